Background: an optimization exercise with open tools, aiming at small area, a short achievable clock period and few clock cycles per item. Do not read the settings as production practice. Where RTL was checked, it was by simulation tests only, not by an equivalence proof against the original. Order is by start time. A run may have started before the one above it ended, and the first run may already hold edits. The series may have gaps, and a smaller design here may also do less where the tests do not look. For run 3, only the layout was checked, not whether the RTL still works.

`config.mk`:
```
export PLATFORM = sky130hd
export DESIGN_NAME = tri_setup_top
export DESIGN_NICKNAME = tri_setup_top
export VERILOG_FILES = /design/flow/design.v
export SDC_FILE = /design/flow/constraint.sdc
export NUM_CORES = 4
export LEC_CHECK = 0
export CAP_MARGIN = 20
export CORE_MARGIN = 2
export CORE_UTILIZATION = 40
export SLEW_MARGIN = 20
```
`constraint.sdc`:
```
create_clock -name core_clock -period 4.5 [get_ports {clk100}]
set_input_delay 0.9000 -clock core_clock [delete_from_list [all_inputs] [get_ports {clk100}]]
set_output_delay 0.9000 -clock core_clock [all_outputs]
set_load 0.01 [all_outputs]
```
`design.v`:
```
package tri_setup_pkg;
	localparam int COORD_W   = 12;
	localparam int ROW_W     = 10;
	localparam int FRAC_W    = 10;
	localparam int SLOPE_W   = 24;
	localparam int QUOT_BITS = 22;                       
	localparam int HDR_W     = 2 * COORD_W + 3 * ROW_W;
endpackage
`timescale 1ns/10ps
module tri_setup_top (
	input  logic          clk100,
	input  logic          rst_n,
	input  logic          next_frame,
	input  logic [71:0]   vtx_data,
	input  logic          vtx_empty,
	input  logic          tri_wait,
	output logic          vtx_pop,
	output logic [125:0]  tri_data,
	output logic          tri_push
);
	localparam int CW    = tri_setup_pkg::COORD_W;     
	localparam int NQ    = tri_setup_pkg::QUOT_BITS;   
	localparam int STEPS = 2;                          
	localparam int NST   = (NQ + STEPS - 1) / STEPS;   
	assign vtx_pop = !vtx_empty && !tri_wait && !next_frame && rst_n;
	logic [CW-1:0] vx [0:2];
	logic [CW-1:0] vy [0:2];
	always_comb
		for (int i = 0; i < 3; i++)
		begin
			vx[i] = vtx_data[(5-i)*CW +: CW];
			vy[i] = vtx_data[(2-i)*CW +: CW];
		end
	logic [CW-1:0] p_dy  [0:2];
	logic [CW-1:0] p_adx [0:2];
	logic          p_neg [0:2];
	logic          p_le  [0:2];    
	logic          p_row [0:2];    
	for (genvar p = 0; p < 3; p++)
	begin : g_pair
		localparam int I = (p == 2) ? 1 : 0;
		localparam int J = (p == 0) ? 1 : 2;
		logic [CW:0] yd_f, yd_b, xd_f, xd_b;
		assign yd_f = {1'b0, vy[J]} - {1'b0, vy[I]};
		assign yd_b = {1'b0, vy[I]} - {1'b0, vy[J]};
		assign xd_f = {1'b0, vx[J]} - {1'b0, vx[I]};
		assign xd_b = {1'b0, vx[I]} - {1'b0, vx[J]};
		assign p_le[p]  = !yd_f[CW];
		assign p_dy[p]  = p_le[p] ? yd_f[CW-1:0] : yd_b[CW-1:0];
		assign p_adx[p] = xd_f[CW] ? xd_b[CW-1:0] : xd_f[CW-1:0];
		assign p_neg[p] = p_le[p] ? xd_f[CW] : xd_b[CW];
		assign p_row[p] = vy[I][CW-1:2] == vy[J][CW-1:2];
	end
	logic [1:0]    i_top, i_mid;
	logic [1:0]    s_long, s_top, s_bot;
	logic [CW-1:0] e_dy  [0:2];
	logic [CW-1:0] e_adx [0:2];
	logic          e_neg [0:2];
	logic [CW-1:0] h_xtop, h_xright, h_ytop;
	always_comb
	begin
		case ({p_le[0], p_le[1], p_le[2]})
			3'b111:  begin i_top = 2'd0; i_mid = 2'd1; s_long = 2'd1; s_top = 2'd0; s_bot = 2'd2; end
			3'b110:  begin i_top = 2'd0; i_mid = 2'd2; s_long = 2'd0; s_top = 2'd1; s_bot = 2'd2; end
			3'b011:  begin i_top = 2'd1; i_mid = 2'd0; s_long = 2'd2; s_top = 2'd0; s_bot = 2'd1; end
			3'b100:  begin i_top = 2'd2; i_mid = 2'd0; s_long = 2'd2; s_top = 2'd1; s_bot = 2'd0; end
			3'b001:  begin i_top = 2'd1; i_mid = 2'd2; s_long = 2'd0; s_top = 2'd2; s_bot = 2'd1; end
			default: begin i_top = 2'd2; i_mid = 2'd1; s_long = 2'd1; s_top = 2'd2; s_bot = 2'd0; end
		endcase
		e_dy[0]  = p_dy[s_long];
		e_dy[1]  = p_dy[s_top];
		e_dy[2]  = p_dy[s_bot];
		e_adx[0] = p_adx[s_long];
		e_adx[1] = p_adx[s_top];
		e_adx[2] = p_adx[s_bot];
		e_neg[0] = p_neg[s_long];
		e_neg[1] = p_neg[s_top];
		e_neg[2] = p_neg[s_bot];
		h_xtop   = vx[i_top];
		h_ytop   = vy[i_top];
		h_xright = p_row[s_top] ? vx[i_mid] : vx[i_top];
	end
	logic          v    [0:NST];
	logic [CW-1:0] xtop [0:NST];
	logic [CW-1:0] xrgt [0:NST];
	logic [CW-1:0] ytop [0:NST];
	logic [CW-1:0] dy   [0:NST][0:2];
	logic          neg  [0:NST][0:2];
	logic [CW-1:0] rem  [0:NST][0:2];   
	logic [NQ-1:0] nq   [0:NST][0:2];   
	always_ff @(posedge clk100 or negedge rst_n)
	begin
		if (!rst_n)
			for (int s = 0; s <= NST; s++)
				v[s] <= 1'b0;
		else if (next_frame)
			for (int s = 0; s <= NST; s++)
				v[s] <= 1'b0;
		else
		begin
			v[0] <= vtx_pop;
			for (int s = 1; s <= NST; s++)
				v[s] <= v[s-1];
		end
	end
	always_ff @(posedge clk100)
	begin
		xtop[0] <= h_xtop;
		xrgt[0] <= h_xright;
		ytop[0] <= h_ytop;
		for (int e = 0; e < 3; e++)
		begin
			dy[0][e]  <= e_dy[e];
			neg[0][e] <= e_neg[e];
			rem[0][e] <= '0;
			nq[0][e]  <= {e_adx[e], {(NQ-CW){1'b0}}};
		end
	end
	for (genvar s = 1; s <= NST; s++)
	begin : g_stage
		localparam int K0 = (s - 1) * STEPS;                      
		localparam int K1 = (s * STEPS > NQ) ? NQ : s * STEPS;    
		for (genvar e = 0; e < 3; e++)
		begin : g_div
			logic [CW-1:0] r [0:STEPS];
			logic [NQ-1:0] n [0:STEPS];
			assign r[0] = rem[s-1][e];
			assign n[0] = nq[s-1][e];
			for (genvar t = 0; t < STEPS; t++)
			begin : g_step
				localparam int K = K0 + t + 1;                    
				if (K <= NQ)
				begin : g_do
					logic [CW:0]   trial;
					logic [CW+1:0] diff;
					logic          q;
					logic [CW-1:0] r_new;
					logic [NQ-1:0] n_new;
					assign trial = {r[t], n[t][NQ-1]};
					assign diff  = {1'b0, trial} - {2'b0, dy[s-1][e]};
					assign q     = !diff[CW+1];
					assign r_new = q ? diff[CW-1:0] : trial[CW-1:0];
					assign n_new = {n[t][NQ-2:0], q};
					for (genvar b = 0; b < CW; b++)
					begin : g_rb
						assign r[t+1][b] = (b < K) ? r_new[b] : 1'b0;
					end
					for (genvar b = 0; b < NQ; b++)
					begin : g_nb
						assign n[t+1][b] = (b >= K && b < K + NQ - CW) ? 1'b0 : n_new[b];
					end
				end
				else
				begin : g_skip
					assign r[t+1] = r[t];
					assign n[t+1] = n[t];
				end
			end
			always_ff @(posedge clk100)
			begin
				dy[s][e]  <= dy[s-1][e];
				neg[s][e] <= neg[s-1][e];
				rem[s][e] <= (K1 == NQ) ? '0 : r[STEPS];
				nq[s][e]  <= n[STEPS];
			end
		end
		always_ff @(posedge clk100)
		begin
			xtop[s] <= xtop[s-1];
			xrgt[s] <= xrgt[s-1];
			ytop[s] <= ytop[s-1];
		end
	end
	logic [23:0]   slope [0:2];
	logic [CW-1:0] y_mid, y_bot;
	for (genvar e = 0; e < 3; e++)
	begin : g_out
		logic [23:0] mag;
		assign mag      = {2'b00, nq[NST][e]};
		assign slope[e] = (dy[NST][e] == '0) ? 24'd0 : (neg[NST][e] ? -mag : mag);
	end
	assign y_mid = ytop[NST] + dy[NST][1];
	assign y_bot = ytop[NST] + dy[NST][0];
	assign tri_data = {xtop[NST], xrgt[NST], ytop[NST][CW-1:2], y_mid[CW-1:2], y_bot[CW-1:2],
		slope[0], slope[1], slope[2]};
	assign tri_push = v[NST];
endmodule
```
`run.sh`:
```
#!/bin/bash
# synth_recipe.tcl (not shown) runs the flow's synth.tcl, then flattens the netlist and writes it again
# the make line also repeats each setting of config.mk as NAME=value (left out here)
make -C /OpenROAD-flow-scripts/flow DESIGN_CONFIG=/design/flow/config.mk WORK_HOME=/design/flow/orfs CLKGATE_MAP_FILE= SYNTH_SCRIPT=/design/flow/synth_recipe.tcl finish
```
==> summary.txt, run 1 <==
status=failed layout checks; Fail Reasons=negative setup slack; pin count of the biggest net entering global routing=25; Port Buffer Count=204; pins over their slew limit=0; clk sinks=1,704; fmax=0.2211 GHz; Yosys top cell area share=45.43%; Placed Instances=10.74k; Cell Area, Synth=74,570 µm²; Post-synth EDFFs=0; crit path DAT=5.23 ns; Non-Filler Instances=11.24k; commonest cells after routing, fill and taps aside=dfxtp_1 (1,655), buf_4 (913), ha_1 (667), inv_1 (597), nor2_1 (506); post-synth cell types=94; RSZ-0062 raised after global routing=true; slew margin rel.=36.35%; clock latency (worst-skew pair)=0.83 ns; Starting Density=40.25%; Synth Area per Inst=10.06 µm²; Synth Flop Type=dfxtp_1; commonest non-fill, non-tap cell in the layout=dfxtp_1; CP required=5.20 ns; YS warnings=86; final net count=9,478; Final Cycle Share=100.5%; Ports=205; Max Cap Viol=0; fraction of registers with async set/reset=0.7042%; slew of the pin with the lowest slew margin=0.9547 ns; Layout area overhead=28.48%; Yosys reg bits=1,704; grt total ovfl=0; via/cell ratio=4.990; GPL Wtd Cong=0.9155; clock transition at the registers of the reported paths=0.07 ns; vias in the first global route=55.94k; remaining antenna violation count=0; antenna violations before repair=4; first-pass GRT wire length=290,300 µm; core area=185,200 µm²; worst setup margin=-0.02339 ns; Final Hold Viols=0; fin crit period=4.523 ns; CP endpoint kind=register; DRT Pass-1 Iters=5; # rows=158; critical path startpoint category=register; aggregate routed wire length=184,600 µm; CTS Buf Count=173; Die W=435.8 µm; fill count=16.45k; Root Buffer=clkbuf_16; CTS Buffer Depth=3; routed via count=56.11k; TritonCTS clock tree=done; ranking of synthesized cells by area=dfxtp_1 (45%), ha_1 (12%), mux2_2 (5.3%); drt wl/cell=16.42 µm; Cells after Synth=7,410; Hold WC Path Type=reg -> reg; die footprint=189,900 µm²; setup_tns=-0.09979 ns; H-tree Lvls=4; CP Max Fanout=6; Die Height=435.8 µm; post-synth top area cell=dfxtp_1; WS Path Type=reg -> reg; Seq/Total Area, Yosys=45.83%; DRT iter0 DRCs=2,813; Total GRT Usage=18.60%; share of layout cells above drive strength 1=24.19%; post-DP HPWL=140,200 µm; DRC Markers=0; Setup Skew=0.05333 ns; Final setup viols=6
final cells by class:
cell class | count | area [µm²] | area share, %
Multi-Input combinational cell | 4936 | 40090 | 41.85
Sequential cell | 1704 | 34220 | 35.72
Timing Repair Buffer | 1176 | 9716 | 10.14
Clock buffer | 225 | 4826 | 5.037
Tap cell | 2480 | 3103 | 3.239
Inverter | 627 | 2377 | 2.481
Clock inverter | 91 | 1448 | 1.511
Antenna cell | 4 | 10.01 | 0.01045
Timing Repair inverter | 1 | 7.507 | 0.007836
worst paths after layout:
check,start,end,slack (ns),cells after the start
hold reg to reg,nq[9][16],nq[12][18],0.28,0
setup / recovery,nq[16][21],rem[19][3],-0.02,23
setup reg to reg,nq[16][21],rem[19][3],-0.02,23
min in group asynchronous,rst_n,v[6],0.48,1
max in group asynchronous,rst_n,v[7],3.64,1
hold / removal,nq[9][16],nq[12][18],0.28,0
routing by layer:
layer  vias up  GRT usage [%]  share of wire, %
met5         -              0            0.0070
met4         2          6.944               3.5
met3       351          2.551               3.7
met2      1122          31.71                48
met1     26370          23.84                45
li1      28260              -                 -
repair_timing:
action,CTS,global route
endpoints found under the setup margin,224,274
cloned,5,6
hold buffers,0,0
resized for setup,231,481
pin swaps,91,211
setup buffers,117,72
synth_stat cells (all sizes together), types with 68 or more instances:
master,n
a211oi,68
a21o,127
a21oi,414
a31oi,71
clkbuf,90
dfxtp,1692
ha,722
inv,626
mux2,354
mux2i,86
nand2,391
nand2b,72
nand3,82
nor2,535
nor2b,155
nor3,144
o21a,113
o21ai,346
xnor2,229
xor2,215
per-stage QoR:
step | setup slack, ns | util (%) | area [µm²] | hold slack [ns]
6_report | -0.02339 | 51.72 | 95800 | 0.2758
3_5_place_dp | -0.4300 | 46.09 | 85380 | 0.3121
5_1_grt | -0.2392 | 51.72 | 95800 | 0.2834
2_1_floorplan | 0.001175 | - | 74840 | 0.3096
4_1_cts | -0.1509 | 50.45 | 93450 | 0.2750
3_3_place_gp | -0.4433 | 46.09 | 85380 | 0.3103
state kept, by name, summed over array words and instances (netlist names):
| name | count |
|---|---|
| ytop | 144 |
| xtop | 144 |
| nq | 282 |
| neg | 36 |
| rem | 180 |
| g_stage.g_div.r | 90 |
| xrgt | 144 |
| g_stage.g_div.n | 240 |
| v | 12 |
| dy | 432 |
critical path, stage by stage, from the launching register on:
cell      delay, ns
dfxtp_2        0.32
inv_2          0.08
ha_4           0.14
fa_2           0.21
nor2b_2        0.05
o21ai_2        0.14
a21boi_2       0.10
o31a_1         0.27
o211ai_1       0.20
nand3b_1       0.15
a311oi_2       0.36
buf_4          0.21
mux2_4         0.33
fa_2           0.37
nor2b_1        0.13
o21a_1         0.16
o21ai_2        0.09
a21oi_2        0.15
o21ai_2        0.08
a21oi_2        0.23
o41ai_4        0.10
inv_2          0.09
buf_6          0.14
mux2_4         0.31
cells by family after synthesis:
family	after synthesis	synth area share, %
mux	440	6.501
buf+inv	772	4.015
fa+ha+maj	782	13.73
compound gates	1605	14.05
simple gates	1663	10.66
flops	1704	45.83
xor+xnor	444	5.215
Testbench counts, summed over its fixed seeds: cycles 1,696, items 1,600.
Power of run 1 is not shown: default switching activity piles up to over one toggle a cycle in this logic, so the estimate is an artifact.
==> run 2: changes to the inputs <==
==> design.v (replaced) <==
package tri_setup_pkg;
	localparam int COORD_W   = 12;
	localparam int ROW_W     = 10;
	localparam int FRAC_W    = 10;
	localparam int SLOPE_W   = 24;
	localparam int QUOT_BITS = 22;                       
	localparam int HDR_W     = 2 * COORD_W + 3 * ROW_W;
endpackage
`timescale 1ns/10ps
module tri_setup_top (
	input  logic          clk100,
	input  logic          rst_n,
	input  logic          next_frame,
	input  logic [71:0]   vtx_data,
	input  logic          vtx_empty,
	input  logic          tri_wait,
	output logic          vtx_pop,
	output logic [125:0]  tri_data,
	output logic          tri_push
);
	localparam int CW  = tri_setup_pkg::COORD_W;     
	localparam int NQ  = tri_setup_pkg::QUOT_BITS;   
	localparam int NR4 = NQ / 2;                     
	localparam int DS  = 2;                          
	localparam int LS  = DS + NR4;                   
	assign vtx_pop = !vtx_empty && !tri_wait && !next_frame && rst_n;
	logic v [0:LS];
	always_ff @(posedge clk100 or negedge rst_n)
	begin
		if (!rst_n)
			for (int s = 0; s <= LS; s++)
				v[s] <= 1'b0;
		else if (next_frame)
			for (int s = 0; s <= LS; s++)
				v[s] <= 1'b0;
		else
		begin
			v[0] <= vtx_pop;
			for (int s = 1; s <= LS; s++)
				v[s] <= v[s-1];
		end
	end
	logic [71:0] w0;
	always_ff @(posedge clk100)
		w0 <= vtx_data;
	logic [CW-1:0] vx [0:2];
	logic [CW-1:0] vy [0:2];
	always_comb
		for (int i = 0; i < 3; i++)
		begin
			vx[i] = w0[(5-i)*CW +: CW];
			vy[i] = w0[(2-i)*CW +: CW];
		end
	logic [CW-1:0] p_dy  [0:2];
	logic [CW-1:0] p_adx [0:2];
	logic          p_neg [0:2];
	logic          p_le  [0:2];    
	logic          p_row [0:2];    
	for (genvar p = 0; p < 3; p++)
	begin : g_pair
		localparam int I = (p == 2) ? 1 : 0;
		localparam int J = (p == 0) ? 1 : 2;
		logic [CW-1:0] yd_f, yd_b, xd_f, xd_b;
		logic          yge_f, yge_b, xge_f, xge_b;
		sub_ge #(.W(CW)) u_yf (.a(vy[J]), .b(vy[I]), .ge(yge_f), .diff(yd_f));
		sub_ge #(.W(CW)) u_yb (.a(vy[I]), .b(vy[J]), .ge(yge_b), .diff(yd_b));
		sub_ge #(.W(CW)) u_xf (.a(vx[J]), .b(vx[I]), .ge(xge_f), .diff(xd_f));
		sub_ge #(.W(CW)) u_xb (.a(vx[I]), .b(vx[J]), .ge(xge_b), .diff(xd_b));
		assign p_le[p]  = yge_f;
		assign p_dy[p]  = yge_f ? yd_f : yd_b;
		assign p_adx[p] = xge_f ? xd_f : xd_b;
		assign p_neg[p] = yge_f ? !xge_f : !xge_b;
		assign p_row[p] = vy[I][CW-1:2] == vy[J][CW-1:2];
	end
	logic [5:0]    o;
	logic [CW-1:0] e_dy  [0:2];
	logic [CW-1:0] e_adx [0:2];
	logic          e_neg [0:2];
	logic [CW-1:0] h_xtop, h_xright, h_ytop;
	assign o[0] =  p_le[0] &  p_le[1] &  p_le[2];
	assign o[1] =  p_le[0] &  p_le[1] & !p_le[2];
	assign o[2] = !p_le[0] &  p_le[1] &  p_le[2];
	assign o[3] =  p_le[0] & !p_le[1] & !p_le[2];
	assign o[4] = !p_le[0] & !p_le[1] &  p_le[2];
	assign o[5] = !p_le[0] & !p_le[1] & !p_le[2];
	localparam logic [11:0] LONG_P = {2'd1, 2'd0, 2'd2, 2'd2, 2'd0, 2'd1};
	localparam logic [11:0] TOP_P = {2'd2, 2'd2, 2'd1, 2'd0, 2'd1, 2'd0};
	localparam logic [11:0] BOT_P = {2'd0, 2'd1, 2'd0, 2'd1, 2'd2, 2'd2};
	localparam logic [11:0] TOP_V = {2'd2, 2'd1, 2'd2, 2'd1, 2'd0, 2'd0};
	localparam logic [11:0] MID_V = {2'd1, 2'd2, 2'd0, 2'd0, 2'd2, 2'd1};
	always_comb
	begin
		for (int e = 0; e < 3; e++)
		begin
			e_dy[e]  = '0;
			e_adx[e] = '0;
			e_neg[e] = 1'b0;
		end
		h_xtop   = '0;
		h_ytop   = '0;
		h_xright = '0;
		for (int k = 0; k < 6; k++)
		begin
			e_dy[0]  = e_dy[0]  | ({CW{o[k]}} & p_dy[LONG_P[2*k +: 2]]);
			e_dy[1]  = e_dy[1]  | ({CW{o[k]}} & p_dy[TOP_P[2*k +: 2]]);
			e_dy[2]  = e_dy[2]  | ({CW{o[k]}} & p_dy[BOT_P[2*k +: 2]]);
			e_adx[0] = e_adx[0] | ({CW{o[k]}} & p_adx[LONG_P[2*k +: 2]]);
			e_adx[1] = e_adx[1] | ({CW{o[k]}} & p_adx[TOP_P[2*k +: 2]]);
			e_adx[2] = e_adx[2] | ({CW{o[k]}} & p_adx[BOT_P[2*k +: 2]]);
			e_neg[0] = e_neg[0] | (o[k] & p_neg[LONG_P[2*k +: 2]]);
			e_neg[1] = e_neg[1] | (o[k] & p_neg[TOP_P[2*k +: 2]]);
			e_neg[2] = e_neg[2] | (o[k] & p_neg[BOT_P[2*k +: 2]]);
			h_xtop   = h_xtop   | ({CW{o[k]}} & vx[TOP_V[2*k +: 2]]);
			h_ytop   = h_ytop   | ({CW{o[k]}} & vy[TOP_V[2*k +: 2]]);
			h_xright = h_xright | ({CW{o[k]}} & (p_row[TOP_P[2*k +: 2]] ? vx[MID_V[2*k +: 2]] : vx[TOP_V[2*k +: 2]]));
		end
	end
	logic [CW-1:0] xtop [1:LS-1];
	logic [CW-1:0] xrgt [1:LS-1];
	logic [CW-1:0] ytop [1:LS-1];
	logic [CW-1:0] dy   [1:LS-1][0:2];
	logic [CW+1:0] dy3  [DS:LS-1][0:2];   
	logic          neg  [1:LS-1][0:2];
	logic [CW-1:0] rem  [1:LS-1][0:2];    
	logic [NQ-1:0] nq   [1:LS-1][0:2];    
	logic [NQ-2:0] plow [0:2];           
	always_ff @(posedge clk100)
	begin
		xtop[1] <= h_xtop;
		xrgt[1] <= h_xright;
		ytop[1] <= h_ytop;
		for (int e = 0; e < 3; e++)
		begin
			dy[1][e]  <= e_dy[e];
			neg[1][e] <= e_neg[e];
			rem[1][e] <= '0;
			nq[1][e]  <= {e_adx[e], {(NQ-CW){1'b0}}};
		end
	end
	for (genvar s = DS; s < LS; s++)
	begin : g_stage
		localparam int K = 2 * (s - DS + 1);              
		for (genvar e = 0; e < 3; e++)
		begin : g_div
			logic [CW+1:0] d3;
			logic [1:0]    q;
			logic [CW-1:0] r_new;
			logic [NQ-1:0] n_new;
			logic [CW+1:0] d3_reg;
			if (s == DS)
			begin : g_d3
				assign d3_reg = {2'b00, dy[s-1][e]} + {1'b0, dy[s-1][e], 1'b0};
				assign d3 = (dy[s-1][e][CW-1:1] == '0) ? {{CW{1'b0}}, dy[s-1][e][0], dy[s-1][e][0]} : '1;
			end
			else
			begin : g_d3r
				assign d3     = dy3[s-1][e];
				assign d3_reg = d3;
			end
			r4_step u_step (
				.rem   (rem[s-1][e]),
				.bin   (nq[s-1][e][NQ-1 -: 2]),
				.d     (dy[s-1][e]),
				.d3    (d3),
				.q     (q),
				.r_new (r_new)
			);
			logic [CW-1:0] r_m;
			for (genvar b = 0; b < CW; b++)
			begin : g_rb
				assign r_m[b] = (b < K) ? r_new[b] : 1'b0;
			end
			assign n_new[1:0] = q;
			for (genvar b = 2; b < NQ; b++)
			begin : g_nb
				assign n_new[b] = (b >= K && b < K + NQ - CW) ? 1'b0 : nq[s-1][e][b-2];
			end
			if (s == LS - 1)
			begin : g_pl
				logic [NQ-3:0] pl;
				assign pl[0] = 1'b0;
				for (genvar b = 1; b < NQ - 2; b++)
				begin : g_o
					assign pl[b] = pl[b-1] | nq[s-1][e][b-1];
				end
				always_ff @(posedge clk100)
					plow[e] <= {|nq[s-1][e][NQ-3:0], pl};
			end
			always_ff @(posedge clk100)
			begin
				dy[s][e]  <= dy[s-1][e];
				dy3[s][e] <= d3_reg;
				neg[s][e] <= neg[s-1][e];
				rem[s][e] <= r_m;
				nq[s][e]  <= n_new;
			end
		end
		always_ff @(posedge clk100)
		begin
			xtop[s] <= xtop[s-1];
			xrgt[s] <= xrgt[s-1];
			ytop[s] <= ytop[s-1];
		end
	end
	logic [23:0]   slope [0:2];
	logic [CW-1:0] y_mid, y_bot;
	logic [125:0]  res;
	for (genvar e = 0; e < 3; e++)
	begin : g_fin
		logic [NQ-1:0] qv;
		logic [NQ-1:0] low;      
		logic          s_neg;
		assign qv = nq[LS-1][e];
		logic q10;
		assign q10 = qv[1] | qv[0];
		assign low[0] = 1'b0;
		assign low[1] = qv[0];
		for (genvar b = 2; b < NQ; b++)
		begin : g_low
			assign low[b] = plow[e][b-2] | q10;
		end
		assign s_neg = neg[LS-1][e] && (plow[e][NQ-2] || q10);
		assign slope[e] = (dy[LS-1][e] == '0) ? 24'd0
			: {s_neg, s_neg, qv ^ ({NQ{neg[LS-1][e]}} & low)};
	end
	assign y_mid = ytop[LS-1] + dy[LS-1][1];
	assign y_bot = ytop[LS-1] + dy[LS-1][0];
	always_ff @(posedge clk100)
		res <= {xtop[LS-1], xrgt[LS-1], ytop[LS-1][CW-1:2], y_mid[CW-1:2], y_bot[CW-1:2],
			slope[0], slope[1], slope[2]};
	assign tri_data = res;
	assign tri_push = v[LS];
endmodule
module sub_ge #(
	parameter int W = 14
) (
	input  logic [W-1:0] a,
	input  logic [W-1:0] b,
	output logic         ge,
	output logic [W-1:0] diff
);
	localparam int LV = (W <= 2) ? 1 : (W <= 4) ? 2 : (W <= 8) ? 3 : (W <= 16) ? 4 : 5;
	logic [W-1:0] gt [0:LV];     
	logic [W-1:0] eq [0:LV];     
	assign gt[0] = a & ~b;
	assign eq[0] = ~(a ^ b);
	for (genvar l = 0; l < LV; l++)
	begin : g_lvl
		for (genvar i = 0; i < W; i++)
		begin : g_bit
			if (((i >> l) & 1) == 1)
			begin : g_cmb
				localparam int J = ((i >> l) << l) - 1;
				assign gt[l+1][i] = gt[l][i] | (eq[l][i] & gt[l][J]);
				assign eq[l+1][i] = eq[l][i] & eq[l][J];
			end
			else
			begin : g_thr
				assign gt[l+1][i] = gt[l][i];
				assign eq[l+1][i] = eq[l][i];
			end
		end
	end
	assign ge = gt[LV][W-1] | eq[LV][W-1];
	assign diff[0] = ~eq[0][0];
	for (genvar i = 1; i < W; i++)
	begin : g_d
		assign diff[i] = eq[0][i] ^ gt[LV][i-1] ^ eq[LV][i-1];
	end
endmodule
module r4_step (
	input  logic [11:0] rem,
	input  logic [1:0]  bin,
	input  logic [11:0] d,
	input  logic [13:0] d3,
	output logic [1:0]  q,
	output logic [11:0] r_new
);
	logic [13:0] t;
	logic        c1, c2, c3;
	logic [13:0] f1, f2, f3;
	assign t = {rem, bin};
	sub_ge #(.W(14)) u1 (.a(t), .b({2'b00, d}),       .ge(c1), .diff(f1));
	sub_ge #(.W(14)) u2 (.a(t), .b({1'b0, d, 1'b0}),  .ge(c2), .diff(f2));
	sub_ge #(.W(14)) u3 (.a(t), .b(d3),               .ge(c3), .diff(f3));
	assign q = {c2, c3 | (c1 & !c2)};
	always_comb
	begin
		if (c3)
			r_new = f3[11:0];
		else if (c2)
			r_new = f2[11:0];
		else if (c1)
			r_new = f1[11:0];
		else
			r_new = t[11:0];
	end
endmodule
--- a/config.mk
+++ b/config.mk
@@ -8,4 +8,5 @@
 export CAP_MARGIN = 20
 export CORE_MARGIN = 2
-export CORE_UTILIZATION = 40
+export CORE_UTILIZATION = 55
+export SETUP_SLACK_MARGIN = 1.4
 export SLEW_MARGIN = 20
==> run 2 against run 1 <==
Now clean on timing, DRC and antenna. Maximum frequency rose by 11%. Clock skew is 0.0023 ns higher. Count of clock-buffer cells in the layout is 77 higher. Worst setup slack better by 0.45 ns. Sequential cell count rose by 644. Die area rose by 4.2%. Wire length is 43% higher. Via count rose by 36%. Critical endpoint is now plow[0][20].
==> summary.txt, run 2 <==
TritonCTS clock tree=done (unchanged); Setup crit start=nq[30][3] (was nq[16][21]); met3 wire len=9920 µm (was 6861 µm); uppermost layer routed=met5 (unchanged); CP endpoint kind=register (unchanged); Post-synth EDFFs=0 (unchanged); core area=192,800 µm² (was 185,200 µm²); Die W=444.7 µm (was 435.8 µm); Root Buffer=clkbuf_16 (unchanged); routed via count=76.29k (was 56.11k); Total GRT Usage=25.44% (was 18.60%); CP required=5.24 ns (was 5.20 ns); Hold Path Sink=nq[26][2] (was nq[12][18]); critical path startpoint category=register (unchanged); vias in the first global route=76.13k (was 55.94k); Max Cap Viol=0 (unchanged); Cell Area, Synth=106,800 µm² (was 74,570 µm²); clk sinks=2,348 (was 1,704); CTS Buffer Depth=3 (unchanged); clock latency (worst-skew pair)=0.86 ns (was 0.83 ns); Die Height=444.7 µm (was 435.8 µm); Synth Area per Inst=10.03 µm² (was 10.06 µm²); post-DP HPWL=193,400 µm (was 140,200 µm); pins over their slew limit=0 (unchanged); flip-flop count of the largest register after layout=522 (was 432); GPL Wtd Cong=0.9375 (was 0.9155); Cells after Synth=10.65k (was 7,410); pin count of the biggest net entering global routing=40 (was 25); final net count=13.03k (was 9,478); antenna violations before repair=5 (was 4); Worst R2R Path Depth=11 (was 23); Hold WC Path Type=reg -> reg (unchanged); Ports=205 (unchanged); CP Max Fanout=3 (was 6); Yosys reg bits=2,348 (was 1,704); crit path DAT=4.81 ns (was 5.23 ns); fin crit period=4.071 ns (was 4.523 ns); fmax=0.2456 GHz (was 0.2211 GHz); Final setup viols=0 (was 6); clock transition at the registers of the reported paths=0.06 ns (was 0.07 ns); YS warnings=50 (was 86); Yosys top cell area share=43.73% (was 45.43%); count leader, synth=dfxtp_1 (unchanged); drt wl/cell=18.48 µm (was 16.42 µm); setup_tns=0 ns (was -0.09979 ns); r2r endpoint=plow[0][20] (was rem[19][3]); grt total ovfl=0 (unchanged); Final Cycle Share=90.47% (was 100.5%); Port Buffer Count=204 (unchanged); Reg2Reg Launch Point=nq[30][3] (was nq[16][21]); DRT Pass-1 Iters=8 (was 5); slew of the pin with the lowest slew margin=1.055 ns (was 0.9547 ns); post-synth top area cell=dfxtp_1 (unchanged); slew margin rel.=29.70% (was 36.35%); status=no timing/DRC/antenna violations (was failed layout checks); Final Hold Viols=0 (unchanged); commonest non-fill, non-tap cell in the layout=dfxtp_1 (unchanged); WS Path Type=reg -> reg (unchanged); Setup Skew=0.05559 ns (was 0.05333 ns); DRC Markers=0 (unchanged); Starting Density=55.42% (was 40.25%); M1 WL=114,600 µm (was 83,270 µm); CTS Buf Count=226 (was 173); aggregate routed wire length=263,400 µm (was 184,600 µm); share of layout cells above drive strength 1=18.40% (was 24.19%); largest reg by FF count=nq (was dy); first-pass GRT wire length=404,100 µm (was 290,300 µm); reg2reg setup slack=0.43 ns (was -0.02 ns); hold path cells=0 (unchanged); die footprint=197,800 µm² (was 189,900 µm²); remaining antenna violation count=0 (unchanged); H-tree Lvls=4 (unchanged); fraction of registers with async set/reset=0.5963% (was 0.7042%); via/cell ratio=5.352 (was 4.990); Layout area overhead=22.67% (was 28.48%); DRT iter0 DRCs=3,860 (was 2,813); post-synth cell types=81 (was 94); commonest cells after routing, fill and taps aside=dfxtp_1 (2,172), ha_1 (1,046), inv_1 (1,006), xnor2_1 (682), nand2_1 (643) (was dfxtp_1 (1,655), buf_4 (913), ha_1 (667), inv_1 (597), nor2_1 (506)); # rows=161 (was 158); synth cell count leaders=dfxtp_1 (2,334), ha_1 (1,148), inv_1 (1,077) (was dfxtp_1 (1,692), ha_1 (722), inv_1 (621)); Seq/Total Area, Yosys=44.06% (was 45.83%); met2 routed WL=126,100 µm (was 87,970 µm); ranking of synthesized cells by area=dfxtp_1 (44%), ha_1 (13%), xnor2_1 (5.9%) (was dfxtp_1 (45%), ha_1 (12%), mux2_2 (5.3%)); Synth Flop Type=dfxtp_1 (unchanged); RSZ-0062 raised after global routing=true (unchanged); Hold Crit Start=nq[23][0] (was nq[9][16])
==> run 2: changes by cell type after synthesis, sizes merged, moves of 99 or more <==
cell / previous run / this run
nand2: 391 / 666
dfxtp: 1692 / 2334
clkbuf: 90 / 213
fa: 60 / 264
xnor2: 229 / 717
o21ai: 346 / 458
nand3: 82 / 190
a21oi: 414 / 657
inv: 626 / 1077
ha: 722 / 1148
a21o: 127 / 286
xor2: 215 / 397
nor2: 535 / 634
mux2: 354 / 26
==> run 2: layout make-up <==
class,instances,area (µm²)
multi-input combinational,7010,60210
sequential,2348,47390
timing repair buffer,867,8112
antenna,2,5.005
clock inverter,114,1670
timing repair inverter,7,60.06
tap,2526,3161
fill,14880,61720
clock buffer,302,6302
inverter,1079,4146
==> run 2: worst max path at each step <==
stage | to | slack, ns
after global routing | plow[0][20] | 0.37
final | plow[0][20] | 0.43
after floorplan | plow[0][20] | 0.73
after CTS | plow[0][20] | 0.45
after global placement | plow[0][20] | 0.48
after detailed placement | plow[0][20] | 0.45
==> run 2: cells by family after synthesis <==
kind of cell	Yosys count	share of synthesized area (%)
flip-flops	2348	44.06
AO/OA/AOI/OAI	2155	12.75
AND/OR/NAND/NOR	2138	9.363
adder cells (fa/ha/maj)	1412	18.39
buffers and inverters	1304	4.606
XOR/XNOR	1114	9.132
multiplexers	178	1.698
==> run 2: what timing repair did <==
action | CTS | global route
pin swaps | 237 | 533
hold buffers | 0 | 0
cloned | 37 | 17
setup endpoints to repair | 383 | 379
gates resized for setup | 651 | 915
setup buffers | 250 | 259
==> run 2: metal layers <==
| layer | up-vias | GRT usage [%] |
|---|---|---|
| li1 | 37760 | - |
| met1 | 36370 | 32.16 |
| met2 | 1599 | 43.30 |
| met3 | 561 | 3.302 |
| met4 | 4 | 11.52 |
| met5 | - | 0 |
==> run 2: metrics by stage <==
step	instances	setup WS, ns	hold WS (ns)	cell area [µm²]	utilization [%]
floorplan	10650	0.7333	0.3096	107600	-
global placement	13270	0.4847	0.3096	112700	58.47
detailed placement	13270	0.4527	0.3121	112700	58.47
CTS	13980	0.4492	0.2728	125600	65.17
global route	14250	0.3681	0.2894	131100	67.98
finish	14260	0.4287	0.2878	131100	67.98
==> run 2: critical path, cell delays in order, from the launching register on <==
cell and delay [ns]:
dfxtp_2 0.32, or4_4 0.55, or3_4 0.37, or2_4 0.26, or3_4 0.37, or3_4 0.36, or3_4 0.37, or2_4 0.24
or3_4 0.34, or2_4 0.24, or3_4 0.32, or2_1 0.22
Testbench counts for the RTL of run 2, summed over its fixed seeds: cycles 1,712, items 1,600.
Power of run 2 is not shown: the default activity estimate is doubtful for this run.
==> run 3: changes to the inputs <==
--- a/design.v
+++ b/design.v
@@ -21,7 +21,7 @@
 	localparam int CW  = tri_setup_pkg::COORD_W;     
 	localparam int NQ  = tri_setup_pkg::QUOT_BITS;   
-	localparam int NR4 = NQ / 2;                     
+	localparam int NST = NQ / 2;                     
 	localparam int DS  = 2;                          
-	localparam int LS  = DS + NR4;                   
+	localparam int LS  = DS + NST;                   
 	assign vtx_pop = !vtx_empty && !tri_wait && !next_frame && rst_n;
 	logic v [0:LS];
@@ -120,5 +120,4 @@
 	logic [CW-1:0] ytop [1:LS-1];
 	logic [CW-1:0] dy   [1:LS-1][0:2];
-	logic [CW+1:0] dy3  [DS:LS-1][0:2];   
 	logic          neg  [1:LS-1][0:2];
 	logic [CW-1:0] rem  [1:LS-1][0:2];    
@@ -141,35 +140,41 @@
 	begin : g_stage
 		localparam int K = 2 * (s - DS + 1);              
+		localparam int W1 = (K - 1 < CW + 1) ? K - 1 : CW + 1;
+		localparam int W2 = (K < CW + 1) ? K : CW + 1;
 		for (genvar e = 0; e < 3; e++)
 		begin : g_div
-			logic [CW+1:0] d3;
-			logic [1:0]    q;
-			logic [CW-1:0] r_new;
+			logic          q1, q2;
+			logic [CW-1:0] r1, r2;
 			logic [NQ-1:0] n_new;
-			logic [CW+1:0] d3_reg;
-			if (s == DS)
-			begin : g_d3
-				assign d3_reg = {2'b00, dy[s-1][e]} + {1'b0, dy[s-1][e], 1'b0};
-				assign d3 = (dy[s-1][e][CW-1:1] == '0) ? {{CW{1'b0}}, dy[s-1][e][0], dy[s-1][e][0]} : '1;
+			logic [W1-1:0] t1;
+			if (W1 == 1)
+			begin : g_t1
+				assign t1 = nq[s-1][e][NQ-1];
 			end
 			else
-			begin : g_d3r
-				assign d3     = dy3[s-1][e];
-				assign d3_reg = d3;
-			end
-			r4_step u_step (
-				.rem   (rem[s-1][e]),
-				.bin   (nq[s-1][e][NQ-1 -: 2]),
+			begin : g_t1w
+				assign t1 = {rem[s-1][e][W1-2:0], nq[s-1][e][NQ-1]};
+			end
+			r2_step #(.W(W1)) u_s1 (
+				.t     (t1),
+				.d     (dy[s-1][e]),
+				.q     (q1),
+				.r_new (r1[((W1 < CW) ? W1 : CW)-1:0])
+			);
+			if (W1 < CW)
+			begin : g_z1
+				assign r1[CW-1:W1] = '0;
+			end
+			r2_step #(.W(W2)) u_s2 (
+				.t     ({r1[W2-2:0], nq[s-1][e][NQ-2]}),
 				.d     (dy[s-1][e]),
-				.d3    (d3),
-				.q     (q),
-				.r_new (r_new)
+				.q     (q2),
+				.r_new (r2[((W2 < CW) ? W2 : CW)-1:0])
 			);
-			logic [CW-1:0] r_m;
-			for (genvar b = 0; b < CW; b++)
-			begin : g_rb
-				assign r_m[b] = (b < K) ? r_new[b] : 1'b0;
+			if (W2 < CW)
+			begin : g_z2
+				assign r2[CW-1:W2] = '0;
 			end
-			assign n_new[1:0] = q;
+			assign n_new[1:0] = {q1, q2};
 			for (genvar b = 2; b < NQ; b++)
 			begin : g_nb
@@ -178,19 +183,14 @@
 			if (s == LS - 1)
 			begin : g_pl
-				logic [NQ-3:0] pl;
-				assign pl[0] = 1'b0;
-				for (genvar b = 1; b < NQ - 2; b++)
-				begin : g_o
-					assign pl[b] = pl[b-1] | nq[s-1][e][b-1];
-				end
+				logic [NQ-2:0] pl;
+				or_prefix #(.W(NQ-2)) u_pl (.a(nq[s-1][e][NQ-3:0]), .o(pl));
 				always_ff @(posedge clk100)
-					plow[e] <= {|nq[s-1][e][NQ-3:0], pl};
+					plow[e] <= pl;
 			end
 			always_ff @(posedge clk100)
 			begin
 				dy[s][e]  <= dy[s-1][e];
-				dy3[s][e] <= d3_reg;
 				neg[s][e] <= neg[s-1][e];
-				rem[s][e] <= r_m;
+				rem[s][e] <= r2;
 				nq[s][e]  <= n_new;
 			end
@@ -232,17 +232,40 @@
 	assign tri_push = v[LS];
 endmodule
-module sub_ge #(
-	parameter int W = 14
+module pg_bit (
+	input  logic a,
+	input  logic b,
+	output logic gt,
+	output logic eq
+);
+	assign gt = a & !b;
+	assign eq = !(a ^ b);
+endmodule
+module pg_node (
+	input  logic gt_h,
+	input  logic eq_h,
+	input  logic gt_l,
+	input  logic eq_l,
+	output logic gt,
+	output logic eq
+);
+	assign gt = gt_h | (eq_h & gt_l);
+	assign eq = eq_h & eq_l;
+endmodule
+module ge_prefix #(
+	parameter int W = 13
 ) (
 	input  logic [W-1:0] a,
 	input  logic [W-1:0] b,
-	output logic         ge,
-	output logic [W-1:0] diff
+	output logic [W-1:0] eqb,    
+	output logic [W-1:0] ge
 );
-	localparam int LV = (W <= 2) ? 1 : (W <= 4) ? 2 : (W <= 8) ? 3 : (W <= 16) ? 4 : 5;
-	logic [W-1:0] gt [0:LV];     
-	logic [W-1:0] eq [0:LV];     
-	assign gt[0] = a & ~b;
-	assign eq[0] = ~(a ^ b);
+	localparam int LV = (W <= 1) ? 0 : (W <= 2) ? 1 : (W <= 4) ? 2 : (W <= 8) ? 3 : (W <= 16) ? 4 : 5;
+	logic [W-1:0] gt [0:LV];
+	logic [W-1:0] eq [0:LV];
+	for (genvar i = 0; i < W; i++)
+	begin : g_b
+		pg_bit u_b (.a(a[i]), .b(b[i]), .gt(gt[0][i]), .eq(eq[0][i]));
+	end
+	assign eqb = eq[0];
 	for (genvar l = 0; l < LV; l++)
 	begin : g_lvl
@@ -252,6 +275,6 @@
 			begin : g_cmb
 				localparam int J = ((i >> l) << l) - 1;
-				assign gt[l+1][i] = gt[l][i] | (eq[l][i] & gt[l][J]);
-				assign eq[l+1][i] = eq[l][i] & eq[l][J];
+				pg_node u_n (.gt_h(gt[l][i]), .eq_h(eq[l][i]), .gt_l(gt[l][J]), .eq_l(eq[l][J]),
+					.gt(gt[l+1][i]), .eq(eq[l+1][i]));
 			end
 			else
@@ -262,37 +285,90 @@
 		end
 	end
-	assign ge = gt[LV][W-1] | eq[LV][W-1];
-	assign diff[0] = ~eq[0][0];
-	for (genvar i = 1; i < W; i++)
-	begin : g_d
-		assign diff[i] = eq[0][i] ^ gt[LV][i-1] ^ eq[LV][i-1];
+	assign ge = gt[LV] | eq[LV];
+endmodule
+module r2_step #(
+	parameter int W = 13
+) (
+	input  logic [W-1:0]                  t,
+	input  logic [11:0]                   d,
+	output logic                          q,
+	output logic [((W < 12) ? W : 12)-1:0] r_new
+);
+	localparam int RW = (W < 12) ? W : 12;
+	logic [W-1:0] db;
+	logic [W-1:0] eqb;
+	logic [W-1:0] ge;
+	logic         d_fit;       
+	if (W < 12)
+	begin : g_nar
+		assign db    = d[W-1:0];
+		assign d_fit = d[11:W] == '0;
+	end
+	else if (W == 12)
+	begin : g_eq
+		assign db    = d;
+		assign d_fit = 1'b1;
+	end
+	else
+	begin : g_wide
+		assign db    = {1'b0, d};
+		assign d_fit = 1'b1;
+	end
+	ge_prefix #(.W(W)) u_ge (.a(t), .b(db), .eqb(eqb), .ge(ge));
+	assign q = d_fit & ge[W-1];
+	assign r_new[0] = q ? !eqb[0] : t[0];
+	for (genvar i = 1; i < RW; i++)
+	begin : g_r
+		assign r_new[i] = q ? (eqb[i] ^ ge[i-1]) : t[i];
 	end
 endmodule
-module r4_step (
-	input  logic [11:0] rem,
-	input  logic [1:0]  bin,
-	input  logic [11:0] d,
-	input  logic [13:0] d3,
-	output logic [1:0]  q,
-	output logic [11:0] r_new
+module or2_node (
+	input  logic a,
+	input  logic b,
+	output logic o
 );
-	logic [13:0] t;
-	logic        c1, c2, c3;
-	logic [13:0] f1, f2, f3;
-	assign t = {rem, bin};
-	sub_ge #(.W(14)) u1 (.a(t), .b({2'b00, d}),       .ge(c1), .diff(f1));
-	sub_ge #(.W(14)) u2 (.a(t), .b({1'b0, d, 1'b0}),  .ge(c2), .diff(f2));
-	sub_ge #(.W(14)) u3 (.a(t), .b(d3),               .ge(c3), .diff(f3));
-	assign q = {c2, c3 | (c1 & !c2)};
-	always_comb
-	begin
-		if (c3)
-			r_new = f3[11:0];
-		else if (c2)
-			r_new = f2[11:0];
-		else if (c1)
-			r_new = f1[11:0];
-		else
-			r_new = t[11:0];
+	assign o = a | b;
+endmodule
+module or_prefix #(
+	parameter int W = 20
+) (
+	input  logic [W-1:0] a,
+	output logic [W:0]   o
+);
+	localparam int LV = (W <= 2) ? 1 : (W <= 4) ? 2 : (W <= 8) ? 3 : (W <= 16) ? 4 : 5;
+	logic [W-1:0] p [0:LV];
+	assign p[0] = a;
+	for (genvar l = 0; l < LV; l++)
+	begin : g_lvl
+		for (genvar i = 0; i < W; i++)
+		begin : g_bit
+			if (((i >> l) & 1) == 1)
+			begin : g_cmb
+				or2_node u_o (.a(p[l][i]), .b(p[l][((i >> l) << l) - 1]), .o(p[l+1][i]));
+			end
+			else
+			begin : g_thr
+				assign p[l+1][i] = p[l][i];
+			end
+		end
+	end
+	assign o = {p[LV], 1'b0};
+endmodule
+module sub_ge #(
+	parameter int W = 12
+) (
+	input  logic [W-1:0] a,
+	input  logic [W-1:0] b,
+	output logic         ge,
+	output logic [W-1:0] diff
+);
+	logic [W-1:0] eqb;
+	logic [W-1:0] gep;
+	ge_prefix #(.W(W)) u_ge (.a(a), .b(b), .eqb(eqb), .ge(gep));
+	assign ge = gep[W-1];
+	assign diff[0] = !eqb[0];
+	for (genvar i = 1; i < W; i++)
+	begin : g_d
+		assign diff[i] = eqb[i] ^ gep[i-1];
 	end
 endmodule
--- a/config.mk
+++ b/config.mk
@@ -11,2 +11,3 @@
 export SETUP_SLACK_MARGIN = 1.4
 export SLEW_MARGIN = 20
+export SYNTH_HIERARCHICAL = 1
==> run 3 against run 2 <==
Final cell count fell by 8.3%. Die area is 9.9% lower. Synthesized cell count down 8.4%. Sequential cell count down 384. Count of clock-buffer cells in the layout down 47. Area after synthesis shrank 10%. Core utilization rose by 3.5 points. Non-clock buffer count increased by 170. Via count down 13%.
==> summary.txt, run 3 <==
status=no timing/DRC/antenna violations (unchanged); Starting Density=55.32% (was 55.42%); pins over their slew limit=0 (unchanged); # rows=153 (was 161); Critical-path top delay cell=dfxtp_2 (was or4_4); DRT iter0 DRCs=2,792 (was 3,860); r2r endpoint=rem[17][8] (was plow[0][20]); Layout area overhead=29.28% (was 22.67%); final net count=11.46k (was 13.03k); core area=173,800 µm² (was 192,800 µm²); vias in the first global route=67.51k (was 76.13k); grt total ovfl=0 (unchanged); first-pass GRT wire length=345,600 µm (was 404,100 µm); RSZ-0062 raised after global routing=true (unchanged); TritonCTS clock tree=done (unchanged); CP Max Fanout=5 (was 3); critical path startpoint category=register (unchanged); Final Cycle Share=88.67% (was 90.47%); Hold WC Path Type=reg -> reg (unchanged); fmax=0.2506 GHz (was 0.2456 GHz); Reg2Reg Launch Point=dy[14][1] (was nq[30][3]); clock transition at the registers of the reported paths=0.06 ns (about the same); clk sinks=1,964 (was 2,348); Max Cap Viol=0 (unchanged); CP required=5.24 ns (about the same); WS Path Type=reg -> reg (unchanged); DRC Markers=0 (unchanged); GPL Wtd Cong=0.8876 (was 0.9375); Synth Area per Inst=9.862 µm² (was 10.03 µm²); slowest stage delay, CP=0.33 ns (was 0.55 ns); CTS Buf Count=194 (was 226); Die Height=422.1 µm (was 444.7 µm); Final setup viols=0 (unchanged); drt wl/cell=16.63 µm (was 18.48 µm); Die W=422.1 µm (was 444.7 µm); CP endpoint kind=register (unchanged); crit path to=rem[17][8] (was plow[0][20]); WP buf/inv=3 (was 0); Cells after Synth=9,751 (was 10.65k); crit path DAT=4.73 ns (was 4.81 ns); H-tree Lvls=4 (unchanged); slew of the pin with the lowest slew margin=1.021 ns (was 1.055 ns); die footprint=178,200 µm² (was 197,800 µm²); Cell Area, Synth=96,160 µm² (was 106,800 µm²); remaining antenna violation count=0 (unchanged); Total GRT Usage=23.58% (was 25.44%); Worst R2R Path Depth=19 (was 11); commonest cells after routing, fill and taps aside=dfxtp_1 (1,490), a21o_1 (1,144), and2_1 (875), or2_1 (784), inv_1 (728) (was dfxtp_1 (2,172), ha_1 (1,046), inv_1 (1,006), xnor2_1 (682), nand2_1 (643)); largest reg by FF count=nq (unchanged); hold_buf cts=0 (unchanged); routed via count=66.43k (was 76.29k); antenna violations before repair=1 (was 5); Port Buffer Count=204 (unchanged); Setup crit start=dy[14][1] (was nq[30][3]); via/cell ratio=5.080 (was 5.352); Setup Skew=0.05748 ns (was 0.05559 ns); reg2reg setup slack=0.51 ns (was 0.43 ns); Crit. path cell count=19 (was 11); fin crit period=3.990 ns (was 4.071 ns); flip-flop count of the largest register after layout=522 (unchanged); post-DP HPWL=147,800 µm (was 193,400 µm); commonest non-fill, non-tap cell in the layout=dfxtp_1 (unchanged); Ports=205 (unchanged); CP Cell Sequence=inv_2, ha_4, a21o_1, a21o_1, a21o_1, a21o_1, or2_1, nor4b_4, buf_4, mux2_4, ha_4, and2_4, a21o_1, a21o_1, a21o_1, or2_1, nor3b_4, buf_6, mux2_4 (was or4_4, or3_4, or2_4, or3_4, or3_4, or3_4, or2_4, or3_4, or2_4, or3_4, or2_1); Final Hold Viols=0 (unchanged); fill count=12.77k (was 14.88k); clock latency (worst-skew pair)=0.86 ns (about the same); family with the most delay on the worst path=compound AO/OA/AOI/OAI gates (was simple AND/OR/NAND/NOR gates); YS warnings=113 (was 50); DRT Pass-1 Iters=7 (was 8); CTS Buffer Depth=3 (unchanged); share of layout cells above drive strength 1=34.45% (was 18.40%); aggregate routed wire length=217,500 µm (was 263,400 µm); CP most frequent cell=a21o_1 (was or3_4); slew margin rel.=31.93% (was 29.70%); pin count of the biggest net entering global routing=61 (was 40); setup_tns=0 ns (unchanged); Root Buffer=clkbuf_16 (unchanged)
run 3: area by class of cell:
type	instances	area (µm²)	area share [%]
repair buffers	1037	9067	7.294
flip-flops and latches	1964	40250	32.38
diodes	2	5.005	0.004026
inverters	862	3249	2.614
clock buffers	255	5405	4.348
clock inverters	99	1494	1.202
well taps	2325	2909	2.340
multi-input cells	6532	61940	49.82
run 3: worst min-delay path by stage:
stage | to | slack (ns) | cells past startpoint | from
finish | nq[32][7] | 0.28 | 0 | nq[29][5]
CTS | v[5] | 0.26 | 2 | rst_n
detailed placement | nq[30][4] | 0.31 | 0 | nq[27][2]
global route | xrgt[2][3] | 0.28 | 0 | xrgt[1][3]
global placement | res[111] | 0.31 | 0 | xrgt[12][9]
floorplan | neg[10] | 0.31 | 0 | neg[7]
run 3: routing by layer:
metal  GRT usage (%)  vias to the layer above  share of wire (%)
met5               0                        -                  0
met4           8.381                        0                3.4
met3           3.024                      404                3.4
met2           43.93                     1132                 51
met1           27.46                    31580                 42
li1                -                    33310                  -
run 3: per-stage QoR:
| step | utilization (%) | instance area (µm²) | hold slack [ns] | worst slack (ns) | cells |
|---|---|---|---|---|---|
| 2_1_floorplan | - | 103100 | 0.3096 | 0.7373 | 9807 |
| 3_3_place_gp | 59.92 | 104200 | 0.3095 | 0.2930 | 11850 |
| 4_1_cts | 68.77 | 119500 | 0.2629 | 0.4322 | 12820 |
| 6_report | 71.52 | 124300 | 0.2798 | 0.5100 | 13080 |
| 3_5_place_dp | 59.92 | 104200 | 0.3121 | 0.2212 | 11850 |
| 5_1_grt | 71.52 | 124300 | 0.2812 | 0.3594 | 13070 |
run 3: repair_timing:
item | CTS | global route
setup buffers | 517 | 247
gates resized for setup | 1040 | 577
pin swaps | 678 | 442
setup endpoints to repair | 405 | 355
cloned | 97 | 5
run 3: worst reg2reg max path: cells and delay by family (launching register included):
kind,cells,cell delay [ns]
AO/OA/AOI/OAI,7,1.30
AND/OR/NAND/NOR,5,0.86
adder cells (fa/ha/maj),2,0.43
flip-flops,1,0.33
multiplexers,2,0.61
buffers and inverters,3,0.36
Power of run 3 is not shown: default switching activity piles up to over one toggle a cycle in this logic, so the estimate is an artifact.
==> run 4: changes to the inputs <==
==> design.v (replaced) <==
package tri_setup_pkg;
	localparam int COORD_W   = 12;
	localparam int ROW_W     = 10;
	localparam int FRAC_W    = 10;
	localparam int SLOPE_W   = 24;
	localparam int QUOT_BITS = 22;                       
	localparam int HDR_W     = 2 * COORD_W + 3 * ROW_W;
endpackage
`timescale 1ns/10ps
module tri_setup_top (
	input  logic          clk100,
	input  logic          rst_n,
	input  logic          next_frame,
	input  logic [71:0]   vtx_data,
	input  logic          vtx_empty,
	input  logic          tri_wait,
	output logic          vtx_pop,
	output logic [125:0]  tri_data,
	output logic          tri_push
);
	localparam int CW  = tri_setup_pkg::COORD_W;     
	localparam int NQ  = tri_setup_pkg::QUOT_BITS;   
	localparam int NR4 = NQ / 2;                     
	localparam int DS  = 1;                          
	localparam int LS  = DS + NR4;                   
	assign vtx_pop = !vtx_empty && !tri_wait && !next_frame && rst_n;
	logic v [0:LS];
	always_ff @(posedge clk100 or negedge rst_n)
	begin
		if (!rst_n)
			for (int s = 0; s <= LS; s++)
				v[s] <= 1'b0;
		else if (next_frame)
			for (int s = 0; s <= LS; s++)
				v[s] <= 1'b0;
		else
		begin
			v[0] <= vtx_pop;
			for (int s = 1; s <= LS; s++)
				v[s] <= v[s-1];
		end
	end
	logic [CW-1:0] vx [0:2];
	logic [CW-1:0] vy [0:2];
	always_comb
		for (int i = 0; i < 3; i++)
		begin
			vx[i] = vtx_data[(5-i)*CW +: CW];
			vy[i] = vtx_data[(2-i)*CW +: CW];
		end
	logic [CW-1:0] p_dy  [0:2];
	logic [CW-1:0] p_adx [0:2];
	logic          p_neg [0:2];
	logic          p_le  [0:2];    
	logic          p_row [0:2];    
	for (genvar p = 0; p < 3; p++)
	begin : g_pair
		localparam int I = (p == 2) ? 1 : 0;
		localparam int J = (p == 0) ? 1 : 2;
		logic [CW-1:0] yd_f, yd_b, xd_f, xd_b;
		logic          yge_f, yge_b, xge_f, xge_b;
		sub_ge #(.W(CW)) u_yf (.a(vy[J]), .b(vy[I]), .ge(yge_f), .diff(yd_f));
		sub_ge #(.W(CW)) u_yb (.a(vy[I]), .b(vy[J]), .ge(yge_b), .diff(yd_b));
		sub_ge #(.W(CW)) u_xf (.a(vx[J]), .b(vx[I]), .ge(xge_f), .diff(xd_f));
		sub_ge #(.W(CW)) u_xb (.a(vx[I]), .b(vx[J]), .ge(xge_b), .diff(xd_b));
		assign p_le[p]  = yge_f;
		assign p_dy[p]  = yge_f ? yd_f : yd_b;
		assign p_adx[p] = xge_f ? xd_f : xd_b;
		assign p_neg[p] = yge_f ? !xge_f : !xge_b;
		assign p_row[p] = vy[I][CW-1:2] == vy[J][CW-1:2];
	end
	logic [5:0]    o;
	logic [CW-1:0] e_dy  [0:2];
	logic [CW-1:0] e_adx [0:2];
	logic          e_neg [0:2];
	logic [CW-1:0] h_xtop, h_xright, h_ytop;
	assign o[0] =  p_le[0] &  p_le[1] &  p_le[2];
	assign o[1] =  p_le[0] &  p_le[1] & !p_le[2];
	assign o[2] = !p_le[0] &  p_le[1] &  p_le[2];
	assign o[3] =  p_le[0] & !p_le[1] & !p_le[2];
	assign o[4] = !p_le[0] & !p_le[1] &  p_le[2];
	assign o[5] = !p_le[0] & !p_le[1] & !p_le[2];
	localparam logic [11:0] LONG_P = {2'd1, 2'd0, 2'd2, 2'd2, 2'd0, 2'd1};
	localparam logic [11:0] TOP_P = {2'd2, 2'd2, 2'd1, 2'd0, 2'd1, 2'd0};
	localparam logic [11:0] BOT_P = {2'd0, 2'd1, 2'd0, 2'd1, 2'd2, 2'd2};
	localparam logic [11:0] TOP_V = {2'd2, 2'd1, 2'd2, 2'd1, 2'd0, 2'd0};
	localparam logic [11:0] MID_V = {2'd1, 2'd2, 2'd0, 2'd0, 2'd2, 2'd1};
	always_comb
	begin
		for (int e = 0; e < 3; e++)
		begin
			e_dy[e]  = '0;
			e_adx[e] = '0;
			e_neg[e] = 1'b0;
		end
		h_xtop   = '0;
		h_ytop   = '0;
		h_xright = '0;
		for (int k = 0; k < 6; k++)
		begin
			e_dy[0]  = e_dy[0]  | ({CW{o[k]}} & p_dy[LONG_P[2*k +: 2]]);
			e_dy[1]  = e_dy[1]  | ({CW{o[k]}} & p_dy[TOP_P[2*k +: 2]]);
			e_dy[2]  = e_dy[2]  | ({CW{o[k]}} & p_dy[BOT_P[2*k +: 2]]);
			e_adx[0] = e_adx[0] | ({CW{o[k]}} & p_adx[LONG_P[2*k +: 2]]);
			e_adx[1] = e_adx[1] | ({CW{o[k]}} & p_adx[TOP_P[2*k +: 2]]);
			e_adx[2] = e_adx[2] | ({CW{o[k]}} & p_adx[BOT_P[2*k +: 2]]);
			e_neg[0] = e_neg[0] | (o[k] & p_neg[LONG_P[2*k +: 2]]);
			e_neg[1] = e_neg[1] | (o[k] & p_neg[TOP_P[2*k +: 2]]);
			e_neg[2] = e_neg[2] | (o[k] & p_neg[BOT_P[2*k +: 2]]);
			h_xtop   = h_xtop   | ({CW{o[k]}} & vx[TOP_V[2*k +: 2]]);
			h_ytop   = h_ytop   | ({CW{o[k]}} & vy[TOP_V[2*k +: 2]]);
			h_xright = h_xright | ({CW{o[k]}} & (p_row[TOP_P[2*k +: 2]] ? vx[MID_V[2*k +: 2]] : vx[TOP_V[2*k +: 2]]));
		end
	end
	logic [CW-1:0] xtop [0:LS-1];
	logic [CW-1:0] xrgt [0:LS-1];
	logic [CW-1:0] ytop [0:LS-1];
	logic [CW-1:0] dy   [0:LS-1][0:2];
	logic [CW+1:0] dy3  [DS:LS-1][0:2];   
	logic          neg  [0:LS-1][0:2];
	logic [CW-1:0] rem  [0:LS-1][0:2];    
	logic [NQ-1:0] nq   [0:LS-1][0:2];    
	logic [NQ-3:0] plow [0:2];           
	always_ff @(posedge clk100)
	begin
		xtop[0] <= h_xtop;
		xrgt[0] <= h_xright;
		ytop[0] <= h_ytop;
		for (int e = 0; e < 3; e++)
		begin
			dy[0][e]  <= e_dy[e];
			neg[0][e] <= e_neg[e];
			rem[0][e] <= '0;
			nq[0][e]  <= {e_adx[e], {(NQ-CW){1'b0}}};
		end
	end
	for (genvar s = DS; s < LS; s++)
	begin : g_stage
		localparam int K = 2 * (s - DS + 1);              
		for (genvar e = 0; e < 3; e++)
		begin : g_div
			logic [CW+1:0] d3;
			logic [1:0]    q;
			logic [CW-1:0] r_new;
			logic [NQ-1:0] n_new;
			logic [CW+1:0] d3_reg;
			if (s == DS)
			begin : g_d3
				assign d3_reg = {2'b00, dy[s-1][e]} + {1'b0, dy[s-1][e], 1'b0};
				assign d3 = (dy[s-1][e][CW-1:1] == '0) ? {{CW{1'b0}}, dy[s-1][e][0], dy[s-1][e][0]} : '1;
			end
			else
			begin : g_d3r
				assign d3     = dy3[s-1][e];
				assign d3_reg = d3;
			end
			r4_step u_step (
				.rem   (rem[s-1][e]),
				.bin   (nq[s-1][e][NQ-1 -: 2]),
				.d     (dy[s-1][e]),
				.d3    (d3),
				.q     (q),
				.r_new (r_new)
			);
			logic [CW-1:0] r_m;
			for (genvar b = 0; b < CW; b++)
			begin : g_rb
				assign r_m[b] = (b < K) ? r_new[b] : 1'b0;
			end
			assign n_new[1:0] = q;
			for (genvar b = 2; b < NQ; b++)
			begin : g_nb
				assign n_new[b] = (b >= K && b < K + NQ - CW) ? 1'b0 : nq[s-1][e][b-2];
			end
			if (s == LS - 1)
			begin : g_pl
				logic [NQ-3:0] pl;
				for (genvar b = 0; b < NQ - 2; b++)
				begin : g_o
					if (b % 5 == 0)
					begin : g_g0
						assign pl[b] = 1'b0;
					end
					else
					begin : g_gn
						assign pl[b] = pl[b-1] | nq[s-1][e][b-1];
					end
				end
				always_ff @(posedge clk100)
					plow[e] <= pl;
			end
			always_ff @(posedge clk100)
			begin
				dy[s][e]  <= dy[s-1][e];
				dy3[s][e] <= d3_reg;
				neg[s][e] <= neg[s-1][e];
				rem[s][e] <= r_m;
				nq[s][e]  <= n_new;
			end
		end
		always_ff @(posedge clk100)
		begin
			xtop[s] <= xtop[s-1];
			xrgt[s] <= xrgt[s-1];
			ytop[s] <= ytop[s-1];
		end
	end
	logic [23:0]   slope [0:2];
	logic [CW-1:0] y_mid, y_bot;
	logic [125:0]  res;
	for (genvar e = 0; e < 3; e++)
	begin : g_fin
		logic [NQ-1:0] qv;
		logic [NQ-1:0] low;      
		logic          s_neg;
		assign qv = nq[LS-1][e];
		logic       q10;
		logic [3:0] g;           
		logic [4:0] gb;          
		assign q10 = qv[1] | qv[0];
		for (genvar j = 0; j < 4; j++)
		begin : g_grp
			assign g[j] = |qv[2+5*j +: 5];
		end
		assign gb[0] = q10;
		assign gb[1] = q10 | g[0];
		assign gb[2] = q10 | g[0] | g[1];
		assign gb[3] = q10 | g[0] | g[1] | g[2];
		assign gb[4] = q10 | g[0] | g[1] | g[2] | g[3];
		assign low[0] = 1'b0;
		assign low[1] = qv[0];
		for (genvar b = 2; b < NQ; b++)
		begin : g_low
			assign low[b] = plow[e][b-2] | gb[(b-2)/5];
		end
		assign s_neg = neg[LS-1][e] && gb[4];
		assign slope[e] = (dy[LS-1][e] == '0) ? 24'd0
			: {s_neg, s_neg, qv ^ ({NQ{neg[LS-1][e]}} & low)};
	end
	assign y_mid = ytop[LS-1] + dy[LS-1][1];
	assign y_bot = ytop[LS-1] + dy[LS-1][0];
	always_ff @(posedge clk100)
		res <= {xtop[LS-1], xrgt[LS-1], ytop[LS-1][CW-1:2], y_mid[CW-1:2], y_bot[CW-1:2],
			slope[0], slope[1], slope[2]};
	assign tri_data = res;
	assign tri_push = v[LS];
endmodule
module sub_ge #(
	parameter int W = 14
) (
	input  logic [W-1:0] a,
	input  logic [W-1:0] b,
	output logic         ge,
	output logic [W-1:0] diff
);
	localparam int LV = (W <= 2) ? 1 : (W <= 4) ? 2 : (W <= 8) ? 3 : (W <= 16) ? 4 : 5;
	logic [W-1:0] gt [0:LV];     
	logic [W-1:0] eq [0:LV];     
	assign gt[0] = a & ~b;
	assign eq[0] = ~(a ^ b);
	for (genvar l = 0; l < LV; l++)
	begin : g_lvl
		for (genvar i = 0; i < W; i++)
		begin : g_bit
			if (((i >> l) & 1) == 1)
			begin : g_cmb
				localparam int J = ((i >> l) << l) - 1;
				assign gt[l+1][i] = gt[l][i] | (eq[l][i] & gt[l][J]);
				assign eq[l+1][i] = eq[l][i] & eq[l][J];
			end
			else
			begin : g_thr
				assign gt[l+1][i] = gt[l][i];
				assign eq[l+1][i] = eq[l][i];
			end
		end
	end
	assign ge = gt[LV][W-1] | eq[LV][W-1];
	assign diff[0] = ~eq[0][0];
	for (genvar i = 1; i < W; i++)
	begin : g_d
		assign diff[i] = eq[0][i] ^ gt[LV][i-1] ^ eq[LV][i-1];
	end
endmodule
module r4_step (
	input  logic [11:0] rem,
	input  logic [1:0]  bin,
	input  logic [11:0] d,
	input  logic [13:0] d3,
	output logic [1:0]  q,
	output logic [11:0] r_new
);
	logic [13:0] t;
	logic        c1, c2, c3;
	logic [13:0] f1, f2, f3;
	assign t = {rem, bin};
	sub_ge #(.W(14)) u1 (.a(t), .b({2'b00, d}),       .ge(c1), .diff(f1));
	sub_ge #(.W(14)) u2 (.a(t), .b({1'b0, d, 1'b0}),  .ge(c2), .diff(f2));
	sub_ge #(.W(14)) u3 (.a(t), .b(d3),               .ge(c3), .diff(f3));
	assign q = {c2, c3 | (c1 & !c2)};
	always_comb
	begin
		if (c3)
			r_new = f3[11:0];
		else if (c2)
			r_new = f2[11:0];
		else if (c1)
			r_new = f1[11:0];
		else
			r_new = t[11:0];
	end
endmodule
--- a/config.mk
+++ b/config.mk
@@ -11,3 +11,2 @@
 export SETUP_SLACK_MARGIN = 1.4
 export SLEW_MARGIN = 20
-export SYNTH_HIERARCHICAL = 1
==> run 4 against run 3 <==
Core utilization fell by 4.1 points. Still clean. Worst setup slack improved by 0.80 ns. Die area rose by 10%.
==> summary.txt, run 4 <==
antenna violations before repair=9 (was 1); CTS Buf Count=223 (was 194); H-tree Lvls=4 (unchanged); Synth Flop Type=dfxtp_1; commonest cells after routing, fill and taps aside=dfxtp_1 (2,129), ha_1 (1,040), inv_1 (1,039), xnor2_1 (685), nand2_1 (607) (was dfxtp_1 (1,490), a21o_1 (1,144), and2_1 (875), or2_1 (784), inv_1 (728)); Final Cycle Share=70.84% (was 88.67%); Yosys top cell area share=42.36%; YS warnings=50 (was 113); routed via count=75.54k (was 66.43k); largest reg by FF count=nq (unchanged); Cell Area, Synth=105,900 µm² (was 96,160 µm²); Final setup viols=0 (unchanged); aggregate routed wire length=260,200 µm (was 217,500 µm); final core occ=67.44% (was 71.52%); fin crit period=3.188 ns (was 3.990 ns); setup_tns=0 ns (unchanged); slew margin rel.=27.55% (was 31.93%); # rows=161 (was 153); slew of the pin with the lowest slew margin=1.077 ns (was 1.021 ns); CP required=5.25 ns (was 5.24 ns); clock transition at the registers of the reported paths=0.07 ns (was 0.06 ns); clk sinks=2,254 (was 1,964); Layout area overhead=22.23% (was 29.28%); Die Height=442.8 µm (was 422.1 µm); Design Area, Final=129,500 µm² (was 124,300 µm²); Max Cap Viol=0 (unchanged); RSZ-0062 raised after global routing=true (unchanged); synth cell count leaders=dfxtp_1 (2,241), ha_1 (1,148), inv_1 (1,110); CP Cell Sequence=inv_4, ha_4, fa_2, a21o_1, a21o_1, a211o_1, a2111o_1, a31oi_4, buf_6, o21ai_4, a21oi_2, nor3_2, a311oi_1 (was inv_2, ha_4, a21o_1, a21o_1, a21o_1, a21o_1, or2_1, nor4b_4, buf_4, mux2_4, ha_4, and2_4, a21o_1, a21o_1, a21o_1, or2_1, nor3b_4, buf_6, mux2_4); CP endpoint kind=register (unchanged); ranking of synthesized cells by area=dfxtp_1 (42%), ha_1 (14%), xnor2_1 (5.9%); fmax=0.3137 GHz (was 0.2506 GHz); post-DP HPWL=195,100 µm (was 147,800 µm); pins over their slew limit=0 (unchanged); hold_buf cts=0 (unchanged); post-synth top area cell=dfxtp_1; Post-synth EDFFs=0; critical path startpoint category=register (unchanged); Ports=205 (unchanged); Hold WC Path Type=reg -> reg (unchanged); grt total ovfl=0 (unchanged); TritonCTS clock tree=done (unchanged); vias in the first global route=76.25k (was 67.51k); remaining antenna violation count=0 (unchanged); clock latency (worst-skew pair)=0.88 ns (was 0.86 ns); die footprint=196,100 µm² (was 178,200 µm²); count leader, synth=dfxtp_1; Cells after Synth=10.46k (was 9,751); final net count=12.86k (was 11.46k); status=no timing/DRC/antenna violations (unchanged); GPL Wtd Cong=0.9337 (was 0.8876); first-pass GRT wire length=406,800 µm (was 345,600 µm); Seq/Total Area, Yosys=42.66%; DRT iter0 DRCs=3,840 (was 2,792); Port Buffer Count=204 (unchanged); Total GRT Usage=25.65% (was 23.58%); Die W=442.8 µm (was 422.1 µm); placed inst area=113,300 µm² (was 104,200 µm²); flip-flop count of the largest register after layout=522 (unchanged); post-synth cell types=99; CP Max Fanout=5 (unchanged); pin count of the biggest net entering global routing=27 (was 61); Critical-path top delay cell=a2111o_1 (was dfxtp_2); drt wl/cell=18.46 µm (was 16.63 µm); CTS Buffer Depth=3 (unchanged); core area=192,000 µm² (was 173,800 µm²); Root Buffer=clkbuf_16 (unchanged); via/cell ratio=5.360 (was 5.080); share of layout cells above drive strength 1=18.95% (was 34.45%); crit path DAT=3.94 ns (was 4.73 ns); Starting Density=55.17% (was 55.32%); Synth Area per Inst=10.13 µm² (was 9.862 µm²); slowest stage delay, CP=0.49 ns (was 0.33 ns); Setup Skew=0.06219 ns (was 0.05748 ns); Final Hold Viols=0 (unchanged); WS Path Type=reg -> reg (unchanged); DRT Pass-1 Iters=6 (was 7); Yosys reg bits=2,254; DRC Markers=0 (unchanged); commonest non-fill, non-tap cell in the layout=dfxtp_1 (unchanged); CP most frequent cell=a21o_1 (unchanged); fraction of registers with async set/reset=0.5768%
## run 4: cells by family after synthesis
logic type               synth area share [%]
flip-flops                              42.66
buffers and inverters                   4.758
multiplexers                            3.167
adder cells (fa/ha/maj)                 18.55
XOR/XNOR                                9.005
AO/OA/AOI/OAI                           12.97
AND/OR/NAND/NOR                         8.888
## run 4: area by class of cell
class	count	area [µm²]
Clock inverter	119	1787
Timing Repair Buffer	871	7722
Clock buffer	297	6289
Antenna cell	8	20.02
Inverter	1112	4282
Timing Repair inverter	1	7.507
Fill cell	14780	62510
Sequential cell	2254	45360
Multi-Input combinational cell	6905	60840
Tap cell	2526	3161
## run 4: critical path: cells and delay by family, from the launching register on
kind	cells	cell delay (ns)
AO/OA/AOI/OAI	8	1.95
adder cells (fa/ha/maj)	2	0.53
flip-flops	1	0.35
buffers and inverters	2	0.19
AND/OR/NAND/NOR	1	0.05
## run 4: per-layer routing
metal / routed length, µm / vias up / GRT usage, %
li1: - / 37450 / -
met1: 115800 / 36160 / 33.23
met2: 126200 / 1489 / 44.43
met3: 9966 / 441 / 3.015
met4: 8256 / 0 / 8.355
met5: 0 / - / 0
## run 4: final timing paths
kind,start,endpoint,slack [ns],depth (start not counted)
min in group asynchronous,rst_n,v[4],0.33,2
min reg2reg,ytop[4][11],ytop[5][11],0.28,0
max,dy[22][2],rem[25][10],1.31,13
max in group asynchronous,rst_n,v[5],4.02,2
min,ytop[4][11],ytop[5][11],0.28,0
max reg2reg,dy[22][2],rem[25][10],1.31,13
## run 4: repair_timing
item                                    4_1_cts  5_1_grt
setup buffers                               209      181
pin swaps                                   273      408
resized for setup                           638      804
gates cloned                                 21       21
endpoints found under the setup margin      357      342
## run 4: per-stage QoR
stage,setup slack [ns],hold WS (ns),instances
global placement,-0.03100,0.3095,13240
CTS,1.339,0.2545,13880
global route,1.194,0.2486,14090
floorplan,0.9033,0.3096,10460
finish,1.312,0.2812,14090
detailed placement,-0.05234,0.3121,13240
Testbench counts for the RTL of run 4, summed over its fixed seeds: cycles 1,704, items 1,600.
Power of run 4 is not shown: the default activity estimate is doubtful for this run.
==> run 5: changes to the inputs <==
--- a/config.mk
+++ b/config.mk
@@ -8,5 +8,5 @@
 export CAP_MARGIN = 20
 export CORE_MARGIN = 2
-export CORE_UTILIZATION = 55
+export CORE_UTILIZATION = 70
 export SETUP_SLACK_MARGIN = 1.4
 export SLEW_MARGIN = 20
==> run 5 against run 4 <==
Still clean. Core utilization grew 19 points. Sequential cell count is the same. Count of clock-buffer cells in the layout shrank 19. Non-clock buffer count rose by 66.
==> summary.txt, run 5 <==
status=no timing/DRC/antenna violations (unchanged); Placed Instances=12.74k (was 13.24k); post-synth top area cell=dfxtp_1 (unchanged); complex-gate fraction of the synthesized area=12.97% (unchanged); drt wl/cell=22.13 µm (was 18.46 µm); Final Hold Viols=0 (unchanged); RSZ-0062 raised after global routing=true (unchanged); CTS Buf Count=208 (was 223); WS Path Type=reg -> reg (unchanged); Root Buffer=clkbuf_16 (unchanged); hold_buf cts=0 (unchanged); Post-synth EDFFs=0 (unchanged); clk sinks=2,254 (unchanged); Yosys top cell area share=42.36% (unchanged); CP required=5.32 ns (was 5.25 ns); TritonCTS clock tree=done (unchanged); GPL Wtd Cong=0.9611 (was 0.9337); Design Area, Final=129,200 µm² (was 129,500 µm²); commonest cells after routing, fill and taps aside=dfxtp_1 (2,132), ha_1 (1,044), inv_1 (1,031), xnor2_1 (690), nand2_1 (614) (was dfxtp_1 (2,129), ha_1 (1,040), inv_1 (1,039), xnor2_1 (685), nand2_1 (607)); Layout area overhead=22.00% (was 22.23%); post-synthesis adder-cell area fraction=18.55% (unchanged); critical path startpoint category=register (unchanged); clock transition at the registers of the reported paths=0.07 ns (about the same); Final Cycle Share=76.98% (was 70.84%); fraction of registers with async set/reset=0.5768% (unchanged); post-DP HPWL=192,400 µm (was 195,100 µm); vias in the first global route=82.49k (was 76.25k); Max Cap Viol=0 (unchanged); fin crit period=3.464 ns (was 3.188 ns); final net count=12.91k (was 12.86k); first-pass GRT wire length=434,300 µm (was 406,800 µm); H-tree Lvls=4 (unchanged); Final setup viols=0 (unchanged); Port Buffer Count=204 (unchanged); final core occ=86.17% (was 67.44%); flip-flop count of the largest register after layout=522 (unchanged); Setup Skew=0.09355 ns (was 0.06219 ns); Non-Filler Instances=13.62k (was 14.09k); crit path DAT=4.28 ns (was 3.94 ns); ranking of synthesized cells by area=dfxtp_1 (42%), ha_1 (14%), xnor2_1 (5.9%) (unchanged); die footprint=154,400 µm² (was 196,100 µm²); Starting Density=70.63% (was 55.17%); Yosys reg bits=2,254 (unchanged); DRT iter0 DRCs=6,991 (was 3,840); fmax=0.2887 GHz (was 0.3137 GHz); YS warnings=50 (unchanged); # rows=142 (was 161); pin count of the biggest net entering global routing=30 (was 27); post-synthesis mux area share=3.167% (unchanged); slew margin rel.=18.56% (was 27.55%); fill count=7,223 (was 14.78k); Synth Area per Inst=10.13 µm² (unchanged); slew of the pin with the lowest slew margin=1.212 ns (was 1.077 ns); Hold WC Path Type=in -> reg (was reg -> reg); largest reg by FF count=nq (unchanged); grt total ovfl=0 (unchanged); via/cell ratio=6.065 (was 5.360); share of layout cells above drive strength 1=19.72% (was 18.95%); DRC Markers=0 (unchanged); Die W=393.0 µm (was 442.8 µm); synth cell count leaders=dfxtp_1 (2,241), ha_1 (1,148), inv_1 (1,110) (unchanged); commonest non-fill, non-tap cell in the layout=dfxtp_1 (unchanged); pins over their slew limit=0 (unchanged); antenna violations before repair=7 (was 9); CP Max Fanout=3 (was 5); Die Height=393.0 µm (was 442.8 µm); aggregate routed wire length=301,400 µm (was 260,200 µm); Total GRT Usage=35.24% (was 25.65%); Ports=205 (unchanged); placed inst area=112,700 µm² (was 113,300 µm²); routed via count=82.60k (was 75.54k); count leader, synth=dfxtp_1 (unchanged); Synth Flop Type=dfxtp_1 (unchanged); CP endpoint kind=register (unchanged); Seq/Total Area, Yosys=42.66% (unchanged); clock latency (worst-skew pair)=0.90 ns (was 0.88 ns); CTS Buffer Depth=3 (unchanged); post-synth cell types=99 (unchanged); Simple-Gate Fraction of Synth Area=8.888% (unchanged); Cell Area, Synth=105,900 µm² (unchanged); Cells after Synth=10.46k (unchanged); combinational family with the most area after synthesis=adder cells (unchanged); remaining antenna violation count=0 (unchanged); DRT Pass-1 Iters=9 (was 6); core area=150,000 µm² (was 192,000 µm²); post-synthesis xor/xnor area fraction=9.005% (unchanged)
==> run 5: what timing repair did <==
item	4_1_cts	5_1_grt
gates resized for setup	677	916
cloned	21	16
endpoints found under the setup margin	376	335
setup buffers	245	211
pin swaps	247	460
==> run 5: cell families (layout without fill, tap and decap cells) <==
| family | after synthesis | count (layout) |
|---|---|---|
| xor+xnor | 1089 | 1089 |
| other cells | 0 | 2 |
| flops | 2254 | 2254 |
| buf+inv | 1321 | 2438 |
| mux | 324 | 324 |
| compound gates | 2075 | 2095 |
| fa+ha+maj | 1412 | 1412 |
| simple gates | 1986 | 1988 |
==> run 5: worst max-delay path: stages (launching register included) <==
cell and delay, ns:
dfxtp_4 0.36, inv_4 0.07, ha_4 0.13, inv_4 0.04, fa_2 0.34, nor2b_1 0.13, o21ai_1 0.11, a21boi_1 0.31
o41a_1 0.24, buf_6 0.15, o21a_1 0.18, o21bai_4 0.09, buf_4 0.15, buf_6 0.12, a31oi_4 0.16, buf_6 0.13
a311oi_2 0.10, a2111o_1 0.49, a22oi_2 0.16
==> run 5: final timing paths <==
kind                            cells past startpoint  slack (ns)          from           to
worst max register to register                     18        1.04    dy3[13][0]  rem[19][11]
min in group asynchronous                           2        0.30         rst_n         v[2]
worst min-delay path                                3        0.24  vtx_data[13]   ytop[0][1]
max in group asynchronous                           2        4.06         rst_n        v[12]
worst max-delay path                               18        1.04    dy3[13][0]  rem[19][11]
worst min register to register                      0        0.26     nq[16][5]    nq[19][7]
==> run 5: cell type report <==
| class | count | area [µm²] | area share (%) |
|---|---|---|---|
| repair buffers | 937 | 8268 | 6.398 |
| clock buffers | 278 | 5919 | 4.581 |
| diodes | 2 | 5.005 | 0.003873 |
| well taps | 2016 | 2522 | 1.952 |
| repair inverters | 1 | 7.507 | 0.005810 |
| clock inverters | 110 | 1774 | 1.373 |
| flip-flops and latches | 2254 | 45380 | 35.12 |
| inverters | 1112 | 4275 | 3.309 |
| multi-input cells | 6908 | 61070 | 47.26 |
==> run 5: stage by stage <==
stage | TNS, ns | hold slack [ns] | worst slack, ns
after floorplan | 0 | 0.3096 | 0.9033
after global routing | 0 | 0.2159 | 1.002
after global placement | 0 | 0.3095 | 0.01102
final | 0 | 0.2355 | 1.036
after CTS | 0 | 0.2366 | 1.315
after detailed placement | -1.257 | 0.3121 | -0.1070
==> run 5: metal layers <==
layer / GRT usage [%] / part of all wire [%]
met5: 0 / 0.026
met4: 19.85 / 6.9
met3: 5.209 / 6.4
met1: 41.39 / 38
met2: 61.55 / 49
Power of run 5 is not shown: the default activity estimate is doubtful for this run.
==> run 6: changes to the inputs <==
--- a/config.mk
+++ b/config.mk
@@ -8,5 +8,5 @@
 export CAP_MARGIN = 20
 export CORE_MARGIN = 2
-export CORE_UTILIZATION = 70
-export SETUP_SLACK_MARGIN = 1.4
+export CORE_UTILIZATION = 55
+export SETUP_SLACK_MARGIN = 1.9
 export SLEW_MARGIN = 20
==> run 6 against run 5 <==
Clock skew fell by 0.012 ns. Sequential share of layout area decreased by 2.3 points. Die area up 27%. Maximum frequency increased by 11%. Count of clock-buffer cells in the layout is 1 higher. Register-to-register slack better by 0.33 ns. Wire length fell by 9.3%. Critical path depth is 4 lower. Via count fell by 5.3%. Core utilization down 14 points. Area after synthesis is the same. Largest cell class unchanged.
==> summary.txt, run 6 <==
critical path startpoint category=register (unchanged); CTS Buf Count=223 (was 208); CP Max Fanout=6 (was 3); clk sinks=2,254 (unchanged); Root Buffer=clkbuf_16 (unchanged); Final setup viols=0 (unchanged); RSZ-0062 raised after global routing=true (unchanged); hold_buf cts=0 (unchanged); grt total ovfl=0 (unchanged); final core occ=72.23% (was 86.17%); Setup Skew=0.08155 ns (was 0.09355 ns); DRT iter0 DRCs=4,022 (was 6,991); H-tree Lvls=4 (unchanged); pins over their slew limit=0 (unchanged); TritonCTS clock tree=done (unchanged); crit path DAT=3.85 ns (was 4.28 ns); post-synth top area cell=dfxtp_1 (unchanged); drt wl/cell=18.79 µm (was 22.13 µm); Seq/Total Area, Yosys=42.66% (unchanged); largest reg by FF count=nq (unchanged); DRT Pass-1 Iters=8 (was 9); synth cell count leaders=dfxtp_1 (2,241), ha_1 (1,148), inv_1 (1,110) (unchanged); die footprint=196,100 µm² (was 154,400 µm²); Max Cap Viol=0 (unchanged); first-pass GRT wire length=423,600 µm (was 434,300 µm); clock latency (worst-skew pair)=0.90 ns (about the same); # rows=161 (was 142); Non-Filler Instances=14.55k (was 13.62k); Yosys top cell area share=42.36% (unchanged); DRC Markers=0 (unchanged); Cells after Synth=10.46k (unchanged); vias in the first global route=79.64k (was 82.49k); Multi-input gate area=64,770 µm² (was 61,070 µm²); Placed Instances=13.20k (was 12.74k); Storage cell area=45,560 µm² (was 45,380 µm²); CP endpoint kind=register (unchanged); fin crit period=3.129 ns (was 3.464 ns); Simple-Gate Fraction of Synth Area=8.888% (unchanged); remaining antenna violation count=0 (unchanged); antenna violations before repair=5 (was 7); slew of the pin with the lowest slew margin=1.183 ns (was 1.212 ns); status=no timing/DRC/antenna violations (unchanged); CTS Buffer Depth=3 (unchanged); Total GRT Usage=26.76% (was 35.24%); post-synthesis mux area share=3.167% (unchanged); count leader, synth=dfxtp_1 (unchanged); WP buf/inv=2 (was 6); post-DP HPWL=193,000 µm (was 192,400 µm); Yosys reg bits=2,254 (unchanged); final net count=13.31k (was 12.91k); Ports=205 (unchanged); YS warnings=50 (unchanged); Hold Slack=0.1562 ns (was 0.2355 ns); WS Path Type=reg -> reg (unchanged); Synth Area per Inst=10.13 µm² (unchanged); post-synthesis xor/xnor area fraction=9.005% (unchanged); share of layout cells above drive strength 1=27.48% (was 19.72%); combinational family with the most area after synthesis=adder cells (unchanged); CP Cell Sequence=inv_4, ha_4, fa_2, a21o_1, a21o_1, a21oi_2, nor2b_2, o41ai_4, buf_4, a21bo_4, a31oi_4, mux2i_1, o21ai_2, mux2_2 (was inv_4, ha_4, inv_4, fa_2, nor2b_1, o21ai_1, a21boi_1, o41a_1, buf_6, o21a_1, o21bai_4, buf_4, buf_6, a31oi_4, buf_6, a311oi_2, a2111o_1, a22oi_2); routed via count=78.18k (was 82.60k); CP most frequent cell=a21o_1 (was buf_6); Critical-path top delay cell=dfxtp_2 (was a2111o_1); Final Cycle Share=69.54% (was 76.98%); Die W=442.8 µm (was 393.0 µm); Port Buffer Count=204 (unchanged); complex-gate fraction of the synthesized area=12.97% (unchanged); Design Area, Final=138,700 µm² (was 129,200 µm²); slew margin rel.=20.38% (was 18.56%); clock transition at the registers of the reported paths=0.06 ns (was 0.07 ns); post-synthesis adder-cell area fraction=18.55% (unchanged); fmax=0.3196 GHz (was 0.2887 GHz); post-synth cell types=99 (unchanged); fill count=13.71k (was 7,223); slowest stage delay, CP=0.36 ns (was 0.49 ns); commonest non-fill, non-tap cell in the layout=dfxtp_1 (unchanged); pin count of the biggest net entering global routing=28 (was 30); Final Hold Viols=0 (unchanged); family with the most delay on the worst path=compound AO/OA/AOI/OAI gates (unchanged); aggregate routed wire length=273,400 µm (was 301,400 µm); core area=192,000 µm² (was 150,000 µm²); Starting Density=55.17% (was 70.63%); Layout area overhead=30.92% (was 22.00%); flip-flop count of the largest register after layout=522 (unchanged); commonest cells after routing, fill and taps aside=dfxtp_1 (2,059), inv_1 (994), ha_1 (975), buf_4 (725), xnor2_1 (661) (was dfxtp_1 (2,132), ha_1 (1,044), inv_1 (1,031), xnor2_1 (690), nand2_1 (614)); placed inst area=114,300 µm² (was 112,700 µm²); Post-synth EDFFs=0 (unchanged); fraction of registers with async set/reset=0.5768% (unchanged); ranking of synthesized cells by area=dfxtp_1 (42%), ha_1 (14%), xnor2_1 (5.9%) (unchanged); CP required=5.22 ns (was 5.32 ns); via/cell ratio=5.374 (was 6.065); Die Height=442.8 µm (was 393.0 µm); Synth Flop Type=dfxtp_1 (unchanged); GPL Wtd Cong=0.9148 (was 0.9611); Cell Area, Synth=105,900 µm² (unchanged); Hold WC Path Type=in -> async (was in -> reg)
==> run 6: cell counts after synthesis <==
No cell type changed its count.
==> run 6: metal layers <==
| metal | wire length (µm) | vias to the layer above | track usage, % |
|---|---|---|---|
| met5 | 0 | - | 0 |
| met4 | 11380 | 0 | 10.57 |
| met3 | 9441 | 550 | 3.378 |
| met2 | 135300 | 1621 | 47.12 |
| met1 | 117300 | 37630 | 33.15 |
| li1 | - | 38380 | - |
==> run 6: kinds of logic after synthesis <==
group	count (synthesis)
adder cells (fa/ha/maj)	1412
XOR/XNOR	1089
flip-flops	2254
multiplexers	324
buffers and inverters	1321
AND/OR/NAND/NOR	1986
AO/OA/AOI/OAI	2075
==> run 6: repair_timing <==
item                                     CTS  global route
gates cloned                              63            15
endpoints found under the setup margin   562           430
setup buffers                            606           238
pin swaps                                725           603
gates resized for setup                 1776           788
==> run 6: path summary, 6_finish.rpt <==
path                                   start  cells past startpoint         end  slack (ns)
worst max-delay path               dy[18][2]                     14  rem[21][9]        1.37
worst min register to register    xtop[5][6]                      0  xtop[6][6]        0.29
worst max register to register     dy[18][2]                     14  rem[21][9]        1.37
min in group core_clock         vtx_data[65]                      3  xtop[0][5]        0.26
max in group asynchronous              rst_n                      3       v[11]        4.19
worst min-delay path                   rst_n                      3       v[12]        0.16
==> run 6: through the flow <==
step | TNS [ns] | setup slack, ns
3_5_place_dp | -0.6872 | -0.07967
3_3_place_gp | -0.1723 | -0.06442
2_1_floorplan | 0 | 0.9033
5_1_grt | 0 | 1.238
4_1_cts | 0 | 1.411
6_report | 0 | 1.371
==> run 6: final cells by class <==
type | instances | area share [%]
inverter | 1112 | 3.141
sequential | 2254 | 32.86
multi-input combinational | 6916 | 46.71
antenna | 4 | 0.007218
tap | 2526 | 2.279
timing repair inverter | 3 | 0.01534
clock buffer | 279 | 4.422
timing repair buffer | 1308 | 8.991
clock inverter | 147 | 1.577
==> run 6: worst min-delay path, delay by kind of cell <==
family | cells | cell delay, ns
buffers and inverters | 3 | 0.51
Power of run 6 is not shown: the default activity estimate is doubtful for this run.
==> run 7: changes to the inputs <==
--- a/design.v
+++ b/design.v
@@ -116,6 +116,6 @@
 	logic [CW-1:0] xrgt [0:LS-1];
 	logic [CW-1:0] ytop [0:LS-1];
-	logic [CW-1:0] dy   [0:LS-1][0:2];
-	logic [CW+1:0] dy3  [DS:LS-1][0:2];   
+	logic [CW-1:0] ndy  [0:LS-1][0:2];    
+	logic [CW+1:0] ndy3 [DS:LS-1][0:2];   
 	logic          neg  [0:LS-1][0:2];
 	logic [CW-1:0] rem  [0:LS-1][0:2];    
@@ -129,5 +129,5 @@
 		for (int e = 0; e < 3; e++)
 		begin
-			dy[0][e]  <= e_dy[e];
+			ndy[0][e] <= ~e_dy[e];
 			neg[0][e] <= e_neg[e];
 			rem[0][e] <= '0;
@@ -140,24 +140,26 @@
 		for (genvar e = 0; e < 3; e++)
 		begin : g_div
-			logic [CW+1:0] d3;
 			logic [1:0]    q;
 			logic [CW-1:0] r_new;
 			logic [NQ-1:0] n_new;
-			logic [CW+1:0] d3_reg;
+			logic [CW-1:0] d;
+			logic [CW+1:0] nd3;
+			logic [CW+1:0] nd3_reg;
+			assign d = ~ndy[s-1][e];
 			if (s == DS)
 			begin : g_d3
-				assign d3_reg = {2'b00, dy[s-1][e]} + {1'b0, dy[s-1][e], 1'b0};
-				assign d3 = (dy[s-1][e][CW-1:1] == '0) ? {{CW{1'b0}}, dy[s-1][e][0], dy[s-1][e][0]} : '1;
+				assign nd3_reg = ~({2'b00, d} + {1'b0, d, 1'b0});
+				assign nd3 = (d[CW-1:1] == '0) ? {{CW{1'b1}}, ~d[0], ~d[0]} : '0;
 			end
 			else
 			begin : g_d3r
-				assign d3     = dy3[s-1][e];
-				assign d3_reg = d3;
+				assign nd3     = ndy3[s-1][e];
+				assign nd3_reg = nd3;
 			end
 			r4_step u_step (
 				.rem   (rem[s-1][e]),
 				.bin   (nq[s-1][e][NQ-1 -: 2]),
-				.d     (dy[s-1][e]),
-				.d3    (d3),
+				.nd    (ndy[s-1][e]),
+				.nd3   (nd3),
 				.q     (q),
 				.r_new (r_new)
@@ -192,6 +194,6 @@
 			always_ff @(posedge clk100)
 			begin
-				dy[s][e]  <= dy[s-1][e];
-				dy3[s][e] <= d3_reg;
+				ndy[s][e] <= ndy[s-1][e];
+				ndy3[s][e] <= nd3_reg;
 				neg[s][e] <= neg[s-1][e];
 				rem[s][e] <= r_m;
@@ -235,9 +237,9 @@
 		end
 		assign s_neg = neg[LS-1][e] && gb[4];
-		assign slope[e] = (dy[LS-1][e] == '0) ? 24'd0
+		assign slope[e] = (ndy[LS-1][e] == '1) ? 24'd0
 			: {s_neg, s_neg, qv ^ ({NQ{neg[LS-1][e]}} & low)};
 	end
-	assign y_mid = ytop[LS-1] + dy[LS-1][1];
-	assign y_bot = ytop[LS-1] + dy[LS-1][0];
+	assign y_mid = ytop[LS-1] + ~ndy[LS-1][1];
+	assign y_bot = ytop[LS-1] + ~ndy[LS-1][0];
 	always_ff @(posedge clk100)
 		res <= {xtop[LS-1], xrgt[LS-1], ytop[LS-1][CW-1:2], y_mid[CW-1:2], y_bot[CW-1:2],
@@ -283,9 +285,46 @@
 	end
 endmodule
+module sub_ge_n #(
+	parameter int W = 14
+) (
+	input  logic [W-1:0] a,
+	input  logic [W-1:0] nb,
+	output logic         ge,
+	output logic [W-1:0] diff
+);
+	localparam int LV = (W <= 2) ? 1 : (W <= 4) ? 2 : (W <= 8) ? 3 : (W <= 16) ? 4 : 5;
+	logic [W-1:0] gt [0:LV];     
+	logic [W-1:0] eq [0:LV];     
+	assign gt[0] = a & nb;
+	assign eq[0] = a ^ nb;
+	for (genvar l = 0; l < LV; l++)
+	begin : g_lvl
+		for (genvar i = 0; i < W; i++)
+		begin : g_bit
+			if (((i >> l) & 1) == 1)
+			begin : g_cmb
+				localparam int J = ((i >> l) << l) - 1;
+				assign gt[l+1][i] = gt[l][i] | (eq[l][i] & gt[l][J]);
+				assign eq[l+1][i] = eq[l][i] & eq[l][J];
+			end
+			else
+			begin : g_thr
+				assign gt[l+1][i] = gt[l][i];
+				assign eq[l+1][i] = eq[l][i];
+			end
+		end
+	end
+	assign ge = gt[LV][W-1] | eq[LV][W-1];
+	assign diff[0] = ~eq[0][0];
+	for (genvar i = 1; i < W; i++)
+	begin : g_d
+		assign diff[i] = eq[0][i] ^ gt[LV][i-1] ^ eq[LV][i-1];
+	end
+endmodule
 module r4_step (
 	input  logic [11:0] rem,
 	input  logic [1:0]  bin,
-	input  logic [11:0] d,
-	input  logic [13:0] d3,
+	input  logic [11:0] nd,
+	input  logic [13:0] nd3,
 	output logic [1:0]  q,
 	output logic [11:0] r_new
@@ -295,7 +334,7 @@
 	logic [13:0] f1, f2, f3;
 	assign t = {rem, bin};
-	sub_ge #(.W(14)) u1 (.a(t), .b({2'b00, d}),       .ge(c1), .diff(f1));
-	sub_ge #(.W(14)) u2 (.a(t), .b({1'b0, d, 1'b0}),  .ge(c2), .diff(f2));
-	sub_ge #(.W(14)) u3 (.a(t), .b(d3),               .ge(c3), .diff(f3));
+	sub_ge_n #(.W(14)) u1 (.a(t), .nb({2'b11, nd}),      .ge(c1), .diff(f1));
+	sub_ge_n #(.W(14)) u2 (.a(t), .nb({1'b1, nd, 1'b1}), .ge(c2), .diff(f2));
+	sub_ge_n #(.W(14)) u3 (.a(t), .nb(nd3),              .ge(c3), .diff(f3));
 	assign q = {c2, c3 | (c1 & !c2)};
 	always_comb
--- a/config.mk
+++ b/config.mk
@@ -9,4 +9,4 @@
 export CORE_MARGIN = 2
 export CORE_UTILIZATION = 55
-export SETUP_SLACK_MARGIN = 1.9
+export SETUP_SLACK_MARGIN = 1.4
 export SLEW_MARGIN = 20
==> run 7 against run 6 <==
First-iteration DRC count fell by 18%. Clock skew is 0.032 ns lower. Core utilization shrank 5.9 points. Final cell count shrank 7.3%. Non-clock buffer count fell by 492. Area after synthesis decreased by 1.1%. Maximum frequency down 10%. Wire length fell by 6.8%. Largest cell class unchanged.
==> summary.txt, run 7 <==
pin count of the biggest net entering global routing=24 (was 28); flip-flop count of the largest register after layout=522 (unchanged); first-pass GRT wire length=400,600 µm (was 423,600 µm); Seq/Total Area, Yosys=43.12% (was 42.66%); pins over their slew limit=0 (unchanged); RSZ-0062 raised after global routing=true (unchanged); aggregate routed wire length=254,800 µm (was 273,400 µm); synth cell count leaders=dfxtp_1 (2,241), ha_1 (1,145), xnor2_1 (744) (was dfxtp_1 (2,241), ha_1 (1,148), inv_1 (1,110)); critical path startpoint category=register (unchanged); CTS Buf Count=221 (was 223); fmax=0.2862 GHz (was 0.3196 GHz); DRC Markers=0 (unchanged); Final setup viols=0 (unchanged); post-DP HPWL=199,500 µm (was 193,000 µm); Critical-path top delay cell=or4_4 (was dfxtp_2); die footprint=194,000 µm² (was 196,100 µm²); crit path DAT=4.24 ns (was 3.85 ns); TritonCTS clock tree=done (unchanged); Cell Area, Synth=104,800 µm² (was 105,900 µm²); post-synthesis adder-cell area fraction=18.72% (was 18.55%); largest reg by FF count=nq (unchanged); Total GRT Usage=25.90% (was 26.76%); YS warnings=50 (unchanged); Max Cap Viol=0 (unchanged); Yosys reg bits=2,254 (unchanged); Root Buffer=clkbuf_16 (unchanged); Port Buffer Count=204 (unchanged); remaining antenna violation count=0 (unchanged); Post-synth EDFFs=0 (unchanged); Cells after Synth=9,959 (was 10.46k); DRT Pass-1 Iters=8 (unchanged); combinational family with the most area after synthesis=adder cells (unchanged); antenna violations before repair=7 (was 5); post-synthesis mux area share=4.791% (was 3.167%); Starting Density=55.21% (was 55.17%); Hold WC Path Type=reg -> reg (was in -> async); routed via count=73.30k (was 78.18k); CTS Buffer Depth=3 (unchanged); WS Path Type=reg -> reg (unchanged); Setup Skew=0.04939 ns (was 0.08155 ns); vias in the first global route=74.86k (was 79.64k); drt wl/cell=18.89 µm (was 18.79 µm); CP endpoint kind=register (unchanged); Ports=205 (unchanged); Final Cycle Share=77.65% (was 69.54%); clock transition at the registers of the reported paths=0.06 ns (about the same); slew of the pin with the lowest slew margin=1.143 ns (was 1.183 ns); grt total ovfl=0 (unchanged); Yosys top cell area share=42.81% (was 42.36%); complex-gate fraction of the synthesized area=12.06% (was 12.97%); GPL Wtd Cong=0.8926 (was 0.9148); post-synth top area cell=dfxtp_1 (unchanged); ranking of synthesized cells by area=dfxtp_1 (43%), ha_1 (14%), xnor2_1 (6.2%) (was dfxtp_1 (42%), ha_1 (14%), xnor2_1 (5.9%)); via/cell ratio=5.435 (was 5.374); fraction of registers with async set/reset=0.5768% (unchanged); status=no timing/DRC/antenna violations (unchanged); post-synthesis xor/xnor area fraction=9.268% (was 9.005%); slowest stage delay, CP=0.51 ns (was 0.36 ns); final net count=12.27k (was 13.31k); core area=189,800 µm² (was 192,000 µm²); count leader, synth=dfxtp_1 (unchanged); fin crit period=3.494 ns (was 3.129 ns); DRT iter0 DRCs=3,285 (was 4,022); Synth Flop Type=dfxtp_1 (unchanged); share of layout cells above drive strength 1=17.99% (was 27.48%); Layout area overhead=20.08% (was 30.92%); setup_tns=0 ns (unchanged); Die W=440.5 µm (was 442.8 µm); CP Max Fanout=12 (was 6); hold path cells=0; Worst R2R Path Depth=14 (unchanged); Simple-Gate Fraction of Synth Area=8.871% (was 8.888%); CP most frequent cell=a21o_1 (unchanged); H-tree Lvls=4 (unchanged); commonest non-fill, non-tap cell in the layout=dfxtp_1 (unchanged); Synth Area per Inst=10.52 µm² (was 10.13 µm²); Die Height=440.5 µm (was 442.8 µm); slew margin rel.=23.66% (was 20.38%); commonest cells after routing, fill and taps aside=dfxtp_1 (2,135), ha_1 (1,046), xnor2_1 (721), inv_1 (587), nand2_1 (517) (was dfxtp_1 (2,059), inv_1 (994), ha_1 (975), buf_4 (725), xnor2_1 (661)); Final Hold Viols=0 (unchanged); hold_buf cts=0 (unchanged); clk sinks=2,254 (unchanged); clock latency (worst-skew pair)=0.88 ns (was 0.90 ns); # rows=160 (was 161); CP required=5.25 ns (was 5.22 ns); CP Cell Sequence=ha_4, fa_2, a21o_1, a21o_1, a21o_1, a2111oi_4, nor2_2, or4_4, a31oi_4, buf_12, buf_4, nor2_1, a211oi_1, o22ai_1 (was inv_4, ha_4, fa_2, a21o_1, a21o_1, a21oi_2, nor2b_2, o41ai_4, buf_4, a21bo_4, a31oi_4, mux2i_1, o21ai_2, mux2_2); post-synth cell types=99 (unchanged)
run 7: critical path, delay by kind of cell (launching register included):
family,cells,cell delay [ns]
AO/OA/AOI/OAI,7,1.51
AND/OR/NAND/NOR,3,0.64
adder cells (fa/ha/maj),2,0.52
flip-flops,1,0.39
buffers and inverters,2,0.29
run 7: area by class of cell:
class | instances | area, µm²
well taps | 2511 | 3142
multi-input cells | 6845 | 59920
inverters | 643 | 2502
fillers | 15010 | 63950
repair buffers | 816 | 7076
flip-flops and latches | 2254 | 45390
diodes | 6 | 15.01
clock buffers | 300 | 6274
clock inverters | 111 | 1510
run 7: repair_timing:
action | 4_1_cts | 5_1_grt
gates resized for setup | 512 | 506
setup buffers | 156 | 113
gates cloned | 6 | 2
pin swaps | 197 | 243
setup endpoints to repair | 366 | 331
run 7: final timing paths:
path                       slack [ns]    endpoint  startpoint
setup / recovery                 1.01  rem[18][8]  nq[15][20]
hold reg to reg                  0.30  nq[13][21]  nq[10][19]
hold / removal                   0.30  nq[13][21]  nq[10][19]
min in group asynchronous        0.33        v[3]       rst_n
setup reg to reg                 1.01  rem[18][8]  nq[15][20]
max in group asynchronous        4.01        v[0]       rst_n
run 7: routing by layer:
layer / vias to the layer above / routed length [µm] / global-route usage (%)
met3: 524 / 8807 / 3.346
li1: 36180 / - / -
met2: 1402 / 128200 / 46.81
met4: 2 / 11670 / 11.39
met5: - / 9 / 0
met1: 35190 / 106100 / 30.59
run 7: kinds of logic (layout without fill, tap and decap cells):
family,count (synthesis),count (layout)
buffers and inverters,861,1870
adders and majority gates,1409,1409
DFF,2254,2254
and+or+nand+nor,1934,1935
xor gates and xnor gates,1108,1108
AOI/OAI and AO/OA,1911,1911
muxes,482,482
other,0,6
run 7: per-stage QoR:
stage	instance area, µm²	cells	hold WS, ns	util (%)	worst slack [ns]
final	125800	13490	0.2972	66.30	1.006
after global routing	125800	13480	0.3007	66.30	0.8804
after CTS	123500	13370	0.2611	65.09	1.022
after detailed placement	112900	12790	0.3118	59.51	-0.2952
after global placement	112900	12790	0.3098	59.51	-0.2555
after floorplan	106100	9959	0.3089	-	0.8809
Testbench counts for the RTL of run 7, summed over its fixed seeds: cycles 1,704, items 1,600.
Power of run 7 is not shown: the default activity estimate is doubtful for this run.
==> run 8: changes to the inputs <==
--- a/config.mk
+++ b/config.mk
@@ -9,4 +9,5 @@
 export CORE_MARGIN = 2
 export CORE_UTILIZATION = 55
+export CTS_BUF_LIST = sky130_fd_sc_hd__clkbuf_4 sky130_fd_sc_hd__clkbuf_8
 export SETUP_SLACK_MARGIN = 1.4
 export SLEW_MARGIN = 20
==> run 8 against run 7 <==
Still clean on timing, DRC and antenna. Hold slack got worse by 0.17 ns. Wire length grew 0.39%. Core utilization is 0.065 points higher. Final cell count rose by 1.5%. Non-clock buffer count is 28 lower. Critical endpoint is now rem[18][4]. Highest routed layer unchanged.
==> summary.txt, run 8 <==
clk sinks=2,254 (unchanged); Max Cap Viol=0 (unchanged); Layout area overhead=20.20% (was 20.08%); Critical-path top delay cell=or4_4 (unchanged); reg2reg setup slack=1.04 ns (was 1.01 ns); post-synth cell types=99 (unchanged); crit path DAT=4.41 ns (was 4.24 ns); family with the most delay on the worst path=compound AO/OA/AOI/OAI gates (unchanged); Die W=440.5 µm (unchanged); post-DP HPWL=199,500 µm (unchanged); Synth Flop Type=dfxtp_1 (unchanged); Placed Instances=12.79k (unchanged); largest reg by FF count=nq (unchanged); Starting Density=55.21% (unchanged); drt wl/cell=18.68 µm (was 18.89 µm); commonest non-fill, non-tap cell in the layout=dfxtp_1 (unchanged); slew margin rel.=26.10% (was 23.66%); placed inst area=112,900 µm² (unchanged); WS Path Type=reg -> reg (unchanged); slowest stage delay, CP=0.51 ns (about the same); Die Height=440.5 µm (unchanged); GPL Wtd Cong=0.8926 (unchanged); Worst R2R Path Depth=15 (was 14); # rows=160 (unchanged); flip-flop count of the largest register after layout=522 (unchanged); count leader, synth=dfxtp_1 (unchanged); Setup Skew=0.07296 ns (was 0.04939 ns); share of layout cells above drive strength 1=19.12% (was 17.99%); r2r endpoint=rem[18][4] (was rem[18][8]); critical path startpoint category=register (unchanged); Hold WC Path Type=in -> async (was reg -> reg); Cells after Synth=9,959 (unchanged); pin count of the biggest net entering global routing=24 (unchanged); pins over their slew limit=0 (unchanged); Final Cycle Share=76.95% (was 77.65%); Total GRT Usage=25.95% (was 25.90%); fill count=15.00k (was 15.01k); clock latency (worst-skew pair)=1.09 ns (was 0.88 ns); CP endpoint kind=register (unchanged); Root Buffer=clkbuf_8 (was clkbuf_16); RSZ-0062 raised after global routing=true (unchanged); slew of the pin with the lowest slew margin=1.107 ns (was 1.143 ns); CP most frequent cell=a21o_1 (unchanged); aggregate routed wire length=255,700 µm (was 254,800 µm); Crit. path cell count=15 (was 14); Cell Area, Synth=104,800 µm² (unchanged); TritonCTS clock tree=done (unchanged); crit path to=rem[18][4] (was rem[18][8]); Setup crit start=nq[15][20] (unchanged); Yosys top cell area share=42.81% (unchanged); Yosys reg bits=2,254 (unchanged); DRC Markers=0 (unchanged); via/cell ratio=5.396 (was 5.435); Reg2Reg Launch Point=nq[15][20] (unchanged); DRT iter0 DRCs=3,350 (was 3,285); Synth Area per Inst=10.52 µm² (unchanged); clock transition at the registers of the reported paths=0.07 ns (was 0.06 ns); Final setup viols=0 (unchanged); Design Area, Final=126,000 µm² (was 125,800 µm²); YS warnings=50 (unchanged); Seq/Total Area, Yosys=43.12% (unchanged); worst setup margin=1.037 ns (was 1.006 ns); status=no timing/DRC/antenna violations (unchanged); hold_buf cts=0 (unchanged); CTS Buf Count=367 (was 221); fmax=0.2888 GHz (was 0.2862 GHz); synth cell count leaders=dfxtp_1 (2,241), ha_1 (1,145), xnor2_1 (744) (unchanged); Ports=205 (unchanged); CTS Buffer Depth=4 (was 3); H-tree Lvls=5 (was 4); vias in the first global route=75.77k (was 74.86k); CP required=5.44 ns (was 5.25 ns); DRT Pass-1 Iters=8 (unchanged); pre-CTS WS=-0.2952 ns (unchanged); grt total ovfl=0 (unchanged); first-pass GRT wire length=401,400 µm (was 400,600 µm); commonest cells after routing, fill and taps aside=dfxtp_1 (2,129), ha_1 (1,057), xnor2_1 (722), inv_1 (595), nand2_1 (516) (was dfxtp_1 (2,135), ha_1 (1,046), xnor2_1 (721), inv_1 (587), nand2_1 (517)); die footprint=194,000 µm² (unchanged); ranking of synthesized cells by area=dfxtp_1 (43%), ha_1 (14%), xnor2_1 (6.2%) (unchanged); fin crit period=3.463 ns (was 3.494 ns); Port Buffer Count=204 (unchanged); WP buf/inv=3 (was 2); Final Hold Viols=0 (unchanged); remaining antenna violation count=0 (unchanged); post-synth top area cell=dfxtp_1 (unchanged); fraction of registers with async set/reset=0.5768% (unchanged); antenna violations before repair=10 (was 7); core area=189,800 µm² (unchanged); routed via count=73.89k (was 73.30k); CP Max Fanout=7 (was 12); CP Cell Sequence=ha_4, fa_2, a21o_1, a21o_1, a21o_1, a2111oi_4, nor2_2, or4_4, a31oi_4, buf_12, buf_4, buf_6, nor2_2, a211oi_2, o22ai_1 (was ha_4, fa_2, a21o_1, a21o_1, a21o_1, a2111oi_4, nor2_2, or4_4, a31oi_4, buf_12, buf_4, nor2_1, a211oi_1, o22ai_1); Post-synth EDFFs=0 (unchanged); final net count=12.39k (was 12.27k); Non-Filler Instances=13.69k (was 13.49k)
==> run 8: cell counts after synthesis <==
Identical to the previous run, type by type.
==> run 8: how the worst min path moves through the flow <==
stage                     startpoint    endpoint  slack (ns)
after floorplan            nq[9][18]  nq[12][20]        0.31
after global routing           rst_n       v[11]        0.07
after global placement     nq[29][2]   nq[32][4]        0.31
after CTS                      rst_n        v[3]        0.02
final                          rst_n       v[11]        0.13
after detailed placement  nq[12][18]  nq[15][20]        0.31
==> run 8: metal layers <==
| metal | part of all wire, % | GRT usage, % | vias up |
|---|---|---|---|
| li1 | - | - | 36490 |
| met1 | 42 | 30.46 | 35340 |
| met2 | 50 | 46.26 | 1479 |
| met3 | 3.8 | 3.889 | 575 |
| met4 | 4.9 | 12.40 | 2 |
| met5 | 0.0051 | 0 | - |
==> run 8: final cells by class <==
cell class	instances	area (µm²)	area share, %
flip-flops and latches	2254	45390	36.04
multi-input cells	6845	59720	47.42
clock buffers	536	6833	5.425
clock inverters	108	1318	1.046
diodes	7	17.52	0.01391
repair buffers	788	7024	5.577
well taps	2511	3142	2.494
inverters	643	2505	1.989
==> run 8: stage by stage <==
step	hold WS (ns)	setup TNS, ns	util (%)
detailed placement	0.3118	-2.270	59.51
global route	0.07107	0	66.37
finish	0.1307	0	66.37
global placement	0.3098	-1.767	59.51
CTS	0.02052	0	64.98
floorplan	0.3089	0	-
==> run 8: timing repair <==
action                                  in CTS  in global routing
pin swaps                                  149                230
setup buffers                              124                116
cloned                                       4                  5
endpoints found under the setup margin     341                326
resized for setup                          388                472
==> run 8: logic make-up (layout without fill, tap and decap cells) <==
| family | Yosys count | after routing | share of synthesized area, % |
|---|---|---|---|
| other | 0 | 7 | 0 |
| XOR/XNOR | 1108 | 1108 | 9.268 |
| multiplexers | 482 | 482 | 4.791 |
| buffers and inverters | 861 | 2075 | 3.176 |
| AO/OA/AOI/OAI | 1911 | 1911 | 12.06 |
| AND/OR/NAND/NOR | 1934 | 1935 | 8.871 |
| adder cells (fa/ha/maj) | 1409 | 1409 | 18.72 |
| flip-flops | 2254 | 2254 | 43.12 |
Power of run 8 is not shown: the default activity estimate is doubtful for this run.
==> run 9: changes to the inputs <==
--- a/design.v
+++ b/design.v
@@ -25,17 +25,17 @@
 	localparam int LS  = DS + NR4;                   
 	assign vtx_pop = !vtx_empty && !tri_wait && !next_frame && rst_n;
-	logic v [0:LS];
+	logic v [0:LS-1];
 	always_ff @(posedge clk100 or negedge rst_n)
 	begin
 		if (!rst_n)
-			for (int s = 0; s <= LS; s++)
+			for (int s = 0; s < LS; s++)
 				v[s] <= 1'b0;
 		else if (next_frame)
-			for (int s = 0; s <= LS; s++)
+			for (int s = 0; s < LS; s++)
 				v[s] <= 1'b0;
 		else
 		begin
 			v[0] <= vtx_pop;
-			for (int s = 1; s <= LS; s++)
+			for (int s = 1; s < LS; s++)
 				v[s] <= v[s-1];
 		end
@@ -122,4 +122,6 @@
 	logic [NQ-1:0] nq   [0:LS-1][0:2];    
 	logic [NQ-3:0] plow [0:2];           
+	logic [3:0]    gblw [0:2];           
+	logic          nz   [0:2];           
 	always_ff @(posedge clk100)
 	begin
@@ -177,18 +179,27 @@
 			if (s == LS - 1)
 			begin : g_pl
-				logic [NQ-3:0] pl;
+				logic [NQ-3:0] loc;
+				logic [3:0]    grp;
+				for (genvar k = 0; k < 4; k++)
+				begin : g_g
+					assign grp[k] = |nq[s-1][e][5*k +: 5];
+				end
 				for (genvar b = 0; b < NQ - 2; b++)
 				begin : g_o
 					if (b % 5 == 0)
 					begin : g_g0
-						assign pl[b] = 1'b0;
+						assign loc[b] = 1'b0;
 					end
 					else
 					begin : g_gn
-						assign pl[b] = pl[b-1] | nq[s-1][e][b-1];
+						assign loc[b] = loc[b-1] | nq[s-1][e][b-1];
 					end
 				end
 				always_ff @(posedge clk100)
-					plow[e] <= pl;
+				begin
+					plow[e] <= loc;
+					gblw[e] <= {grp[3], grp[0] | grp[1] | grp[2], grp[0] | grp[1], grp[0]};
+					nz[e]   <= ndy[s-1][e] != '1;
+				end
 			end
 			always_ff @(posedge clk100)
@@ -210,24 +221,17 @@
 	logic [23:0]   slope [0:2];
 	logic [CW-1:0] y_mid, y_bot;
-	logic [125:0]  res;
+	logic [CW-3:0] row_mid, row_end;
 	for (genvar e = 0; e < 3; e++)
 	begin : g_fin
 		logic [NQ-1:0] qv;
 		logic [NQ-1:0] low;      
+		logic [3:0]    gb;       
 		logic          s_neg;
 		assign qv = nq[LS-1][e];
-		logic       q10;
-		logic [3:0] g;           
-		logic [4:0] gb;          
-		assign q10 = qv[1] | qv[0];
-		for (genvar j = 0; j < 4; j++)
-		begin : g_grp
-			assign g[j] = |qv[2+5*j +: 5];
-		end
-		assign gb[0] = q10;
-		assign gb[1] = q10 | g[0];
-		assign gb[2] = q10 | g[0] | g[1];
-		assign gb[3] = q10 | g[0] | g[1] | g[2];
-		assign gb[4] = q10 | g[0] | g[1] | g[2] | g[3];
+		assign gb[0] = qv[1] | qv[0];
+		for (genvar j = 1; j < 4; j++)
+		begin : g_gb
+			assign gb[j] = gblw[e][j-1] | qv[1] | qv[0];
+		end
 		assign low[0] = 1'b0;
 		assign low[1] = qv[0];
@@ -236,15 +240,17 @@
 			assign low[b] = plow[e][b-2] | gb[(b-2)/5];
 		end
-		assign s_neg = neg[LS-1][e] && gb[4];
-		assign slope[e] = (ndy[LS-1][e] == '1) ? 24'd0
-			: {s_neg, s_neg, qv ^ ({NQ{neg[LS-1][e]}} & low)};
+		assign s_neg = neg[LS-1][e] && (gb[3] || gblw[e][3]);
+		assign slope[e] = nz[e] ? {s_neg, s_neg, qv ^ ({NQ{neg[LS-1][e]}} & low)} : 24'd0;
 	end
-	assign y_mid = ytop[LS-1] + ~ndy[LS-1][1];
-	assign y_bot = ytop[LS-1] + ~ndy[LS-1][0];
+	assign y_mid = ytop[LS-2] + ~ndy[LS-2][1];
+	assign y_bot = ytop[LS-2] + ~ndy[LS-2][0];
 	always_ff @(posedge clk100)
-		res <= {xtop[LS-1], xrgt[LS-1], ytop[LS-1][CW-1:2], y_mid[CW-1:2], y_bot[CW-1:2],
-			slope[0], slope[1], slope[2]};
-	assign tri_data = res;
-	assign tri_push = v[LS];
+	begin
+		row_mid <= y_mid[CW-1:2];
+		row_end <= y_bot[CW-1:2];
+	end
+	assign tri_data = {xtop[LS-1], xrgt[LS-1], ytop[LS-1][CW-1:2], row_mid, row_end,
+		slope[0], slope[1], slope[2]};
+	assign tri_push = v[LS-1];
 endmodule
 module sub_ge #(
--- a/config.mk
+++ b/config.mk
@@ -9,5 +9,4 @@
 export CORE_MARGIN = 2
 export CORE_UTILIZATION = 55
-export CTS_BUF_LIST = sky130_fd_sc_hd__clkbuf_4 sky130_fd_sc_hd__clkbuf_8
 export SETUP_SLACK_MARGIN = 1.4
 export SLEW_MARGIN = 20
==> run 9 against run 8 <==
Via count shrank 1.7%. Cell area is 3.0% lower. Area after synthesis fell by 3.0%. Synthesized cell count is essentially flat. Count of clock-buffer cells in the layout down 274. Maximum frequency up 3.4%. Critical path depth decreased by 8. Clock skew shrank 0.021 ns. Still clean on timing, DRC and antenna. Core utilization grew 0.26 points. Register-to-register slack improved by 0.28 ns.
==> summary.txt, run 9 <==
drt wl/cell=18.94 µm (was 18.68 µm); clock transition at the registers of the reported paths=0.06 ns (was 0.07 ns); crit path DAT=2.45 ns (was 4.41 ns); setup_tns=0 ns (unchanged); aggregate routed wire length=252,500 µm (was 255,700 µm); DRT iter0 DRCs=3,864 (was 3,350); Cells after Synth=9,955 (was 9,959); pins over their slew limit=0 (unchanged); Port Buffer Count=204 (unchanged); post-DP HPWL=191,600 µm (was 199,500 µm); count leader, synth=dfxtp_1 (unchanged); die footprint=188,300 µm² (was 194,000 µm²); first-pass GRT wire length=392,100 µm (was 401,400 µm); final net count=12.16k (was 12.39k); post-synth cell types=98 (was 99); Synth Flop Type=dfxtp_1 (unchanged); vias in the first global route=72.93k (was 75.77k); share of layout cells above drive strength 1=17.66% (was 19.12%); commonest non-fill, non-tap cell in the layout=dfxtp_1 (unchanged); Hold Slack=0.2887 ns (was 0.1307 ns); commonest cells after routing, fill and taps aside=dfxtp_1 (2,003), ha_1 (1,059), xnor2_1 (725), inv_1 (627), nand2_1 (549) (was dfxtp_1 (2,129), ha_1 (1,057), xnor2_1 (722), inv_1 (595), nand2_1 (516)); flip-flop count of the largest register after layout=522 (unchanged); Root Buffer=clkbuf_16 (was clkbuf_8); pin count of the biggest net entering global routing=30 (was 24); Max Cap Viol=0 (unchanged); clock latency (worst-skew pair)=0.86 ns (was 1.09 ns); via/cell ratio=5.451 (was 5.396); Final Cycle Share=74.42% (was 76.95%); Setup Skew=0.05196 ns (was 0.07296 ns); # rows=157 (was 160); worst setup margin=1.151 ns (was 1.037 ns); CP Max Fanout=5 (was 7); remaining antenna violation count=0 (unchanged); Starting Density=55.46% (was 55.21%); RSZ-0062 raised after global routing=true (unchanged); Die Height=433.9 µm (was 440.5 µm); antenna violations before repair=9 (was 10); critical path startpoint category=register (unchanged); Ports=205 (unchanged); DRT Pass-1 Iters=7 (was 8); reg2reg setup slack=1.32 ns (was 1.04 ns); H-tree Lvls=4 (was 5); Total GRT Usage=26.02% (was 25.95%); CP endpoint kind=output pin (was register); CTS Buffer Depth=3 (was 4); slew of the pin with the lowest slew margin=0.8108 ns (was 1.107 ns); GPL Wtd Cong=0.9219 (was 0.8926); CTS Buf Count=209 (was 367); Final Hold Viols=0 (unchanged); Seq/Total Area, Yosys=41.95% (was 43.12%); Final setup viols=0 (unchanged); fmax=0.2986 GHz (was 0.2888 GHz); status=no timing/DRC/antenna violations (unchanged); pre-CTS WS=0.01242 ns (was -0.2952 ns); ranking of synthesized cells by area=dfxtp_1 (42%), ha_1 (14%), xnor2_1 (6.5%) (was dfxtp_1 (43%), ha_1 (14%), xnor2_1 (6.2%)); largest reg by FF count=nq (unchanged); routed via count=72.66k (was 73.89k); Layout area overhead=20.15% (was 20.20%); clk sinks=2,127 (was 2,254); DRC Markers=0 (unchanged); Yosys top cell area share=41.66% (was 42.81%); core area=183,300 µm² (was 189,800 µm²); Hold WC Path Type=reg -> reg (was in -> async); Yosys reg bits=2,127 (was 2,254); CP required=3.60 ns (was 5.44 ns); Post-synth EDFFs=0 (unchanged); TritonCTS clock tree=done (unchanged); WS Path Type=reg -> out (was reg -> reg); Cell Area, Synth=101,600 µm² (was 104,800 µm²); grt total ovfl=0 (unchanged); YS warnings=54 (was 50); fraction of registers with async set/reset=0.5642% (was 0.5768%); Die W=433.9 µm (was 440.5 µm); post-synth top area cell=dfxtp_1 (unchanged); Synth Area per Inst=10.21 µm² (was 10.52 µm²); fill count=14.43k (was 15.00k); fin crit period=3.349 ns (was 3.463 ns); synth cell count leaders=dfxtp_1 (2,115), ha_1 (1,145), xnor2_1 (755) (was dfxtp_1 (2,241), ha_1 (1,145), xnor2_1 (744)); slew margin rel.=45.87% (was 26.10%)
==> run 9: cell count changes after synthesis, sizes merged, moves of 38 or more <==
cell and delta:
mux2i -145, dfxtp -126, and2 +53, mux2 -103
a21o -125, o21ai +136, nor2 -38, nor2b +51
clkbuf +41, a21oi +76
==> run 9: cell families after synthesis <==
kind of cell / count (synthesis) / share of synthesized area, %
XOR/XNOR: 1099 / 9.470
AND/OR/NAND/NOR: 2070 / 9.967
multiplexers: 234 / 2.377
adder cells (fa/ha/maj): 1409 / 19.29
flip-flops: 2127 / 41.95
buffers and inverters: 894 / 3.359
AO/OA/AOI/OAI: 2122 / 13.58
==> run 9: worst paths after layout <==
check | end | cells after the start | start
min | ytop[10][4] | 0 | ytop[9][4]
min reg2reg | ytop[10][4] | 0 | ytop[9][4]
min in group asynchronous | v[0] | 2 | rst_n
max in group asynchronous | v[5] | 2 | rst_n
max | tri_data[32] | 7 | nq[34][1]
max reg2reg | rem[17][9] | 13 | nq[14][20]
==> run 9: metrics by stage <==
stage / util (%) / std cells / area [µm²]
3_3_place_gp: 59.29 / 12640 / 108700
3_5_place_dp: 59.29 / 12640 / 108700
2_1_floorplan: - / 9955 / 102600
4_1_cts: 64.82 / 13150 / 118800
6_report: 66.63 / 13330 / 122100
5_1_grt: 66.63 / 13330 / 122100
==> run 9: critical path, stage by stage (launching register included) <==
cell and delay, ns:
dfxtp_4 0.34, or2_4 0.33, o21a_4 0.28, buf_6 0.12, a21oi_2 0.10, xnor2_1 0.13, and2_1 0.14, buf_2 0.13
==> run 9: final cells by class <==
class	count	area (µm²)	share of cell area, %
clock buffers	262	5719	4.683
flip-flops and latches	2127	42860	35.09
inverters	666	2559	2.095
repair buffers	736	6440	5.273
repair inverters	1	7.507	0.006147
well taps	2464	3083	2.524
diodes	4	10.01	0.008196
multi-input cells	6937	59520	48.74
clock inverters	131	1931	1.581
==> run 9: metal layers <==
layer  vias up  track usage [%]  wire length [µm]
met5         -                0                28
met4         4            9.785              9789
met2      1360            44.21            120500
met3       461            3.100              8738
met1     34800            33.84            113400
li1      36030                -                 -
==> run 9: repair_timing <==
action	4_1_cts	5_1_grt
setup endpoints to repair	401	391
cloned	8	24
hold endpoints to repair	12	0
resized for setup	860	655
pin swaps	135	299
setup buffers	109	151
hold buffers	1	0
Testbench counts for the RTL of run 9, summed over its fixed seeds: cycles 1,696, items 1,600.
Power of run 9 is not shown: the default activity estimate is doubtful for this run.
==> run 10: changes to the inputs <==
--- a/config.mk
+++ b/config.mk
@@ -9,4 +9,4 @@
 export CORE_MARGIN = 2
 export CORE_UTILIZATION = 55
-export SETUP_SLACK_MARGIN = 1.4
+export SETUP_SLACK_MARGIN = 1.0
 export SLEW_MARGIN = 20
==> run 10 against run 9 <==
Still clean. Global-route usage down 0.80 points. Die area unchanged. Count of clock-buffer cells in the layout up 9. Final cell count shrank 1.8%. Worst setup slack lost 0.10 ns. Maximum frequency is 2.9% lower. Area after synthesis unchanged. Non-clock buffer count fell by 228. Largest cell class unchanged.
==> summary.txt, run 10 <==
drt wl/cell=18.24 µm (was 18.94 µm); DRT iter0 DRCs=3,621 (was 3,864); CP required=3.60 ns (about the same); CTS Buf Count=208 (was 209); largest reg by FF count=nq (unchanged); Design Area, Final=117,100 µm² (was 122,100 µm²); Worst R2R Path Depth=14 (was 13); pins over their slew limit=0 (unchanged); Synth Area per Inst=10.21 µm² (unchanged); fmax=0.2899 GHz (was 0.2986 GHz); critical path startpoint category=register (unchanged); Root Buffer=clkbuf_16 (unchanged); Hold Path Sink=nq[28][2] (was ytop[10][4]); GPL Wtd Cong=0.9074 (was 0.9219); Reg2Reg Launch Point=rem[22][0] (was nq[14][20]); core area=183,300 µm² (unchanged); Die Height=433.9 µm (unchanged); H-tree Lvls=4 (unchanged); YS warnings=54 (unchanged); met2 routed WL=116,400 µm (was 120,500 µm); Final Cycle Share=76.67% (was 74.42%); status=no timing/DRC/antenna violations (unchanged); crit path DAT=2.55 ns (was 2.45 ns); Hold Crit Start=nq[25][0] (was ytop[9][4]); Cell Area, Synth=101,600 µm² (unchanged); clock transition at the registers of the reported paths=0.06 ns (about the same); grt total ovfl=0 (unchanged); commonest cells after routing, fill and taps aside=dfxtp_1 (2,102), ha_1 (1,131), xnor2_1 (747), inv_1 (656), nand2_1 (562) (was dfxtp_1 (2,003), ha_1 (1,059), xnor2_1 (725), inv_1 (627), nand2_1 (549)); Final Hold Viols=0 (unchanged); count leader, synth=dfxtp_1 (unchanged); fraction of registers with async set/reset=0.5642% (unchanged); Final setup viols=0 (unchanged); uppermost layer routed=met4 (was met5); Hold Slack=0.3007 ns (was 0.2887 ns); r2r endpoint=rem[25][2] (was rem[17][9]); RSZ-0062 raised after global routing=true (unchanged); Ports=205 (unchanged); # rows=157 (unchanged); remaining antenna violation count=0 (unchanged); clock latency (worst-skew pair)=0.87 ns (was 0.86 ns); TritonCTS clock tree=done (unchanged); first-pass GRT wire length=382,800 µm (was 392,100 µm); pin count of the biggest net entering global routing=31 (was 30); Die W=433.9 µm (unchanged); via/cell ratio=5.415 (was 5.451); commonest non-fill, non-tap cell in the layout=dfxtp_1 (unchanged); final net count=11.93k (was 12.16k); Port Buffer Count=204 (unchanged); Cells after Synth=9,955 (unchanged); slew of the pin with the lowest slew margin=1.047 ns (was 0.8108 ns); flip-flop count of the largest register after layout=522 (unchanged); post-synth cell types=98 (unchanged); slew margin rel.=30.01% (was 45.87%); Seq/Total Area, Yosys=41.95% (unchanged); vias in the first global route=72.33k (was 72.93k); WS Path Type=reg -> out (unchanged); Hold WC Path Type=reg -> reg (unchanged); met3 wire len=7770 µm (was 8738 µm); reg2reg setup slack=1.17 ns (was 1.32 ns); Post-synth EDFFs=0 (unchanged); hold path cells=0 (unchanged); aggregate routed wire length=238,800 µm (was 252,500 µm); setup_tns=0 ns (unchanged); die footprint=188,300 µm² (unchanged); Layout area overhead=15.23% (was 20.15%); Setup Skew=0.05877 ns (was 0.05196 ns); fin crit period=3.450 ns (was 3.349 ns); share of layout cells above drive strength 1=10.07% (was 17.66%); antenna violations before repair=6 (was 9); Yosys top cell area share=41.66% (unchanged); clk sinks=2,127 (unchanged); CP Max Fanout=5 (unchanged); post-synth top area cell=dfxtp_1 (unchanged); CP endpoint kind=output pin (unchanged); Total GRT Usage=25.22% (was 26.02%); Max Cap Viol=0 (unchanged); ranking of synthesized cells by area=dfxtp_1 (42%), ha_1 (14%), xnor2_1 (6.5%) (unchanged); DRC Markers=0 (unchanged); placed inst area=108,300 µm² (was 108,700 µm²); CTS Buffer Depth=3 (unchanged); Synth Flop Type=dfxtp_1 (unchanged); hold_buf cts=0 (was 1); post-DP HPWL=189,500 µm (was 191,600 µm); Starting Density=55.46% (unchanged); routed via count=70.89k (was 72.66k); Yosys reg bits=2,127 (unchanged); synth cell count leaders=dfxtp_1 (2,115), ha_1 (1,145), xnor2_1 (755) (unchanged); DRT Pass-1 Iters=9 (was 7); M1 WL=106,800 µm (was 113,400 µm)
[run 10: cell types whose count changed in the layout (fill, tap and decap cells not counted), moves of 59 or more]
cell	change
a21oi_1	+77
dfxtp_2	-73
o21ai_0	+73
ha_1	+72
buf_4	-115
dfxtp_1	+99
a21oi_2	-59
buf_6	-92
[run 10: worst max-delay path by stage]
stage / from / to / slack, ns / depth (start not counted)
after floorplan: vtx_data[6] / ndy[0][3] / 0.98 / 13
after global placement: vtx_data[10] / xrgt[0][9] / -0.05 / 12
after detailed placement: vtx_data[10] / xrgt[0][3] / -0.15 / 12
after CTS: nq[34][0] / tri_data[44] / 0.94 / 7
after global routing: nq[35][0] / tri_data[20] / 0.90 / 7
final: nq[35][0] / tri_data[9] / 1.05 / 7
[run 10: what timing repair did]
item,4_1_cts,5_1_grt
setup endpoints to repair,163,194
setup buffers,16,20
gates cloned,2,2
pin swaps,11,35
hold endpoints to repair,0,0
resized for setup,188,223
[run 10: cell families after synthesis]
kind of cell	synth area share (%)
xor gates and xnor gates	9.470
muxes	2.377
DFF	41.95
AOI/OAI and AO/OA	13.58
buffers and inverters	3.359
adders and majority gates	19.29
and+or+nand+nor	9.967
[run 10: per-layer routing]
layer / track usage, % / vias to the layer above
li1: - / 35500
met1: 31.93 / 33790
met3: 3.018 / 416
met2: 44.22 / 1186
met4: 8.756 / 0
met5: 0 / -
[run 10: worst max-delay path: stages (launching register included)]
cell and delay, ns:
dfxtp_4 0.36, or2_4 0.28, buf_12 0.15, o21a_4 0.24
a21oi_2 0.15, xnor2_2 0.14, and2_1 0.14, clkdlybuf4s15_2 0.22
[run 10: final cells by class]
class | count | area (µm²)
timing repair buffer | 508 | 4512
clock buffer | 271 | 5903
tap | 2464 | 3083
multi-input combinational | 6936 | 56790
sequential | 2127 | 42670
antenna | 3 | 7.507
clock inverter | 117 | 1650
inverter | 666 | 2507
fill | 14960 | 66160
[run 10: metrics by stage]
step,setup slack [ns],cells,util (%)
3_3_place_gp,-0.05381,12660,59.07
4_1_cts,0.9428,13070,63.40
5_1_grt,0.8965,13090,63.90
2_1_floorplan,0.9844,9955,-
6_report,1.050,13090,63.90
3_5_place_dp,-0.1505,12660,59.07
Power of run 10 is not shown: the default activity estimate is doubtful for this run.
==> run 11: changes to the inputs <==
--- a/design.v
+++ b/design.v
@@ -24,5 +24,5 @@
 	localparam int DS  = 1;                          
 	localparam int LS  = DS + NR4;                   
-	assign vtx_pop = !vtx_empty && !tri_wait && !next_frame && rst_n;
+	assign vtx_pop = !vtx_empty && !tri_wait && !next_frame;    
 	logic v [0:LS-1];
 	always_ff @(posedge clk100 or negedge rst_n)
--- a/config.mk
+++ b/config.mk
@@ -6,7 +6,8 @@
 export NUM_CORES = 4
 export LEC_CHECK = 0
+export ABC_AREA = 1
 export CAP_MARGIN = 20
 export CORE_MARGIN = 2
 export CORE_UTILIZATION = 55
-export SETUP_SLACK_MARGIN = 1.0
+export SETUP_SLACK_MARGIN = 1.6
 export SLEW_MARGIN = 20
==> run 11 against run 10 <==
Still clean. Sequential cell count is the same. Hold slack got worse by 0.048 ns. Die area increased by 5.0%. Via count is 17% higher. Core utilization fell by 0.49 points. Worst setup slack better by 0.23 ns. Final cell count up 21%.
==> summary.txt, run 11 <==
status=no timing/DRC/antenna violations (unchanged); Final Hold Viols=0 (unchanged); routing usage on met1=35.79% (was 31.93%); slew of the pin with the lowest slew margin=0.9022 ns (was 1.047 ns); pin count of the biggest net entering global routing=49 (was 31); fraction of registers with async set/reset=0.5642% (unchanged); Port Buffer Count=204 (unchanged); GPL Wtd Cong=0.9820 (was 0.9074); Hold WC Path Type=reg -> reg (unchanged); flip-flop count of the largest register after layout=522 (unchanged); Yosys top cell area share=39.65% (was 41.66%); commonest cells after routing, fill and taps aside=nand2_1 (2,931), dfxtp_1 (2,067), inv_1 (1,377), ha_1 (1,121), nand3_1 (784) (was dfxtp_1 (2,102), ha_1 (1,131), xnor2_1 (747), inv_1 (656), nand2_1 (562)); CTS Buffer Depth=3 (unchanged); gr busiest metal=met2 (unchanged); pins over their slew limit=0 (unchanged); crit path DAT=2.32 ns (was 2.55 ns); routed via count=83.00k (was 70.89k); RSZ-0062 raised after global routing=true (unchanged); Starting Density=55.39% (was 55.46%); fin crit period=3.221 ns (was 3.450 ns); largest reg by FF count=nq (unchanged); CTS Buf Count=211 (was 208); aggregate routed wire length=274,600 µm (was 238,800 µm); reg2reg setup slack=1.73 ns (was 1.17 ns); antenna violations before repair=8 (was 6); Yosys reg bits=2,127 (unchanged); YS warnings=54 (unchanged); H-tree Lvls=4 (unchanged); DRT Pass-1 Iters=8 (was 9); clk sinks=2,127 (unchanged); setup_tns=0 ns (unchanged); CP endpoint kind=output pin (unchanged); TritonCTS clock tree=done (unchanged); final net count=14.59k (was 11.93k); Total GRT Usage=27.25% (was 25.22%); commonest non-fill, non-tap cell in the layout=nand2_1 (was dfxtp_1); via/cell ratio=5.248 (was 5.415); DRC Markers=0 (unchanged); Seq/Total Area, Yosys=39.93% (was 41.95%); post-synth cell types=71 (was 98); Final setup viols=0 (unchanged); fmax=0.3105 GHz (was 0.2899 GHz); WS Path Type=reg -> out (unchanged); die footprint=197,700 µm² (was 188,300 µm²); vias in the first global route=81.88k (was 72.33k); Cells after Synth=12.65k (was 9,955); synth cell count leaders=nand2_1 (2,971), dfxtp_1 (2,115), inv_1 (1,411) (was dfxtp_1 (2,115), ha_1 (1,145), xnor2_1 (755)); remaining antenna violation count=0 (unchanged); CP required=3.60 ns (about the same); ranking of synthesized cells by area=dfxtp_1 (40%), ha_1 (13%), nand2_1 (10%) (was dfxtp_1 (42%), ha_1 (14%), xnor2_1 (6.5%)); Root Buffer=clkbuf_16 (unchanged); Layout area overhead=14.49% (was 15.23%); Max Cap Viol=0 (unchanged); DRT iter0 DRCs=5,023 (was 3,621); Synth Area per Inst=8.439 µm² (was 10.21 µm²); hold_buf cts=0 (unchanged); post-DP HPWL=216,100 µm (was 189,500 µm); GRT met2 Usage=46.26% (was 44.22%); post-synth top area cell=dfxtp_1 (unchanged); Synth Flop Type=dfxtp_1 (unchanged); fill count=16.37k (was 14.96k); share of layout cells above drive strength 1=8.886% (was 10.07%); grt total ovfl=0 (unchanged); first-pass GRT wire length=434,900 µm (was 382,800 µm); Die W=444.6 µm (was 433.9 µm); Setup Skew=0.07650 ns (was 0.05877 ns); Post-synth EDFFs=0 (unchanged); clock latency (worst-skew pair)=0.87 ns (about the same); M3 GR Usage=3.230% (was 3.018%); Storage cell area=42,770 µm² (was 42,670 µm²); Die Height=444.6 µm (was 433.9 µm); drt wl/cell=17.36 µm (was 18.24 µm); clock transition at the registers of the reported paths=0.07 ns (was 0.06 ns); slew margin rel.=39.73% (was 30.01%); Final Cycle Share=71.57% (was 76.67%); Cell Area, Synth=106,800 µm² (was 101,600 µm²); CP Max Fanout=6 (was 5); critical path startpoint category=register (unchanged); Multi-input gate area=59,590 µm² (was 56,790 µm²); Ports=205 (unchanged); count leader, synth=nand2_1 (was dfxtp_1); # rows=161 (was 157); core area=192,800 µm² (was 183,300 µm²)
==> run 11: cell count changes in the layout (fill, tap and decap cells not counted), moves of 93 or more <==
cell / delta
inv_1: +721
nor2b_1: -111
mux2i_1: -172
a21o_1: -130
buf_4: -136
xor2_1: +125
nor2_1: +292
and2_1: -93
xnor2_1: -350
a21oi_1: +128
nand3_1: +575
nand2_1: +2369
==> run 11: final timing paths <==
kind | startpoint | endpoint | depth (start not counted)
setup / recovery | nq[34][1] | tri_data[38] | 7
hold / removal | nq[22][0] | nq[25][2] | 0
setup reg to reg | ndy[25][2] | rem[28][9] | 16
hold reg to reg | nq[22][0] | nq[25][2] | 0
max in group asynchronous | rst_n | v[0] | 1
min in group asynchronous | rst_n | v[11] | 1
==> run 11: final cells by class <==
class / instances / share of cell area, %
flip-flops and latches: 2127 / 34.98
repair buffers: 397 / 2.909
clock buffers: 278 / 4.871
diodes: 1 / 0.002047
clock inverters: 119 / 1.384
well taps: 2526 / 2.585
inverters: 1444 / 4.525
multi-input cells: 8925 / 48.74
==> run 11: logic make-up (layout without fill, tap and decap cells) <==
group | after synthesis | count (layout) | synth area share [%]
fa+ha+maj | 1409 | 1409 | 18.37
flops | 2127 | 2127 | 39.93
xor+xnor | 886 | 886 | 7.280
other cells | 0 | 1 | 0
buf+inv | 1609 | 2238 | 5.931
mux | 1 | 1 | 0.009374
simple gates | 5087 | 5095 | 20.30
compound gates | 1534 | 1534 | 8.182
==> run 11: routing by layer <==
| layer | share of wire (%) | up-vias |
|---|---|---|
| met2 | 47 | 1874 |
| met1 | 45 | 38780 |
| li1 | - | 41860 |
| met5 | 0.0025 | - |
| met4 | 3.9 | 2 |
| met3 | 4.5 | 487 |
==> run 11: timing repair <==
action	CTS	global route
gates resized for setup	604	299
pin swaps	80	80
setup buffers	49	84
endpoints found under the setup margin	287	349
cloned	4	6
==> run 11: critical path: stages (launching register included) <==
cell and delay (ns):
dfxtp_2 0.35, nor2_4 0.15, inv_4 0.08, o21a_4 0.27, a21oi_4 0.18, xor2_4 0.27, nor2_1 0.06, buf_2 0.14
==> run 11: through the flow <==
stage                     instances  worst slack, ns  hold slack (ns)  instance area [µm²]  utilization, %
after floorplan               12650            1.760           0.3096               106800               -
after global placement        15280          0.05473           0.3096               111500           57.85
after detailed placement      15280          0.07635           0.3121               111500           57.85
after CTS                     15730            1.216           0.2414               120500           62.52
after global routing          15820            1.186           0.2476               122300           63.42
final                         15820            1.279           0.2523               122300           63.42
Testbench counts for the RTL of run 11, summed over its fixed seeds: cycles 1,696, items 1,600.
Power of run 11 is not shown: the default activity estimate is doubtful for this run.
==> run 12: changes to the inputs <==
--- a/design.v
+++ b/design.v
@@ -25,17 +25,17 @@
 	localparam int LS  = DS + NR4;                   
 	assign vtx_pop = !vtx_empty && !tri_wait && !next_frame;    
-	logic v [0:LS-1];
+	logic v [0:LS];
 	always_ff @(posedge clk100 or negedge rst_n)
 	begin
 		if (!rst_n)
-			for (int s = 0; s < LS; s++)
+			for (int s = 0; s <= LS; s++)
 				v[s] <= 1'b0;
 		else if (next_frame)
-			for (int s = 0; s < LS; s++)
+			for (int s = 0; s <= LS; s++)
 				v[s] <= 1'b0;
 		else
 		begin
 			v[0] <= vtx_pop;
-			for (int s = 1; s < LS; s++)
+			for (int s = 1; s <= LS; s++)
 				v[s] <= v[s-1];
 		end
@@ -122,6 +122,4 @@
 	logic [NQ-1:0] nq   [0:LS-1][0:2];    
 	logic [NQ-3:0] plow [0:2];           
-	logic [3:0]    gblw [0:2];           
-	logic          nz   [0:2];           
 	always_ff @(posedge clk100)
 	begin
@@ -179,27 +177,18 @@
 			if (s == LS - 1)
 			begin : g_pl
-				logic [NQ-3:0] loc;
-				logic [3:0]    grp;
-				for (genvar k = 0; k < 4; k++)
-				begin : g_g
-					assign grp[k] = |nq[s-1][e][5*k +: 5];
-				end
+				logic [NQ-3:0] pl;
 				for (genvar b = 0; b < NQ - 2; b++)
 				begin : g_o
 					if (b % 5 == 0)
 					begin : g_g0
-						assign loc[b] = 1'b0;
+						assign pl[b] = 1'b0;
 					end
 					else
 					begin : g_gn
-						assign loc[b] = loc[b-1] | nq[s-1][e][b-1];
+						assign pl[b] = pl[b-1] | nq[s-1][e][b-1];
 					end
 				end
 				always_ff @(posedge clk100)
-				begin
-					plow[e] <= loc;
-					gblw[e] <= {grp[3], grp[0] | grp[1] | grp[2], grp[0] | grp[1], grp[0]};
-					nz[e]   <= ndy[s-1][e] != '1;
-				end
+					plow[e] <= pl;
 			end
 			always_ff @(posedge clk100)
@@ -221,17 +210,24 @@
 	logic [23:0]   slope [0:2];
 	logic [CW-1:0] y_mid, y_bot;
-	logic [CW-3:0] row_mid, row_end;
+	logic [125:0]  res;
 	for (genvar e = 0; e < 3; e++)
 	begin : g_fin
 		logic [NQ-1:0] qv;
 		logic [NQ-1:0] low;      
-		logic [3:0]    gb;       
 		logic          s_neg;
 		assign qv = nq[LS-1][e];
-		assign gb[0] = qv[1] | qv[0];
-		for (genvar j = 1; j < 4; j++)
-		begin : g_gb
-			assign gb[j] = gblw[e][j-1] | qv[1] | qv[0];
-		end
+		logic       q10;
+		logic [3:0] g;           
+		logic [4:0] gb;          
+		assign q10 = qv[1] | qv[0];
+		for (genvar j = 0; j < 4; j++)
+		begin : g_grp
+			assign g[j] = |qv[2+5*j +: 5];
+		end
+		assign gb[0] = q10;
+		assign gb[1] = q10 | g[0];
+		assign gb[2] = q10 | g[0] | g[1];
+		assign gb[3] = q10 | g[0] | g[1] | g[2];
+		assign gb[4] = q10 | g[0] | g[1] | g[2] | g[3];
 		assign low[0] = 1'b0;
 		assign low[1] = qv[0];
@@ -240,17 +236,15 @@
 			assign low[b] = plow[e][b-2] | gb[(b-2)/5];
 		end
-		assign s_neg = neg[LS-1][e] && (gb[3] || gblw[e][3]);
-		assign slope[e] = nz[e] ? {s_neg, s_neg, qv ^ ({NQ{neg[LS-1][e]}} & low)} : 24'd0;
+		assign s_neg = neg[LS-1][e] && gb[4];
+		assign slope[e] = (ndy[LS-1][e] == '1) ? 24'd0
+			: {s_neg, s_neg, qv ^ ({NQ{neg[LS-1][e]}} & low)};
 	end
-	assign y_mid = ytop[LS-2] + ~ndy[LS-2][1];
-	assign y_bot = ytop[LS-2] + ~ndy[LS-2][0];
+	assign y_mid = ytop[LS-1] + ~ndy[LS-1][1];
+	assign y_bot = ytop[LS-1] + ~ndy[LS-1][0];
 	always_ff @(posedge clk100)
-	begin
-		row_mid <= y_mid[CW-1:2];
-		row_end <= y_bot[CW-1:2];
-	end
-	assign tri_data = {xtop[LS-1], xrgt[LS-1], ytop[LS-1][CW-1:2], row_mid, row_end,
-		slope[0], slope[1], slope[2]};
-	assign tri_push = v[LS-1];
+		res <= {xtop[LS-1], xrgt[LS-1], ytop[LS-1][CW-1:2], y_mid[CW-1:2], y_bot[CW-1:2],
+			slope[0], slope[1], slope[2]};
+	assign tri_data = res;
+	assign tri_push = v[LS];
 endmodule
 module sub_ge #(
==> run 12 against run 11 <==
Worst setup slack better by 0.35 ns. Register-to-register slack better by 0.03 ns. Clock skew is 0.0050 ns higher. Hold slack better by 0.035 ns. Critical path type is now in -> reg.
==> summary.txt, run 12 <==
grt total ovfl=0 (unchanged); synth cell count leaders=nand2_1 (3,109), dfxtp_1 (2,241), inv_1 (1,412) (was nand2_1 (2,971), dfxtp_1 (2,115), inv_1 (1,411)); die footprint=202,500 µm² (was 197,700 µm²); antenna violations before repair=9 (was 8); Die W=450.0 µm (was 444.6 µm); drt wl/cell=17.14 µm (was 17.36 µm); routed via count=84.07k (was 83.00k); fraction of registers with async set/reset=0.5768% (was 0.5642%); Final Cycle Share=63.76% (was 71.57%); slew of the pin with the lowest slew margin=1.006 ns (was 0.9022 ns); RSZ-0062 raised after global routing=true (unchanged); Die Height=450.0 µm (was 444.6 µm); first-pass GRT wire length=440,800 µm (was 434,900 µm); vias in the first global route=83.10k (was 81.88k); fmax=0.3485 GHz (was 0.3105 GHz); worst setup margin=1.631 ns (was 1.279 ns); CTS Buffer Depth=3 (unchanged); via/cell ratio=5.207 (was 5.248); pin count of the biggest net entering global routing=49 (unchanged); Starting Density=55.41% (was 55.39%); Synth Area per Inst=8.494 µm² (was 8.439 µm²); slowest stage delay, CP=0.54 ns (was 0.35 ns); H-tree Lvls=4 (unchanged); WP buf/inv=5 (was 2); crit path DAT=3.68 ns (was 2.32 ns); aggregate routed wire length=276,700 µm (was 274,600 µm); hold_buf cts=0 (unchanged); clock latency (worst-skew pair)=0.88 ns (was 0.87 ns); CP endpoint kind=register (was output pin); commonest non-fill, non-tap cell in the layout=nand2_1 (unchanged); Port Buffer Count=204 (unchanged); Post-synth EDFFs=0 (unchanged); Final setup viols=0 (unchanged); DRC Markers=0 (unchanged); Setup Skew=0.08151 ns (was 0.07650 ns); status=no timing/DRC/antenna violations (unchanged); Max Cap Viol=0 (unchanged); ranking of synthesized cells by area=dfxtp_1 (41%), ha_1 (13%), nand2_1 (11%) (was dfxtp_1 (40%), ha_1 (13%), nand2_1 (10%)); Yosys reg bits=2,254 (was 2,127); family with the most delay on the worst path=buffers and inverters (was compound AO/OA/AOI/OAI gates); Total GRT Usage=26.90% (was 27.25%); share of layout cells above drive strength 1=7.229% (was 8.886%); remaining antenna violation count=0 (unchanged); post-synth top area cell=dfxtp_1 (unchanged); Setup crit start=vtx_data[6] (was nq[34][1]); # rows=163 (was 161); CP required=5.31 ns (was 3.60 ns); fin crit period=2.869 ns (was 3.221 ns); Ports=205 (unchanged); CP Cell Sequence=clkdlybuf4s50_1, inv_1, ha_1, nand2_1, inv_1, a21oi_2, nand3_2, nand2_4, nand2_8, nor2_8, buf_6, o2111ai_1, nand2_1, inv_1, nand2_1 (was nor2_4, inv_4, o21a_4, a21oi_4, xor2_4, nor2_1, buf_2); YS warnings=50 (was 54); post-DP HPWL=221,400 µm (was 216,100 µm); flip-flop count of the largest register after layout=522 (unchanged); pins over their slew limit=0 (unchanged); Cells after Synth=12.88k (was 12.65k); Hold WC Path Type=reg -> reg (unchanged); WS Path Type=in -> reg (was reg -> out); Root Buffer=clkbuf_16 (unchanged); clock transition at the registers of the reported paths=0.06 ns (was 0.07 ns); Non-Filler Instances=16.15k (was 15.82k); DRT Pass-1 Iters=7 (was 8); Final Hold Viols=0 (unchanged); CP Max Fanout=27 (was 6); critical path startpoint category=input port (was register); largest reg by FF count=nq (unchanged); setup_tns=0 ns (unchanged); clk sinks=2,254 (was 2,127); Hold Crit Start=ytop[3][5] (was nq[22][0]); Cell Area, Synth=109,400 µm² (was 106,800 µm²); pre-CTS WS=0.1099 ns (was 0.07635 ns); commonest cells after routing, fill and taps aside=nand2_1 (3,069), dfxtp_1 (2,209), inv_1 (1,378), ha_1 (1,113), nand3_1 (800) (was nand2_1 (2,931), dfxtp_1 (2,067), inv_1 (1,377), ha_1 (1,121), nand3_1 (784)); Layout area overhead=13.97% (was 14.49%); Yosys top cell area share=41.01% (was 39.65%); slew margin rel.=32.73% (was 39.73%); Synth Flop Type=dfxtp_1 (unchanged); final core occ=63.15% (was 63.42%); DRT iter0 DRCs=5,407 (was 5,023); final net count=14.79k (was 14.59k); TritonCTS clock tree=done (unchanged); core area=197,400 µm² (was 192,800 µm²); Critical-path top delay cell=clkdlybuf4s50_1 (was dfxtp_2); CTS Buf Count=222 (was 211); Seq/Total Area, Yosys=41.31% (was 39.93%); count leader, synth=nand2_1 (unchanged); GPL Wtd Cong=0.9897 (was 0.9820); post-synth cell types=68 (was 71); Reg2Reg Launch Point=rem[28][0] (was ndy[25][2]); Placed Instances=15.65k (was 15.28k)
==> run 12: cell count changes after synthesis, sizes merged, moves of 14 or more <==
cell,before,now
a21boi,33,18
a21oi,678,702
buf,114,82
clkbuf,51,83
dfxtp,2115,2241
nand2,3001,3130
nand4,142,128
nor2,807,720
nor3,88,111
o211ai,90,112
o21ai,477,518
or2,79,98
xnor2,402,384
xor2,483,469
==> run 12: worst paths after layout <==
kind / slack, ns / depth (start not counted) / endpoint
worst min-delay path: 0.29 / 0 / ytop[4][5]
min in group asynchronous: 0.38 / 1 / v[1]
max in group asynchronous: 3.75 / 1 / v[11]
worst min register to register: 0.29 / 0 / ytop[4][5]
worst max-delay path: 1.63 / 15 / xrgt[0][9]
worst max register to register: 1.76 / 15 / rem[31][8]
==> run 12: what timing repair did <==
action                     4_1_cts  5_1_grt
resized for setup              124      269
pin swaps                       11       39
cloned                           2        2
hold endpoints to repair         0        0
setup buffers                   16       48
setup endpoints to repair      253      307
==> run 12: cell families after synthesis <==
kind of cell	count (synthesis)	synth area share, %
xor+xnor	854	6.850
buf+inv	1607	5.692
flops	2254	41.31
compound gates	1583	8.164
simple gates	5172	20.06
fa+ha+maj	1409	17.93
==> run 12: area by class of cell <==
cell class | instances | area (µm²)
antenna | 3 | 7.507
clock buffer | 278 | 6108
clock inverter | 144 | 2107
fill | 16840 | 72740
inverter | 1442 | 5487
multi-input combinational | 9021 | 58950
sequential | 2254 | 45280
tap | 2640 | 3303
timing repair buffer | 362 | 3430
timing repair inverter | 1 | 7.507
==> run 12: per-stage QoR <==
stage / instance area (µm²) / hold slack [ns]
finish: 124700 / 0.2869
global route: 124700 / 0.3019
CTS: 123400 / 0.2789
detailed placement: 114600 / 0.3121
global placement: 114600 / 0.3098
floorplan: 109400 / 0.3096
==> run 12: layer usage <==
layer / track usage [%] / part of all wire [%] / vias up
li1: - / - / 42600
met4: 10.55 / 4.1 / 2
met1: 34.99 / 45 / 39030
met2: 45.53 / 47 / 1918
met5: 0 / 0.0054 / -
met3: 3.258 / 4.2 / 521
Testbench counts for the RTL of run 12, summed over its fixed seeds: cycles 1,704, items 1,600.
Power of run 12 is not shown: the default activity estimate is doubtful for this run.
==> run 13: changes to the inputs <==
--- a/design.v
+++ b/design.v
@@ -25,17 +25,17 @@
 	localparam int LS  = DS + NR4;                   
 	assign vtx_pop = !vtx_empty && !tri_wait && !next_frame;    
-	logic v [0:LS];
+	logic v [0:LS-1];
 	always_ff @(posedge clk100 or negedge rst_n)
 	begin
 		if (!rst_n)
-			for (int s = 0; s <= LS; s++)
+			for (int s = 0; s < LS; s++)
 				v[s] <= 1'b0;
 		else if (next_frame)
-			for (int s = 0; s <= LS; s++)
+			for (int s = 0; s < LS; s++)
 				v[s] <= 1'b0;
 		else
 		begin
 			v[0] <= vtx_pop;
-			for (int s = 1; s <= LS; s++)
+			for (int s = 1; s < LS; s++)
 				v[s] <= v[s-1];
 		end
@@ -122,4 +122,7 @@
 	logic [NQ-1:0] nq   [0:LS-1][0:2];    
 	logic [NQ-3:0] plow [0:2];           
+	logic [3:0]    gblw [0:2];           
+	logic          nz   [0:2];           
+	logic          q10  [0:2];           
 	always_ff @(posedge clk100)
 	begin
@@ -141,4 +144,5 @@
 		begin : g_div
 			logic [1:0]    q;
+			logic          q_nz;
 			logic [CW-1:0] r_new;
 			logic [NQ-1:0] n_new;
@@ -163,4 +167,5 @@
 				.nd3   (nd3),
 				.q     (q),
+				.q_nz  (q_nz),
 				.r_new (r_new)
 			);
@@ -177,18 +182,28 @@
 			if (s == LS - 1)
 			begin : g_pl
-				logic [NQ-3:0] pl;
+				logic [NQ-3:0] loc;
+				logic [3:0]    grp;
+				for (genvar k = 0; k < 4; k++)
+				begin : g_g
+					assign grp[k] = |nq[s-1][e][5*k +: 5];
+				end
 				for (genvar b = 0; b < NQ - 2; b++)
 				begin : g_o
 					if (b % 5 == 0)
 					begin : g_g0
-						assign pl[b] = 1'b0;
+						assign loc[b] = 1'b0;
 					end
 					else
 					begin : g_gn
-						assign pl[b] = pl[b-1] | nq[s-1][e][b-1];
+						assign loc[b] = loc[b-1] | nq[s-1][e][b-1];
 					end
 				end
 				always_ff @(posedge clk100)
-					plow[e] <= pl;
+				begin
+					plow[e] <= loc;
+					gblw[e] <= {grp[3], grp[0] | grp[1] | grp[2], grp[0] | grp[1], grp[0]};
+					nz[e]   <= ndy[s-1][e] != '1;
+					q10[e]  <= q_nz;
+				end
 			end
 			always_ff @(posedge clk100)
@@ -210,24 +225,17 @@
 	logic [23:0]   slope [0:2];
 	logic [CW-1:0] y_mid, y_bot;
-	logic [125:0]  res;
+	logic [CW-3:0] row_mid, row_end;
 	for (genvar e = 0; e < 3; e++)
 	begin : g_fin
 		logic [NQ-1:0] qv;
 		logic [NQ-1:0] low;      
+		logic [3:0]    gb;       
 		logic          s_neg;
 		assign qv = nq[LS-1][e];
-		logic       q10;
-		logic [3:0] g;           
-		logic [4:0] gb;          
-		assign q10 = qv[1] | qv[0];
-		for (genvar j = 0; j < 4; j++)
-		begin : g_grp
-			assign g[j] = |qv[2+5*j +: 5];
-		end
-		assign gb[0] = q10;
-		assign gb[1] = q10 | g[0];
-		assign gb[2] = q10 | g[0] | g[1];
-		assign gb[3] = q10 | g[0] | g[1] | g[2];
-		assign gb[4] = q10 | g[0] | g[1] | g[2] | g[3];
+		assign gb[0] = q10[e];
+		for (genvar j = 1; j < 4; j++)
+		begin : g_gb
+			assign gb[j] = gblw[e][j-1] | q10[e];
+		end
 		assign low[0] = 1'b0;
 		assign low[1] = qv[0];
@@ -236,15 +244,17 @@
 			assign low[b] = plow[e][b-2] | gb[(b-2)/5];
 		end
-		assign s_neg = neg[LS-1][e] && gb[4];
-		assign slope[e] = (ndy[LS-1][e] == '1) ? 24'd0
-			: {s_neg, s_neg, qv ^ ({NQ{neg[LS-1][e]}} & low)};
+		assign s_neg = neg[LS-1][e] && (gb[3] || gblw[e][3]);
+		assign slope[e] = nz[e] ? {s_neg, s_neg, qv ^ ({NQ{neg[LS-1][e]}} & low)} : 24'd0;
 	end
-	assign y_mid = ytop[LS-1] + ~ndy[LS-1][1];
-	assign y_bot = ytop[LS-1] + ~ndy[LS-1][0];
+	assign y_mid = ytop[LS-2] + ~ndy[LS-2][1];
+	assign y_bot = ytop[LS-2] + ~ndy[LS-2][0];
 	always_ff @(posedge clk100)
-		res <= {xtop[LS-1], xrgt[LS-1], ytop[LS-1][CW-1:2], y_mid[CW-1:2], y_bot[CW-1:2],
-			slope[0], slope[1], slope[2]};
-	assign tri_data = res;
-	assign tri_push = v[LS];
+	begin
+		row_mid <= y_mid[CW-1:2];
+		row_end <= y_bot[CW-1:2];
+	end
+	assign tri_data = {xtop[LS-1], xrgt[LS-1], ytop[LS-1][CW-1:2], row_mid, row_end,
+		slope[0], slope[1], slope[2]};
+	assign tri_push = v[LS-1];
 endmodule
 module sub_ge #(
@@ -328,4 +338,5 @@
 	input  logic [13:0] nd3,
 	output logic [1:0]  q,
+	output logic        q_nz,      
 	output logic [11:0] r_new
 );
@@ -337,5 +348,6 @@
 	sub_ge_n #(.W(14)) u2 (.a(t), .nb({1'b1, nd, 1'b1}), .ge(c2), .diff(f2));
 	sub_ge_n #(.W(14)) u3 (.a(t), .nb(nd3),              .ge(c3), .diff(f3));
-	assign q = {c2, c3 | (c1 & !c2)};
+	assign q    = {c2, c3 | (c1 & !c2)};
+	assign q_nz = c1;
 	always_comb
 	begin
==> run 13 against run 12 <==
Die area down 2.5%. Highest routed layer unchanged. Cell area shrank 2.1%. Critical path depth down 5. Wire length grew 4.1%. Core utilization up 0.22 points. Maximum frequency down 13%. Sequential share of layout area is 1.2 points lower. Area after synthesis is 2.5% lower. Non-clock buffer count is 59 higher.
==> summary.txt, run 13 <==
grt total ovfl=0 (unchanged); Yosys reg bits=2,130 (was 2,254); Seq/Total Area, Yosys=40.05% (was 41.31%); flip-flop count of the largest register after layout=522 (unchanged); aggregate routed wire length=288,000 µm (was 276,700 µm); CP endpoint kind=output pin (was register); CP Cell Sequence=buf_8, clkinvlp_4, buf_6, nor2_4, inv_2, buf_4, nand2_2, o21ai_1, a21oi_1, buf_2 (was clkdlybuf4s50_1, inv_1, ha_1, nand2_1, inv_1, a21oi_2, nand3_2, nand2_4, nand2_8, nor2_8, buf_6, o2111ai_1, nand2_1, inv_1, nand2_1); post-DP HPWL=228,000 µm (was 221,400 µm); die footprint=197,400 µm² (was 202,500 µm²); pins over their slew limit=0 (unchanged); final net count=14.65k (was 14.79k); Setup Skew=0.04122 ns (was 0.08151 ns); fin crit period=3.283 ns (was 2.869 ns); Final Cycle Share=72.96% (was 63.76%); largest reg by FF count=nq (unchanged); slew of the pin with the lowest slew margin=0.7763 ns (was 1.006 ns); via/cell ratio=5.295 (was 5.207); clock latency (worst-skew pair)=0.87 ns (was 0.88 ns); setup_tns=0 ns (unchanged); status=no timing/DRC/antenna violations (unchanged); routed via count=84.04k (was 84.07k); WS Path Type=reg -> out (was in -> reg); DRT iter0 DRCs=5,441 (was 5,407); WP buf/inv=6 (was 5); Total GRT Usage=28.64% (was 26.90%); RSZ-0062 raised after global routing=true (unchanged); Critical-path top delay cell=dfxtp_4 (was clkdlybuf4s50_1); DRC Markers=0 (unchanged); Post-synth EDFFs=0 (unchanged); clk sinks=2,130 (was 2,254); Cells after Synth=12.69k (was 12.88k); pin count of the biggest net entering global routing=49 (unchanged); Layout area overhead=14.46% (was 13.97%); Die Height=444.3 µm (was 450.0 µm); Yosys top cell area share=39.77% (was 41.01%); Final Hold Viols=0 (unchanged); Hold WC Path Type=reg -> reg (unchanged); hold_buf cts=0 (unchanged); ranking of synthesized cells by area=dfxtp_1 (40%), ha_1 (13%), nand2_1 (11%) (was dfxtp_1 (41%), ha_1 (13%), nand2_1 (11%)); remaining antenna violation count=0 (unchanged); Max Cap Viol=0 (unchanged); commonest cells after routing, fill and taps aside=nand2_1 (3,001), dfxtp_1 (2,067), inv_1 (1,346), ha_1 (1,109), nand3_1 (779) (was nand2_1 (3,069), dfxtp_1 (2,209), inv_1 (1,378), ha_1 (1,113), nand3_1 (800)); Port Buffer Count=204 (unchanged); # rows=161 (was 163); Cell Area, Synth=106,600 µm² (was 109,400 µm²); antenna violations before repair=13 (was 9); post-synth top area cell=dfxtp_1 (unchanged); H-tree Lvls=4 (unchanged); slowest stage delay, CP=0.35 ns (was 0.54 ns); commonest non-fill, non-tap cell in the layout=nand2_1 (unchanged); DRT Pass-1 Iters=7 (unchanged); critical path startpoint category=register (was input port); Starting Density=55.37% (was 55.41%); Final setup viols=0 (unchanged); vias in the first global route=82.48k (was 83.10k); fmax=0.3046 GHz (was 0.3485 GHz); CTS Buffer Depth=3 (unchanged); slew margin rel.=48.18% (was 32.73%); Synth Flop Type=dfxtp_1 (unchanged); count leader, synth=nand2_1 (unchanged); TritonCTS clock tree=done (unchanged); family with the most delay on the worst path=buffers and inverters (unchanged); Synth Area per Inst=8.400 µm² (was 8.494 µm²); CP Max Fanout=4 (was 27); core area=192,600 µm² (was 197,400 µm²); share of layout cells above drive strength 1=9.190% (was 7.229%); Die W=444.3 µm (was 450.0 µm); clock transition at the registers of the reported paths=0.07 ns (was 0.06 ns); synth cell count leaders=nand2_1 (3,066), dfxtp_1 (2,118), inv_1 (1,390) (was nand2_1 (3,109), dfxtp_1 (2,241), inv_1 (1,412)); post-synth cell types=67 (was 68); Ports=205 (unchanged); GPL Wtd Cong=0.9696 (was 0.9897); CP required=3.60 ns (was 5.31 ns); YS warnings=56 (was 50); CTS Buf Count=209 (was 222); fraction of registers with async set/reset=0.5634% (was 0.5768%); first-pass GRT wire length=450,800 µm (was 440,800 µm); Hold Slack=0.3002 ns (was 0.2869 ns); Root Buffer=clkbuf_16 (unchanged); crit path DAT=2.38 ns (was 3.68 ns); drt wl/cell=18.15 µm (was 17.14 µm)
[run 13: kinds of logic after synthesis]
logic type / Yosys count / synth area share [%]
xor+xnor: 851 / 6.990
flops: 2130 / 40.05
simple gates: 5171 / 20.54
fa+ha+maj: 1409 / 18.39
compound gates: 1544 / 8.217
buf+inv: 1588 / 5.808
[run 13: worst paths after layout]
path,from,endpoint,slack [ns],cells after the start
setup / recovery,neg[35],tri_data[9],1.22,10
setup reg to reg,ndy[1][11],rem[4][1],1.71,9
max in group asynchronous,rst_n,v[4],3.77,1
min in group asynchronous,rst_n,v[1],0.38,1
hold reg to reg,neg[13],neg[16],0.30,0
hold / removal,neg[13],neg[16],0.30,0
[run 13: worst reg2reg max path: stages (launching register included)]
cell	delay, ns
dfxtp_1	0.65
inv_1	0.26
nor4_4	0.47
inv_1	0.09
nor2_1	0.23
ha_1	0.22
fa_1	0.42
xor2_1	0.17
nor2_1	0.11
a31oi_1	0.05
[run 13: cell type report]
type | count | area [µm²]
Fill cell | 16460 | 70540
Multi-Input combinational cell | 8976 | 59340
Sequential cell | 2130 | 42840
Clock buffer | 262 | 5761
Inverter | 1421 | 5455
Timing Repair Buffer | 421 | 3769
Tap cell | 2526 | 3161
Clock inverter | 128 | 1693
Timing Repair inverter | 3 | 20.02
Antenna cell | 3 | 7.507
[run 13: what timing repair did]
item / CTS / global route
setup endpoints to repair: 325 / 380
endpoints found under the hold margin: 0 / 0
resized for setup: 561 / 431
gates cloned: 4 / 5
setup buffers: 55 / 93
pin swaps: 45 / 105
[run 13: per-layer routing]
layer | wire [µm] | track usage (%)
met1 | 128500 | 37.66
met2 | 133400 | 47.78
met3 | 15010 | 4.086
met4 | 11090 | 10.65
met5 | 11 | 0
[run 13: through the flow]
stage,worst slack (ns),cells,cell area (µm²),utilization [%]
after floorplan,1.752,12690,106600,-
after global placement,0.3526,15320,111500,57.89
after detailed placement,0.3221,15320,111500,57.89
after CTS,1.179,15770,119800,62.23
after global routing,1.121,15870,122000,63.37
final,1.217,15870,122000,63.37
Testbench counts for the RTL of run 13, summed over its fixed seeds: cycles 1,696, items 1,600.
Power of run 13 is not shown: the default activity estimate is doubtful for this run.
==> run 14: changes to the inputs <==
--- a/config.mk
+++ b/config.mk
@@ -9,5 +9,5 @@
 export CAP_MARGIN = 20
 export CORE_MARGIN = 2
-export CORE_UTILIZATION = 55
+export CORE_UTILIZATION = 45
 export SETUP_SLACK_MARGIN = 1.6
 export SLEW_MARGIN = 20
==> run 14 against run 13 <==
Via count down 1.4%. Worst setup slack better by 0.056 ns. Clock skew rose by 0.044 ns. Cell area grew 0.98%. Hold slack worse by 0.014 ns. Still clean.
==> summary.txt, run 14 <==
status=no timing/DRC/antenna violations (unchanged); Final Cycle Share=71.73% (was 72.96%); setup_tns=0 ns (unchanged); drt wl/cell=17.09 µm (was 18.15 µm); reg2reg setup slack=1.77 ns (was 1.71 ns); # rows=178 (was 161); Multi-input gate area=59,150 µm² (was 59,340 µm²); core area=235,400 µm² (was 192,600 µm²); Reg2Reg Launch Point=rem[19][0] (was ndy[1][11]); GPL Wtd Cong=0.9255 (was 0.9696); Synth Flop Type=dfxtp_1 (unchanged); Yosys reg bits=2,130 (unchanged); post-DP HPWL=226,000 µm (was 228,000 µm); Port Buffer Count=204 (unchanged); Crit. path cell count=6 (was 10); clk sinks=2,130 (unchanged); hold path cells=0 (unchanged); pins over their slew limit=0 (unchanged); grt total ovfl=0 (unchanged); WS Path Type=reg -> out (unchanged); synth cell count leaders=nand2_1 (3,066), dfxtp_1 (2,118), inv_1 (1,390) (unchanged); Setup crit start=q10[2] (was neg[35]); Yosys top cell area share=39.77% (unchanged); Storage cell area=42,820 µm² (was 42,840 µm²); RSZ-0062 raised after global routing=true (unchanged); placed inst area=112,400 µm² (was 111,500 µm²); CP required=3.60 ns (about the same); Hold WC Path Type=reg -> reg (unchanged); YS warnings=56 (unchanged); H-tree Lvls=4 (unchanged); Layout area overhead=15.59% (was 14.46%); CTS Buf Count=219 (was 209); Root Buffer=clkbuf_16 (unchanged); routed via count=82.83k (was 84.04k); clock transition at the registers of the reported paths=0.06 ns (was 0.07 ns); Setup Skew=0.08531 ns (was 0.04122 ns); Design Area, Final=123,200 µm² (was 122,000 µm²); Final Hold Viols=0 (unchanged); Cell Area, Synth=106,600 µm² (unchanged); crit path DAT=2.33 ns (was 2.38 ns); Max Cap Viol=0 (unchanged); vias in the first global route=82.82k (was 82.48k); Final setup viols=0 (unchanged); Die Height=490.8 µm (was 444.3 µm); die footprint=240,900 µm² (was 197,400 µm²); CP Max Fanout=6 (was 4); antenna violations before repair=14 (was 13); WP buf/inv=2 (was 6); CP endpoint kind=output pin (unchanged); clock latency (worst-skew pair)=0.90 ns (was 0.87 ns); DRT Pass-1 Iters=6 (was 7); critical path startpoint category=register (unchanged); fill count=21.72k (was 16.46k); CP Cell Sequence=nor2_4, buf_6, nor2_1, xnor2_1, nor2_2, buf_2 (was buf_8, clkinvlp_4, buf_6, nor2_4, inv_2, buf_4, nand2_2, o21ai_1, a21oi_1, buf_2); post-synth top area cell=dfxtp_1 (unchanged); pin count of the biggest net entering global routing=50 (was 49); remaining antenna violation count=0 (unchanged); share of layout cells above drive strength 1=8.929% (was 9.190%); crit path to=tri_data[17] (was tri_data[9]); Ports=205 (unchanged); first-pass GRT wire length=442,900 µm (was 450,800 µm); commonest non-fill, non-tap cell in the layout=nand2_1 (unchanged); Synth Area per Inst=8.400 µm² (unchanged); fraction of registers with async set/reset=0.5634% (unchanged); Cells after Synth=12.69k (unchanged); Total GRT Usage=22.84% (was 28.64%); Post-synth EDFFs=0 (unchanged); Starting Density=45.29% (was 55.37%); Critical-path top delay cell=dfxtp_4 (unchanged); largest reg by FF count=nq (unchanged); Worst R2R Path Depth=14 (was 9); slew margin rel.=48.10% (was 48.18%); count leader, synth=nand2_1 (unchanged); DRT iter0 DRCs=4,663 (was 5,441); Die W=490.8 µm (was 444.3 µm); r2r endpoint=rem[22][2] (was rem[4][1]); TritonCTS clock tree=done (unchanged); flip-flop count of the largest register after layout=522 (unchanged); fmax=0.3098 GHz (was 0.3046 GHz); fin crit period=3.228 ns (was 3.283 ns); ranking of synthesized cells by area=dfxtp_1 (40%), ha_1 (13%), nand2_1 (11%) (unchanged); commonest cells after routing, fill and taps aside=nand2_1 (2,998), dfxtp_1 (2,076), inv_1 (1,354), ha_1 (1,113), nand3_1 (783) (was nand2_1 (3,001), dfxtp_1 (2,067), inv_1 (1,346), ha_1 (1,109), nand3_1 (779)); aggregate routed wire length=282,300 µm (was 288,000 µm); slew of the pin with the lowest slew margin=0.7749 ns (was 0.7763 ns); post-synth cell types=67 (unchanged); DRC Markers=0 (unchanged); final net count=14.65k (about the same); CTS Buffer Depth=3 (unchanged); via/cell ratio=5.015 (was 5.295); slowest stage delay, CP=0.39 ns (was 0.35 ns); Seq/Total Area, Yosys=40.05% (unchanged); family with the most delay on the worst path=simple AND/OR/NAND/NOR gates (was buffers and inverters)
[run 14: cell counts after synthesis]
Identical to the previous run, type by type.
[run 14: layer usage]
| layer | wire length (µm) | vias to the layer above | GRT usage (%) | part of all wire, % |
|---|---|---|---|---|
| li1 | - | 42060 | - | - |
| met1 | 125200 | 38450 | 28.86 | 44 |
| met2 | 133000 | 1790 | 39.13 | 47 |
| met3 | 12630 | 528 | 3.213 | 4.5 |
| met4 | 11390 | 4 | 9.056 | 4.0 |
| met5 | 26 | - | 0 | 0.0092 |
[run 14: worst min-delay path by stage]
| stage | start | endpoint | slack [ns] |
|---|---|---|---|
| after CTS | nq[20][5] | nq[23][7] | 0.28 |
| after detailed placement | xrgt[7][11] | xrgt[8][11] | 0.31 |
| after global placement | xrgt[4][5] | xrgt[5][5] | 0.31 |
| after floorplan | neg[7] | neg[10] | 0.31 |
| after global routing | nq[23][6] | nq[26][8] | 0.29 |
| final | nq[23][6] | nq[26][8] | 0.29 |
[run 14: through the flow]
step	setup WS (ns)	std cells	utilization (%)	hold WS, ns
finish	1.272	16520	52.35	0.2858
detailed placement	0.3112	15960	47.76	0.3121
global placement	0.3339	15960	47.76	0.3096
floorplan	1.752	12690	-	0.3096
CTS	1.164	16410	51.51	0.2834
global route	1.147	16510	52.34	0.2888
[run 14: logic make-up (layout without fill, tap and decap cells)]
kind of cell             Yosys count  count (layout)  share of synthesized area [%]
flip-flops                      2130            2130                          40.05
other                              0              16                              0
buffers and inverters           1588            2242                          5.808
XOR/XNOR                         851             851                          6.990
AO/OA/AOI/OAI                   1544            1544                          8.217
adder cells (fa/ha/maj)         1409            1409                          18.39
AND/OR/NAND/NOR                 5171            5174                          20.54
[run 14: layout make-up]
type / count / area share, %
Sequential cell: 2130 / 34.75
Clock buffer: 281 / 4.887
Timing Repair inverter: 3 / 0.01827
Multi-Input combinational cell: 8978 / 48.00
Inverter: 1421 / 4.428
Timing Repair Buffer: 413 / 3.083
Antenna cell: 16 / 0.03249
Tap cell: 3150 / 3.198
Clock inverter: 124 / 1.606
[run 14: worst register-to-register path, stage by stage (launching register included)]
cell,delay [ns]
dfxtp_4,0.35
buf_4,0.13
ha_1,0.29
nand3_1,0.16
nor2_1,0.20
nand2_1,0.13
nor2_1,0.27
nand2_1,0.13
inv_1,0.12
nand2_1,0.08
nand3_2,0.24
clkinvlp_4,0.13
buf_4,0.20
o211ai_1,0.10
nand2_1,0.08
[run 14: repair_timing]
action                     4_1_cts  5_1_grt
setup endpoints to repair      285      357
resized for setup              546      381
setup buffers                   43       77
cloned                           3        9
hold buffers                     0        0
pin swaps                       47      101
Power of run 14 is not shown: the default activity estimate is doubtful for this run.
==> run 15: changes to the inputs <==
--- a/design.v
+++ b/design.v
@@ -23,5 +23,5 @@
 	localparam int NR4 = NQ / 2;                     
 	localparam int DS  = 1;                          
-	localparam int LS  = DS + NR4;                   
+	localparam int LS  = DS + NR4 - 1;               
 	assign vtx_pop = !vtx_empty && !tri_wait && !next_frame;    
 	logic v [0:LS-1];
@@ -140,5 +140,5 @@
 	for (genvar s = DS; s < LS; s++)
 	begin : g_stage
-		localparam int K = 2 * (s - DS + 1);              
+		localparam int K = 2 * (s - DS + 2);              
 		for (genvar e = 0; e < 3; e++)
 		begin : g_div
@@ -152,22 +152,56 @@
 			assign d = ~ndy[s-1][e];
 			if (s == DS)
-			begin : g_d3
+			begin : g_two
+				logic [1:0]    qa;
+				logic          qa_nz;
+				logic [CW-1:0] ra, ra_m;
+				logic [CW+1:0] nd3a, nd3b;
 				assign nd3_reg = ~({2'b00, d} + {1'b0, d, 1'b0});
-				assign nd3 = (d[CW-1:1] == '0) ? {{CW{1'b1}}, ~d[0], ~d[0]} : '0;
+				assign nd3a = (d[CW-1:1] == '0) ? {{CW{1'b1}}, ~d[0], ~d[0]} : '0;
+				assign nd3b = (d[CW-1:3] == '0) ? ~{9'd0, {2'b00, d[2:0]} + {1'b0, d[2:0], 1'b0}} : '0;
+				r4_step u_sa (
+					.rem   (rem[s-1][e]),
+					.bin   (nq[s-1][e][NQ-1 -: 2]),
+					.nd    (ndy[s-1][e]),
+					.nd3   (nd3a),
+					.q     (qa),
+					.q_nz  (qa_nz),
+					.r_new (ra)
+				);
+				assign ra_m = {{(CW-2){1'b0}}, ra[1:0]};
+				r4_step u_sb (
+					.rem   (ra_m),
+					.bin   (nq[s-1][e][NQ-3 -: 2]),
+					.nd    (ndy[s-1][e]),
+					.nd3   (nd3b),
+					.q     (q),
+					.q_nz  (q_nz),
+					.r_new (r_new)
+				);
+				assign n_new[3:0] = {qa, q};
+				for (genvar b = 4; b < NQ; b++)
+				begin : g_nb
+					assign n_new[b] = (b >= K && b < K + NQ - CW) ? 1'b0 : nq[s-1][e][b-4];
+				end
 			end
 			else
-			begin : g_d3r
+			begin : g_one
 				assign nd3     = ndy3[s-1][e];
 				assign nd3_reg = nd3;
+				r4_step u_step (
+					.rem   (rem[s-1][e]),
+					.bin   (nq[s-1][e][NQ-1 -: 2]),
+					.nd    (ndy[s-1][e]),
+					.nd3   (nd3),
+					.q     (q),
+					.q_nz  (q_nz),
+					.r_new (r_new)
+				);
+				assign n_new[1:0] = q;
+				for (genvar b = 2; b < NQ; b++)
+				begin : g_nb
+					assign n_new[b] = (b >= K && b < K + NQ - CW) ? 1'b0 : nq[s-1][e][b-2];
+				end
 			end
-			r4_step u_step (
-				.rem   (rem[s-1][e]),
-				.bin   (nq[s-1][e][NQ-1 -: 2]),
-				.nd    (ndy[s-1][e]),
-				.nd3   (nd3),
-				.q     (q),
-				.q_nz  (q_nz),
-				.r_new (r_new)
-			);
 			logic [CW-1:0] r_m;
 			for (genvar b = 0; b < CW; b++)
@@ -175,9 +209,4 @@
 				assign r_m[b] = (b < K) ? r_new[b] : 1'b0;
 			end
-			assign n_new[1:0] = q;
-			for (genvar b = 2; b < NQ; b++)
-			begin : g_nb
-				assign n_new[b] = (b >= K && b < K + NQ - CW) ? 1'b0 : nq[s-1][e][b-2];
-			end
 			if (s == LS - 1)
 			begin : g_pl
@@ -201,8 +230,8 @@
 				always_ff @(posedge clk100)
 				begin
-					plow[e] <= loc;
-					gblw[e] <= {grp[3], grp[0] | grp[1] | grp[2], grp[0] | grp[1], grp[0]};
+					plow[e] <= {(NQ-2){neg[s-1][e]}} & loc;
+					gblw[e] <= {4{neg[s-1][e]}} & {grp[3], grp[0] | grp[1] | grp[2], grp[0] | grp[1], grp[0]};
 					nz[e]   <= ndy[s-1][e] != '1;
-					q10[e]  <= q_nz;
+					q10[e]  <= neg[s-1][e] & q_nz;
 				end
 			end
@@ -229,5 +258,5 @@
 	begin : g_fin
 		logic [NQ-1:0] qv;
-		logic [NQ-1:0] low;      
+		logic [NQ-1:0] flip;
 		logic [3:0]    gb;       
 		logic          s_neg;
@@ -238,12 +267,12 @@
 			assign gb[j] = gblw[e][j-1] | q10[e];
 		end
-		assign low[0] = 1'b0;
-		assign low[1] = qv[0];
+		assign flip[0] = 1'b0;
+		assign flip[1] = neg[LS-1][e] & qv[0];
 		for (genvar b = 2; b < NQ; b++)
 		begin : g_low
-			assign low[b] = plow[e][b-2] | gb[(b-2)/5];
+			assign flip[b] = plow[e][b-2] | gb[(b-2)/5];
 		end
-		assign s_neg = neg[LS-1][e] && (gb[3] || gblw[e][3]);
-		assign slope[e] = nz[e] ? {s_neg, s_neg, qv ^ ({NQ{neg[LS-1][e]}} & low)} : 24'd0;
+		assign s_neg = gb[3] | gblw[e][3];
+		assign slope[e] = nz[e] ? {s_neg, s_neg, qv ^ flip} : 24'd0;
 	end
 	assign y_mid = ytop[LS-2] + ~ndy[LS-2][1];
--- a/config.mk
+++ b/config.mk
@@ -9,5 +9,5 @@
 export CAP_MARGIN = 20
 export CORE_MARGIN = 2
-export CORE_UTILIZATION = 45
+export CORE_UTILIZATION = 55
 export SETUP_SLACK_MARGIN = 1.6
 export SLEW_MARGIN = 20
==> run 15 against run 14 <==
Sequential share of layout area shrank 1.5 points. Clock skew fell by 0.024 ns. Sequential cell count is 145 lower. Register-to-register slack got worse by 0.55 ns. Non-clock buffer count up 82. Critical path type is now reg -> reg. Critical endpoint is now rem[3][0]. Highest routed layer is now met4.
==> summary.txt, run 15 <==
GPL Wtd Cong=0.9817 (was 0.9255); antenna violations before repair=5 (was 14); Yosys reg bits=1,985 (was 2,130); aggregate routed wire length=274,600 µm (was 282,300 µm); core area=187,800 µm² (was 235,400 µm²); drt wl/cell=17.36 µm (was 17.09 µm); Cells after Synth=12.62k (was 12.69k); first-pass GRT wire length=435,000 µm (was 442,900 µm); Ports=205 (unchanged); Die Height=438.9 µm (was 490.8 µm); M3 GR Usage=3.249% (was 3.213%); routed via count=83.70k (was 82.83k); Design Area, Final=120,400 µm² (was 123,200 µm²); grt total ovfl=0 (unchanged); ranking of synthesized cells by area=dfxtp_1 (38%), ha_1 (14%), nand2_1 (11%) (was dfxtp_1 (40%), ha_1 (13%), nand2_1 (11%)); flip-flop count of the largest register after layout=486 (was 522); remaining antenna violation count=0 (unchanged); die footprint=192,600 µm² (was 240,900 µm²); share of layout cells above drive strength 1=10.35% (was 8.929%); YS warnings=56 (unchanged); Hold WC Path Type=reg -> reg (unchanged); CTS Buffer Depth=3 (unchanged); status=no timing/DRC/antenna violations (unchanged); Synth Flop Type=dfxtp_1 (unchanged); via/cell ratio=5.292 (was 5.015); routing usage on met1=35.71% (was 28.86%); pins over their slew limit=0 (unchanged); Cell Area, Synth=104,000 µm² (was 106,600 µm²); gr busiest metal=met2 (unchanged); clock transition at the registers of the reported paths=0.07 ns (was 0.06 ns); Yosys top cell area share=37.99% (was 39.77%); slew margin rel.=45.60% (was 48.10%); CP endpoint kind=register (was output pin); Synth Area per Inst=8.243 µm² (was 8.400 µm²); fraction of registers with async set/reset=0.5542% (was 0.5634%); critical path startpoint category=register (unchanged); Total GRT Usage=28.01% (was 22.84%); count leader, synth=nand2_1 (unchanged); CP Max Fanout=4 (was 6); slowest stage delay, CP=0.39 ns (about the same); CP Cell Sequence=ha_4, inv_2, fa_2, a21boi_2, nor3_2, o21ai_2, nand2_1, o21ai_1, inv_1, nand2_4, o21ai_4, clkinv_4, ha_4, nand2_2, nand2_2, o21ai_2, a21oi_2, inv_2, nand2_2, inv_2, o211ai_1, o21ai_1 (was nor2_4, buf_6, nor2_1, xnor2_1, nor2_2, buf_2); post-synth cell types=67 (unchanged); # rows=159 (was 178); fmax=0.3046 GHz (was 0.3098 GHz); CTS Buf Count=198 (was 219); slew of the pin with the lowest slew margin=0.8151 ns (was 0.7749 ns); Critical-path top delay cell=dfxtp_4 (unchanged); WS Path Type=reg -> reg (was reg -> out); synth cell count leaders=nand2_1 (3,007), dfxtp_1 (1,974), inv_1 (1,402) (was nand2_1 (3,066), dfxtp_1 (2,118), inv_1 (1,390)); Final setup viols=0 (unchanged); Max Cap Viol=0 (unchanged); Final Cycle Share=72.96% (was 71.73%); clk sinks=1,985 (was 2,130); Layout area overhead=15.74% (was 15.59%); final net count=14.63k (was 14.65k); Hold Slack=0.3001 ns (was 0.2858 ns); H-tree Lvls=4 (unchanged); TritonCTS clock tree=done (unchanged); Root Buffer=clkbuf_16 (unchanged); commonest cells after routing, fill and taps aside=nand2_1 (2,925), dfxtp_1 (1,891), inv_1 (1,341), ha_1 (1,093), nand3_1 (827) (was nand2_1 (2,998), dfxtp_1 (2,076), inv_1 (1,354), ha_1 (1,113), nand3_1 (783)); DRT iter0 DRCs=4,857 (was 4,663); Seq/Total Area, Yosys=38.26% (was 40.05%); largest reg by FF count=nq (unchanged); Port Buffer Count=204 (unchanged); crit path DAT=3.97 ns (was 2.33 ns); Post-synth EDFFs=0 (unchanged); DRC Markers=0 (unchanged); commonest non-fill, non-tap cell in the layout=nand2_1 (unchanged); GRT met2 Usage=48.72% (was 39.13%); vias in the first global route=82.57k (was 82.82k); DRT Pass-1 Iters=19 (was 6); Setup Skew=0.06111 ns (was 0.08531 ns); placed inst area=109,200 µm² (was 112,400 µm²); clock latency (worst-skew pair)=0.87 ns (was 0.90 ns); fin crit period=3.283 ns (was 3.228 ns); pin count of the biggest net entering global routing=49 (was 50); CP required=5.19 ns (was 3.60 ns); setup_tns=0 ns (unchanged); post-DP HPWL=215,400 µm (was 226,000 µm); Starting Density=55.39% (was 45.29%); post-synth top area cell=dfxtp_1 (unchanged); Final Hold Viols=0 (unchanged); Die W=438.9 µm (was 490.8 µm); RSZ-0062 raised after global routing=true (unchanged)
## run 15: layout make-up
type	instances	area, µm²
Timing Repair inverter	8	57.56
Multi-Input combinational cell	9022	60060
Antenna cell	4	10.01
Timing Repair Buffer	495	4394
Inverter	1436	5553
Clock inverter	107	1526
Tap cell	2495	3122
Fill cell	15950	67410
Sequential cell	1985	40050
Clock buffer	264	5614
## run 15: final timing paths
path / startpoint / end / slack, ns / cells after the start
worst max-delay path: nq[0][20] / rem[3][0] / 1.22 / 22
worst min-delay path: nq[3][2] / nq[6][4] / 0.30 / 0
worst max register to register: nq[0][20] / rem[3][0] / 1.22 / 22
worst min register to register: nq[3][2] / nq[6][4] / 0.30 / 0
max in group asynchronous: rst_n / v[4] / 3.77 / 1
min in group asynchronous: rst_n / v[0] / 0.40 / 1
## run 15: kinds of logic after synthesis
kind of cell	Yosys count	synth area share, %
simple gates	5217	21.38
xor+xnor	827	6.977
flops	1985	38.26
fa+ha+maj	1409	18.83
buf+inv	1613	5.996
compound gates	1567	8.557
## run 15: per-stage QoR
| stage | setup WS, ns | instances | utilization, % |
|---|---|---|---|
| 3_3_place_gp | 0.3467 | 15210 | 58.17 |
| 6_report | 1.217 | 15820 | 64.10 |
| 2_1_floorplan | 1.532 | 12620 | - |
| 3_5_place_dp | 0.2773 | 15210 | 58.17 |
| 4_1_cts | 1.348 | 15740 | 63.14 |
| 5_1_grt | 1.067 | 15810 | 64.10 |
## run 15: timing repair
item,CTS,global route
setup buffers,149,69
pin swaps,94,102
endpoints found under the hold margin,0,0
endpoints found under the setup margin,331,382
cloned,7,4
hold buffers,0,0
gates resized for setup,612,409
## run 15: per-layer routing
layer / part of all wire (%) / wire length, µm
met3: 4.1 / 11150
met5: 0 / 0
met1: 44 / 121700
met2: 48 / 132100
met4: 3.5 / 9578
## run 15: critical path: cells and delay by family, from the launching register on
family	cells	cell delay, ns
AO/OA/AOI/OAI	8	1.01
AND/OR/NAND/NOR	6	0.58
flip-flops	1	0.39
buffers and inverters	5	0.40
adder cells (fa/ha/maj)	3	0.73
Testbench counts for the RTL of run 15, summed over its fixed seeds: cycles 1,688, items 1,600.
Power of run 15 is not shown: the default activity estimate is doubtful for this run.
==> run 16: changes to the inputs <==
--- a/design.v
+++ b/design.v
@@ -25,17 +25,17 @@
 	localparam int LS  = DS + NR4 - 1;               
 	assign vtx_pop = !vtx_empty && !tri_wait && !next_frame;    
-	logic v [0:LS-1];
+	logic v [0:LS];
 	always_ff @(posedge clk100 or negedge rst_n)
 	begin
 		if (!rst_n)
-			for (int s = 0; s < LS; s++)
+			for (int s = 0; s <= LS; s++)
 				v[s] <= 1'b0;
 		else if (next_frame)
-			for (int s = 0; s < LS; s++)
+			for (int s = 0; s <= LS; s++)
 				v[s] <= 1'b0;
 		else
 		begin
 			v[0] <= vtx_pop;
-			for (int s = 1; s < LS; s++)
+			for (int s = 1; s <= LS; s++)
 				v[s] <= v[s-1];
 		end
@@ -122,7 +122,4 @@
 	logic [NQ-1:0] nq   [0:LS-1][0:2];    
 	logic [NQ-3:0] plow [0:2];           
-	logic [3:0]    gblw [0:2];           
-	logic          nz   [0:2];           
-	logic          q10  [0:2];           
 	always_ff @(posedge clk100)
 	begin
@@ -211,28 +208,18 @@
 			if (s == LS - 1)
 			begin : g_pl
-				logic [NQ-3:0] loc;
-				logic [3:0]    grp;
-				for (genvar k = 0; k < 4; k++)
-				begin : g_g
-					assign grp[k] = |nq[s-1][e][5*k +: 5];
-				end
+				logic [NQ-3:0] pl;
 				for (genvar b = 0; b < NQ - 2; b++)
 				begin : g_o
 					if (b % 5 == 0)
 					begin : g_g0
-						assign loc[b] = 1'b0;
+						assign pl[b] = 1'b0;
 					end
 					else
 					begin : g_gn
-						assign loc[b] = loc[b-1] | nq[s-1][e][b-1];
+						assign pl[b] = pl[b-1] | nq[s-1][e][b-1];
 					end
 				end
 				always_ff @(posedge clk100)
-				begin
-					plow[e] <= {(NQ-2){neg[s-1][e]}} & loc;
-					gblw[e] <= {4{neg[s-1][e]}} & {grp[3], grp[0] | grp[1] | grp[2], grp[0] | grp[1], grp[0]};
-					nz[e]   <= ndy[s-1][e] != '1;
-					q10[e]  <= neg[s-1][e] & q_nz;
-				end
+					plow[e] <= pl;
 			end
 			always_ff @(posedge clk100)
@@ -254,36 +241,41 @@
 	logic [23:0]   slope [0:2];
 	logic [CW-1:0] y_mid, y_bot;
-	logic [CW-3:0] row_mid, row_end;
+	logic [125:0]  res;
 	for (genvar e = 0; e < 3; e++)
 	begin : g_fin
 		logic [NQ-1:0] qv;
-		logic [NQ-1:0] flip;
-		logic [3:0]    gb;       
+		logic [NQ-1:0] low;      
 		logic          s_neg;
 		assign qv = nq[LS-1][e];
-		assign gb[0] = q10[e];
-		for (genvar j = 1; j < 4; j++)
-		begin : g_gb
-			assign gb[j] = gblw[e][j-1] | q10[e];
+		logic       q10;
+		logic [3:0] g;           
+		logic [4:0] gb;          
+		assign q10 = qv[1] | qv[0];
+		for (genvar j = 0; j < 4; j++)
+		begin : g_grp
+			assign g[j] = |qv[2+5*j +: 5];
 		end
-		assign flip[0] = 1'b0;
-		assign flip[1] = neg[LS-1][e] & qv[0];
+		assign gb[0] = q10;
+		assign gb[1] = q10 | g[0];
+		assign gb[2] = q10 | g[0] | g[1];
+		assign gb[3] = q10 | g[0] | g[1] | g[2];
+		assign gb[4] = q10 | g[0] | g[1] | g[2] | g[3];
+		assign low[0] = 1'b0;
+		assign low[1] = qv[0];
 		for (genvar b = 2; b < NQ; b++)
 		begin : g_low
-			assign flip[b] = plow[e][b-2] | gb[(b-2)/5];
+			assign low[b] = plow[e][b-2] | gb[(b-2)/5];
 		end
-		assign s_neg = gb[3] | gblw[e][3];
-		assign slope[e] = nz[e] ? {s_neg, s_neg, qv ^ flip} : 24'd0;
+		assign s_neg = neg[LS-1][e] && gb[4];
+		assign slope[e] = (ndy[LS-1][e] == '1) ? 24'd0
+			: {s_neg, s_neg, qv ^ ({NQ{neg[LS-1][e]}} & low)};
 	end
-	assign y_mid = ytop[LS-2] + ~ndy[LS-2][1];
-	assign y_bot = ytop[LS-2] + ~ndy[LS-2][0];
+	assign y_mid = ytop[LS-1] + ~ndy[LS-1][1];
+	assign y_bot = ytop[LS-1] + ~ndy[LS-1][0];
 	always_ff @(posedge clk100)
-	begin
-		row_mid <= y_mid[CW-1:2];
-		row_end <= y_bot[CW-1:2];
-	end
-	assign tri_data = {xtop[LS-1], xrgt[LS-1], ytop[LS-1][CW-1:2], row_mid, row_end,
-		slope[0], slope[1], slope[2]};
-	assign tri_push = v[LS-1];
+		res <= {xtop[LS-1], xrgt[LS-1], ytop[LS-1][CW-1:2], y_mid[CW-1:2], y_bot[CW-1:2],
+			slope[0], slope[1], slope[2]};
+	assign tri_data = res;
+	assign tri_push = v[LS];
 endmodule
 module sub_ge #(
==> run 16 against run 15 <==
Largest cell class unchanged. Wire length rose by 4.8%. Worst setup slack gained 0.0055 ns. Core utilization down 0.34 points. Cell area rose by 3.0%. Sequential cell count rose by 112. Still clean. Die area grew 3.1%.
==> summary.txt, run 16 <==
status=no timing/DRC/antenna violations (unchanged); TritonCTS clock tree=done (unchanged); Critical-path top delay cell=dfxtp_4 (unchanged); remaining antenna violation count=0 (unchanged); # rows=162 (was 159); CP Max Fanout=5 (was 4); Port Buffer Count=204 (unchanged); Hold Slack=0.2723 ns (was 0.3001 ns); fmax=0.3051 GHz (was 0.3046 GHz); slowest stage delay, CP=0.39 ns (about the same); reg2reg setup slack=1.22 ns (about the same); family with the most delay on the worst path=simple AND/OR/NAND/NOR gates (was compound AO/OA/AOI/OAI gates); Yosys reg bits=2,097 (was 1,985); Synth Area per Inst=8.194 µm² (was 8.243 µm²); critical path startpoint category=register (unchanged); Yosys top cell area share=38.90% (was 37.99%); crit path DAT=4.07 ns (was 3.97 ns); commonest cells after routing, fill and taps aside=nand2_1 (3,328), dfxtp_1 (2,003), inv_1 (1,489), ha_1 (1,077), nand3_1 (838) (was nand2_1 (2,925), dfxtp_1 (1,891), inv_1 (1,341), ha_1 (1,093), nand3_1 (827)); vias in the first global route=84.34k (was 82.57k); post-DP HPWL=226,500 µm (was 215,400 µm); clock transition at the registers of the reported paths=0.07 ns (about the same); routed via count=85.90k (was 83.70k); pins over their slew limit=0 (unchanged); Ports=205 (unchanged); WP buf/inv=4 (was 5); Reg2Reg Launch Point=ndy[0][5] (was nq[0][20]); flip-flop count of the largest register after layout=486 (unchanged); antenna violations before repair=8 (was 5); Post-synth EDFFs=0 (unchanged); fin crit period=3.278 ns (was 3.283 ns); fraction of registers with async set/reset=0.5722% (was 0.5542%); Design Area, Final=124,000 µm² (was 120,400 µm²); CTS Buf Count=211 (was 198); Hold Path Sink=nq[19][6] (was nq[6][4]); ranking of synthesized cells by area=dfxtp_1 (39%), ha_1 (13%), nand2_1 (12%) (was dfxtp_1 (38%), ha_1 (14%), nand2_1 (11%)); DRT iter0 DRCs=5,523 (was 4,857); via/cell ratio=5.259 (was 5.292); CP most frequent cell=nand2_4; Worst R2R Path Depth=24 (was 22); count leader, synth=nand2_1 (unchanged); drt wl/cell=17.62 µm (was 17.36 µm); Storage cell area=42,260 µm² (was 40,050 µm²); post-synth cell types=64 (was 67); Cell Area, Synth=107,300 µm² (was 104,000 µm²); H-tree Lvls=4 (unchanged); commonest non-fill, non-tap cell in the layout=nand2_1 (unchanged); Synth Flop Type=dfxtp_1 (unchanged); Total GRT Usage=28.31% (was 28.01%); Multi-input gate area=60,510 µm² (was 60,060 µm²); synth cell count leaders=nand2_1 (3,390), dfxtp_1 (2,085), inv_1 (1,536) (was nand2_1 (3,007), dfxtp_1 (1,974), inv_1 (1,402)); CP Cell Sequence=ha_4, nand2_4, nor2_4, nand2_4, nor2_4, nand2_2, buf_4, nand2_1, o21ai_0, nand2_2, nand2_4, inv_4, nand2_4, nand2_4, inv_6, ha_4, nand2_4, nand2_1, o21ai_2, a21oi_4, buf_4, nor2_2, nand3_1, a21oi_2 (was ha_4, inv_2, fa_2, a21boi_2, nor3_2, o21ai_2, nand2_1, o21ai_1, inv_1, nand2_4, o21ai_4, clkinv_4, ha_4, nand2_2, nand2_2, o21ai_2, a21oi_2, inv_2, nand2_2, inv_2, o211ai_1, o21ai_1); Max Cap Viol=0 (unchanged); grt total ovfl=0 (unchanged); largest reg by FF count=nq (unchanged); core area=194,400 µm² (was 187,800 µm²); DRT Pass-1 Iters=8 (was 19); placed inst area=112,400 µm² (was 109,200 µm²); Hold Crit Start=nq[16][4] (was nq[3][2]); YS warnings=50 (was 56); pin count of the biggest net entering global routing=49 (unchanged); Final Hold Viols=0 (unchanged); Seq/Total Area, Yosys=39.17% (was 38.26%); fill count=16.41k (was 15.95k); final net count=15.09k (was 14.63k); share of layout cells above drive strength 1=9.066% (was 10.35%); first-pass GRT wire length=451,400 µm (was 435,000 µm); clk sinks=2,097 (was 1,985); GPL Wtd Cong=0.9549 (was 0.9817); Layout area overhead=15.50% (was 15.74%); aggregate routed wire length=287,700 µm (was 274,600 µm); die footprint=198,700 µm² (was 192,600 µm²); clock latency (worst-skew pair)=0.89 ns (was 0.87 ns); Final Cycle Share=72.84% (was 72.96%); CTS Buffer Depth=3 (unchanged); CP required=5.29 ns (was 5.19 ns); Starting Density=55.21% (was 55.39%); Setup Skew=0.08301 ns (was 0.06111 ns); post-synth top area cell=dfxtp_1 (unchanged); Die Height=445.7 µm (was 438.9 µm); Hold WC Path Type=reg -> reg (unchanged); slew margin rel.=31.81% (was 45.60%); CP endpoint kind=register (unchanged); r2r endpoint=rem[3][3] (was rem[3][0]); Cells after Synth=13.10k (was 12.62k); Root Buffer=clkbuf_16 (unchanged); hold path cells=0 (unchanged); RSZ-0062 raised after global routing=true (unchanged); Final setup viols=0 (unchanged); setup_tns=0 ns (unchanged); DRC Markers=0 (unchanged); WS Path Type=reg -> reg (unchanged); Die W=445.7 µm (was 438.9 µm); slew of the pin with the lowest slew margin=1.023 ns (was 0.8151 ns)
## run 16: cell types whose count changed after synthesis, moves of 29 or more
cell / change
nand2_1: +383
inv_1: +134
nor3_1: -125
dfxtp_1: +111
o21a_1: -50
or2_2: +29
## run 16: worst max path at each step
stage | start | depth (start not counted) | slack, ns | endpoint
6_report | ndy[0][5] | 24 | 1.22 | rem[3][3]
5_1_grt | ndy[0][5] | 24 | 1.11 | rem[3][3]
4_1_cts | ndy[0][10] | 24 | 1.41 | rem[3][3]
3_5_place_dp | vtx_data[49] | 17 | 0.40 | nq[2][20]
3_3_place_gp | vtx_data[48] | 16 | 0.52 | nq[1][20]
2_1_floorplan | ndy[1][0] | 19 | 1.58 | rem[4][2]
## run 16: per-stage QoR
step | utilization (%) | cells | worst slack, ns
3_3_place_gp | 57.81 | 15750 | 0.5245
2_1_floorplan | - | 13100 | 1.575
3_5_place_dp | 57.81 | 15750 | 0.4032
4_1_cts | 62.75 | 16260 | 1.412
6_report | 63.77 | 16330 | 1.222
5_1_grt | 63.76 | 16330 | 1.111
## run 16: worst register-to-register path, cell delays in order, from the launching register on
cell and delay, ns:
dfxtp_4 0.39, ha_4 0.15, nand2_4 0.05, nor2_4 0.17, nand2_4 0.08, nor2_4 0.15, nand2_2 0.08, buf_4 0.14
nand2_1 0.09, o21ai_0 0.15, nand2_2 0.13, nand2_4 0.08, inv_4 0.08, nand2_4 0.06, nand2_4 0.09, inv_6 0.06
ha_4 0.25, nand2_4 0.07, nand2_1 0.07, o21ai_2 0.17, a21oi_4 0.11, buf_4 0.15, nor2_2 0.14, nand3_1 0.15
a21oi_2 0.16
## run 16: cells by family (layout without fill, tap and decap cells)
group / after synthesis / after routing / share of synthesized area, %
AO/OA/AOI/OAI: 1518 / 1518 / 7.928
flip-flops: 2097 / 2097 / 39.17
AND/OR/NAND/NOR: 5528 / 5529 / 21.77
adder cells (fa/ha/maj): 1409 / 1409 / 18.25
other: 0 / 3 / 0
buffers and inverters: 1731 / 2422 / 6.238
XOR/XNOR: 813 / 813 / 6.635
## run 16: timing repair
item                                    in CTS  in global routing
endpoints found under the setup margin     232                298
setup buffers                              115                 66
pin swaps                                   87                 89
hold buffers                                 0                  0
resized for setup                          277                372
cloned                                       0                  2
## run 16: metal layers
metal / up-vias / part of all wire (%) / GRT usage [%]
met3: 506 / 5.0 / 3.600
met4: 0 / 3.8 / 10.22
met1: 39910 / 44 / 36.70
met5: - / 0 / 0
met2: 2265 / 47 / 48.26
li1: 43210 / - / -
## run 16: layout make-up
| cell class | instances | area share, % |
|---|---|---|
| Multi-Input combinational cell | 9269 | 48.82 |
| Clock buffer | 281 | 4.771 |
| Antenna cell | 3 | 0.006057 |
| Clock inverter | 120 | 1.515 |
| Tap cell | 2542 | 2.566 |
| Timing Repair inverter | 1 | 0.006057 |
| Timing Repair Buffer | 453 | 3.427 |
| Sequential cell | 2097 | 34.09 |
| Inverter | 1567 | 4.801 |
Testbench counts for the RTL of run 16, summed over its fixed seeds: cycles 1,696, items 1,600.
Power of run 16 is not shown: the default activity estimate is doubtful for this run.
==> run 17: changes to the inputs <==
==> design.v: back to that of run 12 <==
--- a/config.mk
+++ b/config.mk
@@ -9,5 +9,5 @@
 export CAP_MARGIN = 20
 export CORE_MARGIN = 2
-export CORE_UTILIZATION = 55
+export CORE_UTILIZATION = 45
 export SETUP_SLACK_MARGIN = 1.6
 export SLEW_MARGIN = 20
==> run 17 against run 16 <==
Worst setup slack improved by 0.40 ns. First-iteration DRC count fell by 16%. Still clean on timing, DRC and antenna. Area after synthesis up 1.9%. Die area grew 24%. Global-route usage decreased by 5.7 points. Register-to-register slack better by 0.48 ns. Sequential cell count grew 157. Count of clock-buffer cells in the layout is 11 higher. Hold slack gained 0.013 ns. Sequential share of layout area up 1.9 points. Critical endpoint is now xrgt[0][9]. Clock skew increased by 0.014 ns. Highest routed layer is now met5.
==> summary.txt, run 17 <==
Max Cap Viol=0 (unchanged); Cells after Synth=12.88k (was 13.10k); synth cell count leaders=nand2_1 (3,109), dfxtp_1 (2,241), inv_1 (1,412) (was nand2_1 (3,390), dfxtp_1 (2,085), inv_1 (1,536)); Setup Skew=0.09745 ns (was 0.08301 ns); clock latency (worst-skew pair)=0.95 ns (was 0.89 ns); Cell Area, Synth=109,400 µm² (was 107,300 µm²); clk sinks=2,254 (was 2,097); flip-flop count of the largest register after layout=522 (was 486); largest reg by FF count=nq (unchanged); Layout area overhead=14.99% (was 15.50%); H-tree Lvls=4 (unchanged); M3 GR Usage=2.830% (was 3.600%); CTS Buf Count=229 (was 211); die footprint=247,100 µm² (was 198,700 µm²); Root Buffer=clkbuf_16 (unchanged); fraction of registers with async set/reset=0.5768% (was 0.5722%); Worst R2R Path Depth=16 (was 24); pin count of the biggest net entering global routing=49 (unchanged); commonest cells after routing, fill and taps aside=nand2_1 (3,069), dfxtp_1 (2,206), inv_1 (1,380), ha_1 (1,119), nand3_1 (800) (was nand2_1 (3,328), dfxtp_1 (2,003), inv_1 (1,489), ha_1 (1,077), nand3_1 (838)); status=no timing/DRC/antenna violations (unchanged); CP Max Fanout=9 (was 5); hold_buf cts=0 (unchanged); CP required=5.27 ns (was 5.29 ns); crit path DAT=3.64 ns (was 4.07 ns); antenna violations before repair=11 (was 8); CP endpoint kind=register (unchanged); Hold WC Path Type=reg -> reg (unchanged); Port Buffer Count=204 (unchanged); post-synth cell types=68 (was 64); CTS Buffer Depth=3 (unchanged); ranking of synthesized cells by area=dfxtp_1 (41%), ha_1 (13%), nand2_1 (11%) (was dfxtp_1 (39%), ha_1 (13%), nand2_1 (12%)); final net count=14.83k (was 15.09k); gr busiest metal=met2 (unchanged); first-pass GRT wire length=450,600 µm (was 451,400 µm); Final Cycle Share=63.91% (was 72.84%); Setup crit start=vtx_data[33] (was ndy[0][5]); Total GRT Usage=22.64% (was 28.31%); Post-synth EDFFs=0 (unchanged); routed via count=84.17k (was 85.90k); Reg2Reg Launch Point=rem[23][0] (was ndy[0][5]); vias in the first global route=83.40k (was 84.34k); aggregate routed wire length=285,800 µm (was 287,700 µm); slew margin rel.=33.13% (was 31.81%); DRT Pass-1 Iters=6 (was 8); setup_tns=0 ns (unchanged); Starting Density=45.10% (was 55.21%); Final setup viols=0 (unchanged); YS warnings=50 (unchanged); Ports=205 (unchanged); DRT iter0 DRCs=4,653 (was 5,523); DRC Markers=0 (unchanged); share of layout cells above drive strength 1=7.485% (was 9.066%); Synth Area per Inst=8.494 µm² (was 8.194 µm²); hold path cells=0 (unchanged); post-DP HPWL=228,600 µm (was 226,500 µm); WS Path Type=in -> reg (was reg -> reg); Hold Crit Start=xtop[3][9] (was nq[16][4]); RSZ-0062 raised after global routing=true (unchanged); fmax=0.3477 GHz (was 0.3051 GHz); count leader, synth=nand2_1 (unchanged); slew of the pin with the lowest slew margin=1.000 ns (was 1.023 ns); # rows=181 (was 162); grt total ovfl=0 (unchanged); GRT met2 Usage=39.12% (was 48.26%); Die Height=497.1 µm (was 445.7 µm); drt wl/cell=17.06 µm (was 17.62 µm); via/cell ratio=5.024 (was 5.259); Yosys reg bits=2,254 (was 2,097); routing usage on met1=28.90% (was 36.70%); core area=242,500 µm² (was 194,400 µm²); Seq/Total Area, Yosys=41.31% (was 39.17%); pins over their slew limit=0 (unchanged); post-synth top area cell=dfxtp_1 (unchanged); Synth Flop Type=dfxtp_1 (unchanged); placed inst area=115,500 µm² (was 112,400 µm²); critical path startpoint category=input port (was register); clock transition at the registers of the reported paths=0.07 ns (about the same); GPL Wtd Cong=0.9116 (was 0.9549); Die W=497.1 µm (was 445.7 µm); TritonCTS clock tree=done (unchanged); commonest non-fill, non-tap cell in the layout=nand2_1 (unchanged); remaining antenna violation count=0 (unchanged); Final Hold Viols=0 (unchanged); Design Area, Final=125,800 µm² (was 124,000 µm²); fin crit period=2.876 ns (was 3.278 ns); Yosys top cell area share=41.01% (was 38.90%)
==> run 17: cell types whose count changed after synthesis, sizes merged, moves of 23 or more <==
cell   before   now
nor3       64   111
nand2    3412  3130
xnor2     360   384
nand3     894   834
o21ai     486   518
nor2      777   720
nand4     151   128
inv      1559  1427
dfxtp    2085  2241
==> run 17: area by class of cell <==
cell class              instances  area, µm²
fillers                     22360     116800
multi-input cells            9019      58920
flip-flops and latches       2254      45290
clock buffers                 292       6327
inverters                    1442       5493
well taps                    3202       4006
repair buffers                398       3677
clock inverters               139       2041
repair inverters                3      20.02
diodes                          5      12.51
==> run 17: stage by stage <==
step | hold slack (ns) | setup WS (ns) | cells | utilization [%]
6_report | 0.2851 | 1.624 | 16750 | 51.86
5_1_grt | 0.2895 | 1.477 | 16750 | 51.86
4_1_cts | 0.2883 | 1.500 | 16670 | 51.23
3_5_place_dp | 0.3121 | 0.3239 | 16220 | 47.60
3_3_place_gp | 0.3095 | 0.3886 | 16220 | 47.60
2_1_floorplan | 0.3096 | 1.696 | 12880 | -
==> run 17: worst paths after layout <==
kind / endpoint / slack [ns]
max in group asynchronous: v[5] / 3.75
min reg2reg: xtop[4][9] / 0.29
min in group asynchronous: v[9] / 0.38
max: xrgt[0][9] / 1.62
max reg2reg: rem[26][9] / 1.70
min: xtop[4][9] / 0.29
==> run 17: metal layers <==
| metal | vias to the layer above | routed length (µm) |
|---|---|---|
| met2 | 1865 | 135700 |
| met4 | 4 | 10350 |
| li1 | 42650 | - |
| met3 | 532 | 11790 |
| met1 | 39120 | 127900 |
| met5 | - | 23 |
==> run 17: repair_timing <==
action,in CTS,in global routing
setup endpoints to repair,270,317
gates resized for setup,122,262
cloned,1,4
pin swaps,9,50
setup buffers,12,80
==> run 17: kinds of logic after synthesis <==
group	Yosys count	synth area share, %
DFF	2254	41.31
and+or+nand+nor	5172	20.06
buffers and inverters	1607	5.692
AOI/OAI and AO/OA	1583	8.164
adders and majority gates	1409	17.93
xor gates and xnor gates	854	6.850
==> run 17: critical path, stage by stage <==
cell and delay (ns):
clkdlybuf4s50_1 0.69, ha_1 0.37, a21oi_1 0.22, o21bai_1 0.15, a21oi_4 0.33, nand2_8 0.16
buf_4 0.18, nand3_4 0.08, buf_6 0.18, inv_2 0.08, nand3_1 0.07, nand2_1 0.05
nor2_1 0.10, nand2_1 0.07
Testbench counts for the RTL of run 17, summed over its fixed seeds: cycles 1,704, items 1,600.
Power of run 17 is not shown: the default activity estimate is doubtful for this run.

-- afterwards: timing with drivers on the ports --
The results above use ideal ports. As a check the final layouts listed here were re-extracted and re-timed, cells and wires unchanged.
Step 1, drivers: a clkbuf_16 drives clk100 and a buf_2 each remaining input, both assumed.
Step 2 moves the port delays by t, midway between the first and last clock arrival at a register: inputs arrive t later, outputs are due t later. That takes back most of the time a late clock gives input paths.
Slacks: no drivers / after step 1 / after step 2; pairs: no drivers / after step 1.
run | t (ns) | setup slack, ns | worst slew at a driven data input, ns
run 1 | 0.881 | -0.023 / -0.023 / -0.479 | 0.06
run 2 | 0.915 | 0.429 / 0.429 / 0.429 | 0.06
run 3 | 0.914 | 0.510 / 0.510 / 0.510 | 0.04
run 4 | 0.941 | 1.312 / 1.312 / 0.404 | 0.12
run 5 | 0.949 | 1.036 / 1.036 / 0.447 | 0.08
run 6 | 0.954 | 1.371 / 1.371 / 0.487 | 0.07
run 7 | 0.943 | 1.006 / 1.006 / 0.514 | 0.24
run 8 | 1.140 | 1.037 / 1.037 / 0.301 | 0.24
run 9 | 0.934 | 1.151 / 1.055 / 0.560 | 0.07
run 10 | 0.936 | 1.050 / 0.964 / 0.168 | 0.10
run 11 | 0.926 | 1.279 / 1.187 / 0.791 | 0.05
run 12 | 0.924 | 1.631 / 1.615 / 0.770 | 0.05
run 13 | 0.942 | 1.217 / 1.125 / 0.778 | 0.05
run 14 | 0.957 | 1.272 / 1.179 / 0.776 | 0.08
run 15 | 0.929 | 1.217 / 1.217 / 0.785 | 0.07
run 16 | 0.939 | 1.222 / 1.222 / 0.764 | 0.06
run 17 | 0.982 | 1.624 / 1.628 / 0.709 | 0.07
For run 17, which loses most, drivers alone change the setup slack by +0.004 ns; drivers and shift together by -0.915 ns.
